Background: an optimization exercise with open tools, aiming at small area and a short achievable clock period. Do not read the settings as production practice.
RTL that was checked went through simulation tests only; none was proved equivalent to the original.
The runs stand in the order in which they began. Some may have run side by side, so a run need not build on the results above it, and the first need not be the original design.
The series may have gaps, and a smaller design here may also do less where the tests do not look.
No functional check of the RTL was part of runs 4, 8 and 10 to 12.

<file path="config.mk">
export PLATFORM = sky130hd
export DESIGN_NAME = fir_systolic_cfg
export DESIGN_NICKNAME = fir_systolic_cfg
export VERILOG_FILES = /design/flow/design.v
export SDC_FILE = /design/flow/constraint.sdc
export NUM_CORES = 4
export LEC_CHECK = 0
export CAP_MARGIN = 20
export CORE_MARGIN = 2
export CORE_UTILIZATION = 40
export SLEW_MARGIN = 20
</file>
<file path="constraint.sdc">
create_clock -name core_clock -period 10.0 [get_ports {clk}]
set_input_delay 2.0000 -clock core_clock [delete_from_list [all_inputs] [get_ports {clk}]]
set_output_delay 2.0000 -clock core_clock [all_outputs]
set_load 0.01 [all_outputs]
</file>
<file path="design.v">
module fir_systolic_cfg #(
    parameter int NTAP   = 8,
    parameter int DSIZE  = 16,
    parameter int CSIZE  = 16,
    parameter int OSHIFT = 0,
    parameter int OWIDTH = 2 * DSIZE,
    parameter int WARMUP = 1
) (
    input  logic                       clk,
    input  logic                       rst,
    input  logic                       in_valid,
    input  logic signed [DSIZE-1:0]    in_data,
    input  logic                       coef_wr,
    input  logic [$clog2(NTAP)-1:0]    coef_addr,
    input  logic signed [CSIZE-1:0]    coef_data,
    output logic                       out_valid,
    output logic signed [OWIDTH-1:0]   out_data,
    output logic                       out_ovf
);
    localparam int AW   = $clog2(NTAP);
    localparam int ACCW = DSIZE + CSIZE + $clog2(NTAP);
    localparam int WW   = ((ACCW + 1 > OWIDTH) ? ACCW + 1 : OWIDTH) + 1;
    localparam int RSH  = (OSHIFT > 0) ? OSHIFT - 1 : 0;
    localparam logic signed [WW-1:0] RND     = (OSHIFT > 0) ? (WW'(1) << RSH) : '0;
    localparam logic signed [WW-1:0] SAT_MAX = (WW'(1) << (OWIDTH - 1)) - WW'(1);
    localparam logic signed [WW-1:0] SAT_MIN = -(WW'(1) << (OWIDTH - 1));
    logic signed [CSIZE-1:0]  coef_q [NTAP];
    logic signed [CSIZE-1:0]  coef_d [NTAP];
    logic signed [ACCW-1:0]   psum_q [NTAP-1];
    logic signed [ACCW-1:0]   psum_d [NTAP-1];
    logic signed [ACCW-1:0]   prod   [NTAP];
    logic signed [ACCW-1:0]   acc;
    logic signed [WW-1:0]     acc_w;
    logic signed [WW-1:0]     shf_w;
    logic signed [OWIDTH-1:0] sat_data;
    logic                     sat_ovf;
    logic [AW-1:0]            fill_q, fill_d;
    logic                     out_valid_q, out_valid_d;
    logic signed [OWIDTH-1:0] out_data_q, out_data_d;
    logic                     out_ovf_q, out_ovf_d;
    always_comb begin
        for (int k = 0; k < NTAP; k++) begin
            coef_d[k] = coef_q[k];
            if (coef_wr && (coef_addr == AW'(k))) begin
                coef_d[k] = coef_data;
            end
            prod[k] = ACCW'(in_data) * ACCW'(coef_q[k]);
        end
    end
    always_comb begin
        for (int j = 0; j < NTAP - 1; j++) psum_d[j] = psum_q[j];
        if (in_valid) begin
            for (int j = 0; j < NTAP - 2; j++) begin
                psum_d[j] = prod[j+1] + psum_q[j+1];
            end
            psum_d[NTAP-2] = prod[NTAP-1];
        end
    end
    always_comb begin
        acc      = prod[0] + psum_q[0];
        acc_w    = WW'(acc);
        shf_w    = (acc_w + RND) >>> OSHIFT;
        sat_data = OWIDTH'(shf_w);
        sat_ovf  = 1'b0;
        if (shf_w > SAT_MAX) begin
            sat_data = OWIDTH'(SAT_MAX);
            sat_ovf  = 1'b1;
        end else if (shf_w < SAT_MIN) begin
            sat_data = OWIDTH'(SAT_MIN);
            sat_ovf  = 1'b1;
        end
    end
    always_comb begin
        fill_d      = fill_q;
        out_valid_d = in_valid && ((WARMUP == 0) || (fill_q == AW'(NTAP - 1)));
        out_data_d  = out_data_q;
        out_ovf_d   = out_ovf_q;
        if (in_valid && (fill_q != AW'(NTAP - 1))) begin
            fill_d = fill_q + AW'(1);
        end
        if (out_valid_d) begin
            out_data_d = sat_data;
            out_ovf_d  = sat_ovf;
        end
    end
    always_ff @(posedge clk) begin
        if (rst) begin
            for (int k = 0; k < NTAP; k++) coef_q[k] <= '0;
            for (int j = 0; j < NTAP - 1; j++) psum_q[j] <= '0;
            fill_q      <= '0;
            out_valid_q <= 1'b0;
            out_data_q  <= '0;
            out_ovf_q   <= 1'b0;
        end else begin
            for (int k = 0; k < NTAP; k++) coef_q[k] <= coef_d[k];
            for (int j = 0; j < NTAP - 1; j++) psum_q[j] <= psum_d[j];
            fill_q      <= fill_d;
            out_valid_q <= out_valid_d;
            out_data_q  <= out_data_d;
            out_ovf_q   <= out_ovf_d;
        end
    end
    assign out_valid = out_valid_q;
    assign out_data  = out_data_q;
    assign out_ovf   = out_ovf_q;
endmodule
</file>
<file path="run.sh">
#!/bin/bash
# synth_recipe.tcl (not shown) runs the flow's synth.tcl, then flattens the netlist and writes it again
# the make line also repeats each setting of config.mk as NAME=value (left out here)
make -C /OpenROAD-flow-scripts/flow DESIGN_CONFIG=/design/flow/config.mk WORK_HOME=/design/flow/orfs CLKGATE_MAP_FILE= SYNTH_SCRIPT=/design/flow/synth_recipe.tcl finish
</file>
==> results of run 1 <==
## layer usage
layer	track usage, %	wire, microns	vias up
met2	39.13	137400	1937
met1	29.03	114900	37190
met4	8.060	11460	4
li1	-	-	31860
met5	0	27	-
met3	3.296	15680	431
## layout make-up
cell class / count / area [sq um]
Antenna cell: 9 / 22.52
Clock buffer: 71 / 1546
Clock inverter: 31 / 464.2
Fill cell: 24490 / 145800
Inverter: 2380 / 8936
Multi-Input combinational cell: 7602 / 82550
Sequential cell: 407 / 8148
Tap cell: 3366 / 4212
Timing Repair Buffer: 190 / 1824
## worst paths after layout
check | start | end | slack [ns] | cells past startpoint
min reg2reg | coef_q[2][1] | coef_q[2][1] | 0.46 | 2
max | in_data[9] | psum_q[3][34] | 1.27 | 25
max reg2reg | coef_q[0][1] | out_data_q[21] | 1.90 | 23
min | coef_q[2][1] | coef_q[2][1] | 0.46 | 2
## flip-flops by register name, summed over array words and instances (netlist names)
name and cells:
psum_q 242, coef_q 128, out_data_q 32, fill_q 3, out_ovf_q 1, out_valid_q 1
## worst register-to-register path, delay by kind of cell, from the launching register on
family / cells / cell delay, ns
AO/OA/AOI/OAI: 8 / 2.14
XOR/XNOR: 1 / 0.17
adder cells (fa/ha/maj): 7 / 3.81
buffers and inverters: 4 / 0.56
flip-flops: 1 / 0.90
AND/OR/NAND/NOR: 3 / 0.42
## placed cells by master, fill, tap and decap left out, types with 7 or more instances in the layout
cell / count
fa_1: 2431
inv_1: 2379
nand2_1: 1566
ha_1: 810
and2_1: 790
dfxtp_1: 407
a21oi_1: 354
nor2_1: 344
xnor2_1: 201
o21ai_0: 148
nand2b_1: 132
a21o_1: 123
mux2i_1: 123
buf_4: 111
xor2_1: 77
a211oi_1: 69
clkbuf_16: 55
nand3_1: 49
clkdlybuf4s50_1: 46
o21a_1: 37
o21bai_1: 36
nor2b_1: 34
a31oi_1: 31
nor3_1: 28
buf_12: 23
and3_1: 21
nand4_1: 16
o211ai_1: 11
clkbuf_8: 11
or3_1: 10
bufinv_16: 10
diode_2: 9
o22ai_1: 9
o31ai_1: 8
a211o_1: 8
buf_2: 8
o2111ai_1: 7
clkinv_2: 7
clkinvlp_4: 7
## per-stage QoR
stage / utilization (%) / instance area [sq um]
CTS: 42.48 / 107700
detailed placement: 41.69 / 105700
floorplan: - / 101700
global route: 42.49 / 107700
global placement: 41.69 / 105700
finish: 42.49 / 107700
## cell families after synthesis
kind of cell,Yosys count
AOI/OAI and AO/OA,924
xor gates and xnor gates,279
adders and majority gates,3241
buffers and inverters,2929
DFF,407
muxes,125
and+or+nand+nor,3033
==> flow_summary.ini, run 1 <==
[sta]
timing_hold_violations_final = 0
setup_viol = 0
fmax_mhz = 114.6
relSlewSlack_pct = 26.94
layout_setup_ws_ns = 1.271
worstMarginPinSlew_ns = 1.093
fin_skew_ns = 0.05077
rsz0062_at_grt = no
fin_crit_ns = 8.729
fin_crit_sh_pct = 87.29
hold_ws_ns = 0.4551
report.final.slew_viol_count = 0
setup_tns_ns = 0

[logic_synthesis]
avgSynthCellArea_sq_um = 9.300
synth_area_leaders = fa_1 (48%), ha_1 (10%), inv_1 (8.8%)
synthSimpleGateAreaFrac_pct = 13.90
synth-compound-area-share_pct = 5.767
ys_ff_latch = 407
synth_common_cells = fa_1 (2431), inv_1 (2380), nand2_1 (1566)
ys.flop_type = dfxtp_1
syn_area_sq_um = 101700
yosys.area_share.xor_xnor_pct = 2.409
synth_top_cell_by_area = fa_1
synth_mux_area_share_pct = 1.232
ys_seq_area_share_pct = 8.009
yosysTopAreaCellShare_pct = 47.84
synth_edf_count = 0
synth_cell_types = 84
synth_cells = 10940
yosysMostFrequentCell = fa_1
ys_async_sr_fraction_pct = 0
synth_warnings = 6
synth_comb_area_leader = adder cells
synth_fa_ha_area_share_pct = 57.80
syn_nets = 14220

[cts]
cts_made_buffers = 55
cts.reportedPaths.clkPinSlew_ns = 0.06
cts_hold_buffers = 0
ctsResizeCount = 0
root_buffer = clkbuf_16
clock_path_buffers = 3
cts_tree = built
clkLatencyLatePin_ns = 0.73
post_cts.repair.setup_buffers = 0
cts_sinks = 407
htreeDepth = 2

[die]
rows = 185
die-height_microns = 508.3
core_sq_um = 253500
die_w_microns = 508.3
die_area_sq_um = 258400
io_pins = 73
start_util_pct = 40.14

[grt]
grt_pass1_wl_microns = 458800
grt_pass1_vias = 80170
antenna_found_initial = 14
grt_max_degree = 134
grt_overflow = 0
grt_usage_pct = 22.72

[worst_setup_path]
worstPathMaxFanout = 56
crit_path_frequent_cell = fa_1
slowest_delay_ns = 0.58
start_kind = primary input
worst_setup_path_end_kind = register
crit_type = primary input to register
slowest_stage = a2111oi_2
crit_required_ns = 10.62
crit_buf_inv = 6
critical-path-top-delay-family = adder cells
arrival_ns = 9.35

[finish]
num-nets-final = 13920
syn_to_final_growth_pct = 5.876
drive_gt1_share_pct = 2.696
finalNonFillerCells = 14060

[placed_design]
port_buffers = 72
place_inst = 13940
gp_congestion = 0.8975
dp_slack_ns = 0.5760
dpl.hpwl_microns = 220200

[route]
drt-vias-per-instance = 5.081
dr.pass1.iters = 9
drc = 0
drt_wl_total_microns = 279500
vias = 71420
postRouteAntennaNets = 0
wl_per_cell_microns = 19.89
drt-initial-drc-count = 4164

[hold_path]
hp-class = register to register

[run_status]
status = complete, no violations

[run]
maxCapViolCount = 0
Power of run 1 is not shown: the default activity estimate is doubtful for this run.
==> run 2: too many edits to list; what changed since run 1 <==
design.v: 106 -> 2730 lines; modules unchanged: 0
  fir_systolic_cfg: edited, 106 -> 2730 lines, shown in part
==> module fir_systolic_cfg, changes in run 2, first 41 of 2822 lines <==
@@ -1,106 +1,2730 @@
-module fir_systolic_cfg #(
-    parameter int NTAP   = 8,
-    parameter int DSIZE  = 16,
-    parameter int CSIZE  = 16,
-    parameter int OSHIFT = 0,
-    parameter int OWIDTH = 2 * DSIZE,
-    parameter int WARMUP = 1
-) (
-    input  logic                       clk,
-    input  logic                       rst,
-    input  logic                       in_valid,
-    input  logic signed [DSIZE-1:0]    in_data,
-    input  logic                       coef_wr,
-    input  logic [$clog2(NTAP)-1:0]    coef_addr,
-    input  logic signed [CSIZE-1:0]    coef_data,
-    output logic                       out_valid,
-    output logic signed [OWIDTH-1:0]   out_data,
-    output logic                       out_ovf
+module fir_systolic_cfg (
+    input  logic               clk,
+    input  logic               rst,
+    input  logic               in_valid,
+    input  logic signed [15:0] in_data,
+    input  logic               coef_wr,
+    input  logic [2:0]         coef_addr,
+    input  logic signed [15:0] coef_data,
+    output logic               out_valid,
+    output logic signed [31:0] out_data,
+    output logic               out_ovf
 );
-    localparam int AW   = $clog2(NTAP);
-    localparam int ACCW = DSIZE + CSIZE + $clog2(NTAP);
-    localparam int WW   = ((ACCW + 1 > OWIDTH) ? ACCW + 1 : OWIDTH) + 1;
-    localparam int RSH  = (OSHIFT > 0) ? OSHIFT - 1 : 0;
-    localparam logic signed [WW-1:0] RND     = (OSHIFT > 0) ? (WW'(1) << RSH) : '0;
-    localparam logic signed [WW-1:0] SAT_MAX = (WW'(1) << (OWIDTH - 1)) - WW'(1);
-    localparam logic signed [WW-1:0] SAT_MIN = -(WW'(1) << (OWIDTH - 1));
-    logic signed [CSIZE-1:0]  coef_q [NTAP];
-    logic signed [CSIZE-1:0]  coef_d [NTAP];
-    logic signed [ACCW-1:0]   psum_q [NTAP-1];
--- a/config.mk
+++ b/config.mk
@@ -5,7 +5,9 @@
 export SDC_FILE = /design/flow/constraint.sdc
 export NUM_CORES = 4
 export LEC_CHECK = 0
+export ABC_AREA = 1
 export CAP_MARGIN = 20
 export CORE_MARGIN = 2
 export CORE_UTILIZATION = 40
+export SETUP_SLACK_MARGIN = 4.5
 export SLEW_MARGIN = 20
==> run 2 against run 1 <==
- clock skew shrank 0.019 ns
- worst setup slack better by 3.3 ns
- area after synthesis down 31%
- wire length decreased by 16%
- largest cell class unchanged
- register-to-register slack gained 2.9 ns
- final cell count shrank 33%
- non-clock buffer count rose by 86
- first-iteration DRC count up 27%
==> flow_summary.ini, run 2 <==
[worst_setup_path]
crit_type = register to primary output
critical-path-top-delay-family = simple AND/OR/NAND/NOR gates
slowest_stage = dfxtp_1
start_kind = register
worstPathMaxFanout = 4
arrival_ns = 3.47
crit_required_ns = 8.00
worst_setup_path_end_kind = primary output
r2r_cells = 13
cp_cell_sequence = ha_2, nand2_2, inv_1, nand2_1, nand2_2, a21oi_4, nand2_8, nand2_8, nand2_4, nand2_2, nand2_4, nor2_4, nand3_4, nand3_4, buf_6, buf_6, nand2_2, buf_2
slowest_delay_ns = 0.35
crit_buf_inv = 4
path_depth = 18
crit_path_frequent_cell = nand2_2

[finish]
regArea_sq_um = 19110
multi_input_area_sq_um = 44890
drive_gt1_share_pct = 8.093
regMostFlops = coef_q
num-nets-final = 8225
syn_to_final_growth_pct = 11.00
layout_commonest_cell = inv_1
largest_reg_flops = 128
final_cell_mix = inv_1 (1361), fa_1 (1074), xor2_1 (1024)
fillers = 16560

[logic_synthesis]
synth_mux_area_share_pct = 0
synth_cells = 7090
synth_edf_count = 587
syn_area_sq_um = 70580
synth_top_cell_by_area = fa_1
yosysMostFrequentCell = inv_1
synth_cell_types = 40
synth_comb_area_leader = adder cells
avgSynthCellArea_sq_um = 9.955
synth_common_cells = inv_1 (1364), fa_1 (1083), xor2_1 (1024)
yosysTopAreaCellShare_pct = 30.72
synth_area_leaders = fa_1 (31%), edfxtp_1 (25%), xor2_1 (13%)
synth_fa_ha_area_share_pct = 33.11
synth_warnings = 1
synth-compound-area-share_pct = 10.99
syn_nets = 8347
ys_ff_latch = 661
yosys.area_share.xor_xnor_pct = 12.84
ys_async_sr_fraction_pct = 0
ys.flop_type = edfxtp_1
synthSimpleGateAreaFrac_pct = 5.490
ys_seq_area_share_pct = 27.07

[sta]
fin_crit_sh_pct = 54.73
setup_viol = 0
relSlewSlack_pct = 21.40
report.final.slew_viol_count = 0
hold_ws_ns = 0.4195
worstMarginPinSlew_ns = 1.178
rsz0062_at_grt = yes
fmax_mhz = 182.7
timing_hold_violations_final = 0
setup_tns_ns = 0
fin_skew_ns = 0.03177
fin_crit_ns = 5.473

[route]
wl_per_cell_microns = 25.08
drt-initial-drc-count = 5282
postRouteAntennaNets = 0
vias = 53100
drt-vias-per-instance = 5.664
dr.pass1.iters = 6
drc = 0
drt_wl_total_microns = 235100

[hold_path]
hp-class = register to register
min_path_cells = 1

[cts]
cts_made_buffers = 80
cts.reportedPaths.clkPinSlew_ns = 0.06
cts_tree = built
cts_sinks = 661
clock_path_buffers = 3
htreeDepth = 3
cts_hold_buffers = 0
root_buffer = clkbuf_16
clkLatencyLatePin_ns = 0.72

[grt]
grt_pass1_vias = 55850
grt_pass1_wl_microns = 345400
antenna_found_initial = 5
grt_max_degree = 137
grt_usage_pct = 25.45
grt_overflow = 0

[die]
core_sq_um = 175700
die-height_microns = 424.1
start_util_pct = 40.16
io_pins = 73
rows = 154
die_area_sq_um = 179800
die_w_microns = 424.1

[run_status]
status = complete, no violations

[run]
maxCapViolCount = 0

[placed_design]
port_buffers = 72
gp_congestion = 0.9125
dpl.hpwl_microns = 152600
==> run 2: cell types whose count changed in the layout (fill, tap and decap cells not counted), moves of 123 or more <==
| cell | delta |
|---|---|
| ha_1 | -697 |
| edfxtp_1 | +587 |
| nand2b_1 | -132 |
| mux2i_1 | -123 |
| xor2_1 | +947 |
| o22ai_1 | +929 |
| dfxtp_1 | -337 |
| inv_1 | -1018 |
| nand2_1 | -1153 |
| xnor2_1 | -190 |
| fa_1 | -1357 |
| and2_1 | -787 |
| a21oi_1 | -285 |
==> run 2: layout make-up <==
| cell class | instances | area share (%) |
|---|---|---|
| well taps | 2340 | 3.737 |
| multi-input cells | 4502 | 57.30 |
| inverters | 1432 | 7.306 |
| repair buffers | 276 | 3.897 |
| diodes | 3 | 0.009582 |
| repair inverters | 15 | 0.1677 |
| clock buffers | 101 | 2.763 |
| clock inverters | 44 | 0.4232 |
| flip-flops and latches | 661 | 24.40 |
==> run 2: worst reg2reg max path: cells and delay by family, from the launching register on <==
kind	cells	cell delay [ns]
compound gates	2	0.45
xor+xnor	1	0.19
fa+ha+maj	5	2.37
buf+inv	5	1.24
flops	1	0.66
==> run 2: worst paths after layout <==
path | from | endpoint | slack (ns)
max | ys[10] | out_data[20] | 4.53
max reg2reg | coef_q[3][5] | pc2[19] | 4.80
min | ps0[34] | yc[34] | 0.42
min reg2reg | ps0[34] | yc[34] | 0.42
==> run 2: through the flow <==
stage | cells | setup slack, ns | utilization (%) | area (sq um)
after CTS | 9339 | 4.416 | 44.15 | 77590
final | 9374 | 4.527 | 44.58 | 78350
after detailed placement | 9141 | 3.187 | 41.84 | 73520
after floorplan | 7090 | 4.493 | - | 70670
after global routing | 9371 | 4.451 | 44.58 | 78340
after global placement | 9141 | 3.197 | 41.84 | 73520
==> run 2: cell families (layout without fill, tap and decap cells) <==
family,after synthesis,after routing
AOI/OAI and AO/OA,1277,1277
xor gates and xnor gates,1035,1035
adders and majority gates,1218,1218
buffers and inverters,1934,1868
DFF,661,661
other,0,3
and+or+nand+nor,965,972
==> run 2: repair_timing <==
action,in CTS,in global routing
gates cloned,27,14
endpoints found under the setup margin,193,94
gates resized for setup,215,172
setup buffers,26,18
pin swaps,24,27
==> run 2: layer usage <==
layer / share of wire, % / up-vias / GRT usage, %
met4: 6.8 / 6 / 14.56
met2: 48 / 3087 / 43.50
li1: - / 22440 / -
met1: 36 / 26630 / 29.70
met5: 0.016 / - / 0
met3: 9.5 / 936 / 5.115
Power of run 2 is not shown: the default activity estimate is doubtful for this run.
==> run 3: changes to the inputs <==
--- a/config.mk
+++ b/config.mk
@@ -9,5 +9,5 @@
 export CAP_MARGIN = 20
 export CORE_MARGIN = 2
 export CORE_UTILIZATION = 40
-export SETUP_SLACK_MARGIN = 4.5
+export SETUP_SLACK_MARGIN = 5
 export SLEW_MARGIN = 20
==> run 3 against run 2 <==
- still clean on timing, DRC and antenna
- final cell count up 0.70%
- worst setup slack better by 0.15 ns
- die area unchanged
- non-clock buffer count rose by 43
- utilization is 0.79 points higher
- register-to-register slack better by 0.25 ns
- global-route usage up 1.4 points
- clock skew increased by 0.0066 ns
- critical path type unchanged
- critical endpoint is now out_data[0]
- largest cell class unchanged
==> flow_summary.ini, run 3 <==
[logic_synthesis]
synth_warnings = 1
ys_ff_latch = 661
synth_edf_count = 587
ys.flop_type = edfxtp_1
yosysTopAreaCellShare_pct = 30.72
synth_area_leaders = fa_1 (31%), edfxtp_1 (25%), xor2_1 (13%)
synth_cells = 7090
synth_cell_types = 40
ys_async_sr_fraction_pct = 0
ys_seq_area_share_pct = 27.07
synth_top_cell_by_area = fa_1
avgSynthCellArea_sq_um = 9.955
syn_area_sq_um = 70580
syn_nets = 8347
synth_common_cells = inv_1 (1364), fa_1 (1083), xor2_1 (1024)
yosysMostFrequentCell = inv_1

[route]
drt-vias-per-instance = 5.702
drc = 0
wl_per_cell_microns = 25.89
drt_wl_total_microns = 244400
postRouteAntennaNets = 0
vias = 53820
dr.pass1.iters = 6
drt-initial-drc-count = 5337

[sta]
relSlewSlack_pct = 21.99
timing_hold_violations_final = 0
setup_tns_ns = 0
rsz0062_at_grt = yes
worstMarginPinSlew_ns = 1.167
fmax_mhz = 187.8
fin_crit_ns = 5.324
fin_skew_ns = 0.03835
report.final.slew_viol_count = 0
fin_crit_sh_pct = 53.24
setup_viol = 0

[worst_setup_path]
arrival_ns = 3.32
reg2reg_slack_ns = 5.05
crit_type = register to primary output
worst_setup_path_end_kind = primary output
start_kind = register
worstPathMaxFanout = 4
crit_required_ns = 8.00

[finish]
fin_util_pct = 45.37
layout_commonest_cell = inv_1
final_cell_mix = inv_1 (1330), xor2_1 (1018), fa_1 (996)
fillers = 16550
regMostFlops = coef_q
largest_reg_flops = 128
finalInstanceArea_sq_um = 79730
num-nets-final = 8282
drive_gt1_share_pct = 12.07
syn_to_final_growth_pct = 12.96

[grt]
grt_pass1_wl_microns = 359800
grt_pass1_vias = 56670
grt_usage_pct = 26.80
grt_max_degree = 162
grt_overflow = 0
antenna_found_initial = 9

[cts]
cts_tree = built
clkLatencyLatePin_ns = 0.72
cts_sinks = 661
cts_made_buffers = 83
clock_path_buffers = 3
root_buffer = clkbuf_16
cts.reportedPaths.clkPinSlew_ns = 0.05
htreeDepth = 3
cts_hold_buffers = 0

[placed_design]
placed_area_sq_um = 73750
dpl.hpwl_microns = 150600
gp_congestion = 0.8949
port_buffers = 72

[die]
start_util_pct = 40.16
die_area_sq_um = 179800
die_w_microns = 424.1
rows = 154
core_sq_um = 175700
die-height_microns = 424.1
io_pins = 73

[run_status]
status = complete, no violations

[run]
maxCapViolCount = 0

[hold_path]
hp-class = register to register
==> run 3: cell counts after synthesis <==
Identical to the previous run, type by type.
==> run 3: worst max-delay path, stage by stage (launching register included) <==
cell and delay, ns:
dfxtp_1 0.32, ha_2 0.42, nand2_4 0.11, inv_1 0.09, nand2_1 0.15, nor2_1 0.24
nand2_4 0.08, nand2_4 0.10, nand2_4 0.07, nand2_2 0.07, nand2_2 0.06, nand2_4 0.09
nand3_4 0.16, nand2_8 0.15, buf_6 0.11, buf_6 0.09, nand3_1 0.11, nand2_4 0.09
buf_6 0.10
==> run 3: metrics by stage <==
| step | hold WS (ns) | instances | worst slack (ns) |
|---|---|---|---|
| after CTS | 0.4199 | 9367 | 4.534 |
| after global placement | 0.4103 | 9120 | 3.286 |
| after detailed placement | 0.4063 | 9120 | 3.308 |
| after global routing | 0.4294 | 9434 | 4.597 |
| after floorplan | 0.3988 | 7090 | 4.796 |
| final | 0.4191 | 9440 | 4.676 |
==> run 3: what timing repair did <==
action                                  in CTS  in global routing
gates resized for setup                    367                196
pin swaps                                   36                 52
setup buffers                               41                 61
endpoints found under the setup margin     373                200
gates cloned                                52                  6
==> run 3: cell type report <==
type | instances | area (sq um) | area share, %
clock buffer | 99 | 2258 | 2.833
inverter | 1432 | 5697 | 7.145
timing repair inverter | 26 | 235.2 | 0.2950
timing repair buffer | 319 | 3465 | 4.346
tap | 2340 | 2928 | 3.672
sequential | 661 | 19110 | 23.97
multi-input combinational | 4502 | 45420 | 56.97
clock inverter | 55 | 598.1 | 0.7502
antenna | 6 | 15.01 | 0.01883
==> run 3: final timing paths <==
check                             startpoint           to  cells past startpoint
worst max register to register  coef_q[6][9]      pc5[17]                     11
worst min register to register       ps2[33]      pc1[33]                      0
worst max-delay path                  yc[11]  out_data[0]                     18
worst min-delay path                 ps2[33]      pc1[33]                      0
==> run 3: layer usage <==
| metal | GRT usage (%) | vias up | wire, microns |
|---|---|---|---|
| met1 | 31.04 | 26850 | 85930 |
| met2 | 44.99 | 3278 | 115200 |
| met5 | 0 | - | 33 |
| met3 | 6.122 | 1131 | 25140 |
| li1 | - | 22570 | - |
| met4 | 16.54 | 4 | 18150 |
==> run 3: cell families after synthesis <==
kind of cell,Yosys count,share of synthesized area (%)
DFF,661,27.07
xor gates and xnor gates,1035,12.84
buffers and inverters,1934,10.49
and+or+nand+nor,965,5.490
adders and majority gates,1218,33.11
AOI/OAI and AO/OA,1277,10.99
Power of run 3 is not shown: the default activity estimate is doubtful for this run.
==> run 4: changes to the inputs <==
--- a/design.v
+++ b/design.v
@@ -13,10 +13,18 @@
     logic [15:0] coef_q [8];
     logic [2:0]  fill_q;
     logic        out_valid_q;
-    wire  [16:0] xe = {in_data[15], in_data};
-    wire  [17:0] xs = {xe, 1'b0};
     wire         ov_d = in_valid & (fill_q == 3'd7);
+    logic [34:0] ps0, pc0;
+    logic [33:0] ps1, pc1;
+    logic [33:0] ps2, pc2;
+    logic [33:0] ps3, pc3;
+    logic [32:0] ps4, pc4;
+    logic [32:0] ps5, pc5;
+    logic [31:0] ps6, pc6;
+    logic [34:0] yp, yg;
     wire [16:0] hb0 = {coef_q[0], 1'b0};
+    wire [16:0] xe0 = {in_data[15], in_data};
+    wire [16:0] xs0 = {in_data, 1'b0};
     wire [7:0] on0, tw0, ng0;
     assign on0[0] = hb0[1] ^ hb0[0];
     assign tw0[0] = (hb0[2] & ~hb0[1] & ~hb0[0]) | (~hb0[2] & hb0[1] & hb0[0]);
@@ -42,15 +50,18 @@
     assign on0[7] = hb0[15] ^ hb0[14];
     assign tw0[7] = (hb0[16] & ~hb0[15] & ~hb0[14]) | (~hb0[16] & hb0[15] & hb0[14]);
     assign ng0[7] = hb0[16];
-    wire [16:0] pp0_0 = ({17{on0[0]}} & xe | {17{tw0[0]}} & xs[16:0]) ^ {17{ng0[0]}};
-    wire [16:0] pp0_1 = ({17{on0[1]}} & xe | {17{tw0[1]}} & xs[16:0]) ^ {17{ng0[1]}};
-    wire [16:0] pp0_2 = ({17{on0[2]}} & xe | {17{tw0[2]}} & xs[16:0]) ^ {17{ng0[2]}};
-    wire [16:0] pp0_3 = ({17{on0[3]}} & xe | {17{tw0[3]}} & xs[16:0]) ^ {17{ng0[3]}};
-    wire [16:0] pp0_4 = ({17{on0[4]}} & xe | {17{tw0[4]}} & xs[16:0]) ^ {17{ng0[4]}};
-    wire [16:0] pp0_5 = ({17{on0[5]}} & xe | {17{tw0[5]}} & xs[16:0]) ^ {17{ng0[5]}};
-    wire [16:0] pp0_6 = ({17{on0[6]}} & xe | {17{tw0[6]}} & xs[16:0]) ^ {17{ng0[6]}};
-    wire [16:0] pp0_7 = ({17{on0[7]}} & xe | {17{tw0[7]}} & xs[16:0]) ^ {17{ng0[7]}};
+    wire [16:0] pp0_0 = ({17{on0[0]}} & xe0 | {17{tw0[0]}} & xs0) ^ {17{ng0[0]}};
+    wire [16:0] pp0_1 = ({17{on0[1]}} & xe0 | {17{tw0[1]}} & xs0) ^ {17{ng0[1]}};
+    wire [16:0] pp0_2 = ({17{on0[2]}} & xe0 | {17{tw0[2]}} & xs0) ^ {17{ng0[2]}};
+    wire [16:0] pp0_3 = ({17{on0[3]}} & xe0 | {17{tw0[3]}} & xs0) ^ {17{ng0[3]}};
+    wire [16:0] pp0_4 = ({17{on0[4]}} & xe0 | {17{tw0[4]}} & xs0) ^ {17{ng0[4]}};
+    wire [16:0] pp0_5 = ({17{on0[5]}} & xe0 | {17{tw0[5]}} & xs0) ^ {17{ng0[5]}};
+    wire [16:0] pp0_6 = ({17{on0[6]}} & xe0 | {17{tw0[6]}} & xs0) ^ {17{ng0[6]}};
+    wire [16:0] pp0_7 = ({17{on0[7]}} & xe0 | {17{tw0[7]}} & xs0) ^ {17{ng0[7]}};
+    wire [15:0] nv0 = {1'b0, ng0[7], 1'b0, ng0[6], 1'b0, ng0[5], 1'b0, ng0[4], 1'b0, ng0[3], 1'b0, ng0[2], 1'b0, ng0[1], 1'b0, ng0[0]};
     wire [16:0] hb1 = {coef_q[1], 1'b0};
+    wire [16:0] xe1 = {in_data[15], in_data};
+    wire [16:0] xs1 = {in_data, 1'b0};
     wire [7:0] on1, tw1, ng1;
     assign on1[0] = hb1[1] ^ hb1[0];
     assign tw1[0] = (hb1[2] & ~hb1[1] & ~hb1[0]) | (~hb1[2] & hb1[1] & hb1[0]);
@@ -76,15 +87,18 @@
     assign on1[7] = hb1[15] ^ hb1[14];
     assign tw1[7] = (hb1[16] & ~hb1[15] & ~hb1[14]) | (~hb1[16] & hb1[15] & hb1[14]);
     assign ng1[7] = hb1[16];
-    wire [16:0] pp1_0 = ({17{on1[0]}} & xe | {17{tw1[0]}} & xs[16:0]) ^ {17{ng1[0]}};
-    wire [16:0] pp1_1 = ({17{on1[1]}} & xe | {17{tw1[1]}} & xs[16:0]) ^ {17{ng1[1]}};
-    wire [16:0] pp1_2 = ({17{on1[2]}} & xe | {17{tw1[2]}} & xs[16:0]) ^ {17{ng1[2]}};
-    wire [16:0] pp1_3 = ({17{on1[3]}} & xe | {17{tw1[3]}} & xs[16:0]) ^ {17{ng1[3]}};
-    wire [16:0] pp1_4 = ({17{on1[4]}} & xe | {17{tw1[4]}} & xs[16:0]) ^ {17{ng1[4]}};
-    wire [16:0] pp1_5 = ({17{on1[5]}} & xe | {17{tw1[5]}} & xs[16:0]) ^ {17{ng1[5]}};
-    wire [16:0] pp1_6 = ({17{on1[6]}} & xe | {17{tw1[6]}} & xs[16:0]) ^ {17{ng1[6]}};
-    wire [16:0] pp1_7 = ({17{on1[7]}} & xe | {17{tw1[7]}} & xs[16:0]) ^ {17{ng1[7]}};
+    wire [16:0] pp1_0 = ({17{on1[0]}} & xe1 | {17{tw1[0]}} & xs1) ^ {17{ng1[0]}};
+    wire [16:0] pp1_1 = ({17{on1[1]}} & xe1 | {17{tw1[1]}} & xs1) ^ {17{ng1[1]}};
+    wire [16:0] pp1_2 = ({17{on1[2]}} & xe1 | {17{tw1[2]}} & xs1) ^ {17{ng1[2]}};
+    wire [16:0] pp1_3 = ({17{on1[3]}} & xe1 | {17{tw1[3]}} & xs1) ^ {17{ng1[3]}};
+    wire [16:0] pp1_4 = ({17{on1[4]}} & xe1 | {17{tw1[4]}} & xs1) ^ {17{ng1[4]}};
+    wire [16:0] pp1_5 = ({17{on1[5]}} & xe1 | {17{tw1[5]}} & xs1) ^ {17{ng1[5]}};
+    wire [16:0] pp1_6 = ({17{on1[6]}} & xe1 | {17{tw1[6]}} & xs1) ^ {17{ng1[6]}};
+    wire [16:0] pp1_7 = ({17{on1[7]}} & xe1 | {17{tw1[7]}} & xs1) ^ {17{ng1[7]}};
+    wire [15:0] nv1 = {1'b0, ng1[7], 1'b0, ng1[6], 1'b0, ng1[5], 1'b0, ng1[4], 1'b0, ng1[3], 1'b0, ng1[2], 1'b0, ng1[1], 1'b0, ng1[0]};
     wire [16:0] hb2 = {coef_q[2], 1'b0};
+    wire [16:0] xe2 = {in_data[15], in_data};
+    wire [16:0] xs2 = {in_data, 1'b0};
     wire [7:0] on2, tw2, ng2;
     assign on2[0] = hb2[1] ^ hb2[0];
     assign tw2[0] = (hb2[2] & ~hb2[1] & ~hb2[0]) | (~hb2[2] & hb2[1] & hb2[0]);
@@ -110,15 +124,18 @@
     assign on2[7] = hb2[15] ^ hb2[14];
     assign tw2[7] = (hb2[16] & ~hb2[15] & ~hb2[14]) | (~hb2[16] & hb2[15] & hb2[14]);
     assign ng2[7] = hb2[16];
-    wire [16:0] pp2_0 = ({17{on2[0]}} & xe | {17{tw2[0]}} & xs[16:0]) ^ {17{ng2[0]}};
-    wire [16:0] pp2_1 = ({17{on2[1]}} & xe | {17{tw2[1]}} & xs[16:0]) ^ {17{ng2[1]}};
-    wire [16:0] pp2_2 = ({17{on2[2]}} & xe | {17{tw2[2]}} & xs[16:0]) ^ {17{ng2[2]}};
-    wire [16:0] pp2_3 = ({17{on2[3]}} & xe | {17{tw2[3]}} & xs[16:0]) ^ {17{ng2[3]}};
-    wire [16:0] pp2_4 = ({17{on2[4]}} & xe | {17{tw2[4]}} & xs[16:0]) ^ {17{ng2[4]}};
-    wire [16:0] pp2_5 = ({17{on2[5]}} & xe | {17{tw2[5]}} & xs[16:0]) ^ {17{ng2[5]}};
-    wire [16:0] pp2_6 = ({17{on2[6]}} & xe | {17{tw2[6]}} & xs[16:0]) ^ {17{ng2[6]}};
-    wire [16:0] pp2_7 = ({17{on2[7]}} & xe | {17{tw2[7]}} & xs[16:0]) ^ {17{ng2[7]}};
+    wire [16:0] pp2_0 = ({17{on2[0]}} & xe2 | {17{tw2[0]}} & xs2) ^ {17{ng2[0]}};
+    wire [16:0] pp2_1 = ({17{on2[1]}} & xe2 | {17{tw2[1]}} & xs2) ^ {17{ng2[1]}};
+    wire [16:0] pp2_2 = ({17{on2[2]}} & xe2 | {17{tw2[2]}} & xs2) ^ {17{ng2[2]}};
+    wire [16:0] pp2_3 = ({17{on2[3]}} & xe2 | {17{tw2[3]}} & xs2) ^ {17{ng2[3]}};
+    wire [16:0] pp2_4 = ({17{on2[4]}} & xe2 | {17{tw2[4]}} & xs2) ^ {17{ng2[4]}};
+    wire [16:0] pp2_5 = ({17{on2[5]}} & xe2 | {17{tw2[5]}} & xs2) ^ {17{ng2[5]}};
+    wire [16:0] pp2_6 = ({17{on2[6]}} & xe2 | {17{tw2[6]}} & xs2) ^ {17{ng2[6]}};
+    wire [16:0] pp2_7 = ({17{on2[7]}} & xe2 | {17{tw2[7]}} & xs2) ^ {17{ng2[7]}};
+    wire [15:0] nv2 = {1'b0, ng2[7], 1'b0, ng2[6], 1'b0, ng2[5], 1'b0, ng2[4], 1'b0, ng2[3], 1'b0, ng2[2], 1'b0, ng2[1], 1'b0, ng2[0]};
     wire [16:0] hb3 = {coef_q[3], 1'b0};
+    wire [16:0] xe3 = {in_data[15], in_data};
+    wire [16:0] xs3 = {in_data, 1'b0};
     wire [7:0] on3, tw3, ng3;
     assign on3[0] = hb3[1] ^ hb3[0];
     assign tw3[0] = (hb3[2] & ~hb3[1] & ~hb3[0]) | (~hb3[2] & hb3[1] & hb3[0]);
@@ -144,15 +161,18 @@
     assign on3[7] = hb3[15] ^ hb3[14];
     assign tw3[7] = (hb3[16] & ~hb3[15] & ~hb3[14]) | (~hb3[16] & hb3[15] & hb3[14]);
     assign ng3[7] = hb3[16];
-    wire [16:0] pp3_0 = ({17{on3[0]}} & xe | {17{tw3[0]}} & xs[16:0]) ^ {17{ng3[0]}};
-    wire [16:0] pp3_1 = ({17{on3[1]}} & xe | {17{tw3[1]}} & xs[16:0]) ^ {17{ng3[1]}};
-    wire [16:0] pp3_2 = ({17{on3[2]}} & xe | {17{tw3[2]}} & xs[16:0]) ^ {17{ng3[2]}};
-    wire [16:0] pp3_3 = ({17{on3[3]}} & xe | {17{tw3[3]}} & xs[16:0]) ^ {17{ng3[3]}};
-    wire [16:0] pp3_4 = ({17{on3[4]}} & xe | {17{tw3[4]}} & xs[16:0]) ^ {17{ng3[4]}};
-    wire [16:0] pp3_5 = ({17{on3[5]}} & xe | {17{tw3[5]}} & xs[16:0]) ^ {17{ng3[5]}};
-    wire [16:0] pp3_6 = ({17{on3[6]}} & xe | {17{tw3[6]}} & xs[16:0]) ^ {17{ng3[6]}};
-    wire [16:0] pp3_7 = ({17{on3[7]}} & xe | {17{tw3[7]}} & xs[16:0]) ^ {17{ng3[7]}};
+    wire [16:0] pp3_0 = ({17{on3[0]}} & xe3 | {17{tw3[0]}} & xs3) ^ {17{ng3[0]}};
+    wire [16:0] pp3_1 = ({17{on3[1]}} & xe3 | {17{tw3[1]}} & xs3) ^ {17{ng3[1]}};
+    wire [16:0] pp3_2 = ({17{on3[2]}} & xe3 | {17{tw3[2]}} & xs3) ^ {17{ng3[2]}};
+    wire [16:0] pp3_3 = ({17{on3[3]}} & xe3 | {17{tw3[3]}} & xs3) ^ {17{ng3[3]}};
+    wire [16:0] pp3_4 = ({17{on3[4]}} & xe3 | {17{tw3[4]}} & xs3) ^ {17{ng3[4]}};
+    wire [16:0] pp3_5 = ({17{on3[5]}} & xe3 | {17{tw3[5]}} & xs3) ^ {17{ng3[5]}};
+    wire [16:0] pp3_6 = ({17{on3[6]}} & xe3 | {17{tw3[6]}} & xs3) ^ {17{ng3[6]}};
+    wire [16:0] pp3_7 = ({17{on3[7]}} & xe3 | {17{tw3[7]}} & xs3) ^ {17{ng3[7]}};
+    wire [15:0] nv3 = {1'b0, ng3[7], 1'b0, ng3[6], 1'b0, ng3[5], 1'b0, ng3[4], 1'b0, ng3[3], 1'b0, ng3[2], 1'b0, ng3[1], 1'b0, ng3[0]};
     wire [16:0] hb4 = {coef_q[4], 1'b0};
+    wire [16:0] xe4 = {in_data[15], in_data};
+    wire [16:0] xs4 = {in_data, 1'b0};
     wire [7:0] on4, tw4, ng4;
     assign on4[0] = hb4[1] ^ hb4[0];
     assign tw4[0] = (hb4[2] & ~hb4[1] & ~hb4[0]) | (~hb4[2] & hb4[1] & hb4[0]);
@@ -178,15 +198,18 @@
     assign on4[7] = hb4[15] ^ hb4[14];
     assign tw4[7] = (hb4[16] & ~hb4[15] & ~hb4[14]) | (~hb4[16] & hb4[15] & hb4[14]);
     assign ng4[7] = hb4[16];
-    wire [16:0] pp4_0 = ({17{on4[0]}} & xe | {17{tw4[0]}} & xs[16:0]) ^ {17{ng4[0]}};
-    wire [16:0] pp4_1 = ({17{on4[1]}} & xe | {17{tw4[1]}} & xs[16:0]) ^ {17{ng4[1]}};
-    wire [16:0] pp4_2 = ({17{on4[2]}} & xe | {17{tw4[2]}} & xs[16:0]) ^ {17{ng4[2]}};
-    wire [16:0] pp4_3 = ({17{on4[3]}} & xe | {17{tw4[3]}} & xs[16:0]) ^ {17{ng4[3]}};
-    wire [16:0] pp4_4 = ({17{on4[4]}} & xe | {17{tw4[4]}} & xs[16:0]) ^ {17{ng4[4]}};
-    wire [16:0] pp4_5 = ({17{on4[5]}} & xe | {17{tw4[5]}} & xs[16:0]) ^ {17{ng4[5]}};
-    wire [16:0] pp4_6 = ({17{on4[6]}} & xe | {17{tw4[6]}} & xs[16:0]) ^ {17{ng4[6]}};
-    wire [16:0] pp4_7 = ({17{on4[7]}} & xe | {17{tw4[7]}} & xs[16:0]) ^ {17{ng4[7]}};
+    wire [16:0] pp4_0 = ({17{on4[0]}} & xe4 | {17{tw4[0]}} & xs4) ^ {17{ng4[0]}};
+    wire [16:0] pp4_1 = ({17{on4[1]}} & xe4 | {17{tw4[1]}} & xs4) ^ {17{ng4[1]}};
+    wire [16:0] pp4_2 = ({17{on4[2]}} & xe4 | {17{tw4[2]}} & xs4) ^ {17{ng4[2]}};
+    wire [16:0] pp4_3 = ({17{on4[3]}} & xe4 | {17{tw4[3]}} & xs4) ^ {17{ng4[3]}};
+    wire [16:0] pp4_4 = ({17{on4[4]}} & xe4 | {17{tw4[4]}} & xs4) ^ {17{ng4[4]}};
+    wire [16:0] pp4_5 = ({17{on4[5]}} & xe4 | {17{tw4[5]}} & xs4) ^ {17{ng4[5]}};
+    wire [16:0] pp4_6 = ({17{on4[6]}} & xe4 | {17{tw4[6]}} & xs4) ^ {17{ng4[6]}};
+    wire [16:0] pp4_7 = ({17{on4[7]}} & xe4 | {17{tw4[7]}} & xs4) ^ {17{ng4[7]}};
+    wire [15:0] nv4 = {1'b0, ng4[7], 1'b0, ng4[6], 1'b0, ng4[5], 1'b0, ng4[4], 1'b0, ng4[3], 1'b0, ng4[2], 1'b0, ng4[1], 1'b0, ng4[0]};
     wire [16:0] hb5 = {coef_q[5], 1'b0};
+    wire [16:0] xe5 = {in_data[15], in_data};
+    wire [16:0] xs5 = {in_data, 1'b0};
     wire [7:0] on5, tw5, ng5;
     assign on5[0] = hb5[1] ^ hb5[0];
     assign tw5[0] = (hb5[2] & ~hb5[1] & ~hb5[0]) | (~hb5[2] & hb5[1] & hb5[0]);
@@ -212,15 +235,18 @@
     assign on5[7] = hb5[15] ^ hb5[14];
     assign tw5[7] = (hb5[16] & ~hb5[15] & ~hb5[14]) | (~hb5[16] & hb5[15] & hb5[14]);
     assign ng5[7] = hb5[16];
-    wire [16:0] pp5_0 = ({17{on5[0]}} & xe | {17{tw5[0]}} & xs[16:0]) ^ {17{ng5[0]}};
-    wire [16:0] pp5_1 = ({17{on5[1]}} & xe | {17{tw5[1]}} & xs[16:0]) ^ {17{ng5[1]}};
-    wire [16:0] pp5_2 = ({17{on5[2]}} & xe | {17{tw5[2]}} & xs[16:0]) ^ {17{ng5[2]}};
-    wire [16:0] pp5_3 = ({17{on5[3]}} & xe | {17{tw5[3]}} & xs[16:0]) ^ {17{ng5[3]}};
-    wire [16:0] pp5_4 = ({17{on5[4]}} & xe | {17{tw5[4]}} & xs[16:0]) ^ {17{ng5[4]}};
-    wire [16:0] pp5_5 = ({17{on5[5]}} & xe | {17{tw5[5]}} & xs[16:0]) ^ {17{ng5[5]}};
-    wire [16:0] pp5_6 = ({17{on5[6]}} & xe | {17{tw5[6]}} & xs[16:0]) ^ {17{ng5[6]}};
-    wire [16:0] pp5_7 = ({17{on5[7]}} & xe | {17{tw5[7]}} & xs[16:0]) ^ {17{ng5[7]}};
+    wire [16:0] pp5_0 = ({17{on5[0]}} & xe5 | {17{tw5[0]}} & xs5) ^ {17{ng5[0]}};
+    wire [16:0] pp5_1 = ({17{on5[1]}} & xe5 | {17{tw5[1]}} & xs5) ^ {17{ng5[1]}};
+    wire [16:0] pp5_2 = ({17{on5[2]}} & xe5 | {17{tw5[2]}} & xs5) ^ {17{ng5[2]}};
+    wire [16:0] pp5_3 = ({17{on5[3]}} & xe5 | {17{tw5[3]}} & xs5) ^ {17{ng5[3]}};
+    wire [16:0] pp5_4 = ({17{on5[4]}} & xe5 | {17{tw5[4]}} & xs5) ^ {17{ng5[4]}};
+    wire [16:0] pp5_5 = ({17{on5[5]}} & xe5 | {17{tw5[5]}} & xs5) ^ {17{ng5[5]}};
+    wire [16:0] pp5_6 = ({17{on5[6]}} & xe5 | {17{tw5[6]}} & xs5) ^ {17{ng5[6]}};
+    wire [16:0] pp5_7 = ({17{on5[7]}} & xe5 | {17{tw5[7]}} & xs5) ^ {17{ng5[7]}};
+    wire [15:0] nv5 = {1'b0, ng5[7], 1'b0, ng5[6], 1'b0, ng5[5], 1'b0, ng5[4], 1'b0, ng5[3], 1'b0, ng5[2], 1'b0, ng5[1], 1'b0, ng5[0]};
     wire [16:0] hb6 = {coef_q[6], 1'b0};
+    wire [16:0] xe6 = {in_data[15], in_data};
+    wire [16:0] xs6 = {in_data, 1'b0};
     wire [7:0] on6, tw6, ng6;
     assign on6[0] = hb6[1] ^ hb6[0];
     assign tw6[0] = (hb6[2] & ~hb6[1] & ~hb6[0]) | (~hb6[2] & hb6[1] & hb6[0]);
@@ -246,15 +272,18 @@
     assign on6[7] = hb6[15] ^ hb6[14];
     assign tw6[7] = (hb6[16] & ~hb6[15] & ~hb6[14]) | (~hb6[16] & hb6[15] & hb6[14]);
     assign ng6[7] = hb6[16];
-    wire [16:0] pp6_0 = ({17{on6[0]}} & xe | {17{tw6[0]}} & xs[16:0]) ^ {17{ng6[0]}};
-    wire [16:0] pp6_1 = ({17{on6[1]}} & xe | {17{tw6[1]}} & xs[16:0]) ^ {17{ng6[1]}};
-    wire [16:0] pp6_2 = ({17{on6[2]}} & xe | {17{tw6[2]}} & xs[16:0]) ^ {17{ng6[2]}};
-    wire [16:0] pp6_3 = ({17{on6[3]}} & xe | {17{tw6[3]}} & xs[16:0]) ^ {17{ng6[3]}};
-    wire [16:0] pp6_4 = ({17{on6[4]}} & xe | {17{tw6[4]}} & xs[16:0]) ^ {17{ng6[4]}};
-    wire [16:0] pp6_5 = ({17{on6[5]}} & xe | {17{tw6[5]}} & xs[16:0]) ^ {17{ng6[5]}};
-    wire [16:0] pp6_6 = ({17{on6[6]}} & xe | {17{tw6[6]}} & xs[16:0]) ^ {17{ng6[6]}};
-    wire [16:0] pp6_7 = ({17{on6[7]}} & xe | {17{tw6[7]}} & xs[16:0]) ^ {17{ng6[7]}};
+    wire [16:0] pp6_0 = ({17{on6[0]}} & xe6 | {17{tw6[0]}} & xs6) ^ {17{ng6[0]}};
+    wire [16:0] pp6_1 = ({17{on6[1]}} & xe6 | {17{tw6[1]}} & xs6) ^ {17{ng6[1]}};
+    wire [16:0] pp6_2 = ({17{on6[2]}} & xe6 | {17{tw6[2]}} & xs6) ^ {17{ng6[2]}};
+    wire [16:0] pp6_3 = ({17{on6[3]}} & xe6 | {17{tw6[3]}} & xs6) ^ {17{ng6[3]}};
+    wire [16:0] pp6_4 = ({17{on6[4]}} & xe6 | {17{tw6[4]}} & xs6) ^ {17{ng6[4]}};
+    wire [16:0] pp6_5 = ({17{on6[5]}} & xe6 | {17{tw6[5]}} & xs6) ^ {17{ng6[5]}};
+    wire [16:0] pp6_6 = ({17{on6[6]}} & xe6 | {17{tw6[6]}} & xs6) ^ {17{ng6[6]}};
+    wire [16:0] pp6_7 = ({17{on6[7]}} & xe6 | {17{tw6[7]}} & xs6) ^ {17{ng6[7]}};
+    wire [15:0] nv6 = {1'b0, ng6[7], 1'b0, ng6[6], 1'b0, ng6[5], 1'b0, ng6[4], 1'b0, ng6[3], 1'b0, ng6[2], 1'b0, ng6[1], 1'b0, ng6[0]};
     wire [16:0] hb7 = {coef_q[7], 1'b0};
+    wire [16:0] xe7 = {in_data[15], in_data};
+    wire [16:0] xs7 = {in_data, 1'b0};
     wire [7:0] on7, tw7, ng7;
     assign on7[0] = hb7[1] ^ hb7[0];
     assign tw7[0] = (hb7[2] & ~hb7[1] & ~hb7[0]) | (~hb7[2] & hb7[1] & hb7[0]);
@@ -280,22 +309,15 @@
     assign on7[7] = hb7[15] ^ hb7[14];
     assign tw7[7] = (hb7[16] & ~hb7[15] & ~hb7[14]) | (~hb7[16] & hb7[15] & hb7[14]);
     assign ng7[7] = hb7[16];
-    wire [16:0] pp7_0 = ({17{on7[0]}} & xe | {17{tw7[0]}} & xs[16:0]) ^ {17{ng7[0]}};
-    wire [16:0] pp7_1 = ({17{on7[1]}} & xe | {17{tw7[1]}} & xs[16:0]) ^ {17{ng7[1]}};
-    wire [16:0] pp7_2 = ({17{on7[2]}} & xe | {17{tw7[2]}} & xs[16:0]) ^ {17{ng7[2]}};
-    wire [16:0] pp7_3 = ({17{on7[3]}} & xe | {17{tw7[3]}} & xs[16:0]) ^ {17{ng7[3]}};
-    wire [16:0] pp7_4 = ({17{on7[4]}} & xe | {17{tw7[4]}} & xs[16:0]) ^ {17{ng7[4]}};
-    wire [16:0] pp7_5 = ({17{on7[5]}} & xe | {17{tw7[5]}} & xs[16:0]) ^ {17{ng7[5]}};
-    wire [16:0] pp7_6 = ({17{on7[6]}} & xe | {17{tw7[6]}} & xs[16:0]) ^ {17{ng7[6]}};
-    wire [16:0] pp7_7 = ({17{on7[7]}} & xe | {17{tw7[7]}} & xs[16:0]) ^ {17{ng7[7]}};
-    logic [34:0] ps0, pc0;
-    logic [33:0] ps1, pc1;
-    logic [33:0] ps2, pc2;
-    logic [33:0] ps3, pc3;
-    logic [32:0] ps4, pc4;
-    logic [32:0] ps5, pc5;
-    logic [31:0] ps6, pc6;
-    logic [34:0] ys, yc;
+    wire [16:0] pp7_0 = ({17{on7[0]}} & xe7 | {17{tw7[0]}} & xs7) ^ {17{ng7[0]}};
+    wire [16:0] pp7_1 = ({17{on7[1]}} & xe7 | {17{tw7[1]}} & xs7) ^ {17{ng7[1]}};
+    wire [16:0] pp7_2 = ({17{on7[2]}} & xe7 | {17{tw7[2]}} & xs7) ^ {17{ng7[2]}};
+    wire [16:0] pp7_3 = ({17{on7[3]}} & xe7 | {17{tw7[3]}} & xs7) ^ {17{ng7[3]}};
+    wire [16:0] pp7_4 = ({17{on7[4]}} & xe7 | {17{tw7[4]}} & xs7) ^ {17{ng7[4]}};
+    wire [16:0] pp7_5 = ({17{on7[5]}} & xe7 | {17{tw7[5]}} & xs7) ^ {17{ng7[5]}};
+    wire [16:0] pp7_6 = ({17{on7[6]}} & xe7 | {17{tw7[6]}} & xs7) ^ {17{ng7[6]}};
+    wire [16:0] pp7_7 = ({17{on7[7]}} & xe7 | {17{tw7[7]}} & xs7) ^ {17{ng7[7]}};
+    wire [15:0] nv7 = {1'b0, ng7[7], 1'b0, ng7[6], 1'b0, ng7[5], 1'b0, ng7[4], 1'b0, ng7[3], 1'b0, ng7[2], 1'b0, ng7[1], 1'b0, ng7[0]};
     wire t6_s1 = ng7[1] ^ pp7_0[2];
     wire t6_c2 = ng7[1] & pp7_0[2];
     wire t6_s3 = pp7_0[3] ^ pp7_1[1];
@@ -2345,343 +2367,249 @@
     wire t0_c2038 = ps1[33] & pc1[33];
     wire [34:0] ns0 = {t0_c2038, t0_c2036, t0_c2034, t0_c2032, t0_c2028, t0_c2024, t0_c2018, t0_c2012, t0_c2004, t0_c1996, t0_c1986, t0_c1976, t0_c1964, t0_c1952, t0_c1938, t0_c1924, t0_c1908, t0_s1905, t0_c1876, t0_c1860, t0_c1844, t0_c1830, t0_c1816, t0_s1813, t0_c1792, t0_c1782, t0_c1772, t0_s1769, t0_c1756, t0_c1750, t0_s1747, t0_c1740, pp1_1[0], pp1_0[1], pp1_0[0]};
     wire [34:0] nc0 = {1'b0, t0_s2037, t0_s2035, t0_s2033, t0_s2031, t0_s2027, t0_s2023, t0_s2017, t0_s2011, t0_s2003, t0_s1995, t0_s1985, t0_s1975, t0_s1963, t0_s1951, t0_s1937, t0_s1923, t0_s1907, t0_s1891, t0_s1875, t0_s1859, t0_s1843, t0_s1829, t0_s1815, t0_s1803, t0_s1791, t0_s1781, t0_s1771, t0_s1763, t0_s1755, t0_s1749, t0_s1743, t0_s1739, t0_s1735, t0_s1733};
-    wire ty_s2039 = ng0[0] ^ ps0[0] ^ pc0[0];
-    wire ty_c2040 = (ng0[0] & ps0[0]) | (pc0[0] & (ng0[0] ^ ps0[0]));
-    wire ty_s2041 = ps0[1] ^ pc0[1] ^ ty_c2040;
-    wire ty_c2042 = (ps0[1] & pc0[1]) | (ty_c2040 & (ps0[1] ^ pc0[1]));
-    wire ty_s2043 = ng0[1] ^ ps0[2] ^ pc0[2];
-    wire ty_c2044 = (ng0[1] & ps0[2]) | (pc0[2] & (ng0[1] ^ ps0[2]));
-    wire ty_s2045 = ty_s2043 ^ ty_c2042 ^ pp0_0[2];
-    wire ty_c2046 = (ty_s2043 & ty_c2042) | (pp0_0[2] & (ty_s2043 ^ ty_c2042));
-    wire ty_s2047 = ps0[3] ^ pc0[3] ^ ty_c2044;
-    wire ty_c2048 = (ps0[3] & pc0[3]) | (ty_c2044 & (ps0[3] ^ pc0[3]));
-    wire ty_s2049 = ty_s2047 ^ pp0_0[3] ^ pp0_1[1];
-    wire ty_c2050 = (ty_s2047 & pp0_0[3]) | (pp0_1[1] & (ty_s2047 ^ pp0_0[3]));
-    wire ty_s2051 = ng0[2] ^ ps0[4] ^ pc0[4];
-    wire ty_c2052 = (ng0[2] & ps0[4]) | (pc0[4] & (ng0[2] ^ ps0[4]));
-    wire ty_s2053 = ty_s2051 ^ ty_c2048 ^ pp0_0[4];
-    wire ty_c2054 = (ty_s2051 & ty_c2048) | (pp0_0[4] & (ty_s2051 ^ ty_c2048));
-    wire ty_s2055 = pp0_1[2] ^ pp0_2[0] ^ ty_c2050;
-    wire ty_c2056 = (pp0_1[2] & pp0_2[0]) | (ty_c2050 & (pp0_1[2] ^ pp0_2[0]));
-    wire ty_s2057 = ps0[5] ^ pc0[5] ^ ty_c2052;
-    wire ty_c2058 = (ps0[5] & pc0[5]) | (ty_c2052 & (ps0[5] ^ pc0[5]));
-    wire ty_s2059 = ty_s2057 ^ pp0_0[5] ^ pp0_1[3];
-    wire ty_c2060 = (ty_s2057 & pp0_0[5]) | (pp0_1[3] & (ty_s2057 ^ pp0_0[5]));
-    wire ty_s2061 = pp0_2[1] ^ ty_c2054 ^ ty_s2059;
-    wire ty_c2062 = (pp0_2[1] & ty_c2054) | (ty_s2059 & (pp0_2[1] ^ ty_c2054));
-    wire ty_s2063 = ng0[3] ^ ps0[6] ^ pc0[6];
-    wire ty_c2064 = (ng0[3] & ps0[6]) | (pc0[6] & (ng0[3] ^ ps0[6]));
-    wire ty_s2065 = ty_s2063 ^ ty_c2058 ^ pp0_0[6];
-    wire ty_c2066 = (ty_s2063 & ty_c2058) | (pp0_0[6] & (ty_s2063 ^ ty_c2058));
-    wire ty_s2067 = pp0_1[4] ^ pp0_2[2] ^ pp0_3[0];
-    wire ty_c2068 = (pp0_1[4] & pp0_2[2]) | (pp0_3[0] & (pp0_1[4] ^ pp0_2[2]));
-    wire ty_s2069 = ty_c2060 ^ ty_s2065 ^ ty_s2067;
-    wire ty_c2070 = (ty_c2060 & ty_s2065) | (ty_s2067 & (ty_c2060 ^ ty_s2065));
-    wire ty_s2071 = ps0[7] ^ pc0[7] ^ ty_c2064;
-    wire ty_c2072 = (ps0[7] & pc0[7]) | (ty_c2064 & (ps0[7] ^ pc0[7]));
-    wire ty_s2073 = ty_s2071 ^ pp0_0[7] ^ pp0_1[5];
-    wire ty_c2074 = (ty_s2071 & pp0_0[7]) | (pp0_1[5] & (ty_s2071 ^ pp0_0[7]));
-    wire ty_s2075 = pp0_2[3] ^ pp0_3[1] ^ ty_c2066;
-    wire ty_c2076 = (pp0_2[3] & pp0_3[1]) | (ty_c2066 & (pp0_2[3] ^ pp0_3[1]));
-    wire ty_s2077 = ty_c2068 ^ ty_s2073 ^ ty_c2070;
-    wire ty_c2078 = (ty_c2068 & ty_s2073) | (ty_c2070 & (ty_c2068 ^ ty_s2073));
-    wire ty_s2079 = ng0[4] ^ ps0[8] ^ pc0[8];
-    wire ty_c2080 = (ng0[4] & ps0[8]) | (pc0[8] & (ng0[4] ^ ps0[8]));
-    wire ty_s2081 = ty_s2079 ^ ty_c2072 ^ pp0_0[8];
-    wire ty_c2082 = (ty_s2079 & ty_c2072) | (pp0_0[8] & (ty_s2079 ^ ty_c2072));
-    wire ty_s2083 = pp0_1[6] ^ pp0_2[4] ^ pp0_3[2];
-    wire ty_c2084 = (pp0_1[6] & pp0_2[4]) | (pp0_3[2] & (pp0_1[6] ^ pp0_2[4]));
-    wire ty_s2085 = pp0_4[0] ^ ty_c2074 ^ ty_s2081;
-    wire ty_c2086 = (pp0_4[0] & ty_c2074) | (ty_s2081 & (pp0_4[0] ^ ty_c2074));
-    wire ty_s2087 = ty_s2083 ^ ty_c2076 ^ ty_s2085;
-    wire ty_c2088 = (ty_s2083 & ty_c2076) | (ty_s2085 & (ty_s2083 ^ ty_c2076));
-    wire ty_s2089 = ps0[9] ^ pc0[9] ^ ty_c2080;
-    wire ty_c2090 = (ps0[9] & pc0[9]) | (ty_c2080 & (ps0[9] ^ pc0[9]));
-    wire ty_s2091 = ty_s2089 ^ pp0_0[9] ^ pp0_1[7];
-    wire ty_c2092 = (ty_s2089 & pp0_0[9]) | (pp0_1[7] & (ty_s2089 ^ pp0_0[9]));
-    wire ty_s2093 = pp0_2[5] ^ pp0_3[3] ^ pp0_4[1];
-    wire ty_c2094 = (pp0_2[5] & pp0_3[3]) | (pp0_4[1] & (pp0_2[5] ^ pp0_3[3]));
-    wire ty_s2095 = ty_c2082 ^ ty_c2084 ^ ty_s2091;
-    wire ty_c2096 = (ty_c2082 & ty_c2084) | (ty_s2091 & (ty_c2082 ^ ty_c2084));
+    wire [34:0] ey = 35'(ps0) + 35'(pc0) + 35'(nv0) + 35'(22906667008);
+    wire ty_s2039 = pp0_0[2] ^ pp0_1[0];
+    wire ty_c2040 = pp0_0[2] & pp0_1[0];
+    wire ty_s2041 = pp0_0[3] ^ pp0_1[1] ^ ey[3];
+    wire ty_c2042 = (pp0_0[3] & pp0_1[1]) | (ey[3] & (pp0_0[3] ^ pp0_1[1]));
+    wire ty_s2043 = pp0_0[4] ^ pp0_1[2] ^ pp0_2[0];
+    wire ty_c2044 = (pp0_0[4] & pp0_1[2]) | (pp0_2[0] & (pp0_0[4] ^ pp0_1[2]));
+    wire ty_s2045 = ey[4] ^ ty_s2043;
+    wire ty_c2046 = ey[4] & ty_s2043;
+    wire ty_s2047 = pp0_0[5] ^ pp0_1[3] ^ pp0_2[1];
+    wire ty_c2048 = (pp0_0[5] & pp0_1[3]) | (pp0_2[1] & (pp0_0[5] ^ pp0_1[3]));
+    wire ty_s2049 = ey[5] ^ ty_c2044 ^ ty_s2047;
+    wire ty_c2050 = (ey[5] & ty_c2044) | (ty_s2047 & (ey[5] ^ ty_c2044));
+    wire ty_s2051 = pp0_0[6] ^ pp0_1[4] ^ pp0_2[2];
+    wire ty_c2052 = (pp0_0[6] & pp0_1[4]) | (pp0_2[2] & (pp0_0[6] ^ pp0_1[4]));
+    wire ty_s2053 = pp0_3[0] ^ ey[6] ^ ty_c2048;
+    wire ty_c2054 = (pp0_3[0] & ey[6]) | (ty_c2048 & (pp0_3[0] ^ ey[6]));
+    wire ty_s2055 = ty_s2051 ^ ty_c2050;
+    wire ty_c2056 = ty_s2051 & ty_c2050;
+    wire ty_s2057 = pp0_0[7] ^ pp0_1[5] ^ pp0_2[3];
+    wire ty_c2058 = (pp0_0[7] & pp0_1[5]) | (pp0_2[3] & (pp0_0[7] ^ pp0_1[5]));
+    wire ty_s2059 = pp0_3[1] ^ ey[7] ^ ty_c2052;
+    wire ty_c2060 = (pp0_3[1] & ey[7]) | (ty_c2052 & (pp0_3[1] ^ ey[7]));
+    wire ty_s2061 = ty_s2057 ^ ty_c2054 ^ ty_s2059;
+    wire ty_c2062 = (ty_s2057 & ty_c2054) | (ty_s2059 & (ty_s2057 ^ ty_c2054));
+    wire ty_s2063 = pp0_0[8] ^ pp0_1[6] ^ pp0_2[4];
+    wire ty_c2064 = (pp0_0[8] & pp0_1[6]) | (pp0_2[4] & (pp0_0[8] ^ pp0_1[6]));
+    wire ty_s2065 = pp0_3[2] ^ pp0_4[0] ^ ey[8];
+    wire ty_c2066 = (pp0_3[2] & pp0_4[0]) | (ey[8] & (pp0_3[2] ^ pp0_4[0]));
+    wire ty_s2067 = ty_c2058 ^ ty_s2063 ^ ty_s2065;
+    wire ty_c2068 = (ty_c2058 & ty_s2063) | (ty_s2065 & (ty_c2058 ^ ty_s2063));
+    wire ty_s2069 = ty_c2060 ^ ty_s2067;
+    wire ty_c2070 = ty_c2060 & ty_s2067;
+    wire ty_s2071 = pp0_0[9] ^ pp0_1[7] ^ pp0_2[5];
+    wire ty_c2072 = (pp0_0[9] & pp0_1[7]) | (pp0_2[5] & (pp0_0[9] ^ pp0_1[7]));
+    wire ty_s2073 = pp0_3[3] ^ pp0_4[1] ^ ey[9];
+    wire ty_c2074 = (pp0_3[3] & pp0_4[1]) | (ey[9] & (pp0_3[3] ^ pp0_4[1]));
+    wire ty_s2075 = ty_c2064 ^ ty_s2071 ^ ty_c2066;
+    wire ty_c2076 = (ty_c2064 & ty_s2071) | (ty_c2066 & (ty_c2064 ^ ty_s2071));
+    wire ty_s2077 = ty_s2073 ^ ty_c2068 ^ ty_s2075;
+    wire ty_c2078 = (ty_s2073 & ty_c2068) | (ty_s2075 & (ty_s2073 ^ ty_c2068));
+    wire ty_s2079 = pp0_0[10] ^ pp0_1[8] ^ pp0_2[6];
+    wire ty_c2080 = (pp0_0[10] & pp0_1[8]) | (pp0_2[6] & (pp0_0[10] ^ pp0_1[8]));
+    wire ty_s2081 = pp0_3[4] ^ pp0_4[2] ^ pp0_5[0];
+    wire ty_c2082 = (pp0_3[4] & pp0_4[2]) | (pp0_5[0] & (pp0_3[4] ^ pp0_4[2]));
+    wire ty_s2083 = ey[10] ^ ty_c2072 ^ ty_s2079;
+    wire ty_c2084 = (ey[10] & ty_c2072) | (ty_s2079 & (ey[10] ^ ty_c2072));
+    wire ty_s2085 = ty_s2081 ^ ty_c2074 ^ ty_s2083;
+    wire ty_c2086 = (ty_s2081 & ty_c2074) | (ty_s2083 & (ty_s2081 ^ ty_c2074));
+    wire ty_s2087 = ty_c2076 ^ ty_s2085;
+    wire ty_c2088 = ty_c2076 & ty_s2085;
+    wire ty_s2089 = pp0_0[11] ^ pp0_1[9] ^ pp0_2[7];
+    wire ty_c2090 = (pp0_0[11] & pp0_1[9]) | (pp0_2[7] & (pp0_0[11] ^ pp0_1[9]));
+    wire ty_s2091 = pp0_3[5] ^ pp0_4[3] ^ pp0_5[1];
+    wire ty_c2092 = (pp0_3[5] & pp0_4[3]) | (pp0_5[1] & (pp0_3[5] ^ pp0_4[3]));
+    wire ty_s2093 = ey[11] ^ ty_c2080 ^ ty_c2082;
+    wire ty_c2094 = (ey[11] & ty_c2080) | (ty_c2082 & (ey[11] ^ ty_c2080));
+    wire ty_s2095 = ty_s2089 ^ ty_s2091 ^ ty_c2084;
+    wire ty_c2096 = (ty_s2089 & ty_s2091) | (ty_c2084 & (ty_s2089 ^ ty_s2091));
     wire ty_s2097 = ty_s2093 ^ ty_c2086 ^ ty_s2095;
     wire ty_c2098 = (ty_s2093 & ty_c2086) | (ty_s2095 & (ty_s2093 ^ ty_c2086));
-    wire ty_s2099 = ng0[5] ^ ps0[10] ^ pc0[10];
-    wire ty_c2100 = (ng0[5] & ps0[10]) | (pc0[10] & (ng0[5] ^ ps0[10]));
-    wire ty_s2101 = ty_s2099 ^ ty_c2090 ^ pp0_0[10];
-    wire ty_c2102 = (ty_s2099 & ty_c2090) | (pp0_0[10] & (ty_s2099 ^ ty_c2090));
-    wire ty_s2103 = pp0_1[8] ^ pp0_2[6] ^ pp0_3[4];
-    wire ty_c2104 = (pp0_1[8] & pp0_2[6]) | (pp0_3[4] & (pp0_1[8] ^ pp0_2[6]));
-    wire ty_s2105 = pp0_4[2] ^ pp0_5[0] ^ ty_c2092;
-    wire ty_c2106 = (pp0_4[2] & pp0_5[0]) | (ty_c2092 & (pp0_4[2] ^ pp0_5[0]));
-    wire ty_s2107 = ty_c2094 ^ ty_s2101 ^ ty_s2103;
-    wire ty_c2108 = (ty_c2094 & ty_s2101) | (ty_s2103 & (ty_c2094 ^ ty_s2101));
-    wire ty_s2109 = ty_c2096 ^ ty_s2105 ^ ty_s2107;
-    wire ty_c2110 = (ty_c2096 & ty_s2105) | (ty_s2107 & (ty_c2096 ^ ty_s2105));
-    wire ty_s2111 = ps0[11] ^ pc0[11] ^ ty_c2100;
-    wire ty_c2112 = (ps0[11] & pc0[11]) | (ty_c2100 & (ps0[11] ^ pc0[11]));
-    wire ty_s2113 = ty_s2111 ^ pp0_0[11] ^ pp0_1[9];
-    wire ty_c2114 = (ty_s2111 & pp0_0[11]) | (pp0_1[9] & (ty_s2111 ^ pp0_0[11]));
-    wire ty_s2115 = pp0_2[7] ^ pp0_3[5] ^ pp0_4[3];
-    wire ty_c2116 = (pp0_2[7] & pp0_3[5]) | (pp0_4[3] & (pp0_2[7] ^ pp0_3[5]));
-    wire ty_s2117 = pp0_5[1] ^ ty_c2102 ^ ty_c2104;
-    wire ty_c2118 = (pp0_5[1] & ty_c2102) | (ty_c2104 & (pp0_5[1] ^ ty_c2102));
-    wire ty_s2119 = ty_s2113 ^ ty_s2115 ^ ty_c2106;
-    wire ty_c2120 = (ty_s2113 & ty_s2115) | (ty_c2106 & (ty_s2113 ^ ty_s2115));
-    wire ty_s2121 = ty_c2108 ^ ty_s2117 ^ ty_c2110;
-    wire ty_c2122 = (ty_c2108 & ty_s2117) | (ty_c2110 & (ty_c2108 ^ ty_s2117));
-    wire ty_s2123 = ng0[6] ^ ps0[12] ^ pc0[12];
-    wire ty_c2124 = (ng0[6] & ps0[12]) | (pc0[12] & (ng0[6] ^ ps0[12]));
-    wire ty_s2125 = ty_s2123 ^ ty_c2112 ^ pp0_0[12];
-    wire ty_c2126 = (ty_s2123 & ty_c2112) | (pp0_0[12] & (ty_s2123 ^ ty_c2112));
-    wire ty_s2127 = pp0_1[10] ^ pp0_2[8] ^ pp0_3[6];
-    wire ty_c2128 = (pp0_1[10] & pp0_2[8]) | (pp0_3[6] & (pp0_1[10] ^ pp0_2[8]));
-    wire ty_s2129 = pp0_4[4] ^ pp0_5[2] ^ pp0_6[0];
-    wire ty_c2130 = (pp0_4[4] & pp0_5[2]) | (pp0_6[0] & (pp0_4[4] ^ pp0_5[2]));
-    wire ty_s2131 = ty_c2114 ^ ty_c2116 ^ ty_s2125;
-    wire ty_c2132 = (ty_c2114 & ty_c2116) | (ty_s2125 & (ty_c2114 ^ ty_c2116));
-    wire ty_s2133 = ty_s2127 ^ ty_s2129 ^ ty_c2118;
-    wire ty_c2134 = (ty_s2127 & ty_s2129) | (ty_c2118 & (ty_s2127 ^ ty_s2129));
-    wire ty_s2135 = ty_s2131 ^ ty_c2120 ^ ty_s2133;
-    wire ty_c2136 = (ty_s2131 & ty_c2120) | (ty_s2133 & (ty_s2131 ^ ty_c2120));
-    wire ty_s2137 = ps0[13] ^ pc0[13] ^ ty_c2124;
-    wire ty_c2138 = (ps0[13] & pc0[13]) | (ty_c2124 & (ps0[13] ^ pc0[13]));
-    wire ty_s2139 = ty_s2137 ^ pp0_0[13] ^ pp0_1[11];
-    wire ty_c2140 = (ty_s2137 & pp0_0[13]) | (pp0_1[11] & (ty_s2137 ^ pp0_0[13]));
-    wire ty_s2141 = pp0_2[9] ^ pp0_3[7] ^ pp0_4[5];
-    wire ty_c2142 = (pp0_2[9] & pp0_3[7]) | (pp0_4[5] & (pp0_2[9] ^ pp0_3[7]));
-    wire ty_s2143 = pp0_5[3] ^ pp0_6[1] ^ ty_c2126;
-    wire ty_c2144 = (pp0_5[3] & pp0_6[1]) | (ty_c2126 & (pp0_5[3] ^ pp0_6[1]));
-    wire ty_s2145 = ty_c2128 ^ ty_c2130 ^ ty_s2139;
-    wire ty_c2146 = (ty_c2128 & ty_c2130) | (ty_s2139 & (ty_c2128 ^ ty_c2130));
-    wire ty_s2147 = ty_s2141 ^ ty_c2132 ^ ty_s2143;
-    wire ty_c2148 = (ty_s2141 & ty_c2132) | (ty_s2143 & (ty_s2141 ^ ty_c2132));
-    wire ty_s2149 = ty_s2145 ^ ty_c2134 ^ ty_s2147;
-    wire ty_c2150 = (ty_s2145 & ty_c2134) | (ty_s2147 & (ty_s2145 ^ ty_c2134));
-    wire ty_s2151 = ng0[7] ^ ps0[14] ^ pc0[14];
-    wire ty_c2152 = (ng0[7] & ps0[14]) | (pc0[14] & (ng0[7] ^ ps0[14]));
-    wire ty_s2153 = ty_s2151 ^ ty_c2138 ^ pp0_0[14];
-    wire ty_c2154 = (ty_s2151 & ty_c2138) | (pp0_0[14] & (ty_s2151 ^ ty_c2138));
-    wire ty_s2155 = pp0_1[12] ^ pp0_2[10] ^ pp0_3[8];
-    wire ty_c2156 = (pp0_1[12] & pp0_2[10]) | (pp0_3[8] & (pp0_1[12] ^ pp0_2[10]));
-    wire ty_s2157 = pp0_4[6] ^ pp0_5[4] ^ pp0_6[2];
-    wire ty_c2158 = (pp0_4[6] & pp0_5[4]) | (pp0_6[2] & (pp0_4[6] ^ pp0_5[4]));
-    wire ty_s2159 = pp0_7[0] ^ ty_c2140 ^ ty_c2142;
-    wire ty_c2160 = (pp0_7[0] & ty_c2140) | (ty_c2142 & (pp0_7[0] ^ ty_c2140));
-    wire ty_s2161 = ty_s2153 ^ ty_s2155 ^ ty_s2157;
-    wire ty_c2162 = (ty_s2153 & ty_s2155) | (ty_s2157 & (ty_s2153 ^ ty_s2155));
-    wire ty_s2163 = ty_c2144 ^ ty_c2146 ^ ty_s2159;
-    wire ty_c2164 = (ty_c2144 & ty_c2146) | (ty_s2159 & (ty_c2144 ^ ty_c2146));
-    wire ty_s2165 = ty_s2161 ^ ty_c2148 ^ ty_s2163;
-    wire ty_c2166 = (ty_s2161 & ty_c2148) | (ty_s2163 & (ty_s2161 ^ ty_c2148));
-    wire ty_s2167 = ps0[15] ^ pc0[15] ^ ty_c2152;
-    wire ty_c2168 = (ps0[15] & pc0[15]) | (ty_c2152 & (ps0[15] ^ pc0[15]));
-    wire ty_s2169 = ty_s2167 ^ pp0_0[15] ^ pp0_1[13];
-    wire ty_c2170 = (ty_s2167 & pp0_0[15]) | (pp0_1[13] & (ty_s2167 ^ pp0_0[15]));
-    wire ty_s2171 = pp0_2[11] ^ pp0_3[9] ^ pp0_4[7];
-    wire ty_c2172 = (pp0_2[11] & pp0_3[9]) | (pp0_4[7] & (pp0_2[11] ^ pp0_3[9]));
-    wire ty_s2173 = pp0_5[5] ^ pp0_6[3] ^ pp0_7[1];
-    wire ty_c2174 = (pp0_5[5] & pp0_6[3]) | (pp0_7[1] & (pp0_5[5] ^ pp0_6[3]));
-    wire ty_s2175 = ty_c2154 ^ ty_c2156 ^ ty_c2158;
-    wire ty_c2176 = (ty_c2154 & ty_c2156) | (ty_c2158 & (ty_c2154 ^ ty_c2156));
-    wire ty_s2177 = ty_s2169 ^ ty_s2171 ^ ty_s2173;
-    wire ty_c2178 = (ty_s2169 & ty_s2171) | (ty_s2173 & (ty_s2169 ^ ty_s2171));
-    wire ty_s2179 = ty_c2160 ^ ty_c2162 ^ ty_s2175;
-    wire ty_c2180 = (ty_c2160 & ty_c2162) | (ty_s2175 & (ty_c2160 ^ ty_c2162));
-    wire ty_s2181 = ty_s2177 ^ ty_c2164 ^ ty_s2179;
-    wire ty_c2182 = (ty_s2177 & ty_c2164) | (ty_s2179 & (ty_s2177 ^ ty_c2164));
-    wire ty_s2183 = ps0[16] ^ pc0[16] ^ ty_c2168;
-    wire ty_c2184 = (ps0[16] & pc0[16]) | (ty_c2168 & (ps0[16] ^ pc0[16]));
-    wire ty_s2185 = ty_s2183 ^ ~pp0_0[16] ^ pp0_1[14];
-    wire ty_c2186 = (ty_s2183 & ~pp0_0[16]) | (pp0_1[14] & (ty_s2183 ^ ~pp0_0[16]));
-    wire ty_s2187 = pp0_2[12] ^ pp0_3[10] ^ pp0_4[8];
-    wire ty_c2188 = (pp0_2[12] & pp0_3[10]) | (pp0_4[8] & (pp0_2[12] ^ pp0_3[10]));
-    wire ty_s2189 = pp0_5[6] ^ pp0_6[4] ^ pp0_7[2];
-    wire ty_c2190 = (pp0_5[6] & pp0_6[4]) | (pp0_7[2] & (pp0_5[6] ^ pp0_6[4]));
-    wire ty_s2191 = ty_c2170 ^ ty_c2172 ^ ty_c2174;
-    wire ty_c2192 = (ty_c2170 & ty_c2172) | (ty_c2174 & (ty_c2170 ^ ty_c2172));
-    wire ty_s2193 = ty_s2185 ^ ty_s2187 ^ ty_s2189;
-    wire ty_c2194 = (ty_s2185 & ty_s2187) | (ty_s2189 & (ty_s2185 ^ ty_s2187));
-    wire ty_s2195 = ty_c2176 ^ ty_c2178 ^ ty_s2191;
-    wire ty_c2196 = (ty_c2176 & ty_c2178) | (ty_s2191 & (ty_c2176 ^ ty_c2178));
-    wire ty_s2197 = ty_s2193 ^ ty_c2180 ^ ty_s2195;
-    wire ty_c2198 = (ty_s2193 & ty_c2180) | (ty_s2195 & (ty_s2193 ^ ty_c2180));
-    wire ty_s2199 = ps0[17] ^ pc0[17] ^ ty_c2184;
-    wire ty_c2200 = (ps0[17] & pc0[17]) | (ty_c2184 & (ps0[17] ^ pc0[17]));
-    wire ty_s2201 = ty_s2199 ^ pp0_1[15] ^ pp0_2[13];
-    wire ty_c2202 = (ty_s2199 & pp0_1[15]) | (pp0_2[13] & (ty_s2199 ^ pp0_1[15]));
-    wire ty_s2203 = pp0_3[11] ^ pp0_4[9] ^ pp0_5[7];
-    wire ty_c2204 = (pp0_3[11] & pp0_4[9]) | (pp0_5[7] & (pp0_3[11] ^ pp0_4[9]));
-    wire ty_s2205 = pp0_6[5] ^ pp0_7[3] ^ ty_c2186;
-    wire ty_c2206 = (pp0_6[5] & pp0_7[3]) | (ty_c2186 & (pp0_6[5] ^ pp0_7[3]));
-    wire ty_s2207 = ty_c2188 ^ ty_c2190 ^ ty_s2201;
-    wire ty_c2208 = (ty_c2188 & ty_c2190) | (ty_s2201 & (ty_c2188 ^ ty_c2190));
-    wire ty_s2209 = ty_s2203 ^ ty_c2192 ^ ty_c2194;
-    wire ty_c2210 = (ty_s2203 & ty_c2192) | (ty_c2194 & (ty_s2203 ^ ty_c2192));
-    wire ty_s2211 = ty_s2205 ^ ty_s2207 ^ ty_c2196;
-    wire ty_c2212 = (ty_s2205 & ty_s2207) | (ty_c2196 & (ty_s2205 ^ ty_s2207));
-    wire ty_s2213 = ty_s2209 ^ ty_c2198;
-    wire ty_c2214 = ty_s2209 & ty_c2198;
-    wire ty_s2215 = ps0[18] ^ pc0[18] ^ ty_c2200;
-    wire ty_c2216 = (ps0[18] & pc0[18]) | (ty_c2200 & (ps0[18] ^ pc0[18]));
-    wire ty_s2217 = ~pp0_1[16] ^ pp0_2[14] ^ pp0_3[12];
-    wire ty_c2218 = (~pp0_1[16] & pp0_2[14]) | (pp0_3[12] & (~pp0_1[16] ^ pp0_2[14]));
-    wire ty_s2219 = pp0_4[10] ^ pp0_5[8] ^ pp0_6[6];
-    wire ty_c2220 = (pp0_4[10] & pp0_5[8]) | (pp0_6[6] & (pp0_4[10] ^ pp0_5[8]));
-    wire ty_s2221 = pp0_7[4] ^ ty_s2215 ^ ty_c2202;
-    wire ty_c2222 = (pp0_7[4] & ty_s2215) | (ty_c2202 & (pp0_7[4] ^ ty_s2215));
-    wire ty_s2223 = ty_c2204 ^ ty_s2217 ^ ty_s2219;
-    wire ty_c2224 = (ty_c2204 & ty_s2217) | (ty_s2219 & (ty_c2204 ^ ty_s2217));
-    wire ty_s2225 = ty_c2206 ^ ty_c2208 ^ ty_s2221;
-    wire ty_c2226 = (ty_c2206 & ty_c2208) | (ty_s2221 & (ty_c2206 ^ ty_c2208));
-    wire ty_s2227 = ty_s2223 ^ ty_c2210 ^ ty_s2225;
-    wire ty_c2228 = (ty_s2223 & ty_c2210) | (ty_s2225 & (ty_s2223 ^ ty_c2210));
-    wire ty_s2229 = ty_c2212 ^ ty_s2227;
-    wire ty_c2230 = ty_c2212 & ty_s2227;
-    wire ty_s2231 = 1'b1 ^ ps0[19] ^ pc0[19];
-    wire ty_c2232 = (1'b1 & ps0[19]) | (pc0[19] & (1'b1 ^ ps0[19]));
-    wire ty_s2233 = ty_s2231 ^ pp0_2[15] ^ pp0_3[13];
-    wire ty_c2234 = (ty_s2231 & pp0_2[15]) | (pp0_3[13] & (ty_s2231 ^ pp0_2[15]));
-    wire ty_s2235 = pp0_4[11] ^ pp0_5[9] ^ pp0_6[7];
-    wire ty_c2236 = (pp0_4[11] & pp0_5[9]) | (pp0_6[7] & (pp0_4[11] ^ pp0_5[9]));
-    wire ty_s2237 = pp0_7[5] ^ ty_c2216 ^ ty_c2218;
-    wire ty_c2238 = (pp0_7[5] & ty_c2216) | (ty_c2218 & (pp0_7[5] ^ ty_c2216));
-    wire ty_s2239 = ty_c2220 ^ ty_s2233 ^ ty_s2235;
-    wire ty_c2240 = (ty_c2220 & ty_s2233) | (ty_s2235 & (ty_c2220 ^ ty_s2233));
-    wire ty_s2241 = ty_c2222 ^ ty_c2224 ^ ty_s2237;
-    wire ty_c2242 = (ty_c2222 & ty_c2224) | (ty_s2237 & (ty_c2222 ^ ty_c2224));
-    wire ty_s2243 = ty_s2239 ^ ty_c2226 ^ ty_s2241;
-    wire ty_c2244 = (ty_s2239 & ty_c2226) | (ty_s2241 & (ty_s2239 ^ ty_c2226));
-    wire ty_s2245 = ty_c2228 ^ ty_s2243;
-    wire ty_c2246 = ty_c2228 & ty_s2243;
-    wire ty_s2247 = 1'b1 ^ ps0[20] ^ pc0[20];
-    wire ty_c2248 = (1'b1 & ps0[20]) | (pc0[20] & (1'b1 ^ ps0[20]));
-    wire ty_s2249 = ty_c2232 ^ ty_s2247 ^ ~pp0_2[16];
-    wire ty_c2250 = (ty_c2232 & ty_s2247) | (~pp0_2[16] & (ty_c2232 ^ ty_s2247));
-    wire ty_s2251 = pp0_3[14] ^ pp0_4[12] ^ pp0_5[10];
-    wire ty_c2252 = (pp0_3[14] & pp0_4[12]) | (pp0_5[10] & (pp0_3[14] ^ pp0_4[12]));
-    wire ty_s2253 = pp0_6[8] ^ pp0_7[6] ^ ty_c2234;
-    wire ty_c2254 = (pp0_6[8] & pp0_7[6]) | (ty_c2234 & (pp0_6[8] ^ pp0_7[6]));
-    wire ty_s2255 = ty_c2236 ^ ty_s2249 ^ ty_s2251;
-    wire ty_c2256 = (ty_c2236 & ty_s2249) | (ty_s2251 & (ty_c2236 ^ ty_s2249));
-    wire ty_s2257 = ty_c2238 ^ ty_c2240 ^ ty_s2253;
-    wire ty_c2258 = (ty_c2238 & ty_c2240) | (ty_s2253 & (ty_c2238 ^ ty_c2240));
-    wire ty_s2259 = ty_s2255 ^ ty_c2242 ^ ty_s2257;
-    wire ty_c2260 = (ty_s2255 & ty_c2242) | (ty_s2257 & (ty_s2255 ^ ty_c2242));
-    wire ty_s2261 = ty_c2244 ^ ty_s2259;
-    wire ty_c2262 = ty_c2244 & ty_s2259;
-    wire ty_s2263 = ps0[21] ^ pc0[21] ^ ty_c2248;
-    wire ty_c2264 = (ps0[21] & pc0[21]) | (ty_c2248 & (ps0[21] ^ pc0[21]));
-    wire ty_s2265 = ty_s2263 ^ pp0_3[15] ^ pp0_4[13];
-    wire ty_c2266 = (ty_s2263 & pp0_3[15]) | (pp0_4[13] & (ty_s2263 ^ pp0_3[15]));
-    wire ty_s2267 = pp0_5[11] ^ pp0_6[9] ^ pp0_7[7];
-    wire ty_c2268 = (pp0_5[11] & pp0_6[9]) | (pp0_7[7] & (pp0_5[11] ^ pp0_6[9]));
-    wire ty_s2269 = ty_c2250 ^ ty_c2252 ^ ty_s2265;
-    wire ty_c2270 = (ty_c2250 & ty_c2252) | (ty_s2265 & (ty_c2250 ^ ty_c2252));
-    wire ty_s2271 = ty_s2267 ^ ty_c2254 ^ ty_c2256;
-    wire ty_c2272 = (ty_s2267 & ty_c2254) | (ty_c2256 & (ty_s2267 ^ ty_c2254));
-    wire ty_s2273 = ty_s2269 ^ ty_c2258 ^ ty_s2271;
-    wire ty_c2274 = (ty_s2269 & ty_c2258) | (ty_s2271 & (ty_s2269 ^ ty_c2258));
-    wire ty_s2275 = ty_c2260 ^ ty_s2273;
-    wire ty_c2276 = ty_c2260 & ty_s2273;
-    wire ty_s2277 = 1'b1 ^ ps0[22] ^ pc0[22];
-    wire ty_c2278 = (1'b1 & ps0[22]) | (pc0[22] & (1'b1 ^ ps0[22]));
-    wire ty_s2279 = ty_s2277 ^ ty_c2264 ^ ~pp0_3[16];
-    wire ty_c2280 = (ty_s2277 & ty_c2264) | (~pp0_3[16] & (ty_s2277 ^ ty_c2264));
-    wire ty_s2281 = pp0_4[14] ^ pp0_5[12] ^ pp0_6[10];
-    wire ty_c2282 = (pp0_4[14] & pp0_5[12]) | (pp0_6[10] & (pp0_4[14] ^ pp0_5[12]));
-    wire ty_s2283 = pp0_7[8] ^ ty_c2266 ^ ty_c2268;
-    wire ty_c2284 = (pp0_7[8] & ty_c2266) | (ty_c2268 & (pp0_7[8] ^ ty_c2266));
-    wire ty_s2285 = ty_s2279 ^ ty_s2281 ^ ty_c2270;
-    wire ty_c2286 = (ty_s2279 & ty_s2281) | (ty_c2270 & (ty_s2279 ^ ty_s2281));
-    wire ty_s2287 = ty_s2283 ^ ty_c2272 ^ ty_s2285;
-    wire ty_c2288 = (ty_s2283 & ty_c2272) | (ty_s2285 & (ty_s2283 ^ ty_c2272));
-    wire ty_s2289 = ty_c2274 ^ ty_s2287;
-    wire ty_c2290 = ty_c2274 & ty_s2287;
-    wire ty_s2291 = ps0[23] ^ pc0[23] ^ ty_c2278;
-    wire ty_c2292 = (ps0[23] & pc0[23]) | (ty_c2278 & (ps0[23] ^ pc0[23]));
-    wire ty_s2293 = ty_s2291 ^ pp0_4[15] ^ pp0_5[13];
-    wire ty_c2294 = (ty_s2291 & pp0_4[15]) | (pp0_5[13] & (ty_s2291 ^ pp0_4[15]));
-    wire ty_s2295 = pp0_6[11] ^ pp0_7[9] ^ ty_c2280;
-    wire ty_c2296 = (pp0_6[11] & pp0_7[9]) | (ty_c2280 & (pp0_6[11] ^ pp0_7[9]));
-    wire ty_s2297 = ty_c2282 ^ ty_s2293 ^ ty_c2284;
-    wire ty_c2298 = (ty_c2282 & ty_s2293) | (ty_c2284 & (ty_c2282 ^ ty_s2293));
-    wire ty_s2299 = ty_s2295 ^ ty_c2286 ^ ty_s2297;
-    wire ty_c2300 = (ty_s2295 & ty_c2286) | (ty_s2297 & (ty_s2295 ^ ty_c2286));
-    wire ty_s2301 = ty_c2288 ^ ty_s2299;
-    wire ty_c2302 = ty_c2288 & ty_s2299;
-    wire ty_s2303 = 1'b1 ^ ps0[24] ^ pc0[24];
-    wire ty_c2304 = (1'b1 & ps0[24]) | (pc0[24] & (1'b1 ^ ps0[24]));
-    wire ty_s2305 = ty_s2303 ^ ty_c2292 ^ ~pp0_4[16];
-    wire ty_c2306 = (ty_s2303 & ty_c2292) | (~pp0_4[16] & (ty_s2303 ^ ty_c2292));
-    wire ty_s2307 = pp0_5[14] ^ pp0_6[12] ^ pp0_7[10];
-    wire ty_c2308 = (pp0_5[14] & pp0_6[12]) | (pp0_7[10] & (pp0_5[14] ^ pp0_6[12]));
-    wire ty_s2309 = ty_c2294 ^ ty_s2305 ^ ty_s2307;
-    wire ty_c2310 = (ty_c2294 & ty_s2305) | (ty_s2307 & (ty_c2294 ^ ty_s2305));
-    wire ty_s2311 = ty_c2296 ^ ty_s2309 ^ ty_c2298;
-    wire ty_c2312 = (ty_c2296 & ty_s2309) | (ty_c2298 & (ty_c2296 ^ ty_s2309));
-    wire ty_s2313 = ty_c2300 ^ ty_s2311;
-    wire ty_c2314 = ty_c2300 & ty_s2311;
-    wire ty_s2315 = ps0[25] ^ pc0[25] ^ ty_c2304;
-    wire ty_c2316 = (ps0[25] & pc0[25]) | (ty_c2304 & (ps0[25] ^ pc0[25]));
-    wire ty_s2317 = ty_s2315 ^ pp0_5[15] ^ pp0_6[13];
-    wire ty_c2318 = (ty_s2315 & pp0_5[15]) | (pp0_6[13] & (ty_s2315 ^ pp0_5[15]));
-    wire ty_s2319 = pp0_7[11] ^ ty_c2306 ^ ty_c2308;
-    wire ty_c2320 = (pp0_7[11] & ty_c2306) | (ty_c2308 & (pp0_7[11] ^ ty_c2306));
-    wire ty_s2321 = ty_s2317 ^ ty_c2310 ^ ty_s2319;
-    wire ty_c2322 = (ty_s2317 & ty_c2310) | (ty_s2319 & (ty_s2317 ^ ty_c2310));
-    wire ty_s2323 = ty_s2321 ^ ty_c2312;
-    wire ty_c2324 = ty_s2321 & ty_c2312;
-    wire ty_s2325 = 1'b1 ^ ps0[26] ^ pc0[26];
-    wire ty_c2326 = (1'b1 & ps0[26]) | (pc0[26] & (1'b1 ^ ps0[26]));
-    wire ty_s2327 = ty_s2325 ^ ty_c2316 ^ ~pp0_5[16];
-    wire ty_c2328 = (ty_s2325 & ty_c2316) | (~pp0_5[16] & (ty_s2325 ^ ty_c2316));
-    wire ty_s2329 = pp0_6[14] ^ pp0_7[12] ^ ty_c2318;
-    wire ty_c2330 = (pp0_6[14] & pp0_7[12]) | (ty_c2318 & (pp0_6[14] ^ pp0_7[12]));
-    wire ty_s2331 = ty_s2327 ^ ty_c2320 ^ ty_s2329;
-    wire ty_c2332 = (ty_s2327 & ty_c2320) | (ty_s2329 & (ty_s2327 ^ ty_c2320));
-    wire ty_s2333 = ty_c2322 ^ ty_s2331;
-    wire ty_c2334 = ty_c2322 & ty_s2331;
-    wire ty_s2335 = ps0[27] ^ pc0[27] ^ ty_c2326;
-    wire ty_c2336 = (ps0[27] & pc0[27]) | (ty_c2326 & (ps0[27] ^ pc0[27]));
-    wire ty_s2337 = ty_s2335 ^ pp0_6[15] ^ pp0_7[13];
-    wire ty_c2338 = (ty_s2335 & pp0_6[15]) | (pp0_7[13] & (ty_s2335 ^ pp0_6[15]));
-    wire ty_s2339 = ty_c2328 ^ ty_s2337 ^ ty_c2330;
-    wire ty_c2340 = (ty_c2328 & ty_s2337) | (ty_c2330 & (ty_c2328 ^ ty_s2337));
-    wire ty_s2341 = ty_c2332 ^ ty_s2339;
-    wire ty_c2342 = ty_c2332 & ty_s2339;
-    wire ty_s2343 = 1'b1 ^ ps0[28] ^ pc0[28];
-    wire ty_c2344 = (1'b1 & ps0[28]) | (pc0[28] & (1'b1 ^ ps0[28]));
-    wire ty_s2345 = ty_s2343 ^ ty_c2336 ^ ~pp0_6[16];
-    wire ty_c2346 = (ty_s2343 & ty_c2336) | (~pp0_6[16] & (ty_s2343 ^ ty_c2336));
-    wire ty_s2347 = pp0_7[14] ^ ty_c2338 ^ ty_s2345;
-    wire ty_c2348 = (pp0_7[14] & ty_c2338) | (ty_s2345 & (pp0_7[14] ^ ty_c2338));
-    wire ty_s2349 = ty_s2347 ^ ty_c2340;
-    wire ty_c2350 = ty_s2347 & ty_c2340;
-    wire ty_s2351 = ps0[29] ^ pc0[29] ^ ty_c2344;
-    wire ty_c2352 = (ps0[29] & pc0[29]) | (ty_c2344 & (ps0[29] ^ pc0[29]));
-    wire ty_s2353 = ty_s2351 ^ pp0_7[15] ^ ty_c2346;
-    wire ty_c2354 = (ty_s2351 & pp0_7[15]) | (ty_c2346 & (ty_s2351 ^ pp0_7[15]));
-    wire ty_s2355 = ty_c2348 ^ ty_s2353;
-    wire ty_c2356 = ty_c2348 & ty_s2353;
-    wire ty_s2357 = 1'b1 ^ ps0[30] ^ pc0[30];
-    wire ty_c2358 = (1'b1 & ps0[30]) | (pc0[30] & (1'b1 ^ ps0[30]));
-    wire ty_s2359 = ty_s2357 ^ ty_c2352 ^ ~pp0_7[16];
-    wire ty_c2360 = (ty_s2357 & ty_c2352) | (~pp0_7[16] & (ty_s2357 ^ ty_c2352));
-    wire ty_s2361 = ty_s2359 ^ ty_c2354;
-    wire ty_c2362 = ty_s2359 & ty_c2354;
-    wire ty_s2363 = ps0[31] ^ pc0[31] ^ ty_c2358;
-    wire ty_c2364 = (ps0[31] & pc0[31]) | (ty_c2358 & (ps0[31] ^ pc0[31]));
-    wire ty_s2365 = ty_s2363 ^ ty_c2360;
-    wire ty_c2366 = ty_s2363 & ty_c2360;
-    wire ty_s2367 = 1'b1 ^ ps0[32] ^ pc0[32];
-    wire ty_c2368 = (1'b1 & ps0[32]) | (pc0[32] & (1'b1 ^ ps0[32]));
-    wire ty_s2369 = ty_s2367 ^ ty_c2364;
-    wire ty_c2370 = ty_s2367 & ty_c2364;
-    wire ty_s2371 = ps0[33] ^ pc0[33] ^ ty_c2368;
-    wire ty_c2372 = (ps0[33] & pc0[33]) | (ty_c2368 & (ps0[33] ^ pc0[33]));
-    wire ty_s2373 = 1'b1 ^ ps0[34] ^ pc0[34];
-    wire [34:0] nys = {ty_c2372, ty_c2370, ty_c2366, ty_c2362, ty_c2356, ty_c2350, ty_c2342, ty_c2334, ty_c2324, ty_c2314, ty_c2302, ty_c2290, ty_c2276, ty_c2262, ty_c2246, ty_c2230, ty_c2214, ty_s2211, ty_c2182, ty_c2166, ty_c2150, ty_c2136, ty_c2122, ty_s2119, ty_c2098, ty_c2088, ty_c2078, ty_s2075, ty_c2062, ty_c2056, ty_s2053, ty_c2046, pp0_1[0], pp0_0[1], pp0_0[0]};
-    wire [34:0] nyc = {ty_s2373, ty_s2371, ty_s2369, ty_s2365, ty_s2361, ty_s2355, ty_s2349, ty_s2341, ty_s2333, ty_s2323, ty_s2313, ty_s2301, ty_s2289, ty_s2275, ty_s2261, ty_s2245, ty_s2229, ty_s2213, ty_s2197, ty_s2181, ty_s2165, ty_s2149, ty_s2135, ty_s2121, ty_s2109, ty_s2097, ty_s2087, ty_s2077, ty_s2069, ty_s2061, ty_s2055, ty_s2049, ty_s2045, ty_s2041, ty_s2039};
+    wire ty_s2099 = pp0_0[12] ^ pp0_1[10] ^ pp0_2[8];
+    wire ty_c2100 = (pp0_0[12] & pp0_1[10]) | (pp0_2[8] & (pp0_0[12] ^ pp0_1[10]));
+    wire ty_s2101 = pp0_3[6] ^ pp0_4[4] ^ pp0_5[2];
+    wire ty_c2102 = (pp0_3[6] & pp0_4[4]) | (pp0_5[2] & (pp0_3[6] ^ pp0_4[4]));
+    wire ty_s2103 = pp0_6[0] ^ ey[12] ^ ty_c2090;
+    wire ty_c2104 = (pp0_6[0] & ey[12]) | (ty_c2090 & (pp0_6[0] ^ ey[12]));
+    wire ty_s2105 = ty_c2092 ^ ty_s2099 ^ ty_s2101;
+    wire ty_c2106 = (ty_c2092 & ty_s2099) | (ty_s2101 & (ty_c2092 ^ ty_s2099));
+    wire ty_s2107 = ty_c2094 ^ ty_s2103 ^ ty_s2105;
+    wire ty_c2108 = (ty_c2094 & ty_s2103) | (ty_s2105 & (ty_c2094 ^ ty_s2103));
+    wire ty_s2109 = ty_c2096 ^ ty_s2107;
+    wire ty_c2110 = ty_c2096 & ty_s2107;
+    wire ty_s2111 = pp0_0[13] ^ pp0_1[11] ^ pp0_2[9];
+    wire ty_c2112 = (pp0_0[13] & pp0_1[11]) | (pp0_2[9] & (pp0_0[13] ^ pp0_1[11]));
+    wire ty_s2113 = pp0_3[7] ^ pp0_4[5] ^ pp0_5[3];
+    wire ty_c2114 = (pp0_3[7] & pp0_4[5]) | (pp0_5[3] & (pp0_3[7] ^ pp0_4[5]));
+    wire ty_s2115 = pp0_6[1] ^ ey[13] ^ ty_c2100;
+    wire ty_c2116 = (pp0_6[1] & ey[13]) | (ty_c2100 & (pp0_6[1] ^ ey[13]));
+    wire ty_s2117 = ty_c2102 ^ ty_s2111 ^ ty_s2113;
+    wire ty_c2118 = (ty_c2102 & ty_s2111) | (ty_s2113 & (ty_c2102 ^ ty_s2111));
+    wire ty_s2119 = ty_c2104 ^ ty_c2106 ^ ty_s2115;
+    wire ty_c2120 = (ty_c2104 & ty_c2106) | (ty_s2115 & (ty_c2104 ^ ty_c2106));
+    wire ty_s2121 = ty_s2117 ^ ty_c2108 ^ ty_s2119;
+    wire ty_c2122 = (ty_s2117 & ty_c2108) | (ty_s2119 & (ty_s2117 ^ ty_c2108));
+    wire ty_s2123 = pp0_0[14] ^ pp0_1[12] ^ pp0_2[10];
+    wire ty_c2124 = (pp0_0[14] & pp0_1[12]) | (pp0_2[10] & (pp0_0[14] ^ pp0_1[12]));
+    wire ty_s2125 = pp0_3[8] ^ pp0_4[6] ^ pp0_5[4];
+    wire ty_c2126 = (pp0_3[8] & pp0_4[6]) | (pp0_5[4] & (pp0_3[8] ^ pp0_4[6]));
+    wire ty_s2127 = pp0_6[2] ^ pp0_7[0] ^ ey[14];
+    wire ty_c2128 = (pp0_6[2] & pp0_7[0]) | (ey[14] & (pp0_6[2] ^ pp0_7[0]));
+    wire ty_s2129 = ty_c2112 ^ ty_c2114 ^ ty_s2123;
+    wire ty_c2130 = (ty_c2112 & ty_c2114) | (ty_s2123 & (ty_c2112 ^ ty_c2114));
+    wire ty_s2131 = ty_s2125 ^ ty_s2127 ^ ty_c2116;
+    wire ty_c2132 = (ty_s2125 & ty_s2127) | (ty_c2116 & (ty_s2125 ^ ty_s2127));
+    wire ty_s2133 = ty_c2118 ^ ty_s2129 ^ ty_c2120;
+    wire ty_c2134 = (ty_c2118 & ty_s2129) | (ty_c2120 & (ty_c2118 ^ ty_s2129));
+    wire ty_s2135 = ty_s2131 ^ ty_c2122;
+    wire ty_c2136 = ty_s2131 & ty_c2122;
+    wire ty_s2137 = pp0_0[15] ^ pp0_1[13] ^ pp0_2[11];
+    wire ty_c2138 = (pp0_0[15] & pp0_1[13]) | (pp0_2[11] & (pp0_0[15] ^ pp0_1[13]));
+    wire ty_s2139 = pp0_3[9] ^ pp0_4[7] ^ pp0_5[5];
+    wire ty_c2140 = (pp0_3[9] & pp0_4[7]) | (pp0_5[5] & (pp0_3[9] ^ pp0_4[7]));
+    wire ty_s2141 = pp0_6[3] ^ pp0_7[1] ^ ey[15];
+    wire ty_c2142 = (pp0_6[3] & pp0_7[1]) | (ey[15] & (pp0_6[3] ^ pp0_7[1]));
+    wire ty_s2143 = ty_c2124 ^ ty_c2126 ^ ty_s2137;
+    wire ty_c2144 = (ty_c2124 & ty_c2126) | (ty_s2137 & (ty_c2124 ^ ty_c2126));
+    wire ty_s2145 = ty_s2139 ^ ty_c2128 ^ ty_s2141;
+    wire ty_c2146 = (ty_s2139 & ty_c2128) | (ty_s2141 & (ty_s2139 ^ ty_c2128));
+    wire ty_s2147 = ty_c2130 ^ ty_s2143 ^ ty_s2145;
+    wire ty_c2148 = (ty_c2130 & ty_s2143) | (ty_s2145 & (ty_c2130 ^ ty_s2143));
+    wire ty_s2149 = ty_c2132 ^ ty_s2147 ^ ty_c2134;
+    wire ty_c2150 = (ty_c2132 & ty_s2147) | (ty_c2134 & (ty_c2132 ^ ty_s2147));
+    wire ty_s2151 = ~pp0_0[16] ^ pp0_1[14] ^ pp0_2[12];
+    wire ty_c2152 = (~pp0_0[16] & pp0_1[14]) | (pp0_2[12] & (~pp0_0[16] ^ pp0_1[14]));
+    wire ty_s2153 = pp0_3[10] ^ pp0_4[8] ^ pp0_5[6];
+    wire ty_c2154 = (pp0_3[10] & pp0_4[8]) | (pp0_5[6] & (pp0_3[10] ^ pp0_4[8]));
+    wire ty_s2155 = pp0_6[4] ^ pp0_7[2] ^ ey[16];
+    wire ty_c2156 = (pp0_6[4] & pp0_7[2]) | (ey[16] & (pp0_6[4] ^ pp0_7[2]));
+    wire ty_s2157 = ty_c2138 ^ ty_c2140 ^ ty_s2151;
+    wire ty_c2158 = (ty_c2138 & ty_c2140) | (ty_s2151 & (ty_c2138 ^ ty_c2140));
+    wire ty_s2159 = ty_s2153 ^ ty_c2142 ^ ty_s2155;
+    wire ty_c2160 = (ty_s2153 & ty_c2142) | (ty_s2155 & (ty_s2153 ^ ty_c2142));
+    wire ty_s2161 = ty_c2144 ^ ty_s2157 ^ ty_c2146;
+    wire ty_c2162 = (ty_c2144 & ty_s2157) | (ty_c2146 & (ty_c2144 ^ ty_s2157));
+    wire ty_s2163 = ty_s2159 ^ ty_c2148 ^ ty_s2161;
+    wire ty_c2164 = (ty_s2159 & ty_c2148) | (ty_s2161 & (ty_s2159 ^ ty_c2148));
+    wire ty_s2165 = pp0_1[15] ^ pp0_2[13] ^ pp0_3[11];
+    wire ty_c2166 = (pp0_1[15] & pp0_2[13]) | (pp0_3[11] & (pp0_1[15] ^ pp0_2[13]));
+    wire ty_s2167 = pp0_4[9] ^ pp0_5[7] ^ pp0_6[5];
+    wire ty_c2168 = (pp0_4[9] & pp0_5[7]) | (pp0_6[5] & (pp0_4[9] ^ pp0_5[7]));
+    wire ty_s2169 = pp0_7[3] ^ ey[17] ^ ty_c2152;
+    wire ty_c2170 = (pp0_7[3] & ey[17]) | (ty_c2152 & (pp0_7[3] ^ ey[17]));
+    wire ty_s2171 = ty_c2154 ^ ty_s2165 ^ ty_s2167;
+    wire ty_c2172 = (ty_c2154 & ty_s2165) | (ty_s2167 & (ty_c2154 ^ ty_s2165));
+    wire ty_s2173 = ty_c2156 ^ ty_c2158 ^ ty_s2169;
+    wire ty_c2174 = (ty_c2156 & ty_c2158) | (ty_s2169 & (ty_c2156 ^ ty_c2158));
+    wire ty_s2175 = ty_s2171 ^ ty_c2160 ^ ty_s2173;
+    wire ty_c2176 = (ty_s2171 & ty_c2160) | (ty_s2173 & (ty_s2171 ^ ty_c2160));
+    wire ty_s2177 = ty_c2162 ^ ty_s2175;
+    wire ty_c2178 = ty_c2162 & ty_s2175;
+    wire ty_s2179 = ~pp0_1[16] ^ pp0_2[14] ^ pp0_3[12];
+    wire ty_c2180 = (~pp0_1[16] & pp0_2[14]) | (pp0_3[12] & (~pp0_1[16] ^ pp0_2[14]));
+    wire ty_s2181 = pp0_4[10] ^ pp0_5[8] ^ pp0_6[6];
+    wire ty_c2182 = (pp0_4[10] & pp0_5[8]) | (pp0_6[6] & (pp0_4[10] ^ pp0_5[8]));
+    wire ty_s2183 = pp0_7[4] ^ ey[18] ^ ty_c2166;
+    wire ty_c2184 = (pp0_7[4] & ey[18]) | (ty_c2166 & (pp0_7[4] ^ ey[18]));
+    wire ty_s2185 = ty_c2168 ^ ty_s2179 ^ ty_s2181;
+    wire ty_c2186 = (ty_c2168 & ty_s2179) | (ty_s2181 & (ty_c2168 ^ ty_s2179));
+    wire ty_s2187 = ty_c2170 ^ ty_c2172 ^ ty_s2183;
+    wire ty_c2188 = (ty_c2170 & ty_c2172) | (ty_s2183 & (ty_c2170 ^ ty_c2172));
+    wire ty_s2189 = ty_s2185 ^ ty_c2174 ^ ty_s2187;
+    wire ty_c2190 = (ty_s2185 & ty_c2174) | (ty_s2187 & (ty_s2185 ^ ty_c2174));
+    wire ty_s2191 = ty_c2176 ^ ty_s2189;
+    wire ty_c2192 = ty_c2176 & ty_s2189;
+    wire ty_s2193 = pp0_2[15] ^ pp0_3[13] ^ pp0_4[11];
+    wire ty_c2194 = (pp0_2[15] & pp0_3[13]) | (pp0_4[11] & (pp0_2[15] ^ pp0_3[13]));
+    wire ty_s2195 = pp0_5[9] ^ pp0_6[7] ^ pp0_7[5];
+    wire ty_c2196 = (pp0_5[9] & pp0_6[7]) | (pp0_7[5] & (pp0_5[9] ^ pp0_6[7]));
+    wire ty_s2197 = ey[19] ^ ty_c2180 ^ ty_c2182;
+    wire ty_c2198 = (ey[19] & ty_c2180) | (ty_c2182 & (ey[19] ^ ty_c2180));
+    wire ty_s2199 = ty_s2193 ^ ty_s2195 ^ ty_c2184;
+    wire ty_c2200 = (ty_s2193 & ty_s2195) | (ty_c2184 & (ty_s2193 ^ ty_s2195));
+    wire ty_s2201 = ty_c2186 ^ ty_s2197 ^ ty_c2188;
+    wire ty_c2202 = (ty_c2186 & ty_s2197) | (ty_c2188 & (ty_c2186 ^ ty_s2197));
+    wire ty_s2203 = ty_s2199 ^ ty_c2190 ^ ty_s2201;
+    wire ty_c2204 = (ty_s2199 & ty_c2190) | (ty_s2201 & (ty_s2199 ^ ty_c2190));
+    wire ty_s2205 = ~pp0_2[16] ^ pp0_3[14] ^ pp0_4[12];
+    wire ty_c2206 = (~pp0_2[16] & pp0_3[14]) | (pp0_4[12] & (~pp0_2[16] ^ pp0_3[14]));
+    wire ty_s2207 = pp0_5[10] ^ pp0_6[8] ^ pp0_7[6];
+    wire ty_c2208 = (pp0_5[10] & pp0_6[8]) | (pp0_7[6] & (pp0_5[10] ^ pp0_6[8]));
+    wire ty_s2209 = ey[20] ^ ty_c2194 ^ ty_c2196;
+    wire ty_c2210 = (ey[20] & ty_c2194) | (ty_c2196 & (ey[20] ^ ty_c2194));
+    wire ty_s2211 = ty_s2205 ^ ty_s2207 ^ ty_c2198;
+    wire ty_c2212 = (ty_s2205 & ty_s2207) | (ty_c2198 & (ty_s2205 ^ ty_s2207));
+    wire ty_s2213 = ty_s2209 ^ ty_c2200 ^ ty_s2211;
+    wire ty_c2214 = (ty_s2209 & ty_c2200) | (ty_s2211 & (ty_s2209 ^ ty_c2200));
+    wire ty_s2215 = ty_c2202 ^ ty_s2213;
+    wire ty_c2216 = ty_c2202 & ty_s2213;
+    wire ty_s2217 = pp0_3[15] ^ pp0_4[13] ^ pp0_5[11];
+    wire ty_c2218 = (pp0_3[15] & pp0_4[13]) | (pp0_5[11] & (pp0_3[15] ^ pp0_4[13]));
+    wire ty_s2219 = pp0_6[9] ^ pp0_7[7] ^ ey[21];
+    wire ty_c2220 = (pp0_6[9] & pp0_7[7]) | (ey[21] & (pp0_6[9] ^ pp0_7[7]));
+    wire ty_s2221 = ty_c2206 ^ ty_c2208 ^ ty_s2217;
+    wire ty_c2222 = (ty_c2206 & ty_c2208) | (ty_s2217 & (ty_c2206 ^ ty_c2208));
+    wire ty_s2223 = ty_s2219 ^ ty_c2210 ^ ty_s2221;
+    wire ty_c2224 = (ty_s2219 & ty_c2210) | (ty_s2221 & (ty_s2219 ^ ty_c2210));
+    wire ty_s2225 = ty_c2212 ^ ty_s2223 ^ ty_c2214;
+    wire ty_c2226 = (ty_c2212 & ty_s2223) | (ty_c2214 & (ty_c2212 ^ ty_s2223));
+    wire ty_s2227 = ~pp0_3[16] ^ pp0_4[14] ^ pp0_5[12];
+    wire ty_c2228 = (~pp0_3[16] & pp0_4[14]) | (pp0_5[12] & (~pp0_3[16] ^ pp0_4[14]));
+    wire ty_s2229 = pp0_6[10] ^ pp0_7[8] ^ ey[22];
+    wire ty_c2230 = (pp0_6[10] & pp0_7[8]) | (ey[22] & (pp0_6[10] ^ pp0_7[8]));
+    wire ty_s2231 = ty_c2218 ^ ty_s2227 ^ ty_c2220;
+    wire ty_c2232 = (ty_c2218 & ty_s2227) | (ty_c2220 & (ty_c2218 ^ ty_s2227));
+    wire ty_s2233 = ty_s2229 ^ ty_c2222 ^ ty_s2231;
+    wire ty_c2234 = (ty_s2229 & ty_c2222) | (ty_s2231 & (ty_s2229 ^ ty_c2222));
+    wire ty_s2235 = ty_c2224 ^ ty_s2233;
+    wire ty_c2236 = ty_c2224 & ty_s2233;
+    wire ty_s2237 = pp0_4[15] ^ pp0_5[13] ^ pp0_6[11];
+    wire ty_c2238 = (pp0_4[15] & pp0_5[13]) | (pp0_6[11] & (pp0_4[15] ^ pp0_5[13]));
+    wire ty_s2239 = pp0_7[9] ^ ey[23] ^ ty_c2228;
+    wire ty_c2240 = (pp0_7[9] & ey[23]) | (ty_c2228 & (pp0_7[9] ^ ey[23]));
+    wire ty_s2241 = ty_s2237 ^ ty_c2230 ^ ty_s2239;
+    wire ty_c2242 = (ty_s2237 & ty_c2230) | (ty_s2239 & (ty_s2237 ^ ty_c2230));
+    wire ty_s2243 = ty_c2232 ^ ty_s2241 ^ ty_c2234;
+    wire ty_c2244 = (ty_c2232 & ty_s2241) | (ty_c2234 & (ty_c2232 ^ ty_s2241));
+    wire ty_s2245 = ~pp0_4[16] ^ pp0_5[14] ^ pp0_6[12];
+    wire ty_c2246 = (~pp0_4[16] & pp0_5[14]) | (pp0_6[12] & (~pp0_4[16] ^ pp0_5[14]));
+    wire ty_s2247 = pp0_7[10] ^ ey[24] ^ ty_c2238;
+    wire ty_c2248 = (pp0_7[10] & ey[24]) | (ty_c2238 & (pp0_7[10] ^ ey[24]));
+    wire ty_s2249 = ty_s2245 ^ ty_c2240 ^ ty_s2247;
+    wire ty_c2250 = (ty_s2245 & ty_c2240) | (ty_s2247 & (ty_s2245 ^ ty_c2240));
+    wire ty_s2251 = ty_c2242 ^ ty_s2249;
+    wire ty_c2252 = ty_c2242 & ty_s2249;
+    wire ty_s2253 = pp0_5[15] ^ pp0_6[13] ^ pp0_7[11];
+    wire ty_c2254 = (pp0_5[15] & pp0_6[13]) | (pp0_7[11] & (pp0_5[15] ^ pp0_6[13]));
+    wire ty_s2255 = ey[25] ^ ty_c2246 ^ ty_s2253;
+    wire ty_c2256 = (ey[25] & ty_c2246) | (ty_s2253 & (ey[25] ^ ty_c2246));
+    wire ty_s2257 = ty_c2248 ^ ty_s2255 ^ ty_c2250;
+    wire ty_c2258 = (ty_c2248 & ty_s2255) | (ty_c2250 & (ty_c2248 ^ ty_s2255));
+    wire ty_s2259 = ~pp0_5[16] ^ pp0_6[14] ^ pp0_7[12];
+    wire ty_c2260 = (~pp0_5[16] & pp0_6[14]) | (pp0_7[12] & (~pp0_5[16] ^ pp0_6[14]));
+    wire ty_s2261 = ey[26] ^ ty_c2254 ^ ty_s2259;
+    wire ty_c2262 = (ey[26] & ty_c2254) | (ty_s2259 & (ey[26] ^ ty_c2254));
+    wire ty_s2263 = ty_c2256 ^ ty_s2261;
+    wire ty_c2264 = ty_c2256 & ty_s2261;
+    wire ty_s2265 = pp0_6[15] ^ pp0_7[13] ^ ey[27];
+    wire ty_c2266 = (pp0_6[15] & pp0_7[13]) | (ey[27] & (pp0_6[15] ^ pp0_7[13]));
+    wire ty_s2267 = ty_c2260 ^ ty_s2265 ^ ty_c2262;
+    wire ty_c2268 = (ty_c2260 & ty_s2265) | (ty_c2262 & (ty_c2260 ^ ty_s2265));
+    wire ty_s2269 = ~pp0_6[16] ^ pp0_7[14] ^ ey[28];
+    wire ty_c2270 = (~pp0_6[16] & pp0_7[14]) | (ey[28] & (~pp0_6[16] ^ pp0_7[14]));
+    wire ty_s2271 = ty_c2266 ^ ty_s2269;
+    wire ty_c2272 = ty_c2266 & ty_s2269;
+    wire ty_s2273 = pp0_7[15] ^ ey[29] ^ ty_c2270;
+    wire ty_c2274 = (pp0_7[15] & ey[29]) | (ty_c2270 & (pp0_7[15] ^ ey[29]));
+    wire ty_s2275 = ~pp0_7[16] ^ ey[30];
+    wire ty_c2276 = ~pp0_7[16] & ey[30];
+    wire [34:0] nys = {ey[34], ey[33], ey[32], ey[31], ty_c2274, ty_c2272, ty_c2268, ty_c2264, ty_c2258, ty_c2252, ty_c2244, ty_c2236, ty_c2226, ty_c2216, ty_c2204, ty_c2192, ty_c2178, ty_c2164, ty_c2150, ty_c2136, ty_s2133, ty_c2110, ty_c2098, ty_c2088, ty_c2078, ty_c2070, ty_c2062, ty_c2056, ty_s2053, ty_c2046, ty_c2042, ty_c2040, ey[2], pp0_0[1], pp0_0[0]};
+    wire [34:0] nyc = {1'b0, 1'b0, 1'b0, ty_c2276, ty_s2275, ty_s2273, ty_s2271, ty_s2267, ty_s2263, ty_s2257, ty_s2251, ty_s2243, ty_s2235, ty_s2225, ty_s2215, ty_s2203, ty_s2191, ty_s2177, ty_s2163, ty_s2149, ty_s2135, ty_s2121, ty_s2109, ty_s2097, ty_s2087, ty_s2077, ty_s2069, ty_s2061, ty_s2055, ty_s2049, ty_s2045, ty_s2041, ty_s2039, ey[1], ey[0]};
+    wire [34:0] nyp = nys ^ nyc;
+    wire [34:0] nyg = nys & nyc;
     always_ff @(posedge clk) begin
         if (rst) begin
             for (int k = 0; k < 8; k++) coef_q[k] <= '0;
@@ -2711,18 +2639,188 @@
         if (rst) begin
             fill_q      <= '0;
             out_valid_q <= 1'b0;
-            ys          <= '0;
-            yc          <= '0;
+            yp          <= '0;
+            yg          <= '0;
         end else begin
             if (in_valid && fill_q != 3'd7) fill_q <= fill_q + 3'd1;
             out_valid_q <= ov_d;
             if (ov_d) begin
-                ys <= nys;
-                yc <= nyc;
+                yp <= nyp;
+                yg <= nyg;
             end
         end
     end
-    wire [34:0] y = ys + yc;
+    wire y_g1 = yg[1] | (yp[1] & yg[0]);
+    wire y_p1 = yp[1] & yp[0];
+    wire y_g2 = yg[3] | (yp[3] & yg[2]);
+    wire y_p2 = yp[3] & yp[2];
+    wire y_g3 = yg[5] | (yp[5] & yg[4]);
+    wire y_p3 = yp[5] & yp[4];
+    wire y_g4 = yg[7] | (yp[7] & yg[6]);
+    wire y_p4 = yp[7] & yp[6];
+    wire y_g5 = yg[9] | (yp[9] & yg[8]);
+    wire y_p5 = yp[9] & yp[8];
+    wire y_g6 = yg[11] | (yp[11] & yg[10]);
+    wire y_p6 = yp[11] & yp[10];
+    wire y_g7 = yg[13] | (yp[13] & yg[12]);
+    wire y_p7 = yp[13] & yp[12];
+    wire y_g8 = yg[15] | (yp[15] & yg[14]);
+    wire y_p8 = yp[15] & yp[14];
+    wire y_g9 = yg[17] | (yp[17] & yg[16]);
+    wire y_p9 = yp[17] & yp[16];
+    wire y_g10 = yg[19] | (yp[19] & yg[18]);
+    wire y_p10 = yp[19] & yp[18];
+    wire y_g11 = yg[21] | (yp[21] & yg[20]);
+    wire y_p11 = yp[21] & yp[20];
+    wire y_g12 = yg[23] | (yp[23] & yg[22]);
+    wire y_p12 = yp[23] & yp[22];
+    wire y_g13 = yg[25] | (yp[25] & yg[24]);
+    wire y_p13 = yp[25] & yp[24];
+    wire y_g14 = yg[27] | (yp[27] & yg[26]);
+    wire y_p14 = yp[27] & yp[26];
+    wire y_g15 = yg[29] | (yp[29] & yg[28]);
+    wire y_p15 = yp[29] & yp[28];
+    wire y_g16 = yg[31] | (yp[31] & yg[30]);
+    wire y_p16 = yp[31] & yp[30];
+    wire y_g17 = yg[33] | (yp[33] & yg[32]);
+    wire y_p17 = yp[33] & yp[32];
+    wire y_g18 = yg[2] | (yp[2] & y_g1);
+    wire y_p18 = yp[2] & y_p1;
+    wire y_g19 = y_g2 | (y_p2 & y_g1);
+    wire y_p19 = y_p2 & y_p1;
+    wire y_g20 = yg[6] | (yp[6] & y_g3);
+    wire y_p20 = yp[6] & y_p3;
+    wire y_g21 = y_g4 | (y_p4 & y_g3);
+    wire y_p21 = y_p4 & y_p3;
+    wire y_g22 = yg[10] | (yp[10] & y_g5);
+    wire y_p22 = yp[10] & y_p5;
+    wire y_g23 = y_g6 | (y_p6 & y_g5);
+    wire y_p23 = y_p6 & y_p5;
+    wire y_g24 = yg[14] | (yp[14] & y_g7);
+    wire y_p24 = yp[14] & y_p7;
+    wire y_g25 = y_g8 | (y_p8 & y_g7);
+    wire y_p25 = y_p8 & y_p7;
+    wire y_g26 = yg[18] | (yp[18] & y_g9);
+    wire y_p26 = yp[18] & y_p9;
+    wire y_g27 = y_g10 | (y_p10 & y_g9);
+    wire y_p27 = y_p10 & y_p9;
+    wire y_g28 = yg[22] | (yp[22] & y_g11);
+    wire y_p28 = yp[22] & y_p11;
+    wire y_g29 = y_g12 | (y_p12 & y_g11);
+    wire y_p29 = y_p12 & y_p11;
+    wire y_g30 = yg[26] | (yp[26] & y_g13);
+    wire y_p30 = yp[26] & y_p13;
+    wire y_g31 = y_g14 | (y_p14 & y_g13);
+    wire y_p31 = y_p14 & y_p13;
+    wire y_g32 = yg[30] | (yp[30] & y_g15);
+    wire y_p32 = yp[30] & y_p15;
+    wire y_g33 = y_g16 | (y_p16 & y_g15);
+    wire y_p33 = y_p16 & y_p15;
+    wire y_g34 = yg[34] | (yp[34] & y_g17);
+    wire y_p34 = yp[34] & y_p17;
+    wire y_g35 = yg[4] | (yp[4] & y_g19);
+    wire y_p35 = yp[4] & y_p19;
+    wire y_g36 = y_g3 | (y_p3 & y_g19);
+    wire y_p36 = y_p3 & y_p19;
+    wire y_g37 = y_g20 | (y_p20 & y_g19);
+    wire y_p37 = y_p20 & y_p19;
+    wire y_g38 = y_g21 | (y_p21 & y_g19);
+    wire y_p38 = y_p21 & y_p19;
+    wire y_g39 = yg[12] | (yp[12] & y_g23);
+    wire y_p39 = yp[12] & y_p23;
+    wire y_g40 = y_g7 | (y_p7 & y_g23);
+    wire y_p40 = y_p7 & y_p23;
+    wire y_g41 = y_g24 | (y_p24 & y_g23);
+    wire y_p41 = y_p24 & y_p23;
+    wire y_g42 = y_g25 | (y_p25 & y_g23);
+    wire y_p42 = y_p25 & y_p23;
+    wire y_g43 = yg[20] | (yp[20] & y_g27);
+    wire y_p43 = yp[20] & y_p27;
+    wire y_g44 = y_g11 | (y_p11 & y_g27);
+    wire y_p44 = y_p11 & y_p27;
+    wire y_g45 = y_g28 | (y_p28 & y_g27);
+    wire y_p45 = y_p28 & y_p27;
+    wire y_g46 = y_g29 | (y_p29 & y_g27);
+    wire y_p46 = y_p29 & y_p27;
+    wire y_g47 = yg[28] | (yp[28] & y_g31);
+    wire y_p47 = yp[28] & y_p31;
+    wire y_g48 = y_g15 | (y_p15 & y_g31);
+    wire y_p48 = y_p15 & y_p31;
+    wire y_g49 = y_g32 | (y_p32 & y_g31);
+    wire y_p49 = y_p32 & y_p31;
+    wire y_g50 = y_g33 | (y_p33 & y_g31);
+    wire y_p50 = y_p33 & y_p31;
+    wire y_g51 = yg[8] | (yp[8] & y_g38);
+    wire y_p51 = yp[8] & y_p38;
+    wire y_g52 = y_g5 | (y_p5 & y_g38);
+    wire y_p52 = y_p5 & y_p38;
+    wire y_g53 = y_g22 | (y_p22 & y_g38);
+    wire y_p53 = y_p22 & y_p38;
+    wire y_g54 = y_g23 | (y_p23 & y_g38);
+    wire y_p54 = y_p23 & y_p38;
+    wire y_g55 = y_g39 | (y_p39 & y_g38);
+    wire y_p55 = y_p39 & y_p38;
+    wire y_g56 = y_g40 | (y_p40 & y_g38);
+    wire y_p56 = y_p40 & y_p38;
+    wire y_g57 = y_g41 | (y_p41 & y_g38);
+    wire y_p57 = y_p41 & y_p38;
+    wire y_g58 = y_g42 | (y_p42 & y_g38);
+    wire y_p58 = y_p42 & y_p38;
+    wire y_g59 = yg[24] | (yp[24] & y_g46);
+    wire y_p59 = yp[24] & y_p46;
+    wire y_g60 = y_g13 | (y_p13 & y_g46);
+    wire y_p60 = y_p13 & y_p46;
+    wire y_g61 = y_g30 | (y_p30 & y_g46);
+    wire y_p61 = y_p30 & y_p46;
+    wire y_g62 = y_g31 | (y_p31 & y_g46);
+    wire y_p62 = y_p31 & y_p46;
+    wire y_g63 = y_g47 | (y_p47 & y_g46);
+    wire y_p63 = y_p47 & y_p46;
+    wire y_g64 = y_g48 | (y_p48 & y_g46);
+    wire y_p64 = y_p48 & y_p46;
+    wire y_g65 = y_g49 | (y_p49 & y_g46);
+    wire y_p65 = y_p49 & y_p46;
+    wire y_g66 = y_g50 | (y_p50 & y_g46);
+    wire y_p66 = y_p50 & y_p46;
+    wire y_g67 = yg[16] | (yp[16] & y_g58);
+    wire y_p67 = yp[16] & y_p58;
+    wire y_g68 = y_g9 | (y_p9 & y_g58);
+    wire y_p68 = y_p9 & y_p58;
+    wire y_g69 = y_g26 | (y_p26 & y_g58);
+    wire y_p69 = y_p26 & y_p58;
+    wire y_g70 = y_g27 | (y_p27 & y_g58);
+    wire y_p70 = y_p27 & y_p58;
+    wire y_g71 = y_g43 | (y_p43 & y_g58);
+    wire y_p71 = y_p43 & y_p58;
+    wire y_g72 = y_g44 | (y_p44 & y_g58);
+    wire y_p72 = y_p44 & y_p58;
+    wire y_g73 = y_g45 | (y_p45 & y_g58);
+    wire y_p73 = y_p45 & y_p58;
+    wire y_g74 = y_g46 | (y_p46 & y_g58);
+    wire y_p74 = y_p46 & y_p58;
+    wire y_g75 = y_g59 | (y_p59 & y_g58);
+    wire y_p75 = y_p59 & y_p58;
+    wire y_g76 = y_g60 | (y_p60 & y_g58);
+    wire y_p76 = y_p60 & y_p58;
+    wire y_g77 = y_g61 | (y_p61 & y_g58);
+    wire y_p77 = y_p61 & y_p58;
+    wire y_g78 = y_g62 | (y_p62 & y_g58);
+    wire y_p78 = y_p62 & y_p58;
+    wire y_g79 = y_g63 | (y_p63 & y_g58);
+    wire y_p79 = y_p63 & y_p58;
+    wire y_g80 = y_g64 | (y_p64 & y_g58);
+    wire y_p80 = y_p64 & y_p58;
+    wire y_g81 = y_g65 | (y_p65 & y_g58);
+    wire y_p81 = y_p65 & y_p58;
+    wire y_g82 = y_g66 | (y_p66 & y_g58);
+    wire y_p82 = y_p66 & y_p58;
+    wire y_g83 = yg[32] | (yp[32] & y_g82);
+    wire y_p83 = yp[32] & y_p82;
+    wire y_g84 = y_g17 | (y_p17 & y_g82);
+    wire y_p84 = y_p17 & y_p82;
+    wire y_g85 = y_g34 | (y_p34 & y_g82);
+    wire y_p85 = y_p34 & y_p82;
+    wire [34:0] y = {yp[34] ^ y_g84, yp[33] ^ y_g83, yp[32] ^ y_g82, yp[31] ^ y_g81, yp[30] ^ y_g80, yp[29] ^ y_g79, yp[28] ^ y_g78, yp[27] ^ y_g77, yp[26] ^ y_g76, yp[25] ^ y_g75, yp[24] ^ y_g74, yp[23] ^ y_g73, yp[22] ^ y_g72, yp[21] ^ y_g71, yp[20] ^ y_g70, yp[19] ^ y_g69, yp[18] ^ y_g68, yp[17] ^ y_g67, yp[16] ^ y_g58, yp[15] ^ y_g57, yp[14] ^ y_g56, yp[13] ^ y_g55, yp[12] ^ y_g54, yp[11] ^ y_g53, yp[10] ^ y_g52, yp[9] ^ y_g51, yp[8] ^ y_g38, yp[7] ^ y_g37, yp[6] ^ y_g36, yp[5] ^ y_g35, yp[4] ^ y_g19, yp[3] ^ y_g18, yp[2] ^ y_g1, yp[1] ^ yg[0], yp[0]};
     wire ovf = ~(&y[34:31] | ~|y[34:31]);
     assign out_valid = out_valid_q;
     assign out_ovf   = ovf;
==> run 4 against run 3 <==
- worst setup slack gained 0.11 ns
- worst hold slack better by 0.012 ns
- clock skew increased by 0.011 ns
- highest routed layer unchanged
- wire length increased by 4.9%
- critical endpoint is now out_data[6]
- largest cell class unchanged
- critical path type unchanged
==> flow_summary.ini, run 4 <==
[cts]
htreeDepth = 3
clock_path_buffers = 3
cts.reportedPaths.clkPinSlew_ns = 0.06
cts_sinks = 658
cts_tree = built
clkLatencyLatePin_ns = 0.72
cts_made_buffers = 81
cts_hold_buffers = 0
root_buffer = clkbuf_16

[die]
core_sq_um = 176100
die-height_microns = 424.8
start_util_pct = 40.22
io_pins = 73
die_area_sq_um = 180500
rows = 154
die_w_microns = 424.8

[sta]
fmax_mhz = 191.8
setup_tns_ns = 0
fin_crit_ns = 5.213
report.final.slew_viol_count = 0
setup_viol = 0
fin_crit_sh_pct = 52.13
layout_setup_ws_ns = 4.787
timing_hold_violations_final = 0
fin_skew_ns = 0.04890
hold_ws_ns = 0.4308
rsz0062_at_grt = yes
relSlewSlack_pct = 29.47
worstMarginPinSlew_ns = 1.057

[logic_synthesis]
ys_async_sr_fraction_pct = 0
syn_area_sq_um = 70830
synth_common_cells = inv_1 (1339), fa_1 (1052), xor2_1 (1049)
synth_warnings = 1
synth_cell_types = 43
ys_ff_latch = 658
syn_nets = 8409
synth_area_leaders = fa_1 (30%), edfxtp_1 (25%), xor2_1 (13%)
synth_edf_count = 587
synth_top_cell_by_area = fa_1
ys_seq_area_share_pct = 26.89
synth_cells = 7129
ys.flop_type = edfxtp_1
avgSynthCellArea_sq_um = 9.936
yosysTopAreaCellShare_pct = 29.73
yosysMostFrequentCell = inv_1

[route]
drt-initial-drc-count = 6158
postRouteAntennaNets = 0
wl_per_cell_microns = 26.79
vias = 55350
drc = 0
drt_wl_total_microns = 256400
drt-vias-per-instance = 5.784
dr.pass1.iters = 8

[placed_design]
port_buffers = 72
dpl.hpwl_microns = 151600
placed_area_sq_um = 74160
dp_slack_ns = 2.693
gp_congestion = 0.8860

[worst_setup_path]
regToRegEndpoint = yp[16]
crit_required_ns = 8.00
worstPathMaxFanout = 8
cp_cell_sequence = ha_4, inv_4, nand2_4, nand2_2, nand2_2, nand2_2, nand2_4, nand2_4, nand2_8, nand2_4, nand2_4, ha_4, xnor2_2, nor2_1, inv_1, nor2_2, nand2_4, nand2_8, buf_6, nand2_2, nand2_2, buf_6
worst_setup_path_end_kind = primary output
critical-path-top-delay-family = simple AND/OR/NAND/NOR gates
reg2reg_slack_ns = 5.05
r2r_cells = 23
start_kind = register
slowest_delay_ns = 0.34
slowest_stage = dfxtp_2
crit_type = register to primary output
crit_buf_inv = 4
crit_path_frequent_cell = nand2_4
arrival_ns = 3.21
crit-reg2reg-launch = coef_q[0][3]

[run_status]
status = complete, no violations

[hold_path]
min_path_cells = 0
hp-class = register to register
worstHoldStart = ps4[32]
hold_end = pc3[32]

[finish]
reg.largest.list = coef_q (128), ps0 (35), yp (35)
num-nets-final = 8435
layout_commonest_cell = inv_1
regMostFlops = coef_q
largest_reg_flops = 128
syn_to_final_growth_pct = 15.70
drive_gt1_share_pct = 13.61
final_cell_mix = inv_1 (1298), xor2_1 (1030), fa_1 (959)
finalInstanceArea_sq_um = 81950

[grt]
grt_pass1_wl_microns = 377200
antenna_found_initial = 14
grt_max_degree = 119
grt_usage_pct = 28.28
grt_pass1_vias = 56590
grt_overflow = 0

[run]
maxCapViolCount = 0
[run 4: kinds of logic after synthesis]
logic type | count (synthesis) | share of synthesized area [%]
flip-flops | 658 | 26.89
AO/OA/AOI/OAI | 1306 | 11.13
adder cells (fa/ha/maj) | 1241 | 33.07
XOR/XNOR | 1068 | 13.21
buffers and inverters | 1893 | 10.22
AND/OR/NAND/NOR | 963 | 5.474
[run 4: worst max path at each step]
stage	startpoint	to	slack [ns]	cells past startpoint
final	yp[1]	out_data[6]	4.79	22
after global routing	yp[1]	out_data[25]	4.61	23
after CTS	yg[0]	out_data[28]	4.70	22
after detailed placement	in_data[15]	pc3[21]	2.69	12
after global placement	in_data[15]	pc3[21]	2.75	12
after floorplan	in_data[15]	yp[19]	4.51	16
[run 4: what timing repair did]
| action | in CTS | in global routing |
|---|---|---|
| hold endpoints to repair | 0 | 0 |
| setup buffers | 91 | 98 |
| pin swaps | 63 | 87 |
| cloned | 66 | 3 |
| resized for setup | 498 | 192 |
| endpoints found under the setup margin | 365 | 152 |
[run 4: layout make-up]
class / instances / area, sq um
fill: 16310 / 94160
clock buffer: 96 / 2136
sequential: 658 / 19050
clock inverter: 52 / 541.8
multi-input combinational: 4583 / 46260
tap: 2340 / 2928
inverter: 1381 / 5562
antenna: 8 / 20.02
timing repair inverter: 23 / 226.5
timing repair buffer: 427 / 5219
[run 4: worst register-to-register path, delay by kind of cell (launching register included)]
| kind | cells | cell delay (ns) |
|---|---|---|
| AO/OA/AOI/OAI | 1 | 0.04 |
| XOR/XNOR | 1 | 0.18 |
| adder cells (fa/ha/maj) | 7 | 3.25 |
| buffers and inverters | 5 | 0.31 |
| flip-flops | 1 | 0.37 |
| AND/OR/NAND/NOR | 9 | 0.77 |
[run 4: routing by layer]
layer,up-vias,GRT usage (%),wire length (microns)
met4,16,18.07,20040
li1,23000,-,-
met3,1078,8.115,29740
met1,27610,34.42,91050
met5,-,0.5556,103
met2,3649,44.00,115400
[run 4: stage by stage]
step / cells / utilization [%]
after CTS: 9458 / 45.62
after detailed placement: 9153 / 42.11
after global placement: 9153 / 42.10
after floorplan: 7129 / -
after global routing: 9561 / 46.52
final: 9568 / 46.53
Power of run 4 is not shown: the default activity estimate is doubtful for this run.
==> run 5: too many edits to list; what changed since run 4 <==
design.v: 2828 -> 2828 lines; modules unchanged: 0
  fir_systolic_cfg: edited, 2828 -> 2828 lines, shown in part
==> module fir_systolic_cfg as of run 5, first 45 of 2828 lines <==
module fir_systolic_cfg (
    input  logic               clk,
    input  logic               rst,
    input  logic               in_valid,
    input  logic signed [15:0] in_data,
    input  logic               coef_wr,
    input  logic [2:0]         coef_addr,
    input  logic signed [15:0] coef_data,
    output logic               out_valid,
    output logic signed [31:0] out_data,
    output logic               out_ovf
);
    logic [15:0] coef_q [8];
    logic [2:0]  fill_q;
    logic        out_valid_q;
    wire         ov_d = in_valid & (fill_q == 3'd7);
    logic [34:0] ps0, pc0;
    logic [33:0] ps1, pc1;
    logic [33:0] ps2, pc2;
    logic [33:0] ps3, pc3;
    logic [32:0] ps4, pc4;
    logic [32:0] ps5, pc5;
    logic [31:0] ps6, pc6;
    logic [34:0] yp, yg;
    wire [16:0] hb0 = {coef_q[0], 1'b0};
    wire [16:0] xe0 = {in_data[15], in_data};
    wire [16:0] xs0 = {in_data, 1'b0};
    wire [7:0] on0, tw0, ng0;
    assign on0[0] = hb0[1] ^ hb0[0];
    assign tw0[0] = (hb0[2] & ~hb0[1] & ~hb0[0]) | (~hb0[2] & hb0[1] & hb0[0]);
    assign ng0[0] = hb0[2];
    assign on0[1] = hb0[3] ^ hb0[2];
    assign tw0[1] = (hb0[4] & ~hb0[3] & ~hb0[2]) | (~hb0[4] & hb0[3] & hb0[2]);
    assign ng0[1] = hb0[4];
    assign on0[2] = hb0[5] ^ hb0[4];
    assign tw0[2] = (hb0[6] & ~hb0[5] & ~hb0[4]) | (~hb0[6] & hb0[5] & hb0[4]);
    assign ng0[2] = hb0[6];
    assign on0[3] = hb0[7] ^ hb0[6];
    assign tw0[3] = (hb0[8] & ~hb0[7] & ~hb0[6]) | (~hb0[8] & hb0[7] & hb0[6]);
    assign ng0[3] = hb0[8];
    assign on0[4] = hb0[9] ^ hb0[8];
    assign tw0[4] = (hb0[10] & ~hb0[9] & ~hb0[8]) | (~hb0[10] & hb0[9] & hb0[8]);
    assign ng0[4] = hb0[10];
    assign on0[5] = hb0[11] ^ hb0[10];
    assign tw0[5] = (hb0[12] & ~hb0[11] & ~hb0[10]) | (~hb0[12] & hb0[11] & hb0[10]);
removed: run.sh
==> flow/run.sh (new file) <==
#!/bin/bash
# Standard layout, with one extra step between synthesis and floorplan:
# fa_polarity.py flips full-adder cells (a full adder is self-dual) so that
# fewer inverters are needed around them. The rewritten netlist is checked
# against the synthesised one with ABC's combinational equivalence check
# (same registers); if the check does not pass, the synthesised netlist is
# kept unchanged.
set -euo pipefail
W=$(pwd)
R=$W/orfs/results/$FLOW_PLATFORM/fir_systolic_cfg/base
LIB=$FLOW_HOME/platforms/$FLOW_PLATFORM/lib/sky130_fd_sc_hd__tt_025C_1v80.lib
YB=$FLOW_HOME/../tools/install/yosys/bin
[ -x $YB/yosys ] || YB=$(dirname $(command -v yosys))

bash standard.sh synth > synth.log 2>&1

cp $R/1_2_yosys.v $W/netlist_synth.v
python3 flow/fa_polarity.py $W/netlist_synth.v $W/netlist_pol.v > polarity.log 2>&1

for n in synth pol; do
  cat > $W/blif_$n.ys <<EOT
read_liberty -ignore_miss_func $LIB
read_verilog $W/netlist_$n.v
hierarchy -top $FLOW_TOP
flatten
opt_clean
dffunmap
techmap
opt -fast
write_blif -gates $W/netlist_$n.blif
EOT
  $YB/yosys -q -l blif_$n.log $W/blif_$n.ys > /dev/null 2>&1
done
$YB/yosys-abc -c "cec $W/netlist_synth.blif $W/netlist_pol.blif" > cec.log 2>&1 || true
if grep -q "Networks are equivalent" cec.log; then
  echo "polarity: equivalent, using rewritten netlist" >> polarity.log
  cp $W/netlist_pol.v $R/1_2_yosys.v
  touch $R/1_2_yosys.v
else
  echo "polarity: NOT proven equivalent, keeping synthesised netlist" >> polarity.log
fi
rm -f $W/netlist_synth.blif $W/netlist_pol.blif

bash standard.sh finish > layout.log 2>&1
==> flow/fa_polarity.py (new file) <==
#!/usr/bin/env python3
"""Remove inverters around full-adder cells in a Yosys gate netlist.

A full adder is self-dual: FA(~a, ~b, ~c) = (~cout, ~sum). Each fa cell may
therefore be flipped: its inputs take the complement of what they took and
its outputs carry the complement of what they carried. This script chooses
a flip for every fa cell (local search) so that the number of inverter cells
is smallest, then writes the netlist back with every inverter rebuilt from
scratch (at most one inverter per signal).

usage: fa_polarity.py IN.v OUT.v
"""
import re
import sys
from collections import defaultdict

INV_RE = re.compile(r"sky130_fd_sc_hd__inv_\d+$")
FA_RE = re.compile(r"sky130_fd_sc_hd__fa_\d+$")
OUT_PINS = {"X", "Y", "Q", "Q_N", "SUM", "COUT", "HI", "LO"}

src = open(sys.argv[1]).read()

m = re.search(r"\bmodule\s+(\S+)\s*\((.*?)\);", src, re.S)
mod_start = m.start()
body_start = m.end()
end = src.rindex("endmodule")
body = src[body_start:end]

inst_re = re.compile(r"^\s*(sky130_fd_sc_hd__\w+)\s+(\S+)\s*\((.*?)\);\s*$", re.S | re.M)
pin_re = re.compile(r"\.(\w+)\(\s*([^()]*?)\s*\)")

insts = []
decl_lines = []
pos = 0
for mm in inst_re.finditer(body):
    pre = body[pos:mm.start()]
    decl_lines.append(pre)
    pos = mm.end()
    ct, name, pins = mm.group(1), mm.group(2), mm.group(3)
    insts.append([ct, name, [(p, n) for p, n in pin_re.findall(pins)]])
tail = body[pos:]
decls = "".join(decl_lines) + tail

ports = set()
for mm in re.finditer(r"^\s*(input|output|inout)\s+(?:\[[^\]]*\]\s*)?(\S+?)\s*;", decls, re.M):
    ports.add(mm.group(2))


def is_port_net(n):
    base = n.split("[")[0].strip()
    return base in ports or n in ports


def is_const(n):
    return "'" in n

# inverter graph: net -> (signal net, polarity)
inv_out = {}
for ct, name, pins in insts:
    if INV_RE.match(ct):
        d = dict(pins)
        inv_out[d["Y"]] = d["A"]


def resolve(n):
    pol = 0
    seen = 0
    while n in inv_out and seen < 100:
        n = inv_out[n]
        pol ^= 1
        seen += 1
    return n, pol

XOR_SWAP = {"sky130_fd_sc_hd__xor2_1": ("sky130_fd_sc_hd__xnor2_1", "X", "Y"),
            "sky130_fd_sc_hd__xnor2_1": ("sky130_fd_sc_hd__xor2_1", "Y", "X")}
fas = [i for i in insts if FA_RE.match(i[0])]
xors = [i for i in insts if i[0] in XOR_SWAP]
others = [i for i in insts if not FA_RE.match(i[0]) and not INV_RE.match(i[0])]

# FA cells touching constants are left alone
fa_ok = []
for f in fas:
    d = dict(f[2])
    if any(is_const(d[p]) for p in ("A", "B", "CIN")):
        continue
    fa_ok.append(f)
fa_ok_names = set(f[1] for f in fa_ok)
xor_names = set()
prod_xor = {}
for x in xors:
    d = dict(x[2])
    o = d[XOR_SWAP[x[0]][1]]
    if is_port_net(o) or is_const(o):
        continue
    xor_names.add(x[1])
    prod_xor[o] = x[1]

# produced polarity of each signal: signals driven by FA outputs depend on flip
# demands: list of (signal, pol, owner) where owner is FA name or None
prod_fa = {}   # signal -> fa name (if produced by a flippable fa)
for f in fa_ok:
    d = dict(f[2])
    prod_fa[d["COUT"]] = f[1]
    prod_fa[d["SUM"]] = f[1]

demands = defaultdict(list)  # signal -> list of [pol, owner]
fa_inputs = defaultdict(list)  # fa name -> list of signals it demands
for ct, name, pins in insts:
    if INV_RE.match(ct):
        continue
    for p, n in pins:
        if p in OUT_PINS or is_const(n) or n == "":
            continue
        s, pol = resolve(n)
        owner = name if name in fa_ok_names else None
        demands[s].append([pol, owner])
        if owner:
            fa_inputs[name].append(s)
# output ports demand their net's value
port_pinned = set()
for n in list(inv_out.keys()):
    if is_port_net(n):
        s, pol = resolve(n)
        demands[s].append([pol, None])
        port_pinned.add(n)
for ct, name, pins in insts:
    for p, n in pins:
        if p in OUT_PINS and is_port_net(n):
            pass  # driven directly, produced polarity 0 unless FA flips

# an FA whose output net is itself a port must not flip
for f in fa_ok:
    d = dict(f[2])
    if is_port_net(d["COUT"]) or is_port_net(d["SUM"]):
        prod_fa.pop(d["COUT"], None)
        prod_fa.pop(d["SUM"], None)
        fa_ok_names.discard(f[1])
for s in demands:
    for dm in demands[s]:
        if dm[1] is not None and dm[1] not in fa_ok_names:
            dm[1] = None

flip = {f: 0 for f in fa_ok_names}
for x in xor_names:
    flip[x] = 0
for o, x in prod_xor.items():
    prod_fa[o] = x


def sig_cost(s):
    pp = flip[prod_fa[s]] if s in prod_fa else 0
    need = False
    for pol, owner in demands.get(s, ()):
        eff = pol ^ (flip[owner] if owner else 0)
        if eff != pp:
            return 1
    return 0

fa_sigs = {}
for f in fa_ok:
    if f[1] not in fa_ok_names:
        continue
    d = dict(f[2])
    ss = set(fa_inputs[f[1]]) | {d["COUT"], d["SUM"]}
    fa_sigs[f[1]] = ss

total0 = sum(sig_cost(s) for s in set(demands) | set(prod_fa))
for x in xor_names:
    d = dict(next(i for i in xors if i[1] == x)[2])
    fa_sigs[x] = {d[XOR_SWAP[next(i for i in xors if i[1] == x)[0]][1]]}
import random, math
random.seed(1)
names = sorted(fa_sigs)
cur = total0
best = cur
best_flip = dict(flip)
T = 1.0
moves = 400000
for it in range(moves):
    T = 1.0 * (1 - it / moves) + 0.02
    f = names[random.randrange(len(names))]
    ss = fa_sigs[f]
    before = sum(sig_cost(s) for s in ss)
    flip[f] ^= 1
    after = sum(sig_cost(s) for s in ss)
    dlt = after - before
    if dlt <= 0 or random.random() < math.exp(-dlt / T):
        cur += dlt
        if cur < best:
            best = cur
            best_flip = dict(flip)
    else:
        flip[f] ^= 1
flip = best_flip
changed = True
it = 0
while changed and it < 50:
    changed = False
    it += 1
    for f in names:
        ss = fa_sigs[f]
        before = sum(sig_cost(s) for s in ss)
        flip[f] ^= 1
        after = sum(sig_cost(s) for s in ss)
        if after < before:
            changed = True
        else:
            flip[f] ^= 1
total1 = sum(sig_cost(s) for s in set(demands) | set(prod_fa))
n_inv0 = sum(1 for i in insts if INV_RE.match(i[0]))
sys.stderr.write(f"inverters before {n_inv0}, signals needing inversion {total0} -> {total1}, passes {it}\n")

# rebuild: net for (signal, polarity)
# produced net: the signal's own net name carries polarity pp. If pp==1 the net
# named s carries ~original(s). We rename: for FA outputs with flip, create a new
# net name for the produced (inverted) value, and keep net s for the true value
# (created by an inverter if needed).
new_wires = []
cnt = [0]


def fresh():
    cnt[0] += 1
    w = f"_fapol_{cnt[0]}_"
    new_wires.append(w)
    return w

# original inverter output nets that are ports keep their names
true_net = {}   # signal -> net carrying true value
inv_net = {}    # signal -> net carrying inverted value
new_invs = []
sigs = set(demands) | set(prod_fa)
for s in sigs:
    pp = flip[prod_fa[s]] if s in prod_fa else 0
    if pp == 0:
        true_net[s] = s
    else:
        inv_net[s] = fresh()
# port-pinned inverter outputs: the port net must carry its value
pinned_by_sig = defaultdict(list)
for n in port_pinned:
    s, pol = resolve(n)
    pinned_by_sig[(s, pol)].append(n)


def net_for(s, pol):
    pp = flip[prod_fa[s]] if s in prod_fa else 0
    if pol == 0:
        if s not in true_net:
            # need inverter from inv_net
            true_net[s] = s
            new_invs.append((inv_net[s], s))
        return true_net[s]
    else:
        if s not in inv_net:
            w = fresh()
            inv_net[s] = w
            new_invs.append((true_net[s], w))
        return inv_net[s]

out_insts = []
for ct, name, pins in insts:
    if INV_RE.match(ct):
        continue
    newpins = []
    is_fa = name in fa_ok_names
    fl = flip.get(name, 0) if is_fa else 0
    if name in xor_names and flip[name]:
        nct, opin, npin = XOR_SWAP[ct]
        newpins = []
        for p, n in pins:
            if p == opin:
                newpins.append((npin, inv_net[n]))
            elif is_const(n) or n == "":
                newpins.append((p, n))
            else:
                s_, pol = resolve(n)
                newpins.append((p, net_for(s_, pol)))
        out_insts.append((nct, name, newpins))
        continue
    for p, n in pins:
        if is_const(n) or n == "":
            newpins.append((p, n))
            continue
        if p in OUT_PINS:
            if is_fa and fl:
                newpins.append((p, inv_net[n]))
            else:
                newpins.append((p, n))
            continue
        s, pol = resolve(n)
        newpins.append((p, net_for(s, pol ^ fl)))
    out_insts.append((ct, name, newpins))
# port-pinned inverter nets
for (s, pol), nets in pinned_by_sig.items():
    src_net = net_for(s, pol)
    for n in nets:
        # drive the port net with a buffer-free inverter from the opposite polarity
        opp = net_for(s, pol ^ 1)
        new_invs.append((opp, n))

# remove duplicates in new_invs (same output)
seen = set()
inv_cells = []
for a, y in new_invs:
    if y in seen:
        continue
    seen.add(y)
    inv_cells.append((a, y))

def esc(n):
    return n + " " if n.startswith("\\") else n


# declare new wires after the last wire declaration
wire_decl = "".join(f"  wire {w};\n" for w in new_wires)
out = [src[:body_start], decls.rstrip() + "\n", wire_decl]
# keep instance order; put instance text
for ct, name, pins in out_insts:
    pl = ",\n".join(f"    .{p}({esc(n)})" for p, n in pins)
    out.append(f"  {ct} {name} (\n{pl}\n  );\n")
for k, (a, y) in enumerate(inv_cells):
    out.append(f"  sky130_fd_sc_hd__inv_1 _fapol_inv_{k}_ (\n    .A({esc(a)}),\n    .Y({esc(y)})\n  );\n")
out.append("endmodule\n")
open(sys.argv[2], "w").write("".join(out))
sys.stderr.write(f"inverters after {len(inv_cells)}\n")
==> standard.sh (new file) <==
#!/bin/bash
# synth_recipe.tcl (not shown) runs the flow's synth.tcl, then flattens the netlist and writes it again
# the make line also repeats each setting of config.mk as NAME=value (left out here)
make -C /OpenROAD-flow-scripts/flow DESIGN_CONFIG=/design/flow/config.mk WORK_HOME=/design/flow/orfs CLKGATE_MAP_FILE= SYNTH_SCRIPT=/design/flow/synth_recipe.tcl "${@:-finish}"
--- a/config.mk
+++ b/config.mk
@@ -8,6 +8,6 @@
 export ABC_AREA = 1
 export CAP_MARGIN = 20
 export CORE_MARGIN = 2
-export CORE_UTILIZATION = 40
+export CORE_UTILIZATION = 60
 export SETUP_SLACK_MARGIN = 5
 export SLEW_MARGIN = 20
==> run 5 against run 4 <==
- critical path type unchanged
- die area down 37%
- clock skew shrank 0.016 ns
- first-iteration DRC count shrank 3.8%
- critical path depth unchanged
- still clean on timing, DRC and antenna
- largest cell class unchanged
- clock-buffer cell count is 4 higher
- wire length shrank 5.1%
- worst setup slack improved by 0.018 ns
==> flow_summary.ini, run 5 <==
[run_status]
status = complete, no violations

[worst_setup_path]
startpoint = yg[0]
slowest_delay_ns = 0.32
arrival_ns = 3.20
crit_type = register to primary output
crit-reg2reg-launch = coef_q[3][3]
cp_cell_sequence = ha_2, inv_2, nand2_2, nand2_2, nand2_4, nand2_4, nand2_4, nand2_4, nand2_4, nand2_4, nand2_4, ha_4, xnor2_2, buf_4, nor2_4, nand3_4, buf_12, nand3_4, buf_12, buf_12, nand2_2, buf_6
slowest_stage = dfxtp_1
crit_required_ns = 8.00
worst_setup_path_end_kind = primary output
start_kind = register
crit_buf_inv = 6
critical-path-top-delay-family = simple AND/OR/NAND/NOR gates
crit_path_frequent_cell = nand2_4
worstPathMaxFanout = 6

[finish]
syn_to_final_growth_pct = 13.18
largest_reg_flops = 128
drive_gt1_share_pct = 13.60
fillers = 8380
num-nets-final = 7253
layout_commonest_cell = fa_1
finalNonFillerCells = 7535
final_cell_mix = fa_1 (916), o22ai_1 (895), xnor2_1 (636)
regMostFlops = coef_q
reg.largest.list = coef_q (128), ps0 (35), yp (35)

[sta]
fin_skew_ns = 0.03335
worstMarginPinSlew_ns = 1.238
timing_hold_violations_final = 0
fin_crit_ns = 5.195
layout_setup_ws_ns = 4.805
hold_ws_ns = 0.4206
rsz0062_at_grt = yes
fin_crit_sh_pct = 51.95
fmax_mhz = 192.5
setup_viol = 0
relSlewSlack_pct = 17.46
setup_tns_ns = 0
report.final.slew_viol_count = 0

[placed_design]
dpl.hpwl_microns = 142300
place_inst = 7224
dp_slack_ns = 3.465
gp_congestion = 0.8934
port_buffers = 72

[hold_path]
worstHoldStart = ps4[32]
hp-class = register to register

[cts]
cts_sinks = 658
cts.reportedPaths.clkPinSlew_ns = 0.06
htreeDepth = 3
cts_hold_buffers = 0
clock_path_buffers = 3
cts_made_buffers = 80
clkLatencyLatePin_ns = 0.68
root_buffer = clkbuf_16
cts_tree = built

[grt]
grt_max_degree = 152
antenna_found_initial = 5
grt_pass1_wl_microns = 350200
grt_usage_pct = 42.76
grt_overflow = 0
grt_pass1_vias = 52070

[logic_synthesis]
synth_cells = 6073
syn_nets = 7353
syn_area_sq_um = 66840
avgSynthCellArea_sq_um = 11.01
synth_warnings = 1

[die]
rows = 122
die-height_microns = 337.8
die_w_microns = 337.8
start_util_pct = 60.48
io_pins = 73
core_sq_um = 110500
die_area_sq_um = 114100

[route]
drt-vias-per-instance = 6.745
drt_wl_total_microns = 243200
drc = 0
postRouteAntennaNets = 0
wl_per_cell_microns = 32.27
drt-initial-drc-count = 5923
dr.pass1.iters = 6
vias = 50820

[run]
maxCapViolCount = 0
run 5: changes by cell type in the layout (fill, tap and decap cells not counted), sizes merged, moves of 7 or more:
cell    change
inv      -1054
clkbuf     +18
bufbuf     -14
nand2       -7
xnor2     +632
buf       -127
xor2      -631
run 5: path summary, 6_finish.rpt:
check	end	slack (ns)	cells after the start
worst min register to register	pc3[32]	0.42	0
worst max register to register	pc2[17]	5.08	10
worst max-delay path	out_data[3]	4.80	22
worst min-delay path	pc3[32]	0.42	0
run 5: routing by layer:
metal	track usage, %	part of all wire [%]	vias up
li1	-	-	20690
met1	53.28	35	25350
met2	63.37	44	3702
met3	14.21	14	1070
met4	29.12	7.9	10
met5	1.915	0.15	-
run 5: metrics by stage:
| step | cell area (sq um) | util, % |
|---|---|---|
| after detailed placement | 69090 | 62.52 |
| after global placement | 69080 | 62.51 |
| final | 75650 | 68.45 |
| after global routing | 75630 | 68.43 |
| after CTS | 74570 | 67.47 |
| after floorplan | 68800 | - |
run 5: what timing repair did:
item | in CTS | in global routing
gates cloned | 61 | 10
pin swaps | 39 | 58
setup buffers | 59 | 23
gates resized for setup | 424 | 158
endpoints found under the setup margin | 376 | 277
run 5: cell type report:
type | count | area, sq um | area share (%)
antenna | 9 | 22.52 | 0.02977
clock buffer | 100 | 2153 | 2.846
clock inverter | 47 | 570.5 | 0.7542
inverter | 322 | 1495 | 1.976
multi-input combinational | 4584 | 46180 | 61.05
sequential | 658 | 19050 | 25.18
tap | 1488 | 1862 | 2.461
timing repair buffer | 301 | 4084 | 5.398
timing repair inverter | 26 | 227.7 | 0.3010
Power of run 5 is not shown: the default activity estimate is doubtful for this run.
==> run 6: changes to the inputs <==
--- a/config.mk
+++ b/config.mk
@@ -8,6 +8,6 @@
 export ABC_AREA = 1
 export CAP_MARGIN = 20
 export CORE_MARGIN = 2
-export CORE_UTILIZATION = 60
+export CORE_UTILIZATION = 40
 export SETUP_SLACK_MARGIN = 5
 export SLEW_MARGIN = 20
==> run 6 against run 5 <==
- still clean on timing, DRC and antenna
- register-to-register slack hardly changed
- sequential share of layout area is 0.19 points lower
- wire length is 3.5% lower
- worst hold slack better by 0.024 ns
- utilization is 23 points lower
- synthesized cell count stayed put
- worst setup slack worse by 0.0094 ns
- area after synthesis stayed put
- via count is 2.2% lower
- final cell count is 9.5% higher
- first-iteration DRC count is 16% lower
- critical endpoint is now out_data[26]
==> flow_summary.ini, run 6 <==
[sta]
hold_ws_ns = 0.4444
setup_tns_ns = 0
worstMarginPinSlew_ns = 1.240
timing_hold_violations_final = 0
fin_skew_ns = 0.03410
fin_crit_sh_pct = 52.05
setup_viol = 0
rsz0062_at_grt = yes
report.final.slew_viol_count = 0
fin_crit_ns = 5.205
fmax_mhz = 192.1
relSlewSlack_pct = 17.24

[route]
drt-initial-drc-count = 4976
drt-vias-per-instance = 6.025
drt_wl_total_microns = 234700
dr.pass1.iters = 8
vias = 49710
wl_per_cell_microns = 28.44
postRouteAntennaNets = 0
drc = 0

[finish]
layout_commonest_cell = fa_1
syn_to_final_growth_pct = 14.03
num-nets-final = 7263
reg.largest.list = coef_q (128), ps0 (35), yp (35)
finalNonFillerCells = 8251
final_cell_mix = fa_1 (915), o22ai_1 (901), xnor2_1 (638)
largest_reg_flops = 128
drive_gt1_share_pct = 13.42
regMostFlops = coef_q

[cts]
cts_made_buffers = 80
clock_path_buffers = 3
root_buffer = clkbuf_16
cts.reportedPaths.clkPinSlew_ns = 0.06
cts_tree = built
cts_hold_buffers = 0
htreeDepth = 3
cts_sinks = 658
clkLatencyLatePin_ns = 0.73

[die]
io_pins = 73
die_area_sq_um = 170400
die_w_microns = 412.8
core_sq_um = 166700
rows = 150
die-height_microns = 412.8
start_util_pct = 40.11

[run_status]
status = complete, no violations

[worst_setup_path]
worstPathMaxFanout = 6
start_kind = register
worst_setup_path_end_kind = primary output
reg2reg_slack_ns = 5.07
crit-reg2reg-launch = coef_q[0][11]
arrival_ns = 3.20
r2r_cells = 20
regToRegEndpoint = yp[17]
crit_required_ns = 8.00
crit_type = register to primary output

[logic_synthesis]
synth_warnings = 1
synth_cells = 6073
avgSynthCellArea_sq_um = 11.01
syn_nets = 7353
syn_area_sq_um = 66840

[hold_path]
worstHoldStart = ps4[32]
hold_end = pc3[32]
hp-class = register to register
min_path_cells = 0

[placed_design]
gp_congestion = 0.9027
port_buffers = 72
place_inst = 7960
dpl.hpwl_microns = 143300

[grt]
grt_usage_pct = 27.53
grt_pass1_vias = 52910
grt_overflow = 0
antenna_found_initial = 5
grt_pass1_wl_microns = 346100
grt_max_degree = 147

[run]
maxCapViolCount = 0
run 6: layout make-up:
cell class,count,area (sq um)
Clock inverter,45,591.8
Clock buffer,99,2125
Inverter,322,1510
Timing Repair inverter,26,226.5
Sequential cell,658,19050
Multi-Input combinational cell,4584,46110
Tap cell,2204,2758
Fill cell,15260,90440
Antenna cell,2,5.005
Timing Repair Buffer,311,3849
run 6: worst max-delay path: stages (launching register included):
cell and delay [ns]:
dfxtp_2 0.32, ha_2 0.17, inv_2 0.06, nand2_4 0.05, nand2_2 0.06, nand2_2 0.06, nand2_2 0.08, nand2_4 0.07
nand2_4 0.09, nand2_8 0.08, nand2_4 0.07, nand2_4 0.06, ha_4 0.17, xnor2_2 0.13, inv_1 0.06, nor2_2 0.12
nand3_4 0.09, buf_12 0.17, nand3_4 0.11, buf_12 0.15, buf_8 0.12, nand2_2 0.05, buf_6 0.12
run 6: metal layers:
| layer | part of all wire, % | vias up | global-route usage [%] |
|---|---|---|---|
| li1 | - | 20650 | - |
| met1 | 36 | 25130 | 32.07 |
| met2 | 48 | 2955 | 46.51 |
| met3 | 9.1 | 974 | 5.827 |
| met4 | 7.1 | 2 | 16.80 |
| met5 | 0.0034 | - | 0 |
run 6: repair_timing:
action | in CTS | in global routing
resized for setup | 426 | 146
endpoints found under the setup margin | 376 | 227
gates cloned | 55 | 5
pin swaps | 57 | 45
setup buffers | 51 | 33
run 6: stage by stage:
stage | cell area [sq um] | setup WS [ns] | util [%]
final | 76220 | 4.795 | 45.74
after detailed placement | 70130 | 3.380 | 42.08
after global placement | 70120 | 3.410 | 42.07
after CTS | 75270 | 4.683 | 45.17
after floorplan | 68800 | 4.913 | -
after global routing | 76220 | 4.635 | 45.73
run 6: worst max path at each step:
stage,startpoint,endpoint,cells after the start
2_1_floorplan,in_data[15],yp[17],11
3_3_place_gp,in_data[5],yp[18],12
3_5_place_dp,in_data[10],yp[18],12
4_1_cts,yg[0],out_data[1],22
5_1_grt,yp[1],out_data[20],22
6_report,yp[1],out_data[26],22
Power of run 6 is not shown: the default activity estimate is doubtful for this run.
==> run 7: changes to the inputs <==
--- a/design.v
+++ b/design.v
@@ -2680,149 +2680,140 @@
     wire y_p14 = yp[27] & yp[26];
     wire y_g15 = yg[29] | (yp[29] & yg[28]);
     wire y_p15 = yp[29] & yp[28];
-    wire y_g16 = yg[31] | (yp[31] & yg[30]);
-    wire y_p16 = yp[31] & yp[30];
-    wire y_g17 = yg[33] | (yp[33] & yg[32]);
-    wire y_p17 = yp[33] & yp[32];
-    wire y_g18 = yg[2] | (yp[2] & y_g1);
-    wire y_p18 = yp[2] & y_p1;
-    wire y_g19 = y_g2 | (y_p2 & y_g1);
-    wire y_p19 = y_p2 & y_p1;
-    wire y_g20 = yg[6] | (yp[6] & y_g3);
-    wire y_p20 = yp[6] & y_p3;
-    wire y_g21 = y_g4 | (y_p4 & y_g3);
-    wire y_p21 = y_p4 & y_p3;
-    wire y_g22 = yg[10] | (yp[10] & y_g5);
-    wire y_p22 = yp[10] & y_p5;
-    wire y_g23 = y_g6 | (y_p6 & y_g5);
-    wire y_p23 = y_p6 & y_p5;
-    wire y_g24 = yg[14] | (yp[14] & y_g7);
-    wire y_p24 = yp[14] & y_p7;
-    wire y_g25 = y_g8 | (y_p8 & y_g7);
-    wire y_p25 = y_p8 & y_p7;
-    wire y_g26 = yg[18] | (yp[18] & y_g9);
-    wire y_p26 = yp[18] & y_p9;
-    wire y_g27 = y_g10 | (y_p10 & y_g9);
-    wire y_p27 = y_p10 & y_p9;
-    wire y_g28 = yg[22] | (yp[22] & y_g11);
-    wire y_p28 = yp[22] & y_p11;
-    wire y_g29 = y_g12 | (y_p12 & y_g11);
-    wire y_p29 = y_p12 & y_p11;
-    wire y_g30 = yg[26] | (yp[26] & y_g13);
-    wire y_p30 = yp[26] & y_p13;
-    wire y_g31 = y_g14 | (y_p14 & y_g13);
-    wire y_p31 = y_p14 & y_p13;
-    wire y_g32 = yg[30] | (yp[30] & y_g15);
-    wire y_p32 = yp[30] & y_p15;
-    wire y_g33 = y_g16 | (y_p16 & y_g15);
-    wire y_p33 = y_p16 & y_p15;
-    wire y_g34 = yg[34] | (yp[34] & y_g17);
-    wire y_p34 = yp[34] & y_p17;
-    wire y_g35 = yg[4] | (yp[4] & y_g19);
-    wire y_p35 = yp[4] & y_p19;
-    wire y_g36 = y_g3 | (y_p3 & y_g19);
-    wire y_p36 = y_p3 & y_p19;
-    wire y_g37 = y_g20 | (y_p20 & y_g19);
-    wire y_p37 = y_p20 & y_p19;
-    wire y_g38 = y_g21 | (y_p21 & y_g19);
-    wire y_p38 = y_p21 & y_p19;
-    wire y_g39 = yg[12] | (yp[12] & y_g23);
-    wire y_p39 = yp[12] & y_p23;
-    wire y_g40 = y_g7 | (y_p7 & y_g23);
-    wire y_p40 = y_p7 & y_p23;
-    wire y_g41 = y_g24 | (y_p24 & y_g23);
-    wire y_p41 = y_p24 & y_p23;
-    wire y_g42 = y_g25 | (y_p25 & y_g23);
-    wire y_p42 = y_p25 & y_p23;
-    wire y_g43 = yg[20] | (yp[20] & y_g27);
-    wire y_p43 = yp[20] & y_p27;
-    wire y_g44 = y_g11 | (y_p11 & y_g27);
-    wire y_p44 = y_p11 & y_p27;
-    wire y_g45 = y_g28 | (y_p28 & y_g27);
-    wire y_p45 = y_p28 & y_p27;
-    wire y_g46 = y_g29 | (y_p29 & y_g27);
-    wire y_p46 = y_p29 & y_p27;
-    wire y_g47 = yg[28] | (yp[28] & y_g31);
-    wire y_p47 = yp[28] & y_p31;
-    wire y_g48 = y_g15 | (y_p15 & y_g31);
-    wire y_p48 = y_p15 & y_p31;
-    wire y_g49 = y_g32 | (y_p32 & y_g31);
-    wire y_p49 = y_p32 & y_p31;
-    wire y_g50 = y_g33 | (y_p33 & y_g31);
-    wire y_p50 = y_p33 & y_p31;
-    wire y_g51 = yg[8] | (yp[8] & y_g38);
-    wire y_p51 = yp[8] & y_p38;
-    wire y_g52 = y_g5 | (y_p5 & y_g38);
-    wire y_p52 = y_p5 & y_p38;
-    wire y_g53 = y_g22 | (y_p22 & y_g38);
-    wire y_p53 = y_p22 & y_p38;
-    wire y_g54 = y_g23 | (y_p23 & y_g38);
-    wire y_p54 = y_p23 & y_p38;
-    wire y_g55 = y_g39 | (y_p39 & y_g38);
-    wire y_p55 = y_p39 & y_p38;
-    wire y_g56 = y_g40 | (y_p40 & y_g38);
-    wire y_p56 = y_p40 & y_p38;
-    wire y_g57 = y_g41 | (y_p41 & y_g38);
-    wire y_p57 = y_p41 & y_p38;
-    wire y_g58 = y_g42 | (y_p42 & y_g38);
-    wire y_p58 = y_p42 & y_p38;
-    wire y_g59 = yg[24] | (yp[24] & y_g46);
-    wire y_p59 = yp[24] & y_p46;
-    wire y_g60 = y_g13 | (y_p13 & y_g46);
-    wire y_p60 = y_p13 & y_p46;
-    wire y_g61 = y_g30 | (y_p30 & y_g46);
-    wire y_p61 = y_p30 & y_p46;
-    wire y_g62 = y_g31 | (y_p31 & y_g46);
-    wire y_p62 = y_p31 & y_p46;
-    wire y_g63 = y_g47 | (y_p47 & y_g46);
-    wire y_p63 = y_p47 & y_p46;
-    wire y_g64 = y_g48 | (y_p48 & y_g46);
-    wire y_p64 = y_p48 & y_p46;
-    wire y_g65 = y_g49 | (y_p49 & y_g46);
-    wire y_p65 = y_p49 & y_p46;
-    wire y_g66 = y_g50 | (y_p50 & y_g46);
-    wire y_p66 = y_p50 & y_p46;
-    wire y_g67 = yg[16] | (yp[16] & y_g58);
-    wire y_p67 = yp[16] & y_p58;
-    wire y_g68 = y_g9 | (y_p9 & y_g58);
-    wire y_p68 = y_p9 & y_p58;
-    wire y_g69 = y_g26 | (y_p26 & y_g58);
-    wire y_p69 = y_p26 & y_p58;
-    wire y_g70 = y_g27 | (y_p27 & y_g58);
-    wire y_p70 = y_p27 & y_p58;
-    wire y_g71 = y_g43 | (y_p43 & y_g58);
-    wire y_p71 = y_p43 & y_p58;
-    wire y_g72 = y_g44 | (y_p44 & y_g58);
-    wire y_p72 = y_p44 & y_p58;
-    wire y_g73 = y_g45 | (y_p45 & y_g58);
-    wire y_p73 = y_p45 & y_p58;
-    wire y_g74 = y_g46 | (y_p46 & y_g58);
-    wire y_p74 = y_p46 & y_p58;
-    wire y_g75 = y_g59 | (y_p59 & y_g58);
-    wire y_p75 = y_p59 & y_p58;
-    wire y_g76 = y_g60 | (y_p60 & y_g58);
-    wire y_p76 = y_p60 & y_p58;
-    wire y_g77 = y_g61 | (y_p61 & y_g58);
-    wire y_p77 = y_p61 & y_p58;
-    wire y_g78 = y_g62 | (y_p62 & y_g58);
-    wire y_p78 = y_p62 & y_p58;
-    wire y_g79 = y_g63 | (y_p63 & y_g58);
-    wire y_p79 = y_p63 & y_p58;
-    wire y_g80 = y_g64 | (y_p64 & y_g58);
-    wire y_p80 = y_p64 & y_p58;
-    wire y_g81 = y_g65 | (y_p65 & y_g58);
-    wire y_p81 = y_p65 & y_p58;
-    wire y_g82 = y_g66 | (y_p66 & y_g58);
-    wire y_p82 = y_p66 & y_p58;
-    wire y_g83 = yg[32] | (yp[32] & y_g82);
-    wire y_p83 = yp[32] & y_p82;
-    wire y_g84 = y_g17 | (y_p17 & y_g82);
-    wire y_p84 = y_p17 & y_p82;
-    wire y_g85 = y_g34 | (y_p34 & y_g82);
-    wire y_p85 = y_p34 & y_p82;
-    wire [34:0] y = {yp[34] ^ y_g84, yp[33] ^ y_g83, yp[32] ^ y_g82, yp[31] ^ y_g81, yp[30] ^ y_g80, yp[29] ^ y_g79, yp[28] ^ y_g78, yp[27] ^ y_g77, yp[26] ^ y_g76, yp[25] ^ y_g75, yp[24] ^ y_g74, yp[23] ^ y_g73, yp[22] ^ y_g72, yp[21] ^ y_g71, yp[20] ^ y_g70, yp[19] ^ y_g69, yp[18] ^ y_g68, yp[17] ^ y_g67, yp[16] ^ y_g58, yp[15] ^ y_g57, yp[14] ^ y_g56, yp[13] ^ y_g55, yp[12] ^ y_g54, yp[11] ^ y_g53, yp[10] ^ y_g52, yp[9] ^ y_g51, yp[8] ^ y_g38, yp[7] ^ y_g37, yp[6] ^ y_g36, yp[5] ^ y_g35, yp[4] ^ y_g19, yp[3] ^ y_g18, yp[2] ^ y_g1, yp[1] ^ yg[0], yp[0]};
-    wire ovf = ~(&y[34:31] | ~|y[34:31]);
+    wire y_g16 = yg[2] | (yp[2] & y_g1);
+    wire y_p16 = yp[2] & y_p1;
+    wire y_g17 = y_g2 | (y_p2 & y_g1);
+    wire y_p17 = y_p2 & y_p1;
+    wire y_g18 = yg[6] | (yp[6] & y_g3);
+    wire y_p18 = yp[6] & y_p3;
+    wire y_g19 = y_g4 | (y_p4 & y_g3);
+    wire y_p19 = y_p4 & y_p3;
+    wire y_g20 = yg[10] | (yp[10] & y_g5);
+    wire y_p20 = yp[10] & y_p5;
+    wire y_g21 = y_g6 | (y_p6 & y_g5);
+    wire y_p21 = y_p6 & y_p5;
+    wire y_g22 = yg[14] | (yp[14] & y_g7);
+    wire y_p22 = yp[14] & y_p7;
+    wire y_g23 = y_g8 | (y_p8 & y_g7);
+    wire y_p23 = y_p8 & y_p7;
+    wire y_g24 = yg[18] | (yp[18] & y_g9);
+    wire y_p24 = yp[18] & y_p9;
+    wire y_g25 = y_g10 | (y_p10 & y_g9);
+    wire y_p25 = y_p10 & y_p9;
+    wire y_g26 = yg[22] | (yp[22] & y_g11);
+    wire y_p26 = yp[22] & y_p11;
+    wire y_g27 = y_g12 | (y_p12 & y_g11);
+    wire y_p27 = y_p12 & y_p11;
+    wire y_g28 = yg[26] | (yp[26] & y_g13);
+    wire y_p28 = yp[26] & y_p13;
+    wire y_g29 = y_g14 | (y_p14 & y_g13);
+    wire y_p29 = y_p14 & y_p13;
+    wire y_g30 = yg[30] | (yp[30] & y_g15);
+    wire y_p30 = yp[30] & y_p15;
+    wire y_g31 = yg[4] | (yp[4] & y_g17);
+    wire y_p31 = yp[4] & y_p17;
+    wire y_g32 = y_g3 | (y_p3 & y_g17);
+    wire y_p32 = y_p3 & y_p17;
+    wire y_g33 = y_g18 | (y_p18 & y_g17);
+    wire y_p33 = y_p18 & y_p17;
+    wire y_g34 = y_g19 | (y_p19 & y_g17);
+    wire y_p34 = y_p19 & y_p17;
+    wire y_g35 = yg[12] | (yp[12] & y_g21);
+    wire y_p35 = yp[12] & y_p21;
+    wire y_g36 = y_g7 | (y_p7 & y_g21);
+    wire y_p36 = y_p7 & y_p21;
+    wire y_g37 = y_g22 | (y_p22 & y_g21);
+    wire y_p37 = y_p22 & y_p21;
+    wire y_g38 = y_g23 | (y_p23 & y_g21);
+    wire y_p38 = y_p23 & y_p21;
+    wire y_g39 = yg[20] | (yp[20] & y_g25);
+    wire y_p39 = yp[20] & y_p25;
+    wire y_g40 = y_g11 | (y_p11 & y_g25);
+    wire y_p40 = y_p11 & y_p25;
+    wire y_g41 = y_g26 | (y_p26 & y_g25);
+    wire y_p41 = y_p26 & y_p25;
+    wire y_g42 = y_g27 | (y_p27 & y_g25);
+    wire y_p42 = y_p27 & y_p25;
+    wire y_g43 = yg[28] | (yp[28] & y_g29);
+    wire y_p43 = yp[28] & y_p29;
+    wire y_g44 = y_g15 | (y_p15 & y_g29);
+    wire y_p44 = y_p15 & y_p29;
+    wire y_g45 = y_g30 | (y_p30 & y_g29);
+    wire y_p45 = y_p30 & y_p29;
+    wire y_g46 = yg[8] | (yp[8] & y_g34);
+    wire y_p46 = yp[8] & y_p34;
+    wire y_g47 = y_g5 | (y_p5 & y_g34);
+    wire y_p47 = y_p5 & y_p34;
+    wire y_g48 = y_g20 | (y_p20 & y_g34);
+    wire y_p48 = y_p20 & y_p34;
+    wire y_g49 = y_g21 | (y_p21 & y_g34);
+    wire y_p49 = y_p21 & y_p34;
+    wire y_g50 = y_g35 | (y_p35 & y_g34);
+    wire y_p50 = y_p35 & y_p34;
+    wire y_g51 = y_g36 | (y_p36 & y_g34);
+    wire y_p51 = y_p36 & y_p34;
+    wire y_g52 = y_g37 | (y_p37 & y_g34);
+    wire y_p52 = y_p37 & y_p34;
+    wire y_g53 = y_g38 | (y_p38 & y_g34);
+    wire y_p53 = y_p38 & y_p34;
+    wire y_g54 = yg[24] | (yp[24] & y_g42);
+    wire y_p54 = yp[24] & y_p42;
+    wire y_g55 = y_g13 | (y_p13 & y_g42);
+    wire y_p55 = y_p13 & y_p42;
+    wire y_g56 = y_g28 | (y_p28 & y_g42);
+    wire y_p56 = y_p28 & y_p42;
+    wire y_g57 = y_g29 | (y_p29 & y_g42);
+    wire y_p57 = y_p29 & y_p42;
+    wire y_g58 = y_g43 | (y_p43 & y_g42);
+    wire y_p58 = y_p43 & y_p42;
+    wire y_g59 = y_g44 | (y_p44 & y_g42);
+    wire y_p59 = y_p44 & y_p42;
+    wire y_g60 = y_g45 | (y_p45 & y_g42);
+    wire y_p60 = y_p45 & y_p42;
+    wire y_g61 = yg[16] | (yp[16] & y_g53);
+    wire y_p61 = yp[16] & y_p53;
+    wire y_g62 = y_g9 | (y_p9 & y_g53);
+    wire y_p62 = y_p9 & y_p53;
+    wire y_g63 = y_g24 | (y_p24 & y_g53);
+    wire y_p63 = y_p24 & y_p53;
+    wire y_g64 = y_g25 | (y_p25 & y_g53);
+    wire y_p64 = y_p25 & y_p53;
+    wire y_g65 = y_g39 | (y_p39 & y_g53);
+    wire y_p65 = y_p39 & y_p53;
+    wire y_g66 = y_g40 | (y_p40 & y_g53);
+    wire y_p66 = y_p40 & y_p53;
+    wire y_g67 = y_g41 | (y_p41 & y_g53);
+    wire y_p67 = y_p41 & y_p53;
+    wire y_g68 = y_g42 | (y_p42 & y_g53);
+    wire y_p68 = y_p42 & y_p53;
+    wire y_g69 = y_g54 | (y_p54 & y_g53);
+    wire y_p69 = y_p54 & y_p53;
+    wire y_g70 = y_g55 | (y_p55 & y_g53);
+    wire y_p70 = y_p55 & y_p53;
+    wire y_g71 = y_g56 | (y_p56 & y_g53);
+    wire y_p71 = y_p56 & y_p53;
+    wire y_g72 = y_g57 | (y_p57 & y_g53);
+    wire y_p72 = y_p57 & y_p53;
+    wire y_g73 = y_g58 | (y_p58 & y_g53);
+    wire y_p73 = y_p58 & y_p53;
+    wire y_g74 = y_g59 | (y_p59 & y_g53);
+    wire y_p74 = y_p59 & y_p53;
+    wire y_g75 = y_g60 | (y_p60 & y_g53);
+    wire y_p75 = y_p60 & y_p53;
+    wire [30:0] y = {yp[30] ^ y_g74, yp[29] ^ y_g73, yp[28] ^ y_g72, yp[27] ^ y_g71, yp[26] ^ y_g70, yp[25] ^ y_g69, yp[24] ^ y_g68, yp[23] ^ y_g67, yp[22] ^ y_g66, yp[21] ^ y_g65, yp[20] ^ y_g64, yp[19] ^ y_g63, yp[18] ^ y_g62, yp[17] ^ y_g61, yp[16] ^ y_g53, yp[15] ^ y_g52, yp[14] ^ y_g51, yp[13] ^ y_g50, yp[12] ^ y_g49, yp[11] ^ y_g48, yp[10] ^ y_g47, yp[9] ^ y_g46, yp[8] ^ y_g34, yp[7] ^ y_g33, yp[6] ^ y_g32, yp[5] ^ y_g31, yp[4] ^ y_g17, yp[3] ^ y_g16, yp[2] ^ y_g1, yp[1] ^ yg[0], yp[0]};
+    wire y_cout = y_g75;
+    wire c31 = y_cout;
+    wire [3:0] yt0, yt1;
+    wire [4:0] ct0 = {yg[33:31] | (yp[33:31] & ct0[2:0]), 1'b0};
+    wire [4:0] ct1 = {yg[33:31] | (yp[33:31] & ct1[2:0]), 1'b1};
+    assign yt0 = yp[34:31] ^ ct0[3:0];
+    assign yt1 = yp[34:31] ^ ct1[3:0];
+    wire ov0 = ~(&yt0 | ~|yt0);
+    wire ov1 = ~(&yt1 | ~|yt1);
+    wire f1 = c31 ? (ov1 & ~yt1[3]) : (ov0 & ~yt0[3]);    
+    wire f0 = c31 ? (ov1 & yt1[3]) : (ov0 & yt0[3]);      
+    wire d31 = c31 ? (ov1 ? yt1[3] : yt1[0]) : (ov0 ? yt0[3] : yt0[0]);
     assign out_valid = out_valid_q;
-    assign out_ovf   = ovf;
-    assign out_data  = ovf ? {y[34], {31{~y[34]}}} : y[31:0];
+    assign out_ovf   = c31 ? ov1 : ov0;
+    assign out_data  = {d31, {31{f1}} | (y[30:0] & ~{31{f0}})};
 endmodule
==> run 7 against run 6 <==
- worst hold slack got worse by 0.025 ns
- worst setup slack improved by 0.22 ns
- critical path depth fell by 9
- still clean on timing, DRC and antenna
==> flow_summary.ini, run 7 <==
[finish]
num-nets-final = 7329
layout_commonest_cell = fa_1
drive_gt1_share_pct = 12.21
regMostFlops = coef_q
syn_to_final_growth_pct = 12.72
fin_util_pct = 45.34
largest_reg_flops = 128
finalInstanceArea_sq_um = 75730
final_cell_mix = fa_1 (920), o22ai_1 (901), xnor2_1 (636)
reg.largest.list = coef_q (128), ps0 (35), yp (35)

[cts]
root_buffer = clkbuf_16
cts.reportedPaths.clkPinSlew_ns = 0.06
cts_sinks = 658
htreeDepth = 3
cts_hold_buffers = 0
clkLatencyLatePin_ns = 0.74
cts_tree = built
clock_path_buffers = 3
cts_made_buffers = 82

[worst_setup_path]
startpoint = in_data[15]
worst_setup_path_end_kind = register
crit_required_ns = 10.45
regToRegEndpoint = pc5[19]
worstPathMaxFanout = 8
crit-reg2reg-launch = coef_q[6][11]
arrival_ns = 5.43
start_kind = primary input
reg2reg_slack_ns = 5.07
crit_type = primary input to register
critPathCapture = pc5[23]
r2r_cells = 10

[logic_synthesis]
syn_nets = 7442
syn_area_sq_um = 67190
synth_cells = 6159
synth_warnings = 1
avgSynthCellArea_sq_um = 10.91

[placed_design]
placed_area_sq_um = 70430
dpl.hpwl_microns = 146100
dp_slack_ns = 3.307
gp_congestion = 0.9507
port_buffers = 72

[sta]
fmax_mhz = 200.5
setup_tns_ns = 0
fin_crit_ns = 4.988
rsz0062_at_grt = yes
fin_skew_ns = 0.03875
report.final.slew_viol_count = 0
layout_setup_ws_ns = 5.012
setup_viol = 0
fin_crit_sh_pct = 49.88
relSlewSlack_pct = 23.14
worstMarginPinSlew_ns = 1.152
timing_hold_violations_final = 0

[grt]
grt_overflow = 0
grt_usage_pct = 26.87
grt_max_degree = 128
grt_pass1_vias = 53500
grt_pass1_wl_microns = 341600
antenna_found_initial = 5

[run]
maxCapViolCount = 0

[die]
start_util_pct = 40.22
rows = 150
die-height_microns = 413.8
die_area_sq_um = 171300
core_sq_um = 167000
die_w_microns = 413.8
io_pins = 73

[route]
drt_wl_total_microns = 230600
drc = 0
postRouteAntennaNets = 0
drt-vias-per-instance = 5.967
drt-initial-drc-count = 4549
vias = 49630
dr.pass1.iters = 6
wl_per_cell_microns = 27.73

[hold_path]
hp-class = register to register

[run_status]
status = complete, no violations
-- run 7: worst max-delay path, cell delays in order --
cell,delay [ns]
buf_12,0.10
buf_12,0.15
clkinvlp_4,0.12
buf_12,0.16
buf_16,0.15
buf_4,0.15
buf_4,0.14
o22ai_1,0.19
xnor2_1,0.23
fa_1,0.50
fa_1,0.51
fa_1,0.58
fa_1,0.41
-- run 7: worst min path at each step --
stage               cells past startpoint  startpoint  slack (ns)       to
CTS                                     0     ps4[32]        0.43  pc3[32]
global placement                        0     ps4[32]        0.41  pc3[32]
finish                                  0     ps4[32]        0.42  pc3[32]
global route                            0     ps4[32]        0.43  pc3[32]
detailed placement                      0     ps4[32]        0.41  pc3[32]
floorplan                               0     ps2[33]        0.40  pc1[33]
-- run 7: through the flow --
step,hold WS (ns),std cells
final,0.4190,8317
after global routing,0.4326,8316
after CTS,0.4250,8291
after detailed placement,0.4120,8054
after global placement,0.4082,8054
after floorplan,0.4003,6159
-- run 7: cell type report --
class	instances	area, sq um
fill	15410	91300
multi-input combinational	4659	46130
sequential	658	19050
timing repair buffer	286	3332
tap	2204	2758
clock buffer	100	2196
inverter	330	1531
clock inverter	50	480.5
timing repair inverter	29	256.5
antenna	1	2.502
-- run 7: per-layer routing --
metal,up-vias,share of wire (%),GRT usage [%]
met5,-,0.014,0
met4,6,7.6,17.39
met3,1037,8.4,5.226
met2,2808,49,46.31
met1,24930,35,30.35
li1,20850,-,-
-- run 7: what timing repair did --
action | 4_1_cts | 5_1_grt
cloned | 51 | 4
setup endpoints to repair | 434 | 161
setup buffers | 36 | 20
gates resized for setup | 369 | 138
pin swaps | 7 | 34
Power of run 7 is not shown: the default activity estimate is doubtful for this run.
## Run 8: large edit since run 7, in outline
design.v: 2819 -> 3010 lines; modules unchanged: 0
  fir_systolic_cfg: edited, 2819 -> 3010 lines, shown in part
==> module fir_systolic_cfg as of run 8, first 45 of 3010 lines <==
module fir_systolic_cfg (
    input  logic               clk,
    input  logic               rst,
    input  logic               in_valid,
    input  logic signed [15:0] in_data,
    input  logic               coef_wr,
    input  logic [2:0]         coef_addr,
    input  logic signed [15:0] coef_data,
    output logic               out_valid,
    output logic signed [31:0] out_data,
    output logic               out_ovf
);
    logic [15:0] coef_q [8];
    logic [2:0]  fill_q;
    logic        out_valid_q;
    wire         ov_d = in_valid & (fill_q == 3'd7);
    logic [34:0] ps0, pc0;
    logic [33:0] ps1, pc1;
    logic [33:0] ps2, pc2;
    logic [33:0] ps3, pc3;
    logic [32:0] ps4, pc4;
    logic [32:0] ps5, pc5;
    logic [31:0] ps6, pc6;
    logic [34:0] yp, yg;
    wire [16:0] hb0 = {coef_q[0], 1'b0};
    wire [16:0] xe0 = {in_data[15], in_data};
    wire [16:0] xs0 = {in_data, 1'b0};
    wire [7:0] on0, tw0, ng0;
    assign on0[0] = hb0[1] ^ hb0[0];
    assign tw0[0] = (hb0[2] & ~hb0[1] & ~hb0[0]) | (~hb0[2] & hb0[1] & hb0[0]);
    assign ng0[0] = hb0[2];
    assign on0[1] = hb0[3] ^ hb0[2];
    assign tw0[1] = (hb0[4] & ~hb0[3] & ~hb0[2]) | (~hb0[4] & hb0[3] & hb0[2]);
    assign ng0[1] = hb0[4];
    assign on0[2] = hb0[5] ^ hb0[4];
    assign tw0[2] = (hb0[6] & ~hb0[5] & ~hb0[4]) | (~hb0[6] & hb0[5] & hb0[4]);
    assign ng0[2] = hb0[6];
    assign on0[3] = hb0[7] ^ hb0[6];
    assign tw0[3] = (hb0[8] & ~hb0[7] & ~hb0[6]) | (~hb0[8] & hb0[7] & hb0[6]);
    assign ng0[3] = hb0[8];
    assign on0[4] = hb0[9] ^ hb0[8];
    assign tw0[4] = (hb0[10] & ~hb0[9] & ~hb0[8]) | (~hb0[10] & hb0[9] & hb0[8]);
    assign ng0[4] = hb0[10];
    assign on0[5] = hb0[11] ^ hb0[10];
    assign tw0[5] = (hb0[12] & ~hb0[11] & ~hb0[10]) | (~hb0[12] & hb0[11] & hb0[10]);
==> run 8 against run 7 <==
- still clean
- utilization is 0.48 points lower
- clock-buffer cell count is 6 lower
- first-iteration DRC count is 7.3% lower
- final cell count is 0.63% higher
- register-to-register slack better by 0.14 ns
- clock skew is 0.015 ns lower
- maximum frequency is 1.2% lower
- design area is 0.39% higher
- critical path depth stayed put
- synthesized cell count is 0.89% higher
- worst hold slack better by 0.011 ns
- worst setup slack worse by 0.060 ns
==> flow_summary.ini, run 8 <==
[finish]
num-nets-final = 7482
regMostFlops = coef_q
drive_gt1_share_pct = 9.704
syn_to_final_growth_pct = 11.30
finalInstanceArea_sq_um = 76030
layout_commonest_cell = fa_1
reg.largest.list = coef_q (128), ps0 (35), yp (35)
multi_input_area_sq_um = 46930
largest_reg_flops = 128
fillers = 15590
regArea_sq_um = 19060
final_cell_mix = fa_1 (1018), o22ai_1 (805), xnor2_1 (620)

[placed_design]
placed_area_sq_um = 71350
port_buffers = 72
dpl.hpwl_microns = 147200
gp_congestion = 0.9700

[grt]
grt_pass1_vias = 53110
grt_max_degree = 87
use_met1_pct = 29.71
grtUsageMet3_pct = 4.234
grt_pass1_wl_microns = 331700
grt_overflow = 0
top_usage_layer = met2
met2_usage_pct = 43.79
grt_usage_pct = 25.34
antenna_found_initial = 10

[die]
start_util_pct = 40.31
core_sq_um = 169500
die-height_microns = 417.2
rows = 151
die_area_sq_um = 174100
io_pins = 73
die_w_microns = 417.2

[cts]
htreeDepth = 3
cts_made_buffers = 81
cts_tree = built
clock_path_buffers = 3
clkLatencyLatePin_ns = 0.70
root_buffer = clkbuf_16
cts.reportedPaths.clkPinSlew_ns = 0.06
cts_hold_buffers = 0
cts_sinks = 659

[worst_setup_path]
worst_setup_path_end_kind = primary output
crit_required_ns = 8.00
crit_type = register to primary output
worstPathMaxFanout = 8
start_kind = register
arrival_ns = 3.05

[sta]
setup_viol = 0
timing_hold_violations_final = 0
fin_skew_ns = 0.02415
fin_crit_ns = 5.048
rsz0062_at_grt = yes
fmax_mhz = 198.1
worstMarginPinSlew_ns = 1.043
relSlewSlack_pct = 30.46
fin_crit_sh_pct = 50.48
setup_tns_ns = 0
report.final.slew_viol_count = 0

[route]
wl_per_cell_microns = 26.76
drt-vias-per-instance = 5.875
drt_wl_total_microns = 223900
drc = 0
dr.pass1.iters = 5
vias = 49170
postRouteAntennaNets = 0
drt-initial-drc-count = 4218

[run]
maxCapViolCount = 0

[logic_synthesis]
syn_area_sq_um = 68310
syn_nets = 7620
synth_warnings = 1
synth_cells = 6214
avgSynthCellArea_sq_um = 10.99

[hold_path]
hp-class = register to register

[run_status]
status = complete, no violations
## run 8: repair_timing
item                       CTS  global route
setup buffers                8            24
setup endpoints to repair  389           176
pin swaps                   17            34
gates cloned                32            12
resized for setup          346           111
## run 8: stage by stage
| step | util (%) | hold slack, ns | setup slack (ns) | cells |
|---|---|---|---|---|
| floorplan | - | 0.4003 | 4.933 | 6214 |
| global placement | 42.10 | 0.4065 | 3.250 | 8135 |
| detailed placement | 42.10 | 0.4171 | 3.240 | 8135 |
| CTS | 44.36 | 0.4312 | 4.855 | 8324 |
| global route | 44.85 | 0.4390 | 4.765 | 8364 |
| finish | 44.86 | 0.4296 | 4.952 | 8369 |
## run 8: path summary, 6_finish.rpt
path / from / endpoint / slack [ns] / depth (start not counted)
worst min register to register: ps2[33] / pc1[33] / 0.43 / 0
worst max register to register: coef_q[0][11] / yp[17] / 5.21 / 12
worst min-delay path: ps2[33] / pc1[33] / 0.43 / 0
worst max-delay path: yp[32] / out_data[7] / 4.95 / 13
## run 8: critical path, cell delays in order, from the launching register on
cell and delay [ns]:
dfxtp_2 0.34, ha_1 0.19, or2_2 0.27, ha_1 0.19, nor2_2 0.09, xor2_1 0.10
a31oi_1 0.22, nand3_1 0.15, nand2_4 0.10, buf_6 0.10, clkinvlp_4 0.19, buf_12 0.23
nand2_4 0.08, buf_6 0.11
## run 8: final cells by class
| cell class | count | share of cell area (%) |
|---|---|---|
| Multi-Input combinational cell | 4738 | 61.73 |
| Sequential cell | 659 | 25.07 |
| Clock buffer | 94 | 2.771 |
| Timing Repair Buffer | 264 | 3.896 |
| Timing Repair inverter | 25 | 0.3061 |
| Inverter | 307 | 1.898 |
| Tap cell | 2218 | 3.650 |
| Antenna cell | 9 | 0.02962 |
| Clock inverter | 55 | 0.6517 |
## run 8: routing by layer
| layer | up-vias | wire length [microns] | share of wire (%) |
|---|---|---|---|
| li1 | 21050 | - | - |
| met1 | 25010 | 83260 | 37 |
| met2 | 2395 | 110500 | 49 |
| met3 | 716 | 16270 | 7.3 |
| met4 | 2 | 13930 | 6.2 |
| met5 | - | 13 | 0.0058 |
Power of run 8 is not shown: the default activity estimate is doubtful for this run.
==> run 9: changes to the inputs <==
==> design.v: back to that of run 7 <==
--- a/flow/run.sh
+++ b/flow/run.sh
@@ -4,7 +4,8 @@
 # fewer inverters are needed around them. The rewritten netlist is checked
 # against the synthesised one with ABC's combinational equivalence check
 # (same registers); if the check does not pass, the synthesised netlist is
-# kept unchanged.
+# kept unchanged. Port buffers are plain buffers (buf_4) rather than the
+# delay cell buffer_ports picks by itself.
 set -euo pipefail
 W=$(pwd)
 R=$W/orfs/results/$FLOW_PLATFORM/fir_systolic_cfg/base
@@ -41,4 +42,5 @@
 fi
 rm -f $W/netlist_synth.blif $W/netlist_pol.blif
 
+export BUFFER_PORTS_ARGS="-inputs -outputs -buffer_cell sky130_fd_sc_hd__buf_4"
 bash standard.sh finish > layout.log 2>&1
==> run 9 against run 8 <==
- sequential share of layout area up 0.34 points
- still clean on timing, DRC and antenna
- worst setup slack got worse by 0.024 ns
- non-clock buffer count increased by 7
- maximum frequency is 0.47% lower
- worst hold slack got worse by 0.017 ns
- die area down 1.6%
==> flow_summary.ini, run 9 <==
[finish]
num-nets-final = 7286
largest_reg_flops = 128
regMostFlops = coef_q
insertedDiodeCount = 0
drive_gt1_share_pct = 11.49
reg.largest.list = coef_q (128), ps0 (35), yp (35)
syn_to_final_growth_pct = 11.56
layout_commonest_cell = fa_1
final_cell_mix = fa_1 (922), o22ai_1 (902), xnor2_1 (634)
fillers = 15420
finalInstanceArea_sq_um = 74960

[route]
dr.pass1.iters = 5
vias = 48980
drt-vias-per-instance = 5.922
wl_per_cell_microns = 27.08
drc = 0
drt_wl_total_microns = 224000
drt-initial-drc-count = 4394
postRouteAntennaNets = 0

[worst_setup_path]
reg2reg_slack_ns = 5.09
worst_setup_path_end_kind = register
worstPathMaxFanout = 105
startpoint = in_data[13]
r2r_cells = 12
crit_type = primary input to register
regToRegEndpoint = yp[18]
crit-reg2reg-launch = coef_q[0][13]
critPathCapture = pc4[21]
arrival_ns = 5.48
crit_required_ns = 10.41
start_kind = primary input

[cts]
htreeDepth = 3
clock_path_buffers = 3
cts_sinks = 658
cts_tree = built
clkLatencyLatePin_ns = 0.70
cts_made_buffers = 81
cts.reportedPaths.clkPinSlew_ns = 0.06
cts_hold_buffers = 0
root_buffer = clkbuf_16

[placed_design]
port_buffers = 72
placed_area_sq_um = 70280
gp_congestion = 0.9236
dpl.hpwl_microns = 147100

[sta]
relSlewSlack_pct = 16.70
setup_tns_ns = 0
report.final.slew_viol_count = 0
fmax_mhz = 197.2
worstMarginPinSlew_ns = 1.241
fin_crit_ns = 5.072
fin_crit_sh_pct = 50.72
setup_viol = 0
timing_hold_violations_final = 0
rsz0062_at_grt = yes
fin_skew_ns = 0.03477

[grt]
grt_overflow = 0
antenna_found_initial = 6
grt_pass1_vias = 51990
grt_max_degree = 142
grt_pass1_wl_microns = 326200
grt_usage_pct = 25.38

[die]
io_pins = 73
die_area_sq_um = 171300
core_sq_um = 167000
start_util_pct = 40.22
rows = 150
die-height_microns = 413.8
die_w_microns = 413.8

[logic_synthesis]
avgSynthCellArea_sq_um = 10.91
syn_nets = 7442
synth_warnings = 1
synth_cells = 6159
syn_area_sq_um = 67190

[run_status]
status = complete, no violations

[hold_path]
hp-class = register to register

[run]
maxCapViolCount = 0
run 9: timing repair:
action | CTS | global route
endpoints found under the hold margin | 0 | 0
setup buffers | 10 | 30
gates cloned | 11 | 15
pin swaps | 3 | 18
endpoints found under the setup margin | 269 | 110
resized for setup | 108 | 115
run 9: area by class of cell:
class	count	area [sq um]	area share (%)
repair inverters	3	30.03	0.04006
multi-input cells	4658	46050	61.44
inverters	330	1456	1.943
repair buffers	271	3022	4.031
flip-flops and latches	658	19050	25.41
well taps	2204	2758	3.679
clock inverters	49	454.2	0.6059
clock buffers	98	2133	2.846
run 9: worst max-delay path, cell delays in order:
cell,delay (ns)
buf_4,0.15
clkinv_16,0.19
buf_6,0.42
o22ai_1,0.19
xnor2_1,0.16
fa_2,0.42
fa_2,0.41
fa_2,0.34
fa_1,0.51
fa_1,0.41
run 9: how the worst min path moves through the flow:
stage	from	end	slack, ns	depth (start not counted)
floorplan	ps2[33]	pc1[33]	0.40	0
global placement	ps4[32]	pc3[32]	0.41	0
detailed placement	ps4[32]	pc3[32]	0.42	0
CTS	ps4[32]	pc3[32]	0.40	0
global route	ps4[32]	pc3[32]	0.43	0
finish	ps4[32]	pc3[32]	0.41	0
run 9: metrics by stage:
step / worst slack [ns] / hold slack, ns / utilization (%) / cells
2_1_floorplan: 4.860 / 0.4003 / - / 6159
3_3_place_gp: 3.667 / 0.4123 / 42.07 / 8058
3_5_place_dp: 3.682 / 0.4171 / 42.07 / 8058
4_1_cts: 4.988 / 0.4036 / 44.16 / 8226
5_1_grt: 4.947 / 0.4281 / 44.87 / 8271
6_report: 4.928 / 0.4126 / 44.87 / 8271
run 9: layer usage:
metal  vias to the layer above  track usage, %  wire (microns)
li1                      20730               -               -
met1                     24870           29.45           80770
met2                      2640           44.30          110800
met3                       727           4.542           18640
met4                         8           13.96           13680
met5                         -               0              49
Power of run 9 is not shown: the default activity estimate is doubtful for this run.
==> run 10: changes to the inputs <==
==> design.v: back to that of run 8 <==
==> run 10 against run 9 <==
- design area grew 0.41%
- global-route usage is 1.7 points lower
- wire length is 5.7% lower
- sequential share of layout area fell by 0.083 points
- register-to-register slack better by 0.06 ns
- critical path type is now register to primary output
- largest cell class unchanged
==> flow_summary.ini, run 10 <==
[run_status]
status = complete, no violations

[cts]
cts_made_buffers = 82
clock_path_buffers = 3
cts_sinks = 659
root_buffer = clkbuf_16
clkLatencyLatePin_ns = 0.71
cts.reportedPaths.clkPinSlew_ns = 0.06
cts_tree = built
cts_hold_buffers = 0
htreeDepth = 3

[placed_design]
gp_congestion = 0.9228
placed_area_sq_um = 71070
port_buffers = 72
dpl.hpwl_microns = 144000

[finish]
reg.largest.list = coef_q (128), ps0 (35), yp (35)
finalInstanceArea_sq_um = 75270
drive_gt1_share_pct = 9.167
layout_commonest_cell = fa_1
fillers = 15600
final_cell_mix = fa_1 (1025), o22ai_1 (817), xnor2_1 (630)
largest_reg_flops = 128
syn_to_final_growth_pct = 10.19
fin_util_pct = 44.41
num-nets-final = 7437
regMostFlops = coef_q

[grt]
grt_usage_pct = 23.72
grt_overflow = 0
grt_pass1_wl_microns = 314700
antenna_found_initial = 2
grt_pass1_vias = 52300
grt_max_degree = 132

[route]
vias = 48540
drc = 0
dr.pass1.iters = 6
drt_wl_total_microns = 211300
drt-vias-per-instance = 5.836
drt-initial-drc-count = 3870
wl_per_cell_microns = 25.40
postRouteAntennaNets = 0

[sta]
rsz0062_at_grt = yes
report.final.slew_viol_count = 0
relSlewSlack_pct = 26.15
fmax_mhz = 199.9
timing_hold_violations_final = 0
fin_crit_ns = 5.004
fin_skew_ns = 0.03425
setup_viol = 0
worstMarginPinSlew_ns = 1.108
setup_tns_ns = 0
fin_crit_sh_pct = 50.04

[logic_synthesis]
synth_cells = 6214
syn_area_sq_um = 68310
synth_warnings = 1
avgSynthCellArea_sq_um = 10.99
syn_nets = 7620

[worst_setup_path]
worst_setup_path_end_kind = primary output
crit_type = register to primary output
worstPathMaxFanout = 8
cp_cell_sequence = or2_4, ha_4, or2_4, ha_4, nor2_4, xor2_2, a31oi_2, nand2_1, nand2_4, clkinvlp_4, buf_12, nand2_4, buf_6
slowest_delay_ns = 0.33
arrival_ns = 3.00
crit_required_ns = 8.00
slowest_stage = dfxtp_2
start_kind = register

[hold_path]
hp-class = register to register

[die]
rows = 151
die-height_microns = 417.2
start_util_pct = 40.31
core_sq_um = 169500
die_w_microns = 417.2
io_pins = 73
die_area_sq_um = 174100

[run]
maxCapViolCount = 0
## run 10: routing by layer
layer / wire, microns / vias up / global-route usage [%] / share of wire, %
met1: 79530 / 24580 / 27.71 / 38
met5: 0 / - / 0 / 0
met4: 11200 / 0 / 12.05 / 5.3
met2: 106200 / 2377 / 42.55 / 50
met3: 14290 / 650 / 3.098 / 6.8
li1: - / 20930 / - / -
## run 10: final timing paths
check | endpoint | slack [ns] | cells after the start | startpoint
max | out_data[8] | 5.00 | 13 | yg[31]
min | pc1[33] | 0.43 | 0 | ps2[33]
max reg2reg | pc2[19] | 5.15 | 13 | coef_q[3][13]
min reg2reg | pc1[33] | 0.43 | 0 | ps2[33]
## run 10: critical path, delay by kind of cell (launching register included)
kind	cells	cell delay [ns]
DFF	1	0.33
AOI/OAI and AO/OA	1	0.17
and+or+nand+nor	6	0.89
xor gates and xnor gates	1	0.08
adders and majority gates	2	0.32
buffers and inverters	3	0.50
## run 10: area by class of cell
class	instances	area [sq um]	area share [%]
Antenna cell	2	5.005	0.006649
Clock buffer	103	2286	3.037
Clock inverter	48	579.3	0.7697
Inverter	307	1329	1.765
Multi-Input combinational cell	4738	46720	62.08
Sequential cell	659	19060	25.33
Tap cell	2218	2775	3.687
Timing Repair Buffer	241	2485	3.301
Timing Repair inverter	2	18.77	0.02494
## run 10: stage by stage
stage,setup WS (ns),cells,hold slack [ns]
floorplan,4.933,6214,0.4003
global placement,3.548,8124,0.4095
detailed placement,3.457,8124,0.4152
CTS,4.922,8290,0.4281
global route,4.877,8317,0.4435
finish,4.996,8318,0.4260
## run 10: timing repair
| item | 4_1_cts | 5_1_grt |
|---|---|---|
| endpoints found under the setup margin | 305 | 117 |
| pin swaps | 17 | 19 |
| gates resized for setup | 121 | 56 |
| cloned | 6 | 10 |
| setup buffers | 9 | 16 |
Power of run 10 is not shown: the default activity estimate is doubtful for this run.
==> run 11: changes to the inputs <==
--- a/config.mk
+++ b/config.mk
@@ -6,8 +6,8 @@
 export NUM_CORES = 4
 export LEC_CHECK = 0
 export ABC_AREA = 1
-export CAP_MARGIN = 20
+export CAP_MARGIN = 5
 export CORE_MARGIN = 2
 export CORE_UTILIZATION = 40
 export SETUP_SLACK_MARGIN = 5
-export SLEW_MARGIN = 20
+export SLEW_MARGIN = 5
==> run 11 against run 10 <==
- still clean on timing, DRC and antenna
- clock skew up 0.0025 ns
- clock-buffer cell count down 4
- critical path depth down 3
- global-route usage down 0.14 points
- via count down 0.42%
- final cell count about the same
- synthesized cell count unchanged
- area after synthesis unchanged
- die area unchanged
==> flow_summary.ini, run 11 <==
[worst_setup_path]
crit_type = primary input to register
startpoint = in_data[15]
worstPathMaxFanout = 17
start_kind = primary input
critPathCapture = yp[21]
worst_setup_path_end_kind = register
r2r_cells = 9
regToRegEndpoint = pc5[20]
reg2reg_slack_ns = 5.17
crit-reg2reg-launch = coef_q[6][5]
arrival_ns = 5.55
crit_required_ns = 10.54

[logic_synthesis]
syn_nets = 7620
avgSynthCellArea_sq_um = 10.99
synth_warnings = 1
syn_area_sq_um = 68310
synth_cells = 6214

[sta]
fin_skew_ns = 0.03673
setup_tns_ns = 0
relSlewSlack_pct = 7.501
fin_crit_sh_pct = 50.12
timing_hold_violations_final = 0
fmax_mhz = 199.5
report.final.slew_viol_count = 0
rsz0062_at_grt = yes
setup_viol = 0
worstMarginPinSlew_ns = 1.378
fin_crit_ns = 5.012

[die]
die_area_sq_um = 174100
rows = 151
start_util_pct = 40.31
die_w_microns = 417.2
io_pins = 73
core_sq_um = 169500
die-height_microns = 417.2

[finish]
reg.largest.list = coef_q (128), ps0 (35), yp (35)
final_cell_mix = fa_1 (1025), o22ai_1 (817), xnor2_1 (628)
layout_commonest_cell = fa_1
num-nets-final = 7437
syn_to_final_growth_pct = 10.06
drive_gt1_share_pct = 8.990
largest_reg_flops = 128
regMostFlops = coef_q

[route]
drt-vias-per-instance = 5.812
postRouteAntennaNets = 0
vias = 48340
drc = 0
dr.pass1.iters = 6
wl_per_cell_microns = 24.96
drt_wl_total_microns = 207600
drt-initial-drc-count = 3825

[placed_design]
dpl.hpwl_microns = 144800
gp_congestion = 0.9257
port_buffers = 72

[cts]
cts_made_buffers = 81
cts_tree = built
clkLatencyLatePin_ns = 0.70
cts_hold_buffers = 0
htreeDepth = 3
clock_path_buffers = 3
root_buffer = clkbuf_16
cts.reportedPaths.clkPinSlew_ns = 0.06
cts_sinks = 659

[run]
maxCapViolCount = 0

[hold_path]
worstHoldStart = ps4[32]
hp-class = register to register

[grt]
antenna_found_initial = 4
grt_max_degree = 123
grt_overflow = 0
grt_usage_pct = 23.58
grt_pass1_vias = 52690
grt_pass1_wl_microns = 313600

[run_status]
status = complete, no violations
[run 11: worst min path at each step]
stage,slack (ns),to,cells after the start
detailed placement,0.42,pc3[32],0
global route,0.45,pc1[33],0
global placement,0.41,pc3[32],0
finish,0.43,pc3[32],0
CTS,0.43,pc3[32],0
floorplan,0.40,pc1[33],0
[run 11: layout make-up]
cell class | count | area [sq um]
fillers | 15560 | 94290
multi-input cells | 4737 | 46660
flip-flops and latches | 659 | 19060
well taps | 2218 | 2775
repair buffers | 244 | 2427
clock buffers | 99 | 2243
inverters | 307 | 1308
clock inverters | 49 | 683.2
repair inverters | 1 | 7.507
diodes | 3 | 7.507
[run 11: what timing repair did]
item,CTS,global route
pin swaps,10,16
hold endpoints to repair,0,0
setup endpoints to repair,309,182
cloned,5,6
setup buffers,10,19
gates resized for setup,112,58
[run 11: worst max-delay path, cell delays in order]
cell      delay (ns)
clkbuf_8        0.25
o21ai_0         0.69
inv_1           0.15
fa_1            0.55
fa_2            0.37
fa_1            0.51
fa_1            0.49
ha_1            0.30
o21ai_1         0.15
a21oi_1         0.05
[run 11: stage by stage]
step                      worst slack (ns)  instance area (sq um)  hold slack, ns  util (%)  std cells
after floorplan                      4.933                  69390          0.4003         -       6214
after global placement               3.536                  71040          0.4064     41.92       8126
after detailed placement             3.511                  71040          0.4183     41.92       8126
after CTS                            4.900                  74620          0.4321     44.03       8289
after global routing                 4.848                  75180          0.4494     44.36       8317
final                                4.988                  75180          0.4267     44.36       8317
[run 11: per-layer routing]
layer / track usage (%) / up-vias / wire [microns]
li1: - / 20920 / -
met4: 12.69 / 0 / 11460
met5: 0 / - / 0
met1: 27.27 / 24530 / 78420
met2: 42.06 / 2229 / 104400
met3: 3.390 / 663 / 13310
Power of run 11 is not shown: the default activity estimate is doubtful for this run.
==> run 12: changes to the inputs <==
--- a/config.mk
+++ b/config.mk
@@ -6,8 +6,9 @@
 export NUM_CORES = 4
 export LEC_CHECK = 0
 export ABC_AREA = 1
-export CAP_MARGIN = 5
+export CAP_MARGIN = 20
 export CORE_MARGIN = 2
 export CORE_UTILIZATION = 40
+export CTS_BUF_LIST = sky130_fd_sc_hd__clkbuf_8
 export SETUP_SLACK_MARGIN = 5
-export SLEW_MARGIN = 5
+export SLEW_MARGIN = 20
==> run 12 against run 11 <==
- still clean
- clock-buffer cell count grew 22
- clock skew decreased by 0.00051 ns
- worst setup slack worse by 0.039 ns
- first-iteration DRC count shrank 8.3%
- sequential share of layout area up 0.22 points
- global-route usage rose by 0.055 points
- maximum frequency decreased by 0.78%
- worst hold slack got worse by 0.0050 ns
- design area is 0.85% lower
- register-to-register slack improved by 0.02 ns
- synthesized cell count unchanged
- critical endpoint is now out_data[9]
==> flow_summary.ini, run 12 <==
[hold_path]
worstHoldStart = ps4[32]
min_path_cells = 0
hold_end = pc3[32]
hp-class = register to register

[placed_design]
port_buffers = 72
dpl.hpwl_microns = 145200
gp_congestion = 0.9242

[worst_setup_path]
regToRegEndpoint = pc2[20]
arrival_ns = 3.05
start_kind = register
crit_type = register to primary output
reg2reg_slack_ns = 5.19
crit-reg2reg-launch = coef_q[3][5]
slowest_delay_ns = 0.31
slowest_stage = dfxtp_2
worst_setup_path_end_kind = primary output
crit_required_ns = 8.00
cp_cell_sequence = or2_4, ha_4, or2_4, ha_4, nor2_4, xor2_2, o31ai_2, nand2_2, buf_12, nand2_8, nand2_1, nand2_1, buf_4
worstPathMaxFanout = 8
r2r_cells = 9

[sta]
relSlewSlack_pct = 29.65
fin_crit_ns = 5.052
worstMarginPinSlew_ns = 1.055
timing_hold_violations_final = 0
hold_ws_ns = 0.4217
fin_crit_sh_pct = 50.52
fmax_mhz = 198.0
report.final.slew_viol_count = 0
setup_viol = 0
rsz0062_at_grt = yes
setup_tns_ns = 0
fin_skew_ns = 0.03622

[route]
drt-vias-per-instance = 5.777
vias = 48430
drc = 0
wl_per_cell_microns = 24.77
dr.pass1.iters = 5
drt-initial-drc-count = 3509
drt_wl_total_microns = 207600
postRouteAntennaNets = 0

[logic_synthesis]
avgSynthCellArea_sq_um = 10.99
syn_area_sq_um = 68310
synth_cells = 6214
syn_nets = 7620
synth_warnings = 1

[grt]
grt_overflow = 0
antenna_found_initial = 5
grt_usage_pct = 23.64
grt_max_degree = 163
grt_pass1_wl_microns = 314200
grt_pass1_vias = 52480

[finish]
syn_to_final_growth_pct = 9.126
regMostFlops = coef_q
reg.largest.list = coef_q (128), ps0 (35), yp (35)
drive_gt1_share_pct = 9.844
largest_reg_flops = 128
fillers = 15740
num-nets-final = 7467
layout_commonest_cell = fa_1
final_cell_mix = fa_1 (1022), o22ai_1 (817), xnor2_1 (630)

[cts]
htreeDepth = 3
cts_sinks = 659
cts.reportedPaths.clkPinSlew_ns = 0.06
clkLatencyLatePin_ns = 0.86
cts_made_buffers = 114
clock_path_buffers = 3
cts_tree = built
root_buffer = clkbuf_8

[run]
maxCapViolCount = 0

[die]
start_util_pct = 40.31
die-height_microns = 417.2
core_sq_um = 169500
io_pins = 73
die_w_microns = 417.2
die_area_sq_um = 174100
rows = 151

[run_status]
status = complete, no violations
==> run 12: what timing repair did <==
action	CTS	global route
endpoints found under the setup margin	284	192
gates cloned	4	4
endpoints found under the hold margin	0	0
hold buffers	0	0
pin swaps	26	10
setup buffers	15	6
resized for setup	107	60
==> run 12: metal layers <==
metal,share of wire (%),global-route usage [%]
met1,38,27.10
met2,50,41.92
met3,6.4,3.564
met4,5.8,13.55
met5,0,0
==> run 12: layout make-up <==
class	instances	area, sq um	share of cell area [%]
Multi-Input combinational cell	4738	46680	62.63
Sequential cell	659	19060	25.58
Tap cell	2218	2775	3.723
Timing Repair Buffer	240	2316	3.107
Clock buffer	121	1665	2.234
Inverter	307	1255	1.684
Clock inverter	90	754.5	1.012
Antenna cell	8	20.02	0.02686
Timing Repair inverter	1	7.507	0.01007
==> run 12: how the worst max path moves through the flow <==
stage	startpoint	to	slack (ns)	cells past startpoint
2_1_floorplan	in_data[10]	yp[15]	4.93	12
3_5_place_dp	in_data[11]	pc5[13]	3.50	9
6_report	yp[31]	out_data[9]	4.95	13
4_1_cts	yp[31]	out_data[8]	4.85	13
5_1_grt	yp[31]	out_data[9]	4.77	13
3_3_place_gp	in_data[11]	pc5[21]	3.53	10
==> run 12: critical path: cells and delay by family (launching register included) <==
family / cells / cell delay [ns]
and+or+nand+nor: 7 / 0.94
xor gates and xnor gates: 1 / 0.21
AOI/OAI and AO/OA: 1 / 0.12
buffers and inverters: 2 / 0.29
adders and majority gates: 2 / 0.31
DFF: 1 / 0.31
==> run 12: per-stage QoR <==
step                      util [%]  cell area [sq um]  instances  setup WS [ns]
after floorplan                  -              69390       6214          4.933
final                        43.98              74540       8382          4.948
after CTS                    43.74              74130       8364          4.846
after global routing         43.98              74540       8381          4.771
after global placement       41.96              71110       8134          3.532
after detailed placement     41.97              71130       8134          3.500
Power of run 12 is not shown: the default activity estimate is doubtful for this run.
==> run 13: changes to the inputs <==
--- a/design.v
+++ b/design.v
@@ -2995,10 +2995,16 @@
     wire y_cout = y_g75;
     wire c31 = y_cout;
     wire [3:0] yt0, yt1;
-    wire [4:0] ct0 = {yg[33:31] | (yp[33:31] & ct0[2:0]), 1'b0};
-    wire [4:0] ct1 = {yg[33:31] | (yp[33:31] & ct1[2:0]), 1'b1};
-    assign yt0 = yp[34:31] ^ ct0[3:0];
-    assign yt1 = yp[34:31] ^ ct1[3:0];
+    wire [3:0] p4 = yp[34:31];
+    wire [2:0] g4 = yg[33:31];
+    wire c32_0 = g4[0];
+    wire c33_0 = g4[1] | (p4[1] & g4[0]);
+    wire c34_0 = g4[2] | (p4[2] & g4[1]) | (p4[2] & p4[1] & g4[0]);
+    wire c32_1 = g4[0] | p4[0];
+    wire c33_1 = g4[1] | (p4[1] & g4[0]) | (p4[1] & p4[0]);
+    wire c34_1 = g4[2] | (p4[2] & g4[1]) | (p4[2] & p4[1] & g4[0]) | (p4[2] & p4[1] & p4[0]);
+    assign yt0 = p4 ^ {c34_0, c33_0, c32_0, 1'b0};
+    assign yt1 = p4 ^ {c34_1, c33_1, c32_1, 1'b1};
     wire ov0 = ~(&yt0 | ~|yt0);
     wire ov1 = ~(&yt1 | ~|yt1);
     wire f1 = c31 ? (ov1 & ~yt1[3]) : (ov0 & ~yt0[3]);    
==> run 13 against run 12 <==
- critical endpoint is now yp[17]
- wire length rose by 1.3%
- worst setup slack improved by 0.067 ns
- utilization fell by 0.21 points
- worst hold slack got worse by 0.0029 ns
- non-clock buffer count fell by 10
- still clean
- synthesized cell count fell by 0.13%
- die area barely moved
- sequential share of layout area rose by 0.13 points
==> flow_summary.ini, run 13 <==
[grt]
grt_pass1_vias = 52440
grt_pass1_wl_microns = 318500
grt_overflow = 0
grt_max_degree = 166
grt_usage_pct = 23.94
antenna_found_initial = 4

[sta]
fin_crit_sh_pct = 49.85
fmax_mhz = 200.6
fin_crit_ns = 4.985
fin_skew_ns = 0.05103
timing_hold_violations_final = 0
relSlewSlack_pct = 20.58
setup_tns_ns = 0
rsz0062_at_grt = yes
report.final.slew_viol_count = 0
worstMarginPinSlew_ns = 1.191
setup_viol = 0

[route]
drc = 0
vias = 48860
dr.pass1.iters = 7
wl_per_cell_microns = 25.13
drt_wl_total_microns = 210300
drt-vias-per-instance = 5.838
postRouteAntennaNets = 0
drt-initial-drc-count = 3716

[cts]
cts_made_buffers = 116
cts_sinks = 659
root_buffer = clkbuf_8
cts_tree = built
htreeDepth = 3
clkLatencyLatePin_ns = 0.90
cts.reportedPaths.clkPinSlew_ns = 0.06
clock_path_buffers = 3

[die]
die_w_microns = 417.2
rows = 151
core_sq_um = 169500
start_util_pct = 40.29
io_pins = 73
die-height_microns = 417.2
die_area_sq_um = 174000

[worst_setup_path]
startpoint = in_data[6]
arrival_ns = 5.74
regToRegEndpoint = pc5[19]
reg2reg_slack_ns = 5.13
worst_setup_path_end_kind = register
r2r_cells = 13
crit_type = primary input to register
start_kind = primary input
worstPathMaxFanout = 77
crit_required_ns = 10.76
crit-reg2reg-launch = coef_q[6][13]

[finish]
syn_to_final_growth_pct = 8.630
num-nets-final = 7449
regMostFlops = coef_q
largest_reg_flops = 128
reg.largest.list = coef_q (128), ps0 (35), yp (35)
final_cell_mix = fa_1 (1026), o22ai_1 (819), xnor2_1 (629)
layout_commonest_cell = fa_1
drive_gt1_share_pct = 9.209

[run_status]
status = complete, no violations

[hold_path]
min_path_cells = 0
hp-class = register to register
hold_end = pc1[33]
worstHoldStart = ps2[33]

[placed_design]
gp_congestion = 0.8945
dpl.hpwl_microns = 145800
port_buffers = 72

[logic_synthesis]
avgSynthCellArea_sq_um = 11.00
synth_cells = 6206
syn_nets = 7609
syn_area_sq_um = 68290
synth_warnings = 1

[run]
maxCapViolCount = 0
run 13: critical path, stage by stage:
cell and delay [ns]:
buf_4 0.17, clkinv_8 0.34, buf_12 0.39, o22ai_1 0.23, xnor2_1 0.18, fa_1 0.48
fa_2 0.41, fa_2 0.54, fa_1 0.42, ha_1 0.29, o21ai_1 0.13, nor2_1 0.05
run 13: repair_timing:
action | in CTS | in global routing
setup buffers | 7 | 12
hold buffers | 0 | 0
pin swaps | 3 | 26
hold endpoints to repair | 0 | 0
endpoints found under the setup margin | 283 | 174
gates cloned | 1 | 4
resized for setup | 52 | 112
run 13: through the flow:
stage / setup slack [ns] / cells / hold WS [ns] / util [%] / area [sq um]
floorplan: 4.947 / 6206 / 0.4003 / - / 69350
global placement: 3.508 / 8122 / 0.4056 / 41.90 / 71000
detailed placement: 3.527 / 8122 / 0.4066 / 41.90 / 71010
CTS: 4.990 / 8348 / 0.4208 / 43.42 / 73580
global route: 4.913 / 8367 / 0.4455 / 43.77 / 74170
finish: 5.015 / 8369 / 0.4189 / 43.77 / 74180
run 13: final cells by class:
| cell class | count | area, sq um |
|---|---|---|
| antenna | 5 | 12.51 |
| clock buffer | 126 | 1734 |
| clock inverter | 92 | 551.8 |
| fill | 15800 | 95290 |
| inverter | 300 | 1282 |
| multi-input combinational | 4737 | 46680 |
| sequential | 659 | 19070 |
| tap | 2218 | 2775 |
| timing repair buffer | 230 | 2057 |
| timing repair inverter | 2 | 18.77 |
run 13: layer usage:
layer / part of all wire [%] / up-vias / track usage (%) / routed length, microns
met4: 5.7 / 0 / 13.10 / 12070
met1: 37 / 24690 / 28.05 / 78150
met3: 7.5 / 728 / 4.301 / 15680
met2: 50 / 2435 / 41.51 / 104400
met5: 0 / - / 0 / 0
li1: - / 21010 / - / -
run 13: worst max-delay path by stage:
stage / to / slack (ns) / depth (start not counted)
after global placement: yp[18] / 3.51 / 12
after global routing: out_data[11] / 4.91 / 10
final: yp[17] / 5.02 / 12
after detailed placement: yp[18] / 3.53 / 12
after floorplan: yp[22] / 4.95 / 13
after CTS: out_data[30] / 4.99 / 17
Power of run 13 is not shown: the default activity estimate is doubtful for this run.
==> run 14: changes to the inputs <==
--- a/config.mk
+++ b/config.mk
@@ -9,6 +9,5 @@
 export CAP_MARGIN = 20
 export CORE_MARGIN = 2
 export CORE_UTILIZATION = 40
-export CTS_BUF_LIST = sky130_fd_sc_hd__clkbuf_8
 export SETUP_SLACK_MARGIN = 5
 export SLEW_MARGIN = 20
==> run 14 against run 13 <==
- still clean
- wire length rose by 1.7%
- final cell count is 0.73% lower
- synthesized cell count unchanged
- via count is essentially flat
- non-clock buffer count grew 6
- design area rose by 0.70%
- first-iteration DRC count rose by 14%
- global-route usage up 0.12 points
- sequential cell count is the same
- worst hold slack improved by 0.0059 ns
- maximum frequency increased by 0.84%
==> flow_summary.ini, run 14 <==
[finish]
regMostFlops = coef_q
largest_reg_flops = 128
layout_commonest_cell = fa_1
finalNonFillerCells = 8308
drive_gt1_share_pct = 8.316
final_cell_mix = fa_1 (1026), o22ai_1 (819), xnor2_1 (628)
num-nets-final = 7423
fillers = 15660
syn_to_final_growth_pct = 9.387
reg.largest.list = coef_q (128), ps0 (35), yp (35)

[worst_setup_path]
r2r_cells = 9
slowest_delay_ns = 0.51
critical-path-top-delay-family = adder cells
crit_required_ns = 10.55
arrival_ns = 5.49
crit_path_frequent_cell = fa_1
slowest_stage = fa_1
worstPathMaxFanout = 41
start_kind = primary input
crit_buf_inv = 3
cp_cell_sequence = buf_16, inv_16, buf_16, o22ai_2, xor2_1, fa_1, fa_2, fa_1, fa_1, ha_1, o21ai_1, a21oi_1
worst_setup_path_end_kind = register
path_depth = 12
crit_type = primary input to register

[route]
wl_per_cell_microns = 25.73
vias = 48870
drt-initial-drc-count = 4242
drc = 0
postRouteAntennaNets = 0
drt-vias-per-instance = 5.882
dr.pass1.iters = 7
drt_wl_total_microns = 213800

[cts]
cts.reportedPaths.clkPinSlew_ns = 0.06
root_buffer = clkbuf_16
cts_sinks = 659
clkLatencyLatePin_ns = 0.71
cts_made_buffers = 80
cts_tree = built
clock_path_buffers = 3
htreeDepth = 3

[sta]
timing_hold_violations_final = 0
fin_crit_ns = 4.943
fmax_mhz = 202.3
fin_crit_sh_pct = 49.43
fin_skew_ns = 0.02457
rsz0062_at_grt = yes
relSlewSlack_pct = 22.22
report.final.slew_viol_count = 0
setup_tns_ns = 0
setup_viol = 0
worstMarginPinSlew_ns = 1.167

[die]
die_area_sq_um = 174000
io_pins = 73
start_util_pct = 40.29
rows = 151
core_sq_um = 169500
die-height_microns = 417.2
die_w_microns = 417.2

[hold_path]
hp-class = register to register
min_path_cells = 0

[logic_synthesis]
synth_cells = 6206
avgSynthCellArea_sq_um = 11.00
synth_warnings = 1
syn_area_sq_um = 68290
syn_nets = 7609

[placed_design]
port_buffers = 72
gp_congestion = 0.9026
place_inst = 8121
dpl.hpwl_microns = 145800

[grt]
grt_overflow = 0
grt_max_degree = 188
grt_usage_pct = 24.06
use_met1_pct = 28.50
antenna_found_initial = 12
grt_pass1_vias = 52310
top_usage_layer = met2
grtUsageMet3_pct = 4.079
grt_pass1_wl_microns = 319600
met2_usage_pct = 41.84

[run_status]
status = complete, no violations

[run]
maxCapViolCount = 0
==> run 14: path summary, 6_finish.rpt <==
kind | startpoint | to | slack, ns
max | in_data[15] | yp[21] | 5.06
min | ps4[32] | pc3[32] | 0.42
max reg2reg | coef_q[6][7] | pc5[22] | 5.16
min reg2reg | ps4[32] | pc3[32] | 0.42
==> run 14: layout make-up <==
| type | instances | area (sq um) | area share [%] |
|---|---|---|---|
| Antenna cell | 5 | 12.51 | 0.01675 |
| Clock buffer | 101 | 2145 | 2.871 |
| Clock inverter | 46 | 573.1 | 0.7672 |
| Inverter | 300 | 1360 | 1.821 |
| Multi-Input combinational cell | 4736 | 46470 | 62.21 |
| Sequential cell | 659 | 19060 | 25.52 |
| Tap cell | 2218 | 2775 | 3.715 |
| Timing Repair Buffer | 236 | 2228 | 2.983 |
| Timing Repair inverter | 7 | 72.57 | 0.09715 |
==> run 14: metal layers <==
metal / up-vias / part of all wire [%]
met3: 658 / 7.6
met4: 2 / 5.8
met1: 24880 / 37
met5: - / 0.0051
li1: 20910 / -
met2: 2415 / 49
==> run 14: what timing repair did <==
item | CTS | global route
pin swaps | 2 | 7
resized for setup | 71 | 48
setup buffers | 8 | 14
hold buffers | 0 | 0
setup endpoints to repair | 321 | 212
gates cloned | 3 | 10
==> run 14: per-stage QoR <==
stage	cell area (sq um)	utilization [%]	setup slack (ns)	hold slack, ns
after global routing	74690	44.07	4.966	0.4316
after global placement	71010	41.90	3.538	0.4114
final	74700	44.08	5.057	0.4248
after CTS	74180	43.77	5.001	0.4263
after detailed placement	71020	41.91	3.529	0.4063
after floorplan	69350	-	4.947	0.4003
Power of run 14 is not shown: the default activity estimate is doubtful for this run.
==> run 15: changes to the inputs <==
--- a/flow/run.sh
+++ b/flow/run.sh
@@ -42,5 +42,7 @@
 fi
 rm -f $W/netlist_synth.blif $W/netlist_pol.blif
 
+# repair_timing aims for this much setup slack (ns) at the design's clock
+export SETUP_SLACK_MARGIN=5.5
 export BUFFER_PORTS_ARGS="-inputs -outputs -buffer_cell sky130_fd_sc_hd__buf_4"
 bash standard.sh finish > layout.log 2>&1
--- a/config.mk
+++ b/config.mk
@@ -9,5 +9,4 @@
 export CAP_MARGIN = 20
 export CORE_MARGIN = 2
 export CORE_UTILIZATION = 40
-export SETUP_SLACK_MARGIN = 5
 export SLEW_MARGIN = 20
==> run 15 against run 14 <==
- critical path depth is 5 higher
- largest cell class unchanged
- critical path type is now register to primary output
- clock skew rose by 0.0044 ns
- die area unchanged
- worst setup slack better by 0.29 ns
==> flow_summary.ini, run 15 <==
[finish]
regArea_sq_um = 19090
drive_gt1_share_pct = 24.23
fillers = 14930
regMostFlops = coef_q
reg.largest.list = coef_q (128), ps0 (35), yp (35)
layout_commonest_cell = fa_1
num-nets-final = 7666
largest_reg_flops = 128
multi_input_area_sq_um = 50080
final_cell_mix = fa_1 (741), xnor2_1 (605), edfxtp_1 (586)
syn_to_final_growth_pct = 19.55

[sta]
report.final.slew_viol_count = 0
setup_tns_ns = 0
fin_crit_ns = 4.650
setup_viol = 0
relSlewSlack_pct = 21.40
rsz0062_at_grt = yes
fmax_mhz = 215.1
timing_hold_violations_final = 0
fin_crit_sh_pct = 46.50
fin_skew_ns = 0.02901
worstMarginPinSlew_ns = 1.178

[die]
rows = 151
start_util_pct = 40.29
die-height_microns = 417.2
core_sq_um = 169500
die_area_sq_um = 174000
die_w_microns = 417.2
io_pins = 73

[cts]
cts_made_buffers = 81
clkLatencyLatePin_ns = 0.73
clock_path_buffers = 3
cts_tree = built
root_buffer = clkbuf_16
htreeDepth = 3
cts_hold_buffers = 0
cts_sinks = 659
cts.reportedPaths.clkPinSlew_ns = 0.07

[grt]
grt_pass1_wl_microns = 367300
grt_pass1_vias = 53620
antenna_found_initial = 10
grt_max_degree = 175
grt_overflow = 0
grt_usage_pct = 28.90

[route]
dr.pass1.iters = 6
drc = 0
drt-initial-drc-count = 5594
drt_wl_total_microns = 261300
postRouteAntennaNets = 0
vias = 52460
drt-vias-per-instance = 6.132
wl_per_cell_microns = 30.54

[logic_synthesis]
avgSynthCellArea_sq_um = 11.00
syn_area_sq_um = 68290
synth_cells = 6206
syn_nets = 7609
synth_warnings = 1

[worst_setup_path]
worst_setup_path_end_kind = primary output
worstPathMaxFanout = 7
crit_required_ns = 8.00
start_kind = register
crit_type = register to primary output
arrival_ns = 2.65

[hold_path]
hp-class = register to register

[run_status]
status = complete, no violations

[run]
maxCapViolCount = 0

[placed_design]
dpl.hpwl_microns = 148100
gp_congestion = 0.8701
port_buffers = 72
## run 15: changes by cell type in the layout (fill, tap and decap cells not counted), sizes merged, moves of 5 or more
cell	before	now
clkinvlp	8	23
clkinv	51	98
clkbuf	106	100
diode	5	10
buf	230	419
bufinv	13	7
## run 15: what timing repair did
item	in CTS	in global routing
gates resized for setup	258	268
gates cloned	51	17
setup buffers	89	158
pin swaps	43	123
setup endpoints to repair	366	175
## run 15: worst max-delay path, stage by stage (launching register included)
cell,delay (ns)
dfxtp_2,0.35
ha_4,0.13
inv_2,0.03
nand2_2,0.06
nand2_2,0.05
nand2_2,0.08
nand2_2,0.07
nand2_4,0.10
nand2_4,0.08
nand2_8,0.11
nand2_8,0.09
nand2_8,0.11
nand2_4,0.07
nand2_8,0.10
clkinvlp_4,0.14
clkbuf_16,0.21
nand2_4,0.07
buf_6,0.09
## run 15: per-stage QoR
step                utilization [%]  cell area [sq um]  hold WS, ns  setup slack (ns)  instances
detailed placement            43.26              73310       0.4052             3.760       8083
finish                        48.17              81640       0.4270             5.350       8556
global route                  48.16              81620       0.4327             5.238       8549
global placement              43.26              73310       0.4177             3.805       8083
CTS                           46.52              78850       0.4219             5.282       8371
floorplan                         -              72950       0.4003             5.012       6206
## run 15: worst paths after layout
path                 start            to  slack, ns  cells past startpoint
max                  yg[0]  out_data[11]       5.35                     17
min                ps4[32]       pc3[32]       0.43                      0
max reg2reg  coef_q[0][15]        yp[19]       5.52                     15
min reg2reg        ps4[32]       pc3[32]       0.43                      0
## run 15: routing by layer
metal | vias to the layer above | GRT usage [%] | wire length [microns]
li1 | 21410 | - | -
met4 | 14 | 16.63 | 18670
met2 | 3159 | 46.08 | 120100
met3 | 925 | 6.869 | 26770
met1 | 26950 | 35.93 | 95640
met5 | - | 0 | 115
## run 15: final cells by class
cell class	instances	area share, %
repair buffers	428	5.410
inverters	300	1.976
multi-input cells	4738	61.34
clock buffers	95	2.547
clock inverters	53	0.6989
diodes	10	0.03065
well taps	2218	3.399
flip-flops and latches	659	23.38
repair inverters	55	1.215
Power of run 15 is not shown: the default activity estimate is doubtful for this run.
==> run 16: changes to the inputs <==
--- a/flow/run.sh
+++ b/flow/run.sh
@@ -43,6 +43,6 @@
 rm -f $W/netlist_synth.blif $W/netlist_pol.blif
 
 # repair_timing aims for this much setup slack (ns) at the design's clock
-export SETUP_SLACK_MARGIN=5.5
+export SETUP_SLACK_MARGIN=5.3
 export BUFFER_PORTS_ARGS="-inputs -outputs -buffer_cell sky130_fd_sc_hd__buf_4"
 bash standard.sh finish > layout.log 2>&1
==> run 16 against run 15 <==
- non-clock buffer count fell by 139
- wire length decreased by 10%
- via count is 4.8% lower
- critical endpoint is now pc2[16]
- synthesized cell count unchanged
- worst hold slack improved by 0.0070 ns
==> flow_summary.ini, run 16 <==
[hold_path]
hold_end = pc1[33]
min_path_cells = 0
hp-class = register to register
worstHoldStart = ps2[33]

[cts]
root_buffer = clkbuf_16
clock_path_buffers = 3
clkLatencyLatePin_ns = 0.72
cts_sinks = 659
cts_tree = built
htreeDepth = 3
cts_made_buffers = 81
cts.reportedPaths.clkPinSlew_ns = 0.06

[logic_synthesis]
syn_area_sq_um = 68290
synth_cells = 6206
avgSynthCellArea_sq_um = 11.00
synth_warnings = 1
syn_nets = 7609

[route]
drc = 0
vias = 49930
drt_wl_total_microns = 234400
dr.pass1.iters = 6
drt-vias-per-instance = 5.954
drt-initial-drc-count = 4644
postRouteAntennaNets = 0
wl_per_cell_microns = 27.96

[finish]
syn_to_final_growth_pct = 14.45
num-nets-final = 7505
reg.largest.list = coef_q (128), ps0 (35), yp (35)
layout_commonest_cell = fa_1
regMostFlops = coef_q
finalNonFillerCells = 8386
drive_gt1_share_pct = 17.05
largest_reg_flops = 128
final_cell_mix = fa_1 (852), o22ai_1 (624), xnor2_1 (623)

[sta]
worstMarginPinSlew_ns = 1.208
setup_viol = 0
fin_crit_ns = 4.694
fin_skew_ns = 0.02554
fin_crit_sh_pct = 46.94
setup_tns_ns = 0
fmax_mhz = 213.1
timing_hold_violations_final = 0
relSlewSlack_pct = 19.48
rsz0062_at_grt = yes
report.final.slew_viol_count = 0

[worst_setup_path]
crit_type = primary input to register
arrival_ns = 5.15
r2r_cells = 13
crit_buf_inv = 4
worstPathMaxFanout = 12
cp_cell_sequence = buf_12, clkinvlp_4, buf_4, bufbuf_16, o22ai_2, xnor2_1, fa_2, fa_2, fa_2, fa_1
slowest_stage = fa_2
regToRegEndpoint = pc3[19]
start_kind = primary input
worst_setup_path_end_kind = register
slowest_delay_ns = 0.56
crit_path_frequent_cell = fa_2
crit_required_ns = 10.46
crit-reg2reg-launch = coef_q[4][13]
reg2reg_slack_ns = 5.40
critical-path-top-delay-family = adder cells

[die]
start_util_pct = 40.29
die_area_sq_um = 174000
die_w_microns = 417.2
die-height_microns = 417.2
io_pins = 73
rows = 151
core_sq_um = 169500

[grt]
grt_pass1_wl_microns = 343200
antenna_found_initial = 12
grt_usage_pct = 26.44
grt_pass1_vias = 52850
grt_overflow = 0
grt_max_degree = 148

[placed_design]
port_buffers = 72
gp_congestion = 0.8771
dpl.hpwl_microns = 147200
place_inst = 8111

[run_status]
status = complete, no violations

[run]
maxCapViolCount = 0
run 16: cell type report:
cell class | instances | area, sq um
clock buffers | 105 | 2180
inverters | 300 | 1504
flip-flops and latches | 659 | 19080
multi-input cells | 4738 | 48700
clock inverters | 40 | 442.9
repair inverters | 33 | 456.7
well taps | 2218 | 2775
diodes | 4 | 10.01
fillers | 15320 | 91320
repair buffers | 289 | 3004
run 16: worst max-delay path by stage:
stage                            from            to  cells after the start
after CTS                      yg[16]  out_data[25]                     12
after detailed placement   in_data[9]        yp[16]                     12
after global routing            yg[0]   out_data[0]                     17
after global placement     in_data[9]        yp[16]                     12
after floorplan           in_data[12]        yp[17]                     12
final                      in_data[0]       pc2[16]                     10
run 16: what timing repair did:
item | in CTS | in global routing
gates resized for setup | 142 | 115
setup endpoints to repair | 355 | 166
pin swaps | 18 | 39
gates cloned | 33 | 13
hold buffers | 0 | 0
setup buffers | 39 | 41
run 16: through the flow:
| stage | util (%) | area (sq um) | setup WS [ns] | hold WS [ns] |
|---|---|---|---|---|
| after CTS | 45.48 | 77080 | 5.256 | 0.4290 |
| after floorplan | - | 71980 | 5.012 | 0.4003 |
| after detailed placement | 42.99 | 72860 | 3.694 | 0.4153 |
| after global placement | 42.99 | 72850 | 3.658 | 0.4034 |
| after global routing | 46.11 | 78140 | 5.197 | 0.4360 |
| final | 46.11 | 78150 | 5.306 | 0.4341 |
run 16: layer usage:
metal | global-route usage, % | routed length [microns]
met5 | 0 | 26
met4 | 14.67 | 15010
met3 | 4.334 | 19050
met2 | 44.43 | 112400
met1 | 32.39 | 87970
Power of run 16 is not shown: the default activity estimate is doubtful for this run.
==> run 17: changes to the inputs <==
--- a/config.mk
+++ b/config.mk
@@ -9,4 +9,5 @@
 export CAP_MARGIN = 20
 export CORE_MARGIN = 2
 export CORE_UTILIZATION = 40
+export CTS_BUF_LIST = sky130_fd_sc_hd__clkbuf_8
 export SLEW_MARGIN = 20
==> run 17 against run 16 <==
- worst hold slack lost 0.014 ns
- worst setup slack lost 0.19 ns
- design area shrank 0.65%
- first-iteration DRC count shrank 1.4%
- non-clock buffer count shrank 18
- critical path type is now register to primary output
- wire length shrank 1.7%
- final cell count grew 0.45%
- still clean
- clock-buffer cell count grew 17
==> flow_summary.ini, run 17 <==
[run_status]
status = complete, no violations

[die]
io_pins = 73
die-height_microns = 417.2
die_w_microns = 417.2
rows = 151
start_util_pct = 40.29
core_sq_um = 169500
die_area_sq_um = 174000

[worst_setup_path]
crit_required_ns = 8.00
slowest_delay_ns = 0.34
crit-reg2reg-launch = coef_q[6][13]
worst_setup_path_end_kind = primary output
reg2reg_slack_ns = 5.41
critical-path-top-delay-family = simple AND/OR/NAND/NOR gates
crit_type = register to primary output
crit_path_frequent_cell = nand2_8
r2r_cells = 13
worstPathMaxFanout = 8
start_kind = register
regToRegEndpoint = pc5[19]
crit_buf_inv = 3
slowest_stage = dfxtp_2
arrival_ns = 2.88
cp_cell_sequence = ha_4, inv_2, nand2_4, nand2_2, nand2_2, nand2_2, nand2_4, nand2_4, nand2_8, nand2_8, nand2_4, buf_6, nand2_8, nand2_8, nand2_2, nand2_8, buf_4

[sta]
setup_viol = 0
fin_skew_ns = 0.05705
rsz0062_at_grt = yes
worstMarginPinSlew_ns = 1.133
report.final.slew_viol_count = 0
hold_ws_ns = 0.4202
layout_setup_ws_ns = 5.120
fin_crit_ns = 4.880
timing_hold_violations_final = 0
relSlewSlack_pct = 24.39
fin_crit_sh_pct = 48.80
fmax_mhz = 204.9
setup_tns_ns = 0

[run]
maxCapViolCount = 0

[route]
vias = 49860
drt-vias-per-instance = 5.919
drt_wl_total_microns = 230400
dr.pass1.iters = 8
wl_per_cell_microns = 27.36
drc = 0
postRouteAntennaNets = 0
drt-initial-drc-count = 4580

[hold_path]
hp-class = register to register
hold_end = pc3[32]
min_path_cells = 0
worstHoldStart = ps4[32]

[placed_design]
place_inst = 8115
port_buffers = 72
dpl.hpwl_microns = 146500
gp_congestion = 0.8808
dp_slack_ns = 3.561

[cts]
root_buffer = clkbuf_8
cts_tree = built
htreeDepth = 3
cts_made_buffers = 114
cts.reportedPaths.clkPinSlew_ns = 0.06
clock_path_buffers = 3
clkLatencyLatePin_ns = 0.90
cts_sinks = 659

[finish]
drive_gt1_share_pct = 17.85
syn_to_final_growth_pct = 13.70
reg.largest.list = coef_q (128), ps0 (35), yp (35)
final_cell_mix = fa_1 (847), o22ai_1 (627), xnor2_1 (620)
regMostFlops = coef_q
largest_reg_flops = 128
finalNonFillerCells = 8424
num-nets-final = 7516
layout_commonest_cell = fa_1

[grt]
grt_usage_pct = 25.40
grt_pass1_wl_microns = 332400
grt_pass1_vias = 52660
grt_max_degree = 81
antenna_found_initial = 4
grt_overflow = 0

[logic_synthesis]
syn_nets = 7609
syn_area_sq_um = 68290
synth_cells = 6206
avgSynthCellArea_sq_um = 11.00
synth_warnings = 1
## run 17: what timing repair did
| item | 4_1_cts | 5_1_grt |
|---|---|---|
| hold endpoints to repair | 0 | 0 |
| endpoints found under the setup margin | 303 | 158 |
| pin swaps | 57 | 51 |
| setup buffers | 38 | 23 |
| cloned | 18 | 21 |
| hold buffers | 0 | 0 |
| resized for setup | 224 | 119 |
## run 17: metrics by stage
step                utilization [%]  instance area (sq um)
floorplan                         -                  71980
global placement              43.00                  72860
detailed placement            43.01                  72900
CTS                           45.20                  76600
global route                  45.81                  77640
finish                        45.81                  77640
## run 17: final cells by class
class	count	area, sq um
timing repair inverter	28	351.6
timing repair buffer	271	2804
sequential	659	19070
clock buffer	122	1679
clock inverter	82	462.9
tap	2218	2775
antenna	5	12.51
fill	15380	91830
multi-input combinational	4739	49000
inverter	300	1485
## run 17: how the worst max path moves through the flow
stage | depth (start not counted) | end | from
floorplan | 12 | yp[17] | in_data[12]
global placement | 12 | yp[18] | in_data[15]
detailed placement | 12 | yp[19] | in_data[15]
CTS | 18 | out_data[25] | yg[0]
global route | 18 | out_data[25] | yg[0]
finish | 17 | out_data[25] | yg[0]
## run 17: routing by layer
layer	routed length (microns)	global-route usage [%]
met5	18	0
met4	14610	14.04
met3	19470	4.316
met2	110800	43.18
met1	85570	30.62
Power of run 17 is not shown: the default activity estimate is doubtful for this run.
==> run 18: changes to the inputs <==
--- a/flow/run.sh
+++ b/flow/run.sh
@@ -43,6 +43,6 @@
 rm -f $W/netlist_synth.blif $W/netlist_pol.blif
 
 # repair_timing aims for this much setup slack (ns) at the design's clock
-export SETUP_SLACK_MARGIN=5.3
+export SETUP_SLACK_MARGIN=5.2
 export BUFFER_PORTS_ARGS="-inputs -outputs -buffer_cell sky130_fd_sc_hd__buf_4"
 bash standard.sh finish > layout.log 2>&1
--- a/config.mk
+++ b/config.mk
@@ -9,5 +9,4 @@
 export CAP_MARGIN = 20
 export CORE_MARGIN = 2
 export CORE_UTILIZATION = 40
-export CTS_BUF_LIST = sky130_fd_sc_hd__clkbuf_8
 export SLEW_MARGIN = 20
==> run 18 against run 17 <==
- still clean
- final cell count fell by 0.88%
- sequential share of layout area rose by 0.41 points
- clock skew fell by 0.016 ns
- die area did not move
- maximum frequency rose by 2.0%
- clock-buffer cell count fell by 28
- sequential cell count did not move
- register-to-register slack got worse by 0.07 ns
- global-route usage fell by 0.10 points
- utilization fell by 0.75 points
==> flow_summary.ini, run 18 <==
[finish]
drive_gt1_share_pct = 12.97
finalInstanceArea_sq_um = 76370
final_cell_mix = fa_1 (931), o22ai_1 (751), xnor2_1 (628)
fin_util_pct = 45.06
syn_to_final_growth_pct = 11.83
regMostFlops = coef_q
largest_reg_flops = 128
layout_commonest_cell = fa_1
reg.largest.list = coef_q (128), ps0 (35), yp (35)
num-nets-final = 7465

[die]
die_area_sq_um = 174000
die-height_microns = 417.2
start_util_pct = 40.29
io_pins = 73
die_w_microns = 417.2
core_sq_um = 169500
rows = 151

[worst_setup_path]
arrival_ns = 5.22
worstPathMaxFanout = 45
start_kind = primary input
worst_setup_path_end_kind = register
crit-reg2reg-launch = coef_q[5][13]
crit_required_ns = 10.44
crit_type = primary input to register
startpoint = in_data[0]

[cts]
clkLatencyLatePin_ns = 0.72
root_buffer = clkbuf_16
htreeDepth = 3
cts_hold_buffers = 0
clock_path_buffers = 3
cts_tree = built
cts.reportedPaths.clkPinSlew_ns = 0.06
cts_sinks = 659
cts_made_buffers = 79

[grt]
antenna_found_initial = 9
grt_overflow = 0
grt_pass1_wl_microns = 331000
grt_pass1_vias = 52270
grt_max_degree = 119
grt_usage_pct = 25.30

[sta]
fmax_mhz = 209.1
fin_crit_ns = 4.782
relSlewSlack_pct = 18.08
rsz0062_at_grt = yes
setup_tns_ns = 0
fin_crit_sh_pct = 47.82
fin_skew_ns = 0.04061
worstMarginPinSlew_ns = 1.226
report.final.slew_viol_count = 0
timing_hold_violations_final = 0
setup_viol = 0

[route]
wl_per_cell_microns = 27.28
dr.pass1.iters = 6
postRouteAntennaNets = 0
vias = 49580
drt_wl_total_microns = 227800
drt-initial-drc-count = 4311
drt-vias-per-instance = 5.938
drc = 0

[logic_synthesis]
avgSynthCellArea_sq_um = 11.00
syn_area_sq_um = 68290
syn_nets = 7609
synth_warnings = 1
synth_cells = 6206

[placed_design]
placed_area_sq_um = 71710
port_buffers = 72
gp_congestion = 0.8842
dpl.hpwl_microns = 144400

[run]
maxCapViolCount = 0

[run_status]
status = complete, no violations

[hold_path]
worstHoldStart = ps4[32]
hp-class = register to register
-- run 18: critical path, stage by stage --
cell and delay, ns:
buf_8 0.15, clkinvlp_4 0.15, buf_4 0.13, buf_6 0.39, o22ai_2 0.16, xnor2_1 0.27
fa_2 0.51, fa_2 0.40, fa_1 0.48, fa_1 0.49
-- run 18: layer usage --
| layer | part of all wire [%] | wire length [microns] | track usage, % | vias up |
|---|---|---|---|---|
| met5 | 0.0088 | 20 | 0 | - |
| met4 | 6.5 | 14910 | 13.85 | 2 |
| met3 | 8.5 | 19460 | 4.619 | 738 |
| met2 | 48 | 108800 | 42.59 | 2550 |
| met1 | 37 | 84570 | 30.71 | 25300 |
| li1 | - | - | - | 20990 |
-- run 18: final timing paths --
| path | depth (start not counted) | slack (ns) | endpoint |
|---|---|---|---|
| setup / recovery | 10 | 5.22 | pc3[16] |
| hold / removal | 0 | 0.43 | pc3[32] |
| setup reg to reg | 13 | 5.34 | pc4[19] |
| hold reg to reg | 0 | 0.43 | pc3[32] |
-- run 18: per-stage QoR --
step,instances,hold WS [ns],worst slack (ns)
floorplan,6206,0.4003,5.012
global placement,8109,0.4129,3.711
detailed placement,8110,0.4138,3.712
CTS,8297,0.4294,5.187
global route,8348,0.4526,5.096
finish,8350,0.4302,5.218
-- run 18: final cells by class --
cell class,count,area [sq um]
sequential,659,19070
clock buffer,94,2096
antenna,3,7.507
multi-input combinational,4738,47500
fill,15400,93100
clock inverter,54,638.1
timing repair inverter,27,367.9
timing repair buffer,257,2412
inverter,300,1504
tap,2218,2775
-- run 18: repair_timing --
action / CTS / global route
setup buffers: 23 / 32
gates resized for setup: 81 / 130
endpoints found under the setup margin: 317 / 198
cloned: 16 / 18
pin swaps: 7 / 27
hold endpoints to repair: 0 / 0
Power of run 18 is not shown: the default activity estimate is doubtful for this run.
==> run 19: changes to the inputs <==
--- a/flow/run.sh
+++ b/flow/run.sh
@@ -43,6 +43,6 @@
 rm -f $W/netlist_synth.blif $W/netlist_pol.blif
 
 # repair_timing aims for this much setup slack (ns) at the design's clock
-export SETUP_SLACK_MARGIN=5.2
+export SETUP_SLACK_MARGIN=5.4
 export BUFFER_PORTS_ARGS="-inputs -outputs -buffer_cell sky130_fd_sc_hd__buf_4"
 bash standard.sh finish > layout.log 2>&1
==> run 19 against run 18 <==
- via count rose by 3.1%
- clock-buffer cell count is 12 higher
- design area increased by 4.8%
- still clean on timing, DRC and antenna
- critical path type is now register to primary output
- area after synthesis unchanged
- critical endpoint is now out_data[14]
==> flow_summary.ini, run 19 <==
[run_status]
status = complete, no violations

[cts]
clkLatencyLatePin_ns = 0.73
cts.reportedPaths.clkPinSlew_ns = 0.07
root_buffer = clkbuf_16
cts_made_buffers = 83
cts_tree = built
htreeDepth = 3
clock_path_buffers = 3
cts_sinks = 659

[placed_design]
dpl.hpwl_microns = 145800
port_buffers = 72
gp_congestion = 0.8657
placed_area_sq_um = 73240

[route]
vias = 51120
drt-initial-drc-count = 5564
wl_per_cell_microns = 29.33
dr.pass1.iters = 6
drt_wl_total_microns = 247800
postRouteAntennaNets = 0
drt-vias-per-instance = 6.049
drc = 0

[sta]
timing_hold_violations_final = 0
relSlewSlack_pct = 26.65
rsz0062_at_grt = yes
fmax_mhz = 210.0
setup_tns_ns = 0
fin_crit_ns = 4.762
worstMarginPinSlew_ns = 1.100
fin_skew_ns = 0.03125
setup_viol = 0
report.final.slew_viol_count = 0
fin_crit_sh_pct = 47.62
hold_ws_ns = 0.4389

[worst_setup_path]
worstPathMaxFanout = 8
startpoint = yp[1]
slowest_delay_ns = 0.35
regToRegEndpoint = yp[21]
path_depth = 17
critPathCapture = out_data[14]
slowest_stage = dfxtp_2
crit_type = register to primary output
crit-reg2reg-launch = coef_q[0][15]
reg2reg_slack_ns = 5.44
critical-path-top-delay-family = simple AND/OR/NAND/NOR gates
arrival_ns = 2.76
crit_buf_inv = 4
r2r_cells = 14
start_kind = register
cp_cell_sequence = ha_4, inv_2, nand2_2, nand2_2, nand2_2, nand2_2, nand2_4, nand2_4, nand2_8, nand2_8, nand2_8, nand2_4, nand2_4, clkinvlp_4, clkbuf_16, nand2_1, buf_4
crit_required_ns = 8.00
worst_setup_path_end_kind = primary output

[finish]
layout_commonest_cell = fa_1
num-nets-final = 7561
reg.largest.list = coef_q (128), ps0 (35), yp (35)
regMostFlops = coef_q
final_cell_mix = fa_1 (773), xnor2_1 (620), edfxtp_1 (586)
largest_reg_flops = 128
syn_to_final_growth_pct = 17.16
fin_util_pct = 47.21
finalInstanceArea_sq_um = 80010
drive_gt1_share_pct = 21.02

[grt]
grt_overflow = 0
grtUsageMet3_pct = 6.044
grt_usage_pct = 28.10
use_met1_pct = 34.91
grt_max_degree = 148
met2_usage_pct = 45.37
grt_pass1_vias = 52890
antenna_found_initial = 11
top_usage_layer = met2
grt_pass1_wl_microns = 359200

[logic_synthesis]
syn_nets = 7609
synth_cells = 6206
syn_area_sq_um = 68290
synth_warnings = 1
avgSynthCellArea_sq_um = 11.00

[die]
start_util_pct = 40.29
die_area_sq_um = 174000
die-height_microns = 417.2
die_w_microns = 417.2
io_pins = 73
core_sq_um = 169500
rows = 151

[run]
maxCapViolCount = 0

[hold_path]
hp-class = register to register
## run 19: per-stage QoR
step                std cells  setup WS [ns]
finish                   8451          5.238
global route             8446          5.138
CTS                      8342          5.267
detailed placement       8080          3.604
global placement         8079          3.616
floorplan                6206          5.012
## run 19: worst min path at each step
stage          startpoint  cells after the start  slack [ns]  endpoint
2_1_floorplan     ps2[33]                      0        0.40   pc1[33]
3_3_place_gp      ps2[33]                      0        0.41   pc1[33]
4_1_cts           ps2[33]                      0        0.44   pc1[33]
6_report          ps2[33]                      0        0.44   pc1[33]
5_1_grt           ps2[33]                      0        0.44   pc1[33]
3_5_place_dp      ps2[33]                      0        0.42   pc1[33]
## run 19: timing repair
| action | in CTS | in global routing |
|---|---|---|
| cloned | 49 | 9 |
| pin swaps | 21 | 53 |
| resized for setup | 170 | 171 |
| endpoints found under the setup margin | 398 | 216 |
| hold buffers | 0 | 0 |
| endpoints found under the hold margin | 0 | 0 |
| setup buffers | 60 | 93 |
## run 19: layout make-up
cell class,count,area [sq um]
antenna,7,17.52
clock buffer,106,2297
clock inverter,47,519.2
fill,15050,89460
inverter,300,1568
multi-input combinational,4738,49460
sequential,659,19070
tap,2218,2775
timing repair buffer,332,3550
timing repair inverter,44,749.5
## run 19: layer usage
layer / up-vias / wire length [microns]
li1: 21190 / -
met1: 26210 / 92050
met2: 2929 / 115500
met3: 788 / 23520
met4: 6 / 16750
met5: - / 34
Power of run 19 is not shown: the default activity estimate is doubtful for this run.

## re-timing with driven ports
Ports are ideal in the flow. The routed layouts listed here were re-timed in OpenROAD.
Step 1: set_driving_cell puts a clkbuf_16 on clk and a buf_2 on each other input, an assumption about the parent block.
Step 2 adds t to the input delays and takes it off the output delays; t is the mean of the earliest and latest rising clock arrival at the registers after step 1. Input paths then give back, and output paths get back, about the clock's delay inside the block.
a / b / c = ideal / step 1 / step 2; a / b = the first two.
run | t, ns | setup WS [ns] | worst slew at a driven data input, ns
run 1 | 0.801 | 1.271 / 1.339 / 0.538 | 0.26
run 2 | 0.788 | 4.527 / 4.441 / 3.807 | 0.07
run 3 | 0.784 | 4.676 / 4.588 / 4.292 | 0.06
run 4 | 0.782 | 4.787 / 4.703 / 4.277 | 0.08
run 5 | 0.746 | 4.805 / 4.723 / 4.341 | 0.05
run 6 | 0.790 | 4.795 / 4.716 / 4.275 | 0.12
run 7 | 0.793 | 5.012 / 5.034 / 4.241 | 0.14
run 8 | 0.768 | 4.952 / 4.870 / 4.282 | 0.15
run 9 | 0.759 | 4.928 / 4.711 / 3.952 | 0.41
run 10 | 0.780 | 4.996 / 4.912 / 4.291 | 0.15
run 11 | 0.760 | 4.988 / 4.911 / 4.270 | 0.15
run 12 | 0.917 | 4.948 / 4.873 / 4.093 | 0.15
run 13 | 0.956 | 5.015 / 5.000 / 4.097 | 0.12
run 14 | 0.786 | 5.057 / 4.816 / 4.030 | 0.39
run 15 | 0.803 | 5.350 / 5.244 / 4.441 | 0.36
run 16 | 0.800 | 5.306 / 5.164 / 4.364 | 0.32
run 17 | 0.956 | 5.120 / 5.034 / 4.401 | 0.11
run 18 | 0.790 | 5.218 / 5.153 / 4.474 | 0.09
run 19 | 0.798 | 5.238 / 5.152 / 4.472 | 0.34
After both steps setup and hold are still met in every run listed. For run 14, which loses most, drivers alone change the setup slack by -0.241 ns; drivers and shift together by -1.027 ns.
